This design comes from an exercise in tuning for small area and a short achievable clock period on the open sky130 flow, not from production work.
RTL that was checked went through simulation tests only; none was proved equivalent to the original.
Runs are listed by start time; runs that overlapped did not see each other's results, and the first one shown may already differ from the original design.
The series may have gaps, and a smaller design here may also do less where the tests do not look.
No functional check of the RTL was part of runs 4, 5, 8 to 11 and 16.
No activity file was given, so power comes from the tool's default toggle rates. The clock port is modelled as an ideal driver; clocking choices that lean on that would not hold on a real chip.

==> flow/config.mk <==
export PLATFORM = sky130hd
export DESIGN_NAME = mem_stage
export DESIGN_NICKNAME = mem_stage
export VERILOG_FILES = /design/flow/design.v
export SDC_FILE = /design/flow/constraint.sdc
export NUM_CORES = 4
export LEC_CHECK = 0
export CAP_MARGIN = 20
export CORE_MARGIN = 2
export CORE_UTILIZATION = 40
export PLACE_DENSITY = 0.6
export SLEW_MARGIN = 20
==> flow/constraint.sdc <==
create_clock -name core_clock -period 4.0 [get_ports {clk}]
set_input_delay 0.8000 -clock core_clock [delete_from_list [all_inputs] [get_ports {clk}]]
set_output_delay 0.8000 -clock core_clock [all_outputs]
set_load 0.01 [all_outputs]
==> flow/design.v <==
package mem_pkg;
   localparam int WORD_W = 32;
   localparam int REG_ADDR_W = 4;
   localparam int DEF_BASE_ADDR = 1024;
endpackage
import mem_pkg::*;
module data_mem #(
   parameter int DEPTH = 64,
   parameter int AW = 6,
   parameter int SP = 4
) (
   input  logic              clk,
   input  logic              we,      
   input  logic [AW-1:0]     pos,     
   input  logic [WORD_W-1:0] wdata,
   output logic              hit,     
   output logic [WORD_W-1:0] rdata    
);
   localparam int NT = DEPTH / SP;
   localparam int TW = AW - $clog2(SP);
   logic [DEPTH-1:0][WORD_W-1:0] ring;
   logic [NT-1:0][WORD_W-1:0] taps;
   logic [TW-1:0] sel;
   assign hit = pos[$clog2(SP)-1:0] == '0;
   assign sel = pos[AW-1:$clog2(SP)];
   for (genvar i = 0; i < DEPTH; i++) begin : g_ring
      if (i % SP == 0) begin : g_tap
         assign taps[i / SP] = ring[(i + DEPTH - 1) % DEPTH];
         always_ff @(posedge clk)
            ring[i] <= (we && hit && sel == TW'(i / SP)) ? wdata : ring[(i + DEPTH - 1) % DEPTH];
      end else begin : g_shift
         always_ff @(posedge clk)
            ring[i] <= ring[i - 1];
      end
   end
   assign rdata = taps[sel];
endmodule
import mem_pkg::*;
module mem_stage #(
   parameter int DEPTH = 64,
   parameter int BASE_ADDR = DEF_BASE_ADDR
) (
   input  logic                  clk,
   input  logic                  rst,
   input  logic                  wb_en_in,
   input  logic                  mem_read_en_in,
   input  logic                  mem_write_en_in,
   input  logic [WORD_W-1:0]     alu_res_in,
   input  logic [WORD_W-1:0]     val_Rm_in,
   input  logic [REG_ADDR_W-1:0] dest_in,
   output logic                  ready,
   output logic                  wb_en,
   output logic                  mem_read_en,
   output logic [WORD_W-1:0]     alu_res,
   output logic [WORD_W-1:0]     mem_data,
   output logic [REG_ADDR_W-1:0] dest,
   output logic                  addr_err
);
   localparam int AW = $clog2(DEPTH);
   logic idle, s1, s2, s3, s4, done;
   logic req, acc, wr_q, ok_q, in_range, hit;
   logic [AW-1:0] phase, pos;
   logic [WORD_W-1:0] rdata, hold, word;
   assign req = mem_read_en_in | mem_write_en_in;
   assign ready = done | (idle & ~req);
   assign wb_en = wb_en_in & ready;
   assign mem_read_en = mem_read_en_in & ready;
   assign alu_res = alu_res_in;
   assign dest = dest_in;
   assign acc = s1 | s2 | s3 | s4;
   assign in_range = alu_res_in[WORD_W-1:AW+2] == (WORD_W-AW-2)'(BASE_ADDR >> (AW + 2));
   always_ff @(posedge clk or negedge rst)
      if (!rst) begin
         idle <= 1'b1;
         {s1, s2, s3, s4, done} <= '0;
         addr_err <= 1'b0;
      end else begin
         idle <= (idle & ~req) | done;
         s1 <= idle & req;
         s2 <= s1;
         s3 <= s2;
         s4 <= s3;
         done <= s4;
         if (s4 && !ok_q) addr_err <= 1'b1;
      end
   always_ff @(posedge clk)
      phase <= phase + AW'(1);
   always_ff @(posedge clk)
      if (idle) begin
         pos <= alu_res_in[AW+1:2] + phase + AW'(2);
         wr_q <= mem_write_en_in;
         ok_q <= in_range;
      end else begin
         pos <= pos + AW'(1);
      end
   data_mem #(.DEPTH(DEPTH), .AW(AW)) u_mem (
      .clk(clk),
      .we(acc & wr_q & ok_q),
      .pos(pos),
      .wdata(val_Rm_in),
      .hit(hit),
      .rdata(rdata)
   );
   assign word = hit ? rdata : hold;
   always_ff @(posedge clk)
      hold <= word;
   always_ff @(posedge clk or negedge rst)
      if (!rst) mem_data <= '0;
      else if (s4 && !wr_q) mem_data <= ok_q ? word : '0;
endmodule
==> flow/run.sh <==
#!/bin/bash
# synth_recipe.tcl (not shown) runs the flow's synth.tcl, then flattens the netlist and writes it again
# the make line also repeats each setting of config.mk as NAME=value (left out here)
make -C /OpenROAD-flow-scripts/flow DESIGN_CONFIG=/design/flow/config.mk WORK_HOME=/design/flow/orfs CLKGATE_MAP_FILE= SYNTH_SCRIPT=/design/flow/synth_recipe.tcl finish
==> flow_results.org, run 1 <==
** STA
- After layout, the worst path uses 78.06% of the clock period.
- Unrepaired setup endpoints after global routing :: no
- After routing, the total negative slack on setup checks comes to 0 ns.
- Subtracting the final worst setup slack from the clock period gives 3.122 ns.
- Relative slew margins :: 30.53%
- Final hold violations :: 0
- Worst Tran Pin Value :: 1.042 ns
- Final setup fails :: 0
- Timing would allow up to 0.3203 GHz.
- For the final database, setup skew stands at 0.03365 ns.
- The total count of max-transition violations in the final report came to 0.
- Post-route worst setup slack :: 0.8777 ns

** CTS
- Buffers inserted during clock tree synthesis total 194.
- The tree is rooted in a sky130_fd_sc_hd__clkbuf_16.
- After clock tree synthesis, the flow added hold-fix buffers numbering 0.
- Clk Latency, worst-skew pair :: 0.81 ns
- Buffers added to address setup during post-CTS repair amount to 0.
- After clock tree synthesis, the clock-pin slew on the worst setup and hold paths is 0.06 ns.
- Clock H-tree levels :: 4
- TritonCTS clock tree :: built
- Clock tree sinks :: 2133
- Maximum root-to-sink buffer count :: 3
- Post-CTS repair changed the size of 0 cells.

** GRT
- Overall fraction of global-route tracks in use :: 16.08%
- For this run the aggregate overflow at the end of global routing stands at 0.
- Wire length of the first global-routing pass :: 169200 um
- Entering global routing, the biggest net connects 97 pins.
- Vias in the first global route :: 26232
- The number of antenna violations at the first check in global routing came to 5.

** Critical path
- The startpoint identified for the worst register-to-register timing path is s4.
- Reg-to-reg endpoint :: u_mem.ring[1168]
- Timing endpoint of the critical path :: wb_en
- The worst setup path is launched from a flip-flop.
- The largest single stage delay on the critical path is 0.67 ns.
- The worst register-to-register path has a depth of 5.
- Slowest cell on the critical path :: sky130_fd_sc_hd__dfstp_2
- Critical setup path kind :: reg -> out
- Sequence of cells on the critical path :: a21o_1 -> and2_1 -> clkdlybuf4s50_1
- Of all nets on the critical path, the largest fanout is 14.
- Required time at the worst-slack endpoint :: 3.20 ns
- Data arrival at the endpoint of the critical path :: 2.32 ns
- Tracing the worst setup path back leads to its startpoint at idle.
- Setup slack on the worst reg-to-reg path comes out at 0.96 ns.
- The worst setup path is captured at a primary output.
- The kind of cell with the highest combined delay along the critical path is flip-flops.
- Counting buffers and inverters, the worst setup path is 3 cells deep.
- Buf+Inv Stages, Crit Path :: 1

** Placed design
- Count of input and output buffers :: 132
- In this run the cell area measured after placement is 58450 um2.
- Prior to clock tree synthesis, the placed netlist has a worst setup slack of 0.8999 ns.
- The HPWL after detailed placement is 63100 um.
- The congestion estimate from routability-driven global placement came to 0.7224.

** Die
- The core region is 137500 um2.
- The die covers 141500 um2.
- The floorplan step set the die width to 376.2 um.
- The floorplan has 136 rows.
- The floorplan step set the die height to 376.2 um.
- Initial Utilization :: 40.30%
- Count of boundary I/O pins :: 145

** Finish
- Summing all flip-flop and latch instances after layout gives 42930 um2.
- With fillers left out, the area of the finished cells amounts to 65130 um2.
- Fill count :: 11842
- Relative to the synthesized area, the layout overhead comes to 17.55%.
- Once layout is complete, the utilization of the core stands at 47.37%.
- Fraction of final layout cells sized beyond drive strength 1 :: 23.56%
- Multi-input gate area :: 11440 um2
- After the last flow step, the layout net total stands at 3799.

** Logic synthesis
- Biggest area consumer among synthesized cells :: sky130_fd_sc_hd__dfxtp_1
- Synthesis instantiated 46 different standard cells from the library.
- The Yosys step of the flow raised 2 warnings.
- Fraction of post-synthesis cell area in the top cell type by area :: 75.58%
- Seq/Total Area, Yosys :: 77.46%
- Synthesized Nets :: 3609
- The synthesized design contains 2 enable-type register cells.
- Total of flip-flops plus latches after synthesis :: 2133
- Yosys attributes the largest share of cell area to sky130_fd_sc_hd__dfxtp_1, sky130_fd_sc_hd__mux2_2, sky130_fd_sc_hd__mux2i_1, sky130_fd_sc_hd__dfrtp_1, sky130_fd_sc_hd__mux4_2.
- Cell Area, Synth :: 55410 um2
- Sorting the synthesized cells by how often they occur yields sky130_fd_sc_hd__dfxtp_1, sky130_fd_sc_hd__mux2_2, sky130_fd_sc_hd__mux2i_1.
- Per-instance average area after synthesis :: 15.73 um2
- After synthesis, the share of flip-flops with an asynchronous set or reset is 1.828%.
- Among all cell types in the netlist, the one instantiated most often is sky130_fd_sc_hd__dfxtp_1.
- The most used flip-flop cell after synthesis is sky130_fd_sc_hd__dfxtp_1.
- Counting every instance in the synthesized netlist gives 3523.

** Outcome
- The run finished with no timing, DRC or antenna violations.

** Detailed routing
- Vias :: 25946
- Number of nets with antenna violations after detailed routing :: 0
- For this block, the initial DRC count from the detailed router was 1544.
- Count of TritonRoute iterations in the first routing pass :: 5
- Using the TritonRoute via totals, the vias-per-cell ratio works out to 4.573.
- After detailed routing, the number of remaining DRC violations is 0.
- Routed wirelength normalized by instance count :: 20.04 um
- Wirelength, routed :: 113700 um

** Run
- Number of maximum-capacitance constraint violations :: 0

** Worst hold path
- Class of the most critical hold timing path :: in -> async
-- through the flow --
stage / std cells / hold slack [ns]
floorplan: 3523 / 0.3096
global placement: 5311 / 0.3096
detailed placement: 5311 / 0.3121
CTS: 5673 / 0.1529
global route: 5673 / 0.1893
finish: 5674 / 0.1813
-- how the worst min path moves through the flow --
stage / start / endpoint / slack [ns] / depth (start not counted)
6_report: rst / mem_data[7] / 0.18 / 1
5_1_grt: rst / mem_data[7] / 0.19 / 1
4_1_cts: rst / mem_data[7] / 0.15 / 1
3_5_place_dp: u_mem.ring[1116] / u_mem.ring[1148] / 0.31 / 0
3_3_place_gp: u_mem.ring[1950] / u_mem.ring[1982] / 0.31 / 0
2_1_floorplan: u_mem.ring[968] / u_mem.ring[1000] / 0.31 / 0
-- sequential cells by signal (all words and copies together) (netlist names), 6 cells and up --
register	cells
u_mem.ring	2048
pos	6
hold	32
mem_data	32
phase	6
-- kinds of logic (layout without fill, tap and decap cells) --
family	count (synthesis)	in the layout	share of synthesized area, %
adder cells (fa/ha/maj)	13	13	0.3071
multiplexers	738	738	15.27
flip-flops	2133	2133	77.46
XOR/XNOR	11	11	0.1739
other	0	1	0
buffers and inverters	205	561	2.168
AND/OR/NAND/NOR	155	155	1.461
AO/OA/AOI/OAI	268	268	3.168
-- routing by layer --
| layer | global-route usage [%] | vias up | share of wire (%) |
|---|---|---|---|
| met4 | 4.943 | 6 | 2.0 |
| met2 | 24.64 | 462 | 45 |
| li1 | - | 12418 | - |
| met5 | 0 | - | 0.024 |
| met3 | 3.081 | 182 | 3.9 |
| met1 | 22.97 | 12878 | 49 |
-- cell usage in the layout, fill, tap and decap left out, types with 8 or more instances in the layout --
master / instances
sky130_fd_sc_hd__nand2_1: 8
sky130_fd_sc_hd__clkbuf_8: 49
sky130_fd_sc_hd__mux2i_1: 193
sky130_fd_sc_hd__nor3_4: 10
sky130_fd_sc_hd__dfxtp_1: 2088
sky130_fd_sc_hd__clkbuf_16: 197
sky130_fd_sc_hd__nor2_1: 68
sky130_fd_sc_hd__buf_4: 54
sky130_fd_sc_hd__o21ai_0: 68
sky130_fd_sc_hd__a21oi_1: 67
sky130_fd_sc_hd__mux4_2: 32
sky130_fd_sc_hd__mux2_2: 468
sky130_fd_sc_hd__ha_1: 11
sky130_fd_sc_hd__clkdlybuf4s50_1: 131
sky130_fd_sc_hd__a2bb2oi_1: 32
sky130_fd_sc_hd__bufinv_16: 14
sky130_fd_sc_hd__a2111oi_0: 32
sky130_fd_sc_hd__nor3_1: 32
sky130_fd_sc_hd__o22ai_1: 32
sky130_fd_sc_hd__clkbuf_1: 45
sky130_fd_sc_hd__a221oi_1: 32
sky130_fd_sc_hd__mux2_4: 8
sky130_fd_sc_hd__dfrtp_1: 38
sky130_fd_sc_hd__inv_1: 10
sky130_fd_sc_hd__mux2_1: 37
sky130_fd_sc_hd__clkinv_2: 33
-- cell type report --
class	instances	share of cell area, %
Timing Repair Buffer	189	2.759
Inverter	10	0.05763
Sequential cell	2133	65.92
Clock buffer	291	8.864
Tap cell	1794	3.446
Antenna cell	1	0.003842
Clock inverter	71	1.389
Multi-Input combinational cell	1185	17.56
Power of run 1 is not shown: the default activity estimate is doubtful for this run.
==> inputs of run 2 (changes only) <==
--- a/flow/config.mk
+++ b/flow/config.mk
@@ -7,6 +7,7 @@
 export LEC_CHECK = 0
 export CAP_MARGIN = 20
 export CORE_MARGIN = 2
-export CORE_UTILIZATION = 40
-export PLACE_DENSITY = 0.6
+export CORE_UTILIZATION = 65
+export PLACE_DENSITY = 0.75
+export SETUP_SLACK_MARGIN = 2.0
 export SLEW_MARGIN = 20
==> run 2 against run 1 <==
Sequential share of layout area decreased by 3.9 points. Register-to-register slack improved by 0.65 ns. Count of clock-buffer cells in the layout decreased by 21. Synthesized cell count unchanged. Non-clock buffer count increased by 251. Hold slack got worse by 0.050 ns. Clock skew decreased by 0.00054 ns. Utilization increased by 34 points. Final area increased by 6.4%. Die area decreased by 38%. Critical path type unchanged. Critical endpoint unchanged. Highest routed layer unchanged.
==> flow_results.org, run 2 <==
** Logic synthesis
- XOR/XNOR share of the synthesized area :: 0.1739%
- Number of distinct library cells after synthesis :: 46
- In the synthesized netlist, mux cells make up 15.27% of the area.
- Synthesized Nets :: 3609
- After synthesis, the most frequently instantiated cells are sky130_fd_sc_hd__dfxtp_1, sky130_fd_sc_hd__mux2_2, sky130_fd_sc_hd__mux2i_1.
- Warnings from Yosys :: 2
- After technology mapping, the gate count stands at 3523.
- Dominant register cell in the synthesized netlist :: sky130_fd_sc_hd__dfxtp_1
- The biggest area contributor in the post-synthesis netlist is sky130_fd_sc_hd__dfxtp_1.
- Dominant cells by area after synthesis :: sky130_fd_sc_hd__dfxtp_1, sky130_fd_sc_hd__mux2_2, sky130_fd_sc_hd__mux2i_1, sky130_fd_sc_hd__dfrtp_1, sky130_fd_sc_hd__mux4_2
- Main combinational cell family by area after synthesis :: multiplexers
- Fraction of post-synthesis cell area in the top cell type by area :: 75.58%
- The synthesized design contains 2 enable-type register cells.
- Of the total synthesized cell area, the portion taken by full adders, half adders and majority gates is 0.3071%.
- For this run, asynchronously set or reset flops after synthesis account for 1.828%.
- Total of flip-flops plus latches after synthesis :: 2133
- Area share of and/or/nand/nor cells after synthesis :: 1.461%
- The share of the Yosys chip area taken by registers is 77.46%.
- Cell Area, Synth :: 55410 um2
- Post-synthesis compound-gate area fraction :: 3.168%
- The most common cell in the synthesized netlist is sky130_fd_sc_hd__dfxtp_1.
- After synthesis, the mean cell area works out to 15.73 um2.

** Critical path
- Worst Setup Start Kind :: flip-flop
- Required time at the worst-slack endpoint :: 3.20 ns
- Maximum fanout along the worst path :: 3
- Critical path startpoint :: idle
- The worst register-to-register path begins at pos[1].
- The worst setup path is captured at a primary output.
- Data arrival at the endpoint of the critical path :: 1.69 ns
- Critical setup path kind :: reg -> out

** STA
- The final count of hold timing violations is 0.
- Final setup fails :: 0
- Worst Tran Pin Value :: 0.9080 ns
- Unrepaired setup endpoints after global routing :: yes
- Sum of negative setup slack :: 0 ns
- The total count of max-transition violations in the final report was 0.
- Final worst path period need :: 2.487 ns
- After layout, the worst setup slack is 1.513 ns.
- Fmax :: 0.4021 GHz
- Of the available clock period, the critical path in the final layout requires 62.17%.
- In this run the tightest slew margin relative to its limit is 39.47%.
- The clock arrives with 0.03311 ns of skew.

** Detailed routing
- After detailed routing, the number of vias per cell comes to 5.883.
- Routed wirelength normalized by instance count :: 31.78 um
- For this block, the initial DRC count from the detailed router was 2982.
- Vias :: 30899
- After detailed routing, the total wire length is 166900 um.
- Number of nets with antenna violations after detailed routing :: 0
- DR DRC count :: 0
- Count of TritonRoute iterations in the first routing pass :: 5

** Finish
- The largest registers in the layout are u_mem.ring (2048), hold (32), mem_data (32).
- The top cell types in the final layout, fill and taps aside, are sky130_fd_sc_hd__dfxtp_1, sky130_fd_sc_hd__mux2_2, sky130_fd_sc_hd__clkbuf_16.
- For this run, the post-layout net count is 4041.
- Cells with a size suffix above 1 make up 33.24% of the layout.
- The library cell used most frequently in the layout, excluding fill and tap cells, is sky130_fd_sc_hd__dfxtp_1.
- Non-Filler Cell Area, Final :: 69270 um2
- Max FFs per register :: 2048
- Area growth, synth to finish :: 25.01%
- u_mem.ring holds more flip-flops than any other register.

** CTS
- Maximum root-to-sink buffer count :: 3
- Clock H-tree levels :: 4
- TritonCTS clock tree :: built
- The clock reaches the later pin of the worst-skew pair after 0.79 ns.
- Clock-pin slew was measured on the worst setup and hold paths at 0.06 ns.
- The number of clock buffers added by TritonCTS is 185.
- CTS saw 2133 sinks.
- Clock root buffer :: sky130_fd_sc_hd__clkbuf_16

** Placed design
- Placed standard-cell area :: 57720 um2
- Prior to clock tree synthesis, the placed netlist has a worst setup slack of 0.9069 ns.
- Placed wire-length estimate after detailed placement :: 61840 um
- RD Place Congestion :: 0.8193
- During placement, the flow inserted port buffers numbering 132.

** Die
- The region available for standard cell placement spans 84880 um2.
- In this run the horizontal extent of the chip is 296.0 um.
- Die area :: 87600 um2
- Placement row count :: 107
- Height of the die :: 296.0 um
- Count of boundary I/O pins :: 145
- Initial Utilization :: 65.28%

** GRT
- Pin count of the biggest net entering global routing :: 65
- Global routing used 33.23% of the available tracks.
- The first global-routing pass estimated 209000 um of wire.
- Vias in the first global route :: 30940
- Number of antenna violations at the first check in global routing :: 5
- Global routing finished with a remaining overflow of 0.

** Run
- Number of maximum-capacitance constraint violations :: 0

** Outcome
- The run finished with no timing, DRC or antenna violations.

** Worst hold path
- The min-delay analysis places its worst path in the category in -> async.
-- run 2: cell counts after synthesis --
Identical to the previous run, type by type.
-- run 2: cell families (layout without fill, tap and decap cells) --
group / count (synthesis) / in the layout
muxes: 738 / 738
and+or+nand+nor: 155 / 155
other: 0 / 1
xor gates and xnor gates: 11 / 11
buffers and inverters: 205 / 789
DFF: 2133 / 2133
adders and majority gates: 13 / 13
AOI/OAI and AO/OA: 268 / 268
-- run 2: final cells by class --
type                       count  area, um2
antenna                        1      2.502
clock buffer                 270       5390
clock inverter                69      937.1
fill                        3830      15610
inverter                      10      45.04
multi-input combinational   1185      12550
sequential                  2133      42940
tap                         1144       1431
timing repair buffer         440       5964
-- run 2: stage by stage --
step	util [%]	instances	hold slack, ns
after floorplan	-	3523	0.3096
after global placement	68.00	4659	0.3095
after detailed placement	68.00	4659	0.3121
after CTS	78.92	5159	0.09440
after global routing	81.61	5251	0.1154
final	81.61	5252	0.1309
-- run 2: timing repair --
| action | in CTS | in global routing |
|---|---|---|
| endpoints found under the setup margin | 643 | 611 |
| cloned | 51 | 17 |
| pin swaps | 20 | 36 |
| setup buffers | 110 | 75 |
| resized for setup | 598 | 327 |
| hold buffers | 0 | 0 |
-- run 2: path summary, 6_finish.rpt --
kind	to	slack, ns	depth (start not counted)
worst max-delay path	wb_en	1.51	3
max in group asynchronous	idle	2.91	2
worst min register to register	u_mem.ring[1603]	0.30	0
worst min-delay path	mem_data[10]	0.13	1
worst max register to register	u_mem.ring[1545]	1.61	10
min in group core_clock	u_mem.ring[1603]	0.30	0
-- run 2: worst max-delay path, cell delays in order, from the launching register on --
cell,delay (ns)
sky130_fd_sc_hd__dfstp_2,0.53
sky130_fd_sc_hd__a21o_1,0.14
sky130_fd_sc_hd__and2_4,0.14
sky130_fd_sc_hd__buf_6,0.09
-- run 2: metal layers --
| metal | global-route usage [%] | share of wire, % | vias to the layer above | routed length (um) |
|---|---|---|---|---|
| li1 | - | - | 12904 | - |
| met1 | 41.39 | 37 | 15570 | 62550 |
| met2 | 53.86 | 45 | 1723 | 75320 |
| met3 | 7.030 | 8.7 | 694 | 14500 |
| met4 | 19.34 | 8.7 | 8 | 14480 |
| met5 | 0 | 0.041 | - | 69 |
Power of run 2 is not shown: the default activity estimate is doubtful for this run.
==> inputs of run 3 (changes only) <==
--- a/flow/config.mk
+++ b/flow/config.mk
@@ -5,9 +5,12 @@
 export SDC_FILE = /design/flow/constraint.sdc
 export NUM_CORES = 4
 export LEC_CHECK = 0
+export ABC_CLOCK_PERIOD_IN_PS = 2000
 export CAP_MARGIN = 20
 export CORE_MARGIN = 2
 export CORE_UTILIZATION = 65
+export CTS_CLUSTER_DIAMETER = 100
+export CTS_CLUSTER_SIZE = 30
 export PLACE_DENSITY = 0.75
 export SETUP_SLACK_MARGIN = 2.0
 export SLEW_MARGIN = 20
==> run 3 against run 2 <==
Worst setup slack improved by 0.097 ns. Flip-flop and latch count unchanged. Synthesized cell count stayed put. Non-clock buffer count is 31 lower. First-iteration DRC count is 16% lower. Count of clock-buffer cells in the layout down 154. Routed wire length fell by 14%. Clock skew fell by 0.0022 ns. Global-route usage decreased by 3.3 points. Largest cell class unchanged. Final area fell by 7.3%. Utilization shrank 6.0 points. Critical path depth unchanged.
==> flow_results.org, run 3 <==
** Die
- The die covers 87600 um2.
- Once the floorplan was initialized, standard cells occupied 65.28% of the core.
- The initialized floorplan defines 107 standard-cell rows.
- Count of boundary I/O pins :: 145
- Core area :: 84880 um2
- The die is 296.0 um wide.
- Height of the die :: 296.0 um

** Detailed routing
- Iteration-0 DRC Markers :: 2513
- Vias :: 28360
- In the routed design, unresolved DRC markers number 0.
- Average via count per standard cell :: 5.669
- After detailed routing, the average wire length per cell comes to 28.55 um.
- Number of nets with antenna violations after detailed routing :: 0
- Count of TritonRoute iterations in the first routing pass :: 5
- Wirelength, routed :: 142900 um

** Critical path
- In this run the worst path has a maximum fanout of 3.
- The worst setup path is launched from a flip-flop.
- Among all stages on the critical path, the largest delay is contributed by sky130_fd_sc_hd__dfstp_2.
- Slowest cell delay on critical path :: 0.55 ns
- For the worst setup path, the data required time is 3.20 ns.
- For the worst setup path, the data arrival time is 1.59 ns.
- Critical setup path kind :: reg -> out
- Kind of end point of the critical path :: primary output
- The signal on the critical path passes through a21o_1 -> and2_4 -> buf_6.

** GRT
- Vias in the first global route :: 28329
- Entering global routing, the biggest net connects 65 pins.
- Number of antenna violations at the first check in global routing :: 5
- Wire length of the first global-routing pass :: 190000 um
- Global routing used 29.93% of the available tracks.
- Overall overflow remaining after global route :: 0

** Finish
- Commonest cells after routing, fill and taps aside :: sky130_fd_sc_hd__dfxtp_1, sky130_fd_sc_hd__mux2_2, sky130_fd_sc_hd__mux2i_1
- Summing all multi-input logic gate instances after layout gives 12030 um2.
- Top Registers :: u_mem.ring (2048), hold (32), mem_data (32)
- Fraction of final layout cells sized beyond drive strength 1 :: 27.82%
- Max FFs per register :: 2048
- The library cell used most frequently in the layout, excluding fill and tap cells, is sky130_fd_sc_hd__dfxtp_1.
- In the final design database the tool counted 3906 nets.
- Fill count :: 4810
- Area growth, synth to finish :: 15.84%
- Ranked by flip-flop count, first place goes to u_mem.ring.
- Sequential cell area in the final layout :: 42940 um2

** Outcome
- Run status :: finished clean

** Logic synthesis
- Per-instance average area after synthesis :: 15.73 um2
- Yosys mapped the design onto 46 distinct sky130hd cell types.
- Ranking of synthesized cells by instance count :: sky130_fd_sc_hd__dfxtp_1, sky130_fd_sc_hd__mux2_2, sky130_fd_sc_hd__mux2i_1
- Fraction of post-synthesis cell area in the top cell type by area :: 75.58%
- sky130_fd_sc_hd__dfxtp_1 takes more of the synthesized area than any other cell.
- Cell Area, Synth :: 55410 um2
- Post-synthesis async set-or-reset flop share :: 1.828%
- Number of standard cells after synthesis :: 3523
- Counting flops with a built-in enable in the synthesized netlist gives 2.
- Sorting the synthesized cells by area gives the leading types as sky130_fd_sc_hd__dfxtp_1, sky130_fd_sc_hd__mux2_2, sky130_fd_sc_hd__mux2i_1, sky130_fd_sc_hd__dfrtp_1, sky130_fd_sc_hd__mux4_2.
- Warnings from Yosys :: 2
- Count leader, synth :: sky130_fd_sc_hd__dfxtp_1
- Total of flip-flops plus latches after synthesis :: 2133
- Seq/Total Area, Yosys :: 77.46%
- The number of nets handed over by synthesis was 3609.
- Dominant register cell in the synthesized netlist :: sky130_fd_sc_hd__dfxtp_1

** Placed design
- At the end of routability-driven placement, the weighted congestion stood at 0.8193.
- The wire-length estimate of the detail-placed layout is 61840 um.
- Count of input and output buffers :: 132

** STA
- Setup total negative slack on the finished layout was measured at 0 ns.
- Final setup fails :: 0
- Pins Over Slew Limit :: 0
- Clock skew on the completed layout was measured at 0.03094 ns.
- Based on the critical path, the design can be clocked at up to 0.4184 GHz.
- Setup repair after global routing could not meet its margin everywhere.
- The routed design could run at a clock period as short as 2.390 ns.
- For the pin with the worst max-slew slack, the measured transition is 0.9213 ns.
- The final count of hold timing violations is 0.
- Relative slew margins :: 38.58%
- After layout, the worst path uses 59.75% of the clock period.

** CTS
- Total CTS buffers :: 81
- Clock root buffer :: sky130_fd_sc_hd__clkbuf_16
- In this run the deepest clock path goes through 3 buffers.
- After clock tree synthesis, the clock-pin slew on the worst setup and hold paths is 0.11 ns.
- For this design, the sink count on the clock tree is 2133.
- In this run the number of H-tree levels came out at 3.
- At the later pin of the worst-skew pair, clock insertion delay measures 0.69 ns.
- TritonCTS built the clock tree.
- Hold-fix buffers, CTS :: 0

** Run
- Number of maximum-capacitance constraint violations :: 0

** Worst hold path
- The min-delay analysis places its worst path in the category in -> async.
run 3: cell count changes in the layout (fill, tap and decap cells not counted), sizes merged:
| cell | change |
|---|---|
| buf | -31 |
| bufbuf | -1 |
| bufinv | -14 |
| clkbuf | -153 |
| clkinv | -37 |
| clkinvlp | -6 |
| diode | +1 |
| inv | -8 |
run 3: per-stage QoR:
step | hold WS, ns | worst slack [ns] | instance area, um2 | util, % | instances
after floorplan | 0.3096 | 1.623 | 55450 | - | 3523
after global routing | 0.2012 | 1.536 | 64190 | 75.62 | 5003
final | 0.2337 | 1.610 | 64190 | 75.62 | 5003
after CTS | 0.2045 | 1.576 | 62720 | 73.89 | 4922
after global placement | 0.3095 | 0.9326 | 57720 | 68.00 | 4659
after detailed placement | 0.3121 | 0.9069 | 57720 | 68.00 | 4659
run 3: worst paths after layout:
kind | cells after the start | from | slack [ns] | to
worst max-delay path | 3 | idle | 1.61 | wb_en
worst min-delay path | 1 | rst | 0.23 | mem_data[9]
worst max register to register | 9 | s1 | 1.71 | u_mem.ring[1815]
worst min register to register | 0 | u_mem.ring[66] | 0.31 | u_mem.ring[98]
max in group asynchronous | 2 | rst | 2.82 | idle
min in group core_clock | 0 | u_mem.ring[66] | 0.31 | u_mem.ring[98]
run 3: repair_timing:
action                                  4_1_cts  5_1_grt
endpoints found under the setup margin      643      610
pin swaps                                    17       27
setup buffers                                99       60
resized for setup                           604      175
gates cloned                                 44       19
run 3: worst max-delay path, delay by kind of cell (launching register included):
family | cells | cell delay, ns
flops | 1 | 0.55
simple gates | 1 | 0.14
compound gates | 1 | 0.14
buf+inv | 1 | 0.09
run 3: cells by family after synthesis:
kind of cell	synth area share, %
fa+ha+maj	0.3071
flops	77.46
compound gates	3.168
xor+xnor	0.1739
mux	15.27
buf+inv	2.168
simple gates	1.461
run 3: layout make-up:
cell class              count  share of cell area [%]
flip-flops and latches   2133                   66.90
multi-input cells        1185                   18.74
clock buffers             116                   3.495
clock inverters             4                 0.07797
well taps                1144                   2.230
inverters                  10                 0.07018
repair buffers            409                   8.478
diodes                      2                0.007797
run 3: per-layer routing:
metal	global-route usage (%)	routed length, um	vias up
met1	40.17	58260	14300
met5	0	9	-
met4	13.30	8844	2
li1	-	-	12505
met3	5.149	10810	406
met2	48.06	64940	1147
Power of run 3 is not shown: the default activity estimate is doubtful for this run.
==> inputs of run 4 (changes only) <==
==> flow/design.v (replaced) <==
package mem_pkg;
   localparam int WORD_W = 32;
   localparam int REG_ADDR_W = 4;
   localparam int DEF_BASE_ADDR = 1024;
endpackage
import mem_pkg::*;
module data_mem #(
   parameter int DEPTH = 64,
   parameter int SP = 4,
   parameter int NT = DEPTH / SP
) (
   input  logic              clk,
   input  logic              we,      
   input  logic [NT-1:0]     at,      
   input  logic [WORD_W-1:0] wdata,
   output logic [WORD_W-1:0] rdata    
);
   logic [DEPTH-1:0][WORD_W-1:0] ring;
   for (genvar i = 0; i < DEPTH; i++) begin : g_ring
      if (i % SP == 0) begin : g_tap
         always_ff @(posedge clk)
            ring[i] <= (we && at[i / SP]) ? wdata : ring[(i + DEPTH - 1) % DEPTH];
      end else begin : g_shift
         always_ff @(posedge clk)
            ring[i] <= ring[i - 1];
      end
   end
   always_comb begin
      rdata = '0;
      for (int j = 0; j < NT; j++)
         rdata = rdata | ({WORD_W{at[j]}} & ring[(j * SP + DEPTH - 1) % DEPTH]);
   end
endmodule
import mem_pkg::*;
module mem_stage #(
   parameter int DEPTH = 64,
   parameter int BASE_ADDR = DEF_BASE_ADDR
) (
   input  logic                  clk,
   input  logic                  rst,
   input  logic                  wb_en_in,
   input  logic                  mem_read_en_in,
   input  logic                  mem_write_en_in,
   input  logic [WORD_W-1:0]     alu_res_in,
   input  logic [WORD_W-1:0]     val_Rm_in,
   input  logic [REG_ADDR_W-1:0] dest_in,
   output logic                  ready,
   output logic                  wb_en,
   output logic                  mem_read_en,
   output logic [WORD_W-1:0]     alu_res,
   output logic [WORD_W-1:0]     mem_data,
   output logic [REG_ADDR_W-1:0] dest,
   output logic                  addr_err
);
   localparam int AW = $clog2(DEPTH);
   localparam int SP = 4;
   localparam int NT = DEPTH / SP;
   logic busy, s1, s2, s3, s4, done;
   logic req, wr_q, ok_q, wacc_q, hit_q;
   logic [AW-1:0] phase, pos_q, pos_n;
   logic [NT-1:0] at_q;
   logic [WORD_W-1:0] rdata, hold, word;
   assign req = mem_read_en_in | mem_write_en_in;
   assign ready = done | ~(busy | req);
   assign wb_en = wb_en_in & ready;
   assign mem_read_en = mem_read_en_in & ready;
   assign alu_res = alu_res_in;
   assign dest = dest_in;
   always_ff @(posedge clk or negedge rst)
      if (!rst) begin
         {busy, s1, s2, s3, s4, done} <= '0;
         addr_err <= 1'b0;
      end else begin
         busy <= (~busy & req) | s1 | s2 | s3 | s4;
         s1 <= ~busy & req;
         s2 <= s1;
         s3 <= s2;
         s4 <= s3;
         done <= s4;
         if (s4 && !ok_q) addr_err <= 1'b1;
      end
   always_ff @(posedge clk)
      phase <= phase + AW'(1);
   assign pos_n = busy ? pos_q + AW'(1) : alu_res_in[AW+1:2] + phase + AW'(2);
   always_ff @(posedge clk) begin
      pos_q <= pos_n;
      hit_q <= pos_n[1:0] == '0;
      for (int j = 0; j < NT; j++)
         at_q[j] <= pos_n == AW'(j * SP);
      if (!busy) begin
         wr_q <= mem_write_en_in;
         ok_q <= alu_res_in[WORD_W-1:AW+2] == (WORD_W-AW-2)'(BASE_ADDR >> (AW + 2));
      end
   end
   always_ff @(posedge clk or negedge rst)
      if (!rst) wacc_q <= 1'b0;
      else wacc_q <= (~busy & mem_write_en_in & alu_res_in[WORD_W-1:AW+2] == (WORD_W-AW-2)'(BASE_ADDR >> (AW + 2)))
                     | (wacc_q & ~s4);
   data_mem #(.DEPTH(DEPTH), .SP(SP)) u_mem (
      .clk(clk),
      .we(wacc_q),
      .at(at_q),
      .wdata(val_Rm_in),
      .rdata(rdata)
   );
   assign word = hit_q ? rdata : hold;
   always_ff @(posedge clk)
      hold <= word;
   always_ff @(posedge clk or negedge rst)
      if (!rst) mem_data <= '0;
      else if (s4 && !wr_q) mem_data <= ok_q ? word : '0;
endmodule
==> flow/flow/run.sh (new file) <==
#!/bin/bash
# Layout flow: the standard ORFS flow (standard.sh, unchanged synthesis),
# with the port buffers made plain buffers and clock tree synthesis run
# without dummy loads. Each tool's output goes to standard.log here.
set -euo pipefail
bash standard.sh \
   "BUFFER_PORTS_ARGS=-buffer_cell sky130_fd_sc_hd__buf_2" \
   "CTS_ARGS=-sink_clustering_enable -repair_clock_nets -dont_use_dummy_load -sink_clustering_size 25 -sink_clustering_max_diameter 80" \
   finish > standard.log 2>&1
==> flow/standard.sh (new file) <==
#!/bin/bash
# synth_recipe.tcl (not shown) runs the flow's synth.tcl, then flattens the netlist and writes it again
# the make line also repeats each setting of config.mk as NAME=value (left out here)
make -C /OpenROAD-flow-scripts/flow DESIGN_CONFIG=/design/flow/config.mk WORK_HOME=/design/flow/orfs CLKGATE_MAP_FILE= SYNTH_SCRIPT=/design/flow/synth_recipe.tcl "${@:-finish}"
--- a/flow/config.mk
+++ b/flow/config.mk
@@ -9,8 +9,6 @@
 export CAP_MARGIN = 20
 export CORE_MARGIN = 2
 export CORE_UTILIZATION = 65
-export CTS_CLUSTER_DIAMETER = 100
-export CTS_CLUSTER_SIZE = 30
 export PLACE_DENSITY = 0.75
-export SETUP_SLACK_MARGIN = 2.0
+export SETUP_SLACK_MARGIN = 1.9
 export SLEW_MARGIN = 20
removed: flow/run.sh
==> run 4 against run 3 <==
Utilization down 4.6 points. Non-clock buffer count fell by 214. Cell count down 9.4%. First-iteration DRC count fell by 13%. Via count shrank 10%. Worst setup slack improved by 0.026 ns. Critical path type is now reg -> reg. Critical endpoint is now at_q[0].
==> flow_results.org, run 4 <==
** Detailed routing
- Number of nets with antenna violations after detailed routing :: 0
- The first detailed-routing pass ran for 6 iterations.
- The routed layout has 25481 vias.
- In the routed design, unresolved DRC markers number 0.
- Routed wirelength normalized by instance count :: 25.52 um
- Wirelength, routed :: 115700 um
- The detailed router finished its first iteration with 2194 violations.
- Average via count per standard cell :: 5.619

** GRT
- Wire length of the first global-routing pass :: 170200 um
- The number of antenna violations at the first check in global routing is 3.
- In the global route stage, overall resource usage came out at 27.06%.
- Overall overflow remaining after global route :: 0
- Pin count of the biggest net entering global routing :: 38
- Vias in the first global route :: 26292

** Finish
- Leaving out fill and tap cells, the most frequent cell in the layout is sky130_fd_sc_hd__dfxtp_1.
- In the final layout, the registers with the most flip-flops are u_mem.ring (2048), hold (32), mem_data (32).
- Fill count :: 5281
- Counting flops per register, the top entry is u_mem.ring.
- Relative to the synthesized area, the layout overhead comes to 8.411%.
- The register with the most flip-flops in the layout has 2048 of them.
- Number of nets in the layout :: 3551
- Of the cells placed in the final design, the portion with a size suffix greater than 1 is 25.52%.
- The count of cells in the finished layout, fillers not included, comes to 4535.
- Commonest cells after routing, fill and taps aside :: sky130_fd_sc_hd__dfxtp_1, sky130_fd_sc_hd__mux2_2, sky130_fd_sc_hd__a22oi_1, sky130_fd_sc_hd__buf_2, sky130_fd_sc_hd__clkbuf_16

** Logic synthesis
- Total of flip-flops plus latches after synthesis :: 2151
- Seq/Total Area, Yosys :: 80.62%
- Warnings from Yosys :: 2
- Post-synthesis async set-or-reset flop share :: 1.860%
- Number of enable-type register cells in the synthesized netlist :: 2
- Synthesis instantiated 40 different standard cells from the library.
- The number of nets in the synthesized netlist is 3450.
- Of all cell types, the one taking the most synthesized area is sky130_fd_sc_hd__dfxtp_1.
- Dominant cells by area after synthesis :: sky130_fd_sc_hd__dfxtp_1, sky130_fd_sc_hd__mux2_2, sky130_fd_sc_hd__dfrtp_1, sky130_fd_sc_hd__a22oi_1, sky130_fd_sc_hd__a22o_1
- Yosys instantiated no cell more often than sky130_fd_sc_hd__dfxtp_1.
- After synthesis, the mean cell area works out to 15.95 um2.
- Cell Area, Synth :: 53690 um2
- Ranking of synthesized cells by instance count :: sky130_fd_sc_hd__dfxtp_1, sky130_fd_sc_hd__mux2_2, sky130_fd_sc_hd__a22oi_1
- Dominant register cell in the synthesized netlist :: sky130_fd_sc_hd__dfxtp_1
- Number of standard cells after synthesis :: 3365
- In this run the biggest area consumer among cell types represents 78.64% of the synthesized area.

** STA
- Maximum clock skew at final layout :: 0.03944 ns
- Relative slew margins :: 28.07%
- Final clock period utilization by the worst path :: 59.10%
- The final count of hold timing violations came to 0.
- The total count of max-transition violations in the final report is 0.
- The clock period could shrink to 2.364 ns.
- For the final routed database, the setup TNS stands at 0 ns.
- Worst Tran Pin Value :: 1.079 ns
- Final setup fails :: 0
- Fmax :: 0.4230 GHz
- Unrepaired setup endpoints after global routing :: yes

** Worst hold path
- HP Start :: u_mem.ring[1594]
- The path class of the tightest hold or removal check is reg -> reg.

** Die
- Core area :: 81980 um2
- The floorplan step defined a die boundary enclosing 84910 um2.
- 145 I/O pins were placed.
- Height of the die :: 291.4 um
- The initialized floorplan defines 105 standard-cell rows.
- The initial utilization of the core area, before any placement, comes to 65.49%.
- From left edge to right edge, the die measures 291.4 um.

** CTS
- Total CTS buffers :: 96
- Clock root buffer :: sky130_fd_sc_hd__clkbuf_16
- Clock tree sinks :: 2151
- At the later pin of the worst-skew pair, clock insertion delay measures 0.64 ns.
- The H-tree generated during clock tree synthesis spans 3 levels.
- Clock-pin slew was measured on the worst setup and hold paths at 0.09 ns.
- In this run the deepest clock path goes through 3 buffers.
- TritonCTS built the clock tree.
- The number of hold buffers added after CTS was 0.

** Critical path
- The largest single stage delay on the critical path is 0.47 ns.
- Kind of end point of the critical path :: flip-flop
- In this design, the largest share of critical-path delay is due to adder cells.
- The signal on the critical path passes through inv_2 -> ha_4 -> inv_2 -> ha_4 -> fa_2 -> nand3_2 -> a21oi_2 -> mux2_4 -> or4_4 -> nor2_2.
- Data arrival at the endpoint of the critical path :: 2.95 ns
- At the worst endpoint, the required time is 4.58 ns.
- The startpoint identified for the worst register-to-register timing path is phase[1].
- Together, buffers and inverters on the worst path number 2.
- Of all nets on the critical path, the largest fanout is 4.
- Slowest cell on the critical path :: sky130_fd_sc_hd__or4_4
- Worst Setup Start Kind :: flip-flop
- Tracing the worst setup path back leads to its startpoint at phase[1].
- The critical path in this run is classified as reg -> reg.

** Pwr
- The worst-case IR drop observed on VDD is 410.5 uV.
- Summed over all cells, the static leakage comes to 24.20 nW.
- Pwr per Cell Area :: 599.8 nW/um2

** Outcome
- The flow ran to the end and the layout has no timing, DRC or antenna violations.

** Placed design
- Routability-driven placement finished with a final weighted congestion of 0.7862.
- The HPWL after detailed placement is 63040 um.
- Counting tap cells, the placed design contains a total of 4422 instances.
- During placement, the flow inserted port buffers numbering 132.

** Run
- The tool flagged a number of max-cap violations equal to 0.
-- run 4: cell types whose count changed after synthesis, sizes merged, moves of 44 or more --
cell	previous run	this run
nand4	2	65
mux2i	193	0
nor3	44	0
a22oi	0	128
nand2	8	52
a22o	0	64
o21ai	68	6
a21oi	67	6
nor2	68	20
-- run 4: power by group --
group,switching [mW],total [mW],internal (mW)
combinational,1.31,2.05,0.736
clock,6.03,10.3,4.30
sequential,0.493,22.5,22.0
-- run 4: timing repair --
item	4_1_cts	5_1_grt
setup buffers	12	4
setup endpoints to repair	453	25
pin swaps	10	8
resized for setup	56	26
-- run 4: cell families (layout without fill, tap and decap cells) --
group	Yosys count	in the layout	synth area share (%)
adder cells (fa/ha/maj)	12	12	0.2937
other	0	1	0
buffers and inverters	202	301	1.753
XOR/XNOR	13	13	0.2121
AND/OR/NAND/NOR	163	163	1.585
multiplexers	514	514	10.79
flip-flops	2151	2151	80.62
AO/OA/AOI/OAI	310	310	4.747
-- run 4: worst paths after layout --
| kind | slack [ns] | to | cells past startpoint |
|---|---|---|---|
| max | 1.64 | at_q[0] | 10 |
| min | 0.28 | u_mem.ring[1626] | 0 |
| max reg2reg | 1.64 | at_q[0] | 10 |
| min reg2reg | 0.28 | u_mem.ring[1626] | 0 |
| max in group asynchronous | 2.75 | mem_data[21] | 2 |
| min in group asynchronous | 0.33 | s4 | 1 |
-- run 4: stage by stage --
step / hold WS [ns] / cell area, um2 / utilization (%) / setup WS, ns / power [mW]
floorplan: 0.3096 / 53770 / - / 1.368 / 23.74
global placement: 0.3097 / 55330 / 67.49 / 1.086 / 24.66
detailed placement: 0.3121 / 55330 / 67.49 / 1.048 / 24.73
CTS: 0.2857 / 58070 / 70.83 / 1.619 / 34.84
global route: 0.2825 / 58200 / 70.99 / 1.582 / 35.91
finish: 0.2792 / 58200 / 71.00 / 1.636 / 34.91
-- run 4: layer usage --
metal,track usage (%),up-vias,share of wire (%)
met5,0,-,0.010
met4,7.569,2,2.7
met3,3.703,207,5.0
met2,43.88,715,47
met1,38.45,12930,45
li1,-,11627,-
-- run 4: area by class of cell --
class / count / area, um2 / area share [%]
Timing Repair Buffer: 195 / 1271 / 2.184
Tap cell: 1070 / 1339 / 2.300
Multi-Input combinational cell: 1012 / 9816 / 16.87
Inverter: 10 / 47.55 / 0.08169
Clock buffer: 96 / 2402 / 4.128
Sequential cell: 2151 / 43320 / 74.44
Antenna cell: 1 / 2.502 / 0.004300
-- run 4: worst reg2reg max path: cells and delay by family (launching register included) --
family / cells / cell delay (ns)
AND/OR/NAND/NOR: 3 / 0.69
buffers and inverters: 2 / 0.08
AO/OA/AOI/OAI: 1 / 0.06
multiplexers: 1 / 0.31
adder cells (fa/ha/maj): 3 / 0.81
flip-flops: 1 / 0.34
==> inputs of run 5 (changes only) <==
==> flow/run.sh (new file) <==
#!/bin/bash
# synth_recipe.tcl (not shown) runs the flow's synth.tcl, then flattens the netlist and writes it again
# the make line also repeats each setting of config.mk as NAME=value (left out here)
make -C /OpenROAD-flow-scripts/flow DESIGN_CONFIG=/design/flow/config.mk WORK_HOME=/design/flow/orfs CLKGATE_MAP_FILE= SYNTH_SCRIPT=/design/flow/synth_recipe.tcl finish
--- a/flow/config.mk
+++ b/flow/config.mk
@@ -9,6 +9,8 @@
 export CAP_MARGIN = 20
 export CORE_MARGIN = 2
 export CORE_UTILIZATION = 65
+export CTS_CLUSTER_DIAMETER = 80
+export CTS_CLUSTER_SIZE = 25
 export PLACE_DENSITY = 0.75
 export SETUP_SLACK_MARGIN = 1.9
 export SLEW_MARGIN = 20
removed: flow/flow/run.sh
removed: flow/standard.sh
==> run 5 against run 4 <==
Cell count up 1.3%. Flip-flop and latch count did not move. Hold slack improved by 0.033 ns. Final area is 1.3% higher. Power increased by 1.4%. Still clean on timing, DRC and antenna. Clock power rose by 4%. Register-to-register slack worse by 0.07 ns. Utilization is 0.95 points higher.
==> flow_results.org, run 5 <==
** Detailed routing
- The count of nets left with antenna violations once routing finished came out at 0.
- In the routed design, unresolved DRC markers number 0.
- The first TritonRoute pass finished after 5 iterations.
- For this block, the initial DRC count from the detailed router was 2046.
- Average via count per standard cell :: 5.609
- The routed layout has 25772 vias.
- The routed design has 117900 um of wire.
- Routed wirelength normalized by instance count :: 25.65 um

** Pwr
- Internal power :: 27.33 mW
- In this run switching power makes up 22.81% of total power.
- VDD sags by at most 414.8 uV.
- LEAKAGE :: 24.46 nW
- Combinational share of power :: 6.4%
- Pwr per Cell Area :: 600.4 nW/um2
- Sequential Power Share :: 63.5%
- Relative contribution of the clock network to total power :: 30.1%
- Net switching power of the design :: 8.079 mW
- Power consumption :: 35.41 mW

** Finish
- Ant diodes :: 0
- The largest registers in the layout are u_mem.ring (2048), hold (32), mem_data (32).
- Commonest cells after routing, fill and taps aside :: sky130_fd_sc_hd__dfxtp_1, sky130_fd_sc_hd__mux2_2, sky130_fd_sc_hd__a22oi_1
- End-of-flow core utilization :: 71.95%
- Number of nets in the layout :: 3581
- The register with the most flip-flops in the final layout is u_mem.ring.
- Non-Filler Cell Area, Final :: 58980 um2
- Area growth, synth to finish :: 9.866%
- Most common cell after layout, fill and taps aside :: sky130_fd_sc_hd__dfxtp_1
- Fraction of final layout cells sized beyond drive strength 1 :: 24.48%
- Fill count :: 5255
- Max FFs per register :: 2048
- Excluding fillers, the count of instances in the completed layout stands at 4595.

** Critical path
- In this run the critical register-to-register path is launched from phase[1].
- Slowest cell delay on critical path :: 0.42 ns
- The critical path is of the reg -> reg type.
- Maximum fanout along the worst path :: 3
- Buf+Inv Stages, Crit Path :: 3
- Family with the most delay on the worst path :: adder cells
- Slowest cell on the critical path :: sky130_fd_sc_hd__fa_2
- Levels on crit path :: 9
- Worst Setup Start Kind :: flip-flop
- Data arrival at the endpoint of the critical path :: 3.00 ns
- Worst-case reg-to-reg path depth :: 9
- Sequence of cells on the critical path :: inv_2 -> ha_4 -> inv_2 -> ha_4 -> fa_2 -> buf_6 -> xor2_4 -> o32a_1 -> nor4b_2
- Slack of the worst reg-to-reg path :: 1.57 ns
- Required time at the worst-slack endpoint :: 4.57 ns
- Reg-to-reg endpoint :: at_q[5]
- Kind of end point of the critical path :: flip-flop

** Logic synthesis
- Cell Area, Synth :: 53690 um2
- Biggest area consumer among synthesized cells :: sky130_fd_sc_hd__dfxtp_1
- Dominant register cell in the synthesized netlist :: sky130_fd_sc_hd__dfxtp_1
- Total of flip-flops plus latches after synthesis :: 2151
- Fraction of post-synthesis cell area in the top cell type by area :: 78.64%
- Per-instance average area after synthesis :: 15.95 um2
- During synthesis, Yosys emitted a total of 2 warnings.
- The synthesized netlist contains 40 unique library cells.
- Sequential elements use 80.62% of the synthesized area.
- Counting flops with an async set or reset pin after synthesis yields a share of 1.860%.
- The number of nets in the synthesized netlist is 3450.
- Sorting the synthesized cells by how often they occur yields sky130_fd_sc_hd__dfxtp_1, sky130_fd_sc_hd__mux2_2, sky130_fd_sc_hd__a22oi_1.
- Dominant cells by area after synthesis :: sky130_fd_sc_hd__dfxtp_1, sky130_fd_sc_hd__mux2_2, sky130_fd_sc_hd__dfrtp_1, sky130_fd_sc_hd__a22oi_1, sky130_fd_sc_hd__a22o_1
- Number of standard cells after synthesis :: 3365
- Count leader, synth :: sky130_fd_sc_hd__dfxtp_1
- The synthesized design contains 2 enable-type register cells.

** GRT
- The total overflow left after global routing is 0.
- The via count of the first global-routing pass was 26378.
- The number of antenna violations at the first check in global routing is 2.
- Wire length of the first global-routing pass :: 171700 um
- Entering global routing, the biggest net connects 44 pins.
- Overall fraction of global-route tracks in use :: 27.32%

** STA
- Tightest hold margin :: 0.3119 ns
- Final hold violations :: 0
- Final clock period utilization by the worst path :: 60.81%
- Setup total negative slack on the finished layout was measured at 0 ns.
- At the pin with the least slew margin, the transition time is 0.9369 ns.
- Pins Over Slew Limit :: 0
- In the post-route analysis, the smallest setup slack over all paths is 1.568 ns.
- Setup repair after global routing could not meet its margin everywhere.
- Relative slew margins :: 37.54%
- Setup violations remaining at the end of the flow were counted as 0.
- Clock skew on the completed layout was measured at 0.02113 ns.
- Timing would allow up to 0.4111 GHz.
- For the finished layout, the period the worst path requires is 2.432 ns.

** Placed design
- Count of input and output buffers :: 132
- Summing all placed instances gives a cell area of 56030 um2.
- Number of placed instances, taps included :: 4425
- At the end of routability-driven placement, the weighted congestion stood at 0.7959.
- The wire-length estimate of the detail-placed layout is 62680 um.
- Before CTS, the worst setup slack after placement is 0.5459 ns.

** CTS
- TritonCTS created 96 clock buffers.
- The clock passes through at most 3 buffers.
- Clock tree sinks :: 2151
- Clock H-tree levels :: 3
- Clk Latency, worst-skew pair :: 0.69 ns
- Hold-fix buffers, CTS :: 0
- Clock-pin slew was measured on the worst setup and hold paths at 0.10 ns.
- TritonCTS clock tree :: built
- The cell sitting at the root of the clock tree is a sky130_fd_sc_hd__clkbuf_16.

** Worst hold path
- The tightest min-delay check is of the in -> async type.

** Die
- The die covers 84910 um2.
- Once the floorplan was initialized, standard cells occupied 65.49% of the core.
- Measured along the y axis, the die boundary spans 291.4 um.
- Width of the die :: 291.4 um
- Count of boundary I/O pins :: 145
- Core area :: 81980 um2
- The floorplan has 105 rows.

** Outcome
- The flow ran to the end and the layout has no timing, DRC or antenna violations.

** Run
- The tool flagged a number of max-cap violations equal to 0.
-- run 5: cells by family (layout without fill, tap and decap cells) --
logic type / after synthesis / count (layout) / share of synthesized area (%)
AO/OA/AOI/OAI: 310 / 310 / 4.747
XOR/XNOR: 13 / 13 / 0.2121
adder cells (fa/ha/maj): 12 / 12 / 0.2937
buffers and inverters: 202 / 362 / 1.753
flip-flops: 2151 / 2151 / 80.62
multiplexers: 514 / 514 / 10.79
AND/OR/NAND/NOR: 163 / 163 / 1.585
-- run 5: final cells by class --
type / instances / area [um2] / area share (%)
sequential: 2151 / 43320 / 73.45
multi-input combinational: 1012 / 9823 / 16.65
clock buffer: 118 / 2485 / 4.213
timing repair buffer: 225 / 1856 / 3.146
tap: 1070 / 1339 / 2.270
clock inverter: 9 / 108.9 / 0.1846
inverter: 10 / 47.55 / 0.08061
-- run 5: worst reg2reg max path, cell delays in order (launching register included) --
cell	delay (ns)
sky130_fd_sc_hd__dfxtp_2	0.35
sky130_fd_sc_hd__inv_2	0.05
sky130_fd_sc_hd__ha_4	0.25
sky130_fd_sc_hd__inv_2	0.04
sky130_fd_sc_hd__ha_4	0.16
sky130_fd_sc_hd__fa_2	0.42
sky130_fd_sc_hd__buf_6	0.15
sky130_fd_sc_hd__xor2_4	0.16
sky130_fd_sc_hd__o32a_1	0.38
sky130_fd_sc_hd__nor4b_2	0.35
-- run 5: worst max path at each step --
stage                        startpoint  endpoint  slack [ns]
after floorplan           alu_res_in[3]   at_q[0]        1.37
after global placement    alu_res_in[3]   at_q[0]        0.65
after detailed placement  alu_res_in[3]  at_q[11]        0.55
after CTS                          busy     wb_en        1.60
after global routing           phase[1]   at_q[0]        1.53
final                          phase[1]   at_q[5]        1.57
-- run 5: metal layers --
metal,part of all wire [%],track usage (%),vias up
met2,47,44.28,774
li1,-,-,11724
met5,0.021,0,-
met3,5.2,3.871,200
met4,2.4,8.084,4
met1,45,38.55,13070
-- run 5: power groups by stage --
stage | sequential, mW | clock (mW) | combinational [mW]
after detailed placement | 23.0 | 0 | 1.91
after CTS | 22.5 | 10.8 | 2.13
after global routing | 22.6 | 11.5 | 2.34
after global placement | 23.0 | 0 | 1.86
after floorplan | 22.7 | 0 | 1.02
final | 22.5 | 10.7 | 2.25
-- run 5: repair_timing --
item                                    CTS  global route
setup buffers                            36             7
endpoints found under the setup margin  449            95
pin swaps                                19            12
resized for setup                       359            24
==> inputs of run 6 (changes only) <==
--- a/flow/design.v
+++ b/flow/design.v
@@ -56,19 +56,22 @@
    localparam int SP = 4;
    localparam int NT = DEPTH / SP;
    logic busy, s1, s2, s3, s4, done;
-   logic req, wr_q, ok_q, wacc_q, hit_q;
-   logic [AW-1:0] phase, pos_q, pos_n;
-   logic [NT-1:0] at_q;
+   logic req, in_range, wr_q, ok_q, wacc_q;
+   logic [AW-1:0] phase, u;
+   logic [NT-1:0] tap_q;
+   logic [SP-1:0] hit_q;
    logic [WORD_W-1:0] rdata, hold, word;
    assign req = mem_read_en_in | mem_write_en_in;
    assign ready = done | ~(busy | req);
    assign wb_en = wb_en_in & ready;
-   assign mem_read_en = mem_read_en_in & ready;
+   assign mem_read_en = mem_read_en_in & done;    
    assign alu_res = alu_res_in;
    assign dest = dest_in;
+   assign in_range = alu_res_in[WORD_W-1:AW+2] == (WORD_W-AW-2)'(BASE_ADDR >> (AW + 2));
    always_ff @(posedge clk or negedge rst)
       if (!rst) begin
          {busy, s1, s2, s3, s4, done} <= '0;
+         wacc_q <= 1'b0;
          addr_err <= 1'b0;
       end else begin
          busy <= (~busy & req) | s1 | s2 | s3 | s4;
@@ -77,33 +80,31 @@
          s3 <= s2;
          s4 <= s3;
          done <= s4;
+         wacc_q <= (~busy & mem_write_en_in & in_range) | (wacc_q & ~s4);
          if (s4 && !ok_q) addr_err <= 1'b1;
       end
    always_ff @(posedge clk)
       phase <= phase + AW'(1);
-   assign pos_n = busy ? pos_q + AW'(1) : alu_res_in[AW+1:2] + phase + AW'(2);
-   always_ff @(posedge clk) begin
-      pos_q <= pos_n;
-      hit_q <= pos_n[1:0] == '0;
-      for (int j = 0; j < NT; j++)
-         at_q[j] <= pos_n == AW'(j * SP);
+   assign u = alu_res_in[AW+1:2] + phase;
+   always_ff @(posedge clk)
       if (!busy) begin
+         for (int j = 0; j < NT; j++)
+            tap_q[j] <= u[AW-1:2] == (AW-2)'(j);
+         for (int k = 0; k < SP; k++)
+            hit_q[k] <= u[1:0] == 2'(SP - 1 - k);
          wr_q <= mem_write_en_in;
-         ok_q <= alu_res_in[WORD_W-1:AW+2] == (WORD_W-AW-2)'(BASE_ADDR >> (AW + 2));
+         ok_q <= in_range;
+      end else begin
+         hit_q <= hit_q >> 1;
       end
-   end
-   always_ff @(posedge clk or negedge rst)
-      if (!rst) wacc_q <= 1'b0;
-      else wacc_q <= (~busy & mem_write_en_in & alu_res_in[WORD_W-1:AW+2] == (WORD_W-AW-2)'(BASE_ADDR >> (AW + 2)))
-                     | (wacc_q & ~s4);
    data_mem #(.DEPTH(DEPTH), .SP(SP)) u_mem (
       .clk(clk),
-      .we(wacc_q),
-      .at(at_q),
+      .we(wacc_q & hit_q[0]),
+      .at(tap_q),
       .wdata(val_Rm_in),
       .rdata(rdata)
    );
-   assign word = hit_q ? rdata : hold;
+   assign word = hit_q[0] ? rdata : hold;
    always_ff @(posedge clk)
       hold <= word;
    always_ff @(posedge clk or negedge rst)
==> flow/flow/run.sh (new file) <==
#!/bin/bash
# Layout flow: the standard ORFS flow (standard.sh, unchanged synthesis),
# with the port buffers made plain buffers and clock tree synthesis run
# without dummy loads. Each tool's output goes to standard.log here.
set -euo pipefail
bash standard.sh \
   "BUFFER_PORTS_ARGS=-buffer_cell sky130_fd_sc_hd__buf_2" \
   "CTS_ARGS=-sink_clustering_enable -repair_clock_nets -dont_use_dummy_load -sink_clustering_size 25 -sink_clustering_max_diameter 80" \
   finish > standard.log 2>&1
==> flow/standard.sh (new file) <==
#!/bin/bash
# synth_recipe.tcl (not shown) runs the flow's synth.tcl, then flattens the netlist and writes it again
# the make line also repeats each setting of config.mk as NAME=value (left out here)
make -C /OpenROAD-flow-scripts/flow DESIGN_CONFIG=/design/flow/config.mk WORK_HOME=/design/flow/orfs CLKGATE_MAP_FILE= SYNTH_SCRIPT=/design/flow/synth_recipe.tcl "${@:-finish}"
--- a/flow/config.mk
+++ b/flow/config.mk
@@ -9,8 +9,6 @@
 export CAP_MARGIN = 20
 export CORE_MARGIN = 2
 export CORE_UTILIZATION = 65
-export CTS_CLUSTER_DIAMETER = 80
-export CTS_CLUSTER_SIZE = 25
 export PLACE_DENSITY = 0.75
 export SETUP_SLACK_MARGIN = 1.9
 export SLEW_MARGIN = 20
removed: flow/run.sh
==> run 6 against run 5 <==
Die area up 0.58%. Count of clock-buffer cells in the layout is 22 lower. Routed wire length shrank 0.52%. Power is 0.23% lower. Combinational power is 16% higher. Via count down 0.67%. Synthesized area is 0.59% higher. Fmax rose by 3.0%. Cell count down 0.94%. Clock power down 4%. Sequential power about the same. Hold slack worse by 0.025 ns. Critical path type is now reg -> out. Critical endpoint is now wb_en.
==> flow_results.org, run 6 <==
** Outcome
- Run status :: finished clean

** GRT
- The via count of the first global-routing pass came to 26354.
- Pin count of the biggest net entering global routing :: 40
- Wire length of the first global-routing pass :: 170100 um
- Number of antenna violations at the first check in global routing :: 7
- Global routing used 27.19% of the available tracks.
- Overall overflow remaining after global route :: 0

** Logic synthesis
- The synthesized netlist contains 51 unique library cells.
- Ranked by total cell area, the synthesized netlist is headed by sky130_fd_sc_hd__dfxtp_1, sky130_fd_sc_hd__mux2_2, sky130_fd_sc_hd__dfrtp_1, sky130_fd_sc_hd__a22oi_1, sky130_fd_sc_hd__a22o_1.
- The synthesized netlist devotes 0.1622% of its cell area to XOR and XNOR gates.
- Adder-Cell Fraction of Synth Area :: 0.1761%
- The synthesized netlist devotes 1.589% of its cell area to simple gates.
- Number of standard cells after synthesis :: 3365
- Biggest area consumer among synthesized cells :: sky130_fd_sc_hd__dfxtp_1
- Post-synthesis compound-gate area fraction :: 5.130%
- Number of enable-type register cells in the synthesized netlist :: 18
- Dividing the synthesized area by the synthesized cell count gives 16.05 um2.
- Fraction of post-synthesis cell area in the top cell type by area :: 77.48%
- Dominant register cell in the synthesized netlist :: sky130_fd_sc_hd__dfxtp_1
- For this run, the register share of the synthesized area comes to 80.33%.
- Cell Area, Synth :: 54000 um2
- For this run, asynchronously set or reset flops after synthesis account for 1.862%.
- Counting flops and latches in the post-synthesis netlist gives 2148.
- Proportion of synthesized area in mux cells :: 10.73%
- Sorting the synthesized cells by how often they occur yields sky130_fd_sc_hd__dfxtp_1, sky130_fd_sc_hd__mux2_2, sky130_fd_sc_hd__a22oi_1.
- Main combinational cell family by area after synthesis :: multiplexers
- Count leader, synth :: sky130_fd_sc_hd__dfxtp_1
- Synthesized Nets :: 3445
- During synthesis, Yosys emitted a total of 2 warnings.

** Finish
- The library cell used most frequently in the layout, excluding fill and tap cells, is sky130_fd_sc_hd__dfxtp_1.
- The final layout contains 3561 nets.
- End-of-flow core utilization :: 71.21%
- Register containing the most flip-flops in the final layout :: u_mem.ring
- The filler cells instantiated in the layout total 5116.
- Area growth, synth to finish :: 8.267%
- In the layout the commonest cells are sky130_fd_sc_hd__dfxtp_1, sky130_fd_sc_hd__mux2_2, sky130_fd_sc_hd__buf_2.
- Top Registers :: u_mem.ring (2048), hold (32), mem_data (32)
- The register with the most flip-flops in the layout has 2048 of them.
- Cells with a size suffix above 1 make up 25.18% of the layout.

** Detailed routing
- Number of nets with antenna violations after detailed routing :: 0
- DR DRC count :: 0
- Average via count per standard cell :: 5.624
- After the first detailed-routing iteration, the DRC count stood at 2112.
- The routed layout has 25599 vias.
- Wirelength, routed :: 117300 um
- Routed wirelength normalized by instance count :: 25.76 um
- Before antenna repair, the detailed router went through 7 iterations.

** Die
- From bottom edge to top edge, the die measures 292.2 um.
- In this run the core area contains 105 standard-cell rows.
- Pin placement for this block handled 145 I/O pins.
- The die covers 85400 um2.
- Once the floorplan was initialized, standard cells occupied 65.77% of the core.
- The floorplan step defined a core boundary enclosing 82110 um2.
- The die is 292.2 um wide.

** Critical path
- The worst setup path is captured at a primary output.
- STA classifies the critical path startpoint as a flip-flop.
- Data arrival at the endpoint of the critical path :: 1.56 ns
- Data on the critical path is required at its endpoint by 3.20 ns.
- Of all nets on the critical path, the largest fanout is 2.
- The setup path with the least slack is of type reg -> out.

** Pwr
- In this run, the clock network consumes 29.2% of the power.
- Switching part of the total power :: 23.16%
- Across the VDD grid, the largest voltage drop is 459.3 uV.
- Net switching power of the design :: 8.183 mW
- Pwr per Cell Area :: 604.3 nW/um2
- In this run the static leakage power is 24.40 nW.
- Internal power :: 27.15 mW
- Per report_power, the combinational group accounts for 7.4% of the total.
- The share of total power dissipated in sequential elements is 63.5%.

** STA
- Worst Tran Pin Value :: 0.9755 ns
- Unrepaired setup endpoints after global routing :: yes
- Relative slew margins :: 34.97%
- Final worst path period need :: 2.362 ns
- In the finished design, the share of the clock period the worst path needs comes to 59.05%.
- Maximum clock skew at final layout :: 0.04091 ns
- Sum of negative setup slack :: 0 ns
- Final setup fails :: 0
- Final hold violations :: 0
- Pins Over Slew Limit :: 0
- Timing would allow up to 0.4234 GHz.

** CTS
- Clock root buffer :: sky130_fd_sc_hd__clkbuf_16
- Maximum root-to-sink buffer count :: 3
- TritonCTS clock tree :: built
- The H-tree was split into 3 levels.
- After clock tree synthesis, the clock-pin slew on the worst setup and hold paths is 0.09 ns.
- Clock tree sinks :: 2148
- Buffers inserted during clock tree synthesis total 96.
- In this run, post-CTS hold repair placed 0 buffers.
- The later pin in the worst-skew pair is clocked with a latency of 0.66 ns.

** Placed design
- RD Place Congestion :: 0.8104
- Input and output buffers added on the ports amount to 132.
- Placed wire-length estimate after detailed placement :: 65090 um

** Run
- Number of maximum-capacitance constraint violations :: 0

** Worst hold path
- The tightest min-delay check is of the in -> async type.
-- run 6: logic make-up after synthesis --
| group | after synthesis |
|---|---|
| AO/OA/AOI/OAI | 314 |
| XOR/XNOR | 10 |
| adder cells (fa/ha/maj) | 7 |
| buffers and inverters | 203 |
| flip-flops | 2148 |
| multiplexers | 515 |
| AND/OR/NAND/NOR | 168 |
-- run 6: cell type report --
cell class,count,area (um2),area share (%)
Timing Repair inverter,1,5.005,0.008560
Timing Repair Buffer,213,1443,2.467
Multi-Input combinational cell,1014,9848,16.84
Sequential cell,2148,43390,74.22
Clock buffer,96,2402,4.109
Tap cell,1070,1339,2.290
Inverter,7,30.03,0.05136
Antenna cell,3,7.507,0.01284
-- run 6: path summary, 6_finish.rpt --
path	startpoint	to	slack, ns	depth (start not counted)
max in group asynchronous	rst	mem_data[14]	2.86	2
worst min-delay path	rst	mem_data[1]	0.29	1
min in group core_clock	u_mem.ring[802]	u_mem.ring[834]	0.29	0
worst max register to register	phase[0]	tap_q[10]	1.69	9
worst min register to register	u_mem.ring[802]	u_mem.ring[834]	0.29	0
worst max-delay path	busy	wb_en	1.64	4
-- run 6: stage by stage --
step                worst slack, ns  instances  hold WS, ns  total power [mW]  area, um2
finish                        1.638       4552       0.2871             35.33      58470
global placement              1.195       4427       0.3097             25.27      55610
global route                  1.582       4551       0.2854             36.31      58460
detailed placement            1.113       4427       0.3121             25.32      55610
CTS                           1.615       4542       0.2913             35.35      58260
floorplan                     1.482       3365       0.3096             23.93      54020
-- run 6: worst max-delay path, stage by stage (launching register included) --
cell and delay [ns]:
sky130_fd_sc_hd__dfrtp_2 0.39, sky130_fd_sc_hd__clkinvlp_4 0.09, sky130_fd_sc_hd__a21o_1 0.16, sky130_fd_sc_hd__and2_1 0.14
sky130_fd_sc_hd__buf_2 0.13
-- run 6: per-layer routing --
metal,routed length [um],global-route usage [%]
met1,50100,36.37
met2,56030,44.83
met3,6675,4.636
met4,4399,10.08
met5,52,0
-- run 6: power groups by stage --
stage	registers [mW]	logic, mW	clock network (mW)
after floorplan	22.8	1.09	0
after global placement	23.0	2.31	0
after detailed placement	23.0	2.32	0
after CTS	22.4	2.51	10.4
after global routing	22.5	2.66	11.2
final	22.4	2.61	10.3
-- run 6: timing repair --
action | in CTS | in global routing
setup endpoints to repair | 469 | 38
pin swaps | 6 | 6
cloned | 1 | 0
resized for setup | 27 | 27
setup buffers | 18 | 7
==> inputs of run 7 (changes only) <==
--- a/flow/flow/run.sh
+++ b/flow/flow/run.sh
@@ -5,5 +5,5 @@
 set -euo pipefail
 bash standard.sh \
    "BUFFER_PORTS_ARGS=-buffer_cell sky130_fd_sc_hd__buf_2" \
-   "CTS_ARGS=-sink_clustering_enable -repair_clock_nets -dont_use_dummy_load -sink_clustering_size 25 -sink_clustering_max_diameter 80" \
+   "CTS_ARGS=-sink_clustering_enable -repair_clock_nets -dont_use_dummy_load -sink_clustering_size 30 -sink_clustering_max_diameter 60" \
    finish > standard.log 2>&1
--- a/flow/config.mk
+++ b/flow/config.mk
@@ -8,7 +8,7 @@
 export ABC_CLOCK_PERIOD_IN_PS = 2000
 export CAP_MARGIN = 20
 export CORE_MARGIN = 2
-export CORE_UTILIZATION = 65
-export PLACE_DENSITY = 0.75
+export CORE_UTILIZATION = 75
+export PLACE_DENSITY = 0.8
 export SETUP_SLACK_MARGIN = 1.9
 export SLEW_MARGIN = 20
==> run 7 against run 6 <==
Worst setup slack better by 0.030 ns. Global-route usage increased by 4.5 points. Via count up 1.0%. Non-clock buffer count down 10. Synthesized area unchanged. Fmax grew 1.3%. Clock skew up 0.023 ns. Die area fell by 13%. First-iteration DRC count rose by 17%. Utilization increased by 10 points. Register-to-register slack improved by 0.14 ns. Critical endpoint unchanged. Highest routed layer unchanged.
==> flow_results.org, run 7 <==
** Outcome
- The run finished with no timing, DRC or antenna violations.

** Logic synthesis
- Warnings from Yosys :: 2
- Cell Area, Synth :: 54000 um2
- Sorting the synthesized cells by area gives the leading types as sky130_fd_sc_hd__dfxtp_1, sky130_fd_sc_hd__mux2_2, sky130_fd_sc_hd__dfrtp_1, sky130_fd_sc_hd__a22oi_1, sky130_fd_sc_hd__a22o_1.
- Biggest area consumer among synthesized cells :: sky130_fd_sc_hd__dfxtp_1
- Of the post-synthesis cell area, the dominant cell type holds 77.48%.
- The synthesized design contains 18 enable-type register cells.
- Number of standard cells after synthesis :: 3365
- After synthesis the netlist holds a flip-flop and latch count of 2148.
- Synthesis produced a netlist with a net count of 3445.
- The number of different library cells used by synthesis comes to 51.
- Of all flip-flops after synthesis, the portion carrying an async set or reset was 1.862%.
- By instance count, the leading cell after synthesis is sky130_fd_sc_hd__dfxtp_1.
- Ranking of synthesized cells by instance count :: sky130_fd_sc_hd__dfxtp_1, sky130_fd_sc_hd__mux2_2, sky130_fd_sc_hd__a22oi_1
- Seq/Total Area, Yosys :: 80.33%
- Per-instance average area after synthesis :: 16.05 um2
- For this run, the leading register cell type out of synthesis is sky130_fd_sc_hd__dfxtp_1.

** STA
- After routing, the total negative slack on setup checks comes to 0 ns.
- Maximum clock skew at final layout :: 0.06410 ns
- Dividing the final minimum period by the clock period gives 58.29%.
- Headroom to the max-slew limit came out at 39.23%.
- For the pin with the worst max-slew slack, the measured transition is 0.9116 ns.
- Fmax :: 0.4289 GHz
- Final hold violations :: 0
- Pins Over Slew Limit :: 0
- Setup violations remaining at the end of the flow were counted as 0.
- Final worst path period need :: 2.332 ns
- Across all hold checks on the routed design, the worst slack comes to 0.2632 ns.
- Setup repair after global routing could not meet its margin everywhere.
- Post-route worst setup slack :: 1.668 ns

** CTS
- Maximum root-to-sink buffer count :: 3
- In this run the number of H-tree levels came out at 3.
- The clock reaches the later pin of the worst-skew pair after 0.68 ns.
- Clock tree sinks :: 2148
- TritonCTS clock tree :: built
- The tree is rooted in a sky130_fd_sc_hd__clkbuf_16.
- Hold-fix buffers, CTS :: 0
- In this run, CTS created clock tree buffers numbering 90.
- Clock-pin slew of the registers on the worst-case setup and hold paths :: 0.11 ns

** Critical path
- The worst setup path is launched from a flip-flop.
- Slack of the worst reg-to-reg path :: 1.83 ns
- Critical setup path kind :: reg -> out
- In this run the critical register-to-register path is captured at tap_q[7].
- Timing endpoint of the critical path :: wb_en
- Worst-case reg-to-reg path depth :: 7
- Data arrival at the endpoint of the critical path :: 1.53 ns
- Worst reg2reg path startpoint :: phase[0]
- Maximum fanout along the worst path :: 2
- For the worst setup path, the data required time is 3.20 ns.
- The worst setup path is captured at a primary output.
- The critical path starts at busy.

** Finish
- Number of nets in the layout :: 3545
- In the final layout, the share of cells above drive strength 1 is 24.75%.
- Register containing the most flip-flops in the final layout :: u_mem.ring
- Fill count :: 3655
- Max FFs per register :: 2048
- The library cell used most frequently in the layout, excluding fill and tap cells, is sky130_fd_sc_hd__dfxtp_1.
- From synthesis to final layout, the design area changed by 7.616%.
- The library cells used most frequently in the layout, excluding fill and tap cells, are sky130_fd_sc_hd__dfxtp_1, sky130_fd_sc_hd__mux2_2, sky130_fd_sc_hd__buf_2.
- The largest registers in the layout are u_mem.ring (2048), hold (32), mem_data (32).

** Die
- Height of the die :: 272.3 um
- Once the floorplan was initialized, standard cells occupied 75.67% of the core.
- The die covers 74170 um2.
- The floorplan has 98 rows.
- In this run the horizontal extent of the chip is 272.3 um.
- Core area :: 71360 um2
- Count of boundary I/O pins :: 145

** Detailed routing
- For this run, design rule violations remaining after detail routing come to 0.
- In this run the remaining antenna-violating nets after routing total 0.
- For this block, the routed nets add up to 117900 um of wire.
- The detailed router finished its first iteration with 2469 violations.
- The first detailed-routing pass took 6 iterations.
- Dividing the detail-routed wire length by the instance count gives 26.71 um.
- Vias :: 25864
- Dividing the detail-routed via count by the number of cells gives 5.858.

** GRT
- The first global-routing pass estimated 172000 um of wire.
- Vias in the first global route :: 26390
- The number of antenna violations at the first check in global routing was 4.
- Overall fraction of global-route tracks in use :: 31.72%
- Global routing finished with a remaining overflow of 0.
- Pin count of the biggest net entering global routing :: 41

** Pwr
- For this design the static power due to leakage is 24.30 nW.
- VDD sags by at most 482.2 uV.
- Dividing total power by cell area gives a power density of 603.1 nW/um2.

** Placed design
- Detailed placement finished with a half-perimeter wire length of 64150 um.
- The count of buffers added on input and output ports is 132.
- At the placement stage, the worst setup path has a slack of 1.198 ns.
- RD Place Congestion :: 0.8145

** Worst hold path
- The worst hold path belongs to the class in -> async.

** Run
- Number of maximum-capacitance constraint violations :: 0
==> run 7: changes by cell type in the layout (fill, tap and decap cells not counted), moves of 2 or more <==
cell | before | now
sky130_fd_sc_hd__nor2_2 | 3 | 1
sky130_fd_sc_hd__buf_4 | 62 | 51
sky130_fd_sc_hd__nor2_1 | 16 | 18
sky130_fd_sc_hd__buf_8 | 3 | 1
sky130_fd_sc_hd__clkbuf_16 | 96 | 90
sky130_fd_sc_hd__nand2_2 | 10 | 7
sky130_fd_sc_hd__buf_12 | 9 | 13
sky130_fd_sc_hd__nand2_4 | 6 | 9
==> run 7: repair_timing <==
action	in CTS	in global routing
setup buffers	14	2
cloned	1	0
endpoints found under the setup margin	413	82
pin swaps	9	8
resized for setup	23	26
==> run 7: area by class of cell <==
type	instances	area, um2	area share (%)
Clock buffer	90	2252	3.875
Timing Repair Buffer	203	1399	2.407
Timing Repair inverter	1	5.005	0.008612
Tap cell	950	1189	2.045
Inverter	7	30.03	0.05167
Antenna cell	2	5.005	0.008612
Multi-Input combinational cell	1014	9843	16.94
Sequential cell	2148	43390	74.67
==> run 7: worst min path at each step <==
stage | startpoint | end | slack [ns] | cells after the start
CTS | rst | mem_data[2] | 0.26 | 1
global placement | u_mem.ring[1729] | u_mem.ring[1761] | 0.31 | 0
global route | rst | mem_data[5] | 0.28 | 1
finish | rst | s3 | 0.26 | 1
detailed placement | u_mem.ring[1578] | u_mem.ring[1610] | 0.31 | 0
floorplan | u_mem.ring[968] | u_mem.ring[1000] | 0.31 | 0
==> run 7: cell families after synthesis <==
family / count (synthesis) / share of synthesized area, %
buf+inv: 203 / 1.877
flops: 2148 / 80.33
xor+xnor: 10 / 0.1622
mux: 515 / 10.73
compound gates: 314 / 5.130
fa+ha+maj: 7 / 0.1761
simple gates: 168 / 1.589
==> run 7: stage by stage <==
stage / util (%) / instance area (um2) / std cells / power, mW
after CTS: 81.23 / 57970 / 4411 / 35.01
after global routing: 81.43 / 58110 / 4414 / 35.90
final: 81.44 / 58120 / 4415 / 35.05
after detailed placement: 77.79 / 55510 / 4306 / 25.35
after global placement: 77.79 / 55510 / 4306 / 25.27
after floorplan: - / 54020 / 3365 / 23.93
==> run 7: worst max-delay path, cell delays in order, from the launching register on <==
cell	delay (ns)
sky130_fd_sc_hd__dfrtp_2	0.39
sky130_fd_sc_hd__clkinvlp_4	0.09
sky130_fd_sc_hd__a21o_1	0.18
sky130_fd_sc_hd__and2_4	0.15
sky130_fd_sc_hd__buf_6	0.11
==> run 7: per-layer routing <==
metal  up-vias  GRT usage (%)  wire length, um  share of wire, %
met5         -              0               30             0.025
met4         6          10.48             3726               3.2
met3       233          4.091             6806               5.8
met2       879          52.77            57090                48
met1     13109          43.62            50270                43
li1      11637              -                -                 -
==> run 7: power by group <==
part	internal, mW	leakage (nW)	total, mW	switching [mW]
Combinational	0.736	5.27	2.61	1.87
Sequential	22.1	17.9	22.4	0.318
Clock	4.05	1.11	10.0	5.96
==> inputs of run 8 (changes only) <==
--- a/flow/design.v
+++ b/flow/design.v
@@ -55,14 +55,14 @@
    localparam int AW = $clog2(DEPTH);
    localparam int SP = 4;
    localparam int NT = DEPTH / SP;
-   logic busy, s1, s2, s3, s4, done;
+   logic busy, s1, s2, s3, s4, done, done_n;
    logic req, in_range, wr_q, ok_q, wacc_q;
    logic [AW-1:0] phase, u;
    logic [NT-1:0] tap_q;
    logic [SP-1:0] hit_q;
    logic [WORD_W-1:0] rdata, hold, word;
    assign req = mem_read_en_in | mem_write_en_in;
-   assign ready = done | ~(busy | req);
+   assign ready = ~(done_n & (busy | req));
    assign wb_en = wb_en_in & ready;
    assign mem_read_en = mem_read_en_in & done;    
    assign alu_res = alu_res_in;
@@ -71,6 +71,7 @@
    always_ff @(posedge clk or negedge rst)
       if (!rst) begin
          {busy, s1, s2, s3, s4, done} <= '0;
+         done_n <= 1'b1;
          wacc_q <= 1'b0;
          addr_err <= 1'b0;
       end else begin
@@ -80,6 +81,7 @@
          s3 <= s2;
          s4 <= s3;
          done <= s4;
+         done_n <= ~s4;
          wacc_q <= (~busy & mem_write_en_in & in_range) | (wacc_q & ~s4);
          if (s4 && !ok_q) addr_err <= 1'b1;
       end
==> run 8 against run 7 <==
Hold slack better by 0.030 ns. Critical path type unchanged. Count of clock-buffer cells in the layout fell by 2. Utilization grew 0.074 points. Final area hardly changed. Clock skew shrank 0.019 ns. Power decreased by 0.10%. Cell count increased by 0.32%. Global-route usage grew 0.71 points. Synthesized area is essentially flat.
==> flow_results.org, run 8 <==
** Outcome
- The flow ran to the end and the layout has no timing, DRC or antenna violations.

** Critical path
- The setup check on the worst reg-to-reg path leaves a slack of 1.86 ns.
- For the worst setup path, the data arrival time is 1.55 ns.
- Data on the critical path is required at its endpoint by 3.20 ns.
- The worst setup path is launched from a flip-flop.
- The critical path is of the reg -> out type.
- In this run the worst path has a maximum fanout of 2.
- STA classifies the critical path endpoint as a primary output.

** Die
- Once the floorplan was initialized, standard cells occupied 75.75% of the core.
- In this run the count of I/O pins placed on the die edge is 145.
- The floorplan step set the die width to 272.5 um.
- Measured along the y axis, the die boundary spans 272.5 um.
- The core region is 71360 um2.
- The die covers 74240 um2.
- The initialized floorplan defines 98 standard-cell rows.

** Finish
- Top Registers :: u_mem.ring (2048), hold (32), mem_data (32)
- Leaving out fill and tap cells, the most frequent cells in the layout are sky130_fd_sc_hd__dfxtp_1, sky130_fd_sc_hd__mux2_2, sky130_fd_sc_hd__buf_2.
- Cells fill 81.51% of the core in the end.
- Max FFs per register :: 2048
- Number of nets in the layout :: 3560
- Once layout is done, the placed cells without fillers occupy 58170 um2.
- Register containing the most flip-flops in the final layout :: u_mem.ring
- Area growth, synth to finish :: 7.606%
- The library cell used most frequently in the layout, excluding fill and tap cells, is sky130_fd_sc_hd__dfxtp_1.
- Cells with a size suffix above 1 make up 25.10% of the layout.
- Fill count :: 3637
- Layout Cells excl Fill :: 4429

** CTS
- Clock-pin slew was measured on the worst setup and hold paths at 0.10 ns.
- Buffers inserted to repair hold after CTS numbered 0.
- TritonCTS created 88 clock buffers.
- TritonCTS built the clock tree.
- Counting along the longest clock path gives a buffer depth of 3.
- The H-tree was split into 3 levels.
- The clock reaches the later pin of the worst-skew pair after 0.68 ns.
- Clock root buffer :: sky130_fd_sc_hd__clkbuf_16
- Clock tree sinks :: 2149

** STA
- The smallest clock period supported by the final layout is computed as 2.345 ns.
- The total count of max-transition violations in the final report is 0.
- Dividing the final minimum period by the clock period gives 58.64%.
- For this run, the top clock speed supported by timing is 0.4264 GHz.
- Setup violations remaining at the end of the flow were counted as 0.
- Between clock sinks in the finished design, the worst skew comes to 0.04485 ns.
- Final hold violations :: 0
- Setup total negative slack on the finished layout was measured at 0 ns.
- Relative slew margins :: 36.35%
- Setup slack on the critical path of the routed design comes to 1.655 ns.
- Setup repair after global routing could not meet its margin everywhere.
- At the pin with the least slew margin, the transition time is 0.9547 ns.
- Tightest hold margin :: 0.2934 ns

** Logic synthesis
- By count the netlist is led by sky130_fd_sc_hd__dfxtp_1, sky130_fd_sc_hd__mux2_2, sky130_fd_sc_hd__a22oi_1.
- Seq/Total Area, Yosys :: 80.30%
- Post-synthesis async set-or-reset flop share :: 1.908%
- After synthesis, the largest area contributor takes up 77.40% of total cell area.
- Total of flip-flops plus latches after synthesis :: 2149
- For this run, the leading register cell type out of synthesis is sky130_fd_sc_hd__dfxtp_1.
- Dominant cells by area after synthesis :: sky130_fd_sc_hd__dfxtp_1, sky130_fd_sc_hd__mux2_2, sky130_fd_sc_hd__dfrtp_1, sky130_fd_sc_hd__a22oi_1, sky130_fd_sc_hd__a22o_1
- Summing every instance area after synthesis gives 54060 um2.
- Synthesized Nets :: 3449
- Of all cell types, the one taking the most synthesized area is sky130_fd_sc_hd__dfxtp_1.
- In this run, distinct cell masters in the synthesized netlist total 51.
- During synthesis, Yosys emitted a total of 2 warnings.
- Count leader, synth :: sky130_fd_sc_hd__dfxtp_1
- Number of standard cells after synthesis :: 3369
- Yosys mapped a number of flops with a built-in enable equal to 18.
- A synthesized cell averages 16.05 um2.

** Run
- Number of maximum-capacitance constraint violations :: 0

** Pwr
- Peak VDD IR :: 461.8 uV
- Power consumption :: 35.01 mW
- LEAKAGE :: 24.34 nW
- Pwr per Cell Area :: 601.9 nW/um2

** Placed design
- The count of buffers added on input and output ports is 132.
- Worst slack, placed :: 1.112 ns
- After detailed placement, the design holds a cell count of 4313.
- After legalization and detailed placement, the total HPWL measured 67580 um.
- Placed standard-cell area :: 55490 um2
- RD Place Congestion :: 0.8491

** GRT
- Overall overflow remaining after global route :: 0
- Pin count of the biggest net entering global routing :: 47
- Number of antenna violations at the first check in global routing :: 4
- Overall fraction of global-route tracks in use :: 32.43%
- Wire length of the first global-routing pass :: 175300 um
- Vias in the first global route :: 27004

** Detailed routing
- Count of TritonRoute iterations in the first routing pass :: 7
- Number of nets with antenna violations after detailed routing :: 0
- The first routing iteration left 2617 violations.
- Routed wirelength normalized by instance count :: 27.32 um
- For this run, design rule violations remaining after detail routing come to 0.
- The final layout contains routed wiring with a total length of 121000 um.
- Dividing the detail-routed via count by the number of cells gives 5.950.
- Vias :: 26353

** Worst hold path
- Class of the most critical hold timing path :: reg -> reg
## run 8: changes by cell type in the layout (fill, tap and decap cells not counted), sizes merged
cell      before  now
buf          203  219
clkbuf        90   88
clkinvlp       2    0
a21o           4    3
and2           4    5
dfstp          0    1
diode          2    1
inv            6    7
o31ai          3    4
## run 8: critical path: stages, from the launching register on
cell and delay, ns:
sky130_fd_sc_hd__dfrtp_2 0.44, sky130_fd_sc_hd__o31ai_4 0.18, sky130_fd_sc_hd__and2_4 0.17, sky130_fd_sc_hd__buf_6 0.09
## run 8: repair_timing
| item | CTS | global route |
|---|---|---|
| resized for setup | 30 | 32 |
| endpoints found under the setup margin | 580 | 49 |
| setup buffers | 18 | 8 |
| cloned | 1 | 0 |
| pin swaps | 7 | 9 |
## run 8: cell families after synthesis
group / Yosys count / synth area share [%]
xor+xnor: 10 / 0.1620
compound gates: 314 / 5.090
buf+inv: 206 / 1.965
mux: 515 / 10.72
flops: 2149 / 80.30
fa+ha+maj: 7 / 0.1759
simple gates: 168 / 1.583
## run 8: routing by layer
metal	global-route usage, %	wire, um	share of wire [%]
met5	0	19	0.016
met4	14.76	4961	4.1
met3	5.246	7754	6.4
met2	52.16	57320	47
met1	43.79	50940	42
## run 8: path summary, 6_finish.rpt
path | to | startpoint | depth (start not counted)
max in group asynchronous | busy | rst | 2
max reg2reg | tap_q[7] | phase[0] | 7
max | wb_en | busy | 3
min in group asynchronous | mem_data[19] | rst | 2
min reg2reg | u_mem.ring[821] | u_mem.ring[789] | 0
min | u_mem.ring[821] | u_mem.ring[789] | 0
## run 8: cell type report
class | instances | area (um2) | area share, %
inverters | 7 | 26.28 | 0.04517
multi-input cells | 1015 | 9834 | 16.91
well taps | 950 | 1189 | 2.043
repair buffers | 219 | 1496 | 2.573
diodes | 1 | 2.502 | 0.004302
clock buffers | 88 | 2202 | 3.786
flip-flops and latches | 2149 | 43420 | 74.64
## run 8: where the power goes
group	internal [mW]	leakage [nW]	total, mW	switching [mW]
registers	22.1	17.9	22.5	0.347
logic	0.753	5.33	2.62	1.86
clock network	3.96	1.08	9.92	5.96
total	26.8	24.3	35.0	8.17
==> inputs of run 9 (changes only) <==
--- a/flow/design.v
+++ b/flow/design.v
@@ -91,7 +91,7 @@
    always_ff @(posedge clk)
       if (!busy) begin
          for (int j = 0; j < NT; j++)
-            tap_q[j] <= u[AW-1:2] == (AW-2)'(j);
+            tap_q[j] <= in_range && u[AW-1:2] == (AW-2)'(j);    
          for (int k = 0; k < SP; k++)
             hit_q[k] <= u[1:0] == 2'(SP - 1 - k);
          wr_q <= mem_write_en_in;
@@ -111,5 +111,5 @@
       hold <= word;
    always_ff @(posedge clk or negedge rst)
       if (!rst) mem_data <= '0;
-      else if (s4 && !wr_q) mem_data <= ok_q ? word : '0;
+      else if (s4 && !wr_q) mem_data <= word;
 endmodule
==> run 9 against run 8 <==
Still clean. Fmax down 0.25%. Global-route usage down 0.95 points. Sequential power about the same. Critical path depth unchanged. Cell count up 1.1%. Final area up 1.1%. Clock skew up 0.0086 ns. Die area up 0.14%. Critical path type unchanged.
==> flow_results.org, run 9 <==
** Outcome
- Run status :: finished clean

** Logic synthesis
- Total of flip-flops plus latches after synthesis :: 2149
- The number of nets in the synthesized netlist is 3465.
- After synthesis, the most frequently instantiated cells are sky130_fd_sc_hd__dfxtp_1, sky130_fd_sc_hd__mux2_2, sky130_fd_sc_hd__a22oi_1.
- Among all flip-flop cells after synthesis, the most frequent one is sky130_fd_sc_hd__dfxtp_1.
- Number of standard cells after synthesis :: 3385
- The synthesized netlist contains 46 unique library cells.
- Among all cell types in the netlist, the one instantiated most often is sky130_fd_sc_hd__dfxtp_1.
- Seq/Total Area, Yosys :: 80.18%
- In the post-synthesis netlist, the biggest area contributors are sky130_fd_sc_hd__dfxtp_1, sky130_fd_sc_hd__mux2_2, sky130_fd_sc_hd__dfrtp_1, sky130_fd_sc_hd__a22oi_1, sky130_fd_sc_hd__edfxtp_1.
- The synthesized design devotes to its leading area cell type 77.29% of total area.
- Number of enable-type register cells in the synthesized netlist :: 18
- Cell Area, Synth :: 54140 um2
- After synthesis, the mean cell area works out to 15.99 um2.
- For this run, the number of Yosys warnings is 2.
- The synthesized design spends more area on one cell type than any other, namely sky130_fd_sc_hd__dfxtp_1.
- Post-synthesis async set-or-reset flop share :: 1.908%

** Pwr
- In this run the static leakage power is 24.73 nW.
- Relative contribution of the clock network to total power :: 28.0%
- Combinational share of power :: 8.6%
- Across the VDD grid, the largest voltage drop is 483.3 uV.
- Cell internal power was estimated by the tool at 27.22 mW.
- Pwr per Cell Area :: 603.6 nW/um2
- The share of total power dissipated in sequential elements is 63.3%.
- Switching part of the total power :: 23.28%
- Net switching power of the design :: 8.263 mW

** CTS
- Maximum root-to-sink buffer count :: 3
- Clk Latency, worst-skew pair :: 0.68 ns
- Hold-fix buffers, CTS :: 0
- Clock tree sinks :: 2149
- TritonCTS clock tree :: built
- Clock root buffer :: sky130_fd_sc_hd__clkbuf_16
- Total CTS buffers :: 89
- Clock-pin slew of the registers on the worst-case setup and hold paths :: 0.10 ns
- Clock H-tree levels :: 3

** STA
- Clock skew on the completed layout was measured at 0.05345 ns.
- The final count of hold timing violations came to 0.
- At the pin with the least slew margin, the transition time is 0.7023 ns.
- Final setup fails :: 0
- Tightest hold margin :: 0.1454 ns
- Static timing analysis puts the maximum clock frequency at 0.4253 GHz.
- Adding up every negative setup slack in the final design gives 0 ns.
- Final worst path period need :: 2.351 ns
- Relative slew margins :: 53.18%
- The total count of max-transition violations in the final report was 0.
- Setup repair after global routing could not meet its margin everywhere.
- Dividing the final minimum period by the clock period gives 58.78%.

** Finish
- In the final design database the tool counted 3608 nets.
- Fill cells in the final layout number 3511.
- Fraction of final layout cells sized beyond drive strength 1 :: 26.21%
- Max FFs per register :: 2048
- Top Registers :: u_mem.ring (2048), hold (32), mem_data (32)
- The register with the most flip-flops in the final layout is u_mem.ring.
- The area growth from synthesis to layout is 8.591%.
- The top cell types in the final layout, fill and taps aside, are sky130_fd_sc_hd__dfxtp_1, sky130_fd_sc_hd__mux2_2, sky130_fd_sc_hd__buf_2.
- Leaving out fill and tap cells, the most frequent cell in the layout is sky130_fd_sc_hd__dfxtp_1.

** Die
- Die area :: 74350 um2
- Height of the die :: 272.7 um
- Core area :: 71490 um2
- For this configuration, the core starts out at a cell density of 75.73%.
- Count of boundary I/O pins :: 145
- The initialized floorplan defines 98 standard-cell rows.
- Width of the die :: 272.7 um

** Critical path
- Walking the worst path, the cells encountered are o31ai_4 -> and2_4 -> buf_6.
- The critical path in this run is classified as reg -> out.
- The largest individual stage delay along the critical path comes from the cell sky130_fd_sc_hd__dfstp_2.
- In this design, the stage delay of the slowest critical-path cell is 0.56 ns.
- Worst Setup Start Kind :: flip-flop
- Family with the most delay on the worst path :: flip-flops
- The number of buffers and inverters on the critical path is 1.
- Required time at the worst-slack endpoint :: 3.20 ns
- Maximum fanout along the worst path :: 2
- STA puts the critical path data arrival time at 1.55 ns.
- Kind of end point of the critical path :: primary output

** Detailed routing
- The final route contains 26504 vias.
- Iteration-0 DRC Markers :: 2672
- The first TritonRoute pass finished after 6 iterations.
- After detailed routing, the average wire length per cell comes to 26.95 um.
- Average via count per standard cell :: 5.920
- Wirelength, routed :: 120600 um
- In the routed design, unresolved DRC markers number 0.
- Once detail routing completed, the nets flagged for antenna violations numbered 0.

** Placed design
- Count of input and output buffers :: 132
- Detailed placement finished with a half-perimeter wire length of 65850 um.
- RD Place Congestion :: 0.8183

** GRT
- The number of antenna violations at the first check in global routing came to 3.
- The via count of the first global-routing pass was 26583.
- Overall fraction of global-route tracks in use :: 31.48%
- Wire length of the first global-routing pass :: 171300 um
- Entering global routing, the biggest net connects 39 pins.
- Overall overflow remaining after global route :: 0

** Run
- Number of maximum-capacitance constraint violations :: 0

** Worst hold path
- Class of the most critical hold timing path :: in -> async
-- run 9: cells by family (layout without fill, tap and decap cells) --
| logic type | after synthesis | after routing | share of synthesized area (%) |
|---|---|---|---|
| other | 0 | 1 | 0 |
| XOR/XNOR | 12 | 12 | 0.1941 |
| adder cells (fa/ha/maj) | 7 | 7 | 0.1757 |
| AO/OA/AOI/OAI | 276 | 276 | 4.551 |
| buffers and inverters | 196 | 337 | 1.877 |
| AND/OR/NAND/NOR | 199 | 199 | 1.666 |
| multiplexers | 546 | 546 | 11.35 |
| flip-flops | 2149 | 2149 | 80.18 |
-- run 9: final timing paths --
| check | slack [ns] | cells after the start | end | from |
|---|---|---|---|---|
| worst max-delay path | 1.65 | 3 | wb_en | done_n |
| worst min-delay path | 0.15 | 1 | mem_data[26] | rst |
| worst max register to register | 1.77 | 5 | mem_data[30] | tap_q[9] |
| worst min register to register | 0.27 | 0 | u_mem.ring[328] | u_mem.ring[296] |
| max in group asynchronous | 3.01 | 2 | mem_data[19] | rst |
| min in group core_clock | 0.27 | 0 | u_mem.ring[328] | u_mem.ring[296] |
-- run 9: through the flow --
step | power [mW] | utilization, % | worst slack [ns] | std cells | cell area (um2)
final | 35.49 | 82.23 | 1.649 | 4477 | 58790
after global routing | 36.36 | 82.23 | 1.605 | 4477 | 58790
after CTS | 35.09 | 81.45 | 1.643 | 4448 | 58220
after detailed placement | 25.35 | 77.72 | 1.265 | 4331 | 55560
after global placement | 25.27 | 77.72 | 1.291 | 4331 | 55560
after floorplan | 24.02 | - | 1.657 | 3385 | 54180
-- run 9: timing repair --
item	CTS	global route
resized for setup	48	45
endpoints found under the setup margin	469	83
setup buffers	27	21
hold endpoints to repair	0	0
pin swaps	14	59
gates cloned	1	7
-- run 9: power by group through the flow --
stage | registers (mW) | logic [mW] | clock network [mW]
final | 22.5 | 3.06 | 9.95
after global routing | 22.5 | 3.11 | 10.7
after CTS | 22.5 | 2.65 | 9.97
after detailed placement | 23.1 | 2.28 | 0
after global placement | 23.0 | 2.23 | 0
after floorplan | 22.9 | 1.14 | 0
-- run 9: worst reg2reg max path, delay by kind of cell (launching register included) --
family | cells | cell delay [ns]
AO/OA/AOI/OAI | 2 | 0.94
flip-flops | 1 | 0.51
multiplexers | 1 | 0.28
buffers and inverters | 1 | 0.23
AND/OR/NAND/NOR | 1 | 0.17
-- run 9: layout make-up --
| type | instances | area (um2) | area share [%] |
|---|---|---|---|
| sequential | 2149 | 43420 | 73.86 |
| multi-input combinational | 1040 | 9981 | 16.98 |
| clock buffer | 89 | 2227 | 3.789 |
| timing repair buffer | 243 | 1951 | 3.318 |
| tap | 950 | 1189 | 2.022 |
| inverter | 5 | 18.77 | 0.03193 |
| antenna | 1 | 2.502 | 0.004257 |
-- run 9: routing by layer --
layer | vias to the layer above | part of all wire, % | global-route usage, %
li1 | 11737 | - | -
met1 | 13490 | 44 | 45.53
met2 | 1045 | 46 | 50.82
met3 | 230 | 6.9 | 4.068
met4 | 2 | 3.1 | 8.473
met5 | - | 0.012 | 0
==> inputs of run 10 (changes only) <==
--- a/flow/design.v
+++ b/flow/design.v
@@ -55,14 +55,14 @@
    localparam int AW = $clog2(DEPTH);
    localparam int SP = 4;
    localparam int NT = DEPTH / SP;
-   logic busy, s1, s2, s3, s4, done, done_n;
+   logic busy, s1, s2, s3, s4, done, done_n, nacc;
    logic req, in_range, wr_q, ok_q, wacc_q;
    logic [AW-1:0] phase, u;
    logic [NT-1:0] tap_q;
    logic [SP-1:0] hit_q;
    logic [WORD_W-1:0] rdata, hold, word;
    assign req = mem_read_en_in | mem_write_en_in;
-   assign ready = ~(done_n & (busy | req));
+   assign ready = nacc & ~(done_n & req);    
    assign wb_en = wb_en_in & ready;
    assign mem_read_en = mem_read_en_in & done;    
    assign alu_res = alu_res_in;
@@ -72,6 +72,7 @@
       if (!rst) begin
          {busy, s1, s2, s3, s4, done} <= '0;
          done_n <= 1'b1;
+         nacc <= 1'b1;
          wacc_q <= 1'b0;
          addr_err <= 1'b0;
       end else begin
@@ -82,6 +83,7 @@
          s4 <= s3;
          done <= s4;
          done_n <= ~s4;
+         nacc <= ~((~busy & req) | s1 | s2 | s3);
          wacc_q <= (~busy & mem_write_en_in & in_range) | (wacc_q & ~s4);
          if (s4 && !ok_q) addr_err <= 1'b1;
       end
==> run 10 against run 9 <==
Synthesized area hardly changed. Die area about the same. Cell count is essentially flat. Hold slack got worse by 0.010 ns. Routed wire length fell by 0.61%. Flip-flop and latch count increased by 1. Sequential power is essentially flat. Register-to-register slack better by 0.05 ns. Largest power group unchanged. Clock skew is 0.0074 ns lower.
==> flow_results.org, run 10 <==
** Logic synthesis
- Number of enable-type register cells in the synthesized netlist :: 18
- Each instance of the synthesized netlist takes up on average 15.98 um2.
- By count the netlist is led by sky130_fd_sc_hd__dfxtp_1, sky130_fd_sc_hd__mux2_2, sky130_fd_sc_hd__a22oi_1.
- The number of nets in the synthesized netlist is 3468.
- Sequential elements use 80.20% of the synthesized area.
- Biggest area consumer among synthesized cells :: sky130_fd_sc_hd__dfxtp_1
- The synthesized netlist occupies a cell area of 54160 um2.
- Among all flip-flop cells after synthesis, the most frequent one is sky130_fd_sc_hd__dfxtp_1.
- Yosys instantiated no cell more often than sky130_fd_sc_hd__dfxtp_1.
- Synthesis produced 3388 cells.
- Dominant cells by area after synthesis :: sky130_fd_sc_hd__dfxtp_1, sky130_fd_sc_hd__mux2_2, sky130_fd_sc_hd__dfrtp_1, sky130_fd_sc_hd__a22oi_1, sky130_fd_sc_hd__edfxtp_1
- The synthesized design contains 2150 register bits.
- Fraction of post-synthesis cell area in the top cell type by area :: 77.26%
- Warnings from Yosys :: 2
- Number of distinct library cells after synthesis :: 46
- Post-synthesis async set-or-reset flop share :: 1.953%

** Critical path
- Reg-to-reg endpoint :: mem_data[21]
- STA puts the critical path data required time at 3.20 ns.
- Worst reg2reg path startpoint :: tap_q[6]
- In this design, the stage delay of the slowest critical-path cell is 0.55 ns.
- The critical path goes through o21ai_2 -> and2_1 -> buf_2.
- The number of cells on the worst reg-to-reg path is 6.
- Data on the critical path arrives at its endpoint at 1.52 ns.
- Critical path startpoint :: done_n
- For this design, the slowest cell found on the critical path is sky130_fd_sc_hd__dfstp_2.
- Maximum fanout along the worst path :: 2
- Timing endpoint of the critical path :: ready
- STA classifies the critical path startpoint as a flip-flop.
- Slack of the worst reg-to-reg path :: 1.82 ns
- Kind of end point of the critical path :: primary output
- The setup path with the least slack is of type reg -> out.

** Worst hold path
- In this run the worst hold path is classified as in -> async.

** Pwr
- For this design the ratio of total power to cell area is 603.1 nW/um2.
- Switching part of the total power :: 23.32%
- Per report_power, the sequential group accounts for 63.6% of the total.
- VDD sags by at most 521.9 uV.
- The internal portion of the total power is 27.10 mW.
- Net switching power of the design :: 8.240 mW
- The clock network is responsible for 28.0% of the overall power.
- Power consumption :: 35.34 mW
- The share of total power dissipated in combinational logic is 8.5%.
- In this run the static leakage power is 24.64 nW.

** Placed design
- Worst slack, placed :: 1.292 ns
- In this run the tool buffered the top-level ports with 132 buffer cells.
- Number of placed instances, taps included :: 4342
- Routability-driven placement finished with a final weighted congestion of 0.8213.
- Placed wire-length estimate after detailed placement :: 66140 um

** STA
- After routing, the total negative slack on setup checks comes to 0 ns.
- Setup violations remaining at the end of the flow were counted as 0.
- Final hold violations :: 0
- After layout, the minimum clock period comes to 2.316 ns.
- The total count of max-transition violations in the final report came to 0.
- Timing would allow up to 0.4319 GHz.
- In the post-route analysis, the smallest setup slack over all paths is 1.684 ns.
- The worst path uses 57.89% of the clock period.
- Maximum clock skew at final layout :: 0.04601 ns
- For the pin with the worst max-slew slack, the measured transition is 0.8358 ns.
- Relative slew margins :: 44.28%
- Setup repair after global routing could not meet its margin everywhere.

** Finish
- Leaving out fill and tap cells, the most frequent cells in the layout are sky130_fd_sc_hd__dfxtp_1, sky130_fd_sc_hd__mux2_2, sky130_fd_sc_hd__buf_2.
- Max FFs per register :: 2048
- u_mem.ring holds more flip-flops than any other register.
- Of the cells placed in the final design, the portion with a size suffix greater than 1 is 25.95%.
- Excluding fillers, the count of instances in the completed layout stands at 4473.
- Cells fill 81.97% of the core in the end.
- Most common cell after layout, fill and taps aside :: sky130_fd_sc_hd__dfxtp_1
- Area growth, synth to finish :: 8.207%
- After the last flow step, the layout net total stands at 3604.
- In the final layout, the registers with the most flip-flops are u_mem.ring (2048), hold (32), mem_data (32).

** Die
- The floorplan step set the die width to 272.7 um.
- Count of boundary I/O pins :: 145
- Height of the die :: 272.7 um
- In this run the core area contains 98 standard-cell rows.
- Core area :: 71490 um2
- Initial Utilization :: 75.76%
- Die area :: 74370 um2

** GRT
- Overall overflow remaining after global route :: 0
- Overall fraction of global-route tracks in use :: 31.99%
- The number of antenna violations at the first check in global routing is 4.
- The first global-routing pass estimated 174000 um of wire.
- The via count of the first global-routing pass was 26636.
- Pin count of the biggest net entering global routing :: 35

** Detailed routing
- Number of nets with antenna violations after detailed routing :: 0
- Count of TritonRoute iterations in the first routing pass :: 8
- After detailed routing, the total wire length is 119900 um.
- Dividing the detail-routed via count by the number of cells gives 5.840.
- In the routed design, unresolved DRC markers number 0.
- Iteration-0 DRC Markers :: 2376
- Dividing the detail-routed wire length by the instance count gives 26.81 um.
- Vias :: 26121

** Run
- Number of maximum-capacitance constraint violations :: 0

** CTS
- TritonCTS clock tree :: built
- In this run the number of H-tree levels came out at 3.
- Clock root buffer :: sky130_fd_sc_hd__clkbuf_16
- After clock tree synthesis, the clock-pin slew on the worst setup and hold paths is 0.11 ns.
- Maximum root-to-sink buffer count :: 3
- For the worst-skew pair, the clock arrives at the later sink with an insertion delay of 0.66 ns.
- Buffers inserted to repair hold after CTS numbered 0.
- Total CTS buffers :: 87
- Clock tree sinks :: 2150

** Outcome
- Run status :: finished clean
[run 10: changes by cell type after synthesis]
| cell | before | now |
|---|---|---|
| sky130_fd_sc_hd__a221oi_1 | 6 | 4 |
| sky130_fd_sc_hd__buf_1 | 6 | 13 |
| sky130_fd_sc_hd__dfstp_2 | 1 | 2 |
| sky130_fd_sc_hd__o31ai_1 | 2 | 1 |
| sky130_fd_sc_hd__clkbuf_1 | 76 | 84 |
| sky130_fd_sc_hd__a221oi_2 | 26 | 28 |
| sky130_fd_sc_hd__buf_2 | 62 | 51 |
| sky130_fd_sc_hd__and3_1 | 2 | 3 |
| sky130_fd_sc_hd__nand2_1 | 120 | 121 |
| sky130_fd_sc_hd__buf_4 | 40 | 37 |
[run 10: worst min-delay path by stage]
stage | cells after the start | start | endpoint
floorplan | 0 | u_mem.ring[968] | u_mem.ring[1000]
global placement | 0 | u_mem.ring[1219] | u_mem.ring[1251]
detailed placement | 0 | u_mem.ring[1152] | u_mem.ring[1184]
CTS | 1 | rst | mem_data[9]
global route | 1 | rst | mem_data[1]
finish | 1 | rst | mem_data[9]
[run 10: final cells by class]
type | instances | area, um2
clock buffer | 87 | 2177
timing repair buffer | 239 | 1863
antenna | 1 | 2.502
sequential | 2150 | 43440
fill | 3579 | 12890
inverter | 5 | 18.77
multi-input combinational | 1041 | 9906
tap | 950 | 1189
[run 10: logic make-up after synthesis]
kind of cell | after synthesis | synth area share, %
buffers and inverters | 197 | 1.837
adders and majority gates | 7 | 0.1756
and+or+nand+nor | 201 | 1.684
xor gates and xnor gates | 12 | 0.1941
AOI/OAI and AO/OA | 275 | 4.558
DFF | 2150 | 80.20
muxes | 546 | 11.35
[run 10: per-stage QoR]
stage | hold WS (ns) | area, um2
2_1_floorplan | 0.3096 | 54190
4_1_cts | 0.1228 | 58410
5_1_grt | 0.1331 | 58600
3_3_place_gp | 0.3096 | 55700
6_report | 0.1352 | 58600
3_5_place_dp | 0.3121 | 55700
[run 10: per-layer routing]
metal  part of all wire [%]  routed length (um)  global-route usage (%)  vias up
met1                     44               52620                   45.76    13279
met3                    6.0                7209                   4.244      198
met4                    3.1                3693                   9.615        4
met5                  0.019                  23                       0        -
li1                       -                   -                       -    11729
met2                     47               56360                   51.58      911
[run 10: what timing repair did]
item,in CTS,in global routing
pin swaps,40,44
setup buffers,29,8
endpoints found under the setup margin,560,104
resized for setup,41,22
gates cloned,5,1
[run 10: power by group through the flow]
| stage | Combinational, mW | Sequential (mW) | Clock, mW |
|---|---|---|---|
| 2_1_floorplan | 1.14 | 22.9 | 0 |
| 3_3_place_gp | 2.26 | 23.0 | 0 |
| 3_5_place_dp | 2.32 | 23.1 | 0 |
| 4_1_cts | 2.87 | 22.5 | 9.91 |
| 5_1_grt | 3.05 | 22.5 | 10.7 |
| 6_report | 2.99 | 22.5 | 9.88 |
[run 10: critical path: cells and delay by family, from the launching register on]
kind / cells / cell delay (ns)
AOI/OAI and AO/OA: 1 / 0.05
buffers and inverters: 1 / 0.13
and+or+nand+nor: 1 / 0.13
DFF: 1 / 0.55
==> inputs of run 11 (changes only) <==
--- a/flow/design.v
+++ b/flow/design.v
@@ -55,14 +55,14 @@
    localparam int AW = $clog2(DEPTH);
    localparam int SP = 4;
    localparam int NT = DEPTH / SP;
-   logic busy, s1, s2, s3, s4, done, done_n, nacc;
+   logic busy, s1, s2, s3, s4, done, acc;
    logic req, in_range, wr_q, ok_q, wacc_q;
    logic [AW-1:0] phase, u;
    logic [NT-1:0] tap_q;
    logic [SP-1:0] hit_q;
    logic [WORD_W-1:0] rdata, hold, word;
    assign req = mem_read_en_in | mem_write_en_in;
-   assign ready = nacc & ~(done_n & req);    
+   assign ready = ~acc & (done | ~req);    
    assign wb_en = wb_en_in & ready;
    assign mem_read_en = mem_read_en_in & done;    
    assign alu_res = alu_res_in;
@@ -70,9 +70,7 @@
    assign in_range = alu_res_in[WORD_W-1:AW+2] == (WORD_W-AW-2)'(BASE_ADDR >> (AW + 2));
    always_ff @(posedge clk or negedge rst)
       if (!rst) begin
-         {busy, s1, s2, s3, s4, done} <= '0;
-         done_n <= 1'b1;
-         nacc <= 1'b1;
+         {busy, s1, s2, s3, s4, done, acc} <= '0;
          wacc_q <= 1'b0;
          addr_err <= 1'b0;
       end else begin
@@ -82,8 +80,7 @@
          s3 <= s2;
          s4 <= s3;
          done <= s4;
-         done_n <= ~s4;
-         nacc <= ~((~busy & req) | s1 | s2 | s3);
+         acc <= (~busy & req) | s1 | s2 | s3;
          wacc_q <= (~busy & mem_write_en_in & in_range) | (wacc_q & ~s4);
          if (s4 && !ok_q) addr_err <= 1'b1;
       end
==> run 11 against run 10 <==
Still clean. Synthesized cell count barely moved. Routed wire length rose by 2.5%. Synthesized area barely moved. Hold slack got worse by 0.043 ns. Clock skew fell by 0.00096 ns. Worst setup slack got worse by 0.016 ns. Count of clock-buffer cells in the layout rose by 1. Clock power barely moved. Global-route usage rose by 0.49 points. Fmax fell by 0.68%. Non-clock buffer count rose by 4. Largest power group unchanged. Highest routed layer unchanged.
==> flow_results.org, run 11 <==
** Logic synthesis
- Warnings from Yosys :: 2
- When the netlist entered floorplanning its net count stood at 3465.
- Dominant cells by area after synthesis :: sky130_fd_sc_hd__dfxtp_1, sky130_fd_sc_hd__mux2_2, sky130_fd_sc_hd__dfrtp_1, sky130_fd_sc_hd__a22oi_1, sky130_fd_sc_hd__edfxtp_1
- After synthesis the cells add up to 54120 um2.
- The most used flip-flop cell after synthesis is sky130_fd_sc_hd__dfxtp_1.
- Yosys mapped the design onto 46 distinct sky130hd cell types.
- After synthesis, the mean cell area works out to 15.99 um2.
- Number of standard cells after synthesis :: 3385
- After synthesis, the most frequently instantiated cells are sky130_fd_sc_hd__dfxtp_1, sky130_fd_sc_hd__mux2_2, sky130_fd_sc_hd__a22oi_1.
- Yosys mapped a number of flops with a built-in enable equal to 18.
- Seq/Total Area, Yosys :: 80.20%
- Summed over all instances, the cell type with the most area after synthesis is sky130_fd_sc_hd__dfxtp_1.
- Total of flip-flops plus latches after synthesis :: 2149
- For this run, asynchronously set or reset flops after synthesis account for 1.908%.
- The synthesized design devotes to its leading area cell type 77.31% of total area.
- Among all cell types in the netlist, the one instantiated most often is sky130_fd_sc_hd__dfxtp_1.

** Detailed routing
- Average via count per standard cell :: 5.904
- The routed design has 122900 um of wire.
- For this block, the via count after detailed routing is 26450.
- Iteration-0 DRC Markers :: 2537
- After detailed routing, the average wire length per cell comes to 27.43 um.
- DR DRC count :: 0
- Number of nets with antenna violations after detailed routing :: 0
- The first detailed-routing pass ran for 7 iterations.

** Critical path
- Critical setup path kind :: reg -> out
- The worst setup path is captured at a primary output.
- Worst-case reg-to-reg path depth :: 9
- Sequence of cells on the critical path :: nor2_2 -> nor2_2 -> and2_1 -> buf_2
- Slack of the worst reg-to-reg path :: 1.67 ns
- Most repeated library cell on the critical path :: sky130_fd_sc_hd__nor2_2
- Worst reg2reg path startpoint :: phase[0]
- For the worst setup path, the data required time is 3.20 ns.
- Data arrival at the endpoint of the critical path :: 1.53 ns
- For this design, the slowest cell found on the critical path is sky130_fd_sc_hd__dfrtp_1.
- In this design, the stage delay of the slowest critical-path cell is 0.41 ns.
- In this run the critical register-to-register path is captured at tap_q[13].
- Maximum fanout along the worst path :: 2
- STA classifies the critical path startpoint as a flip-flop.

** STA
- Final setup fails :: 0
- Setup repair after global routing could not meet its margin everywhere.
- Based on the critical path, the design can be clocked at up to 0.4289 GHz.
- Final hold violations :: 0
- Maximum clock skew at final layout :: 0.04506 ns
- The total count of max-transition violations in the final report came to 0.
- Sum of negative setup slack :: 0 ns
- Worst Tran Pin Value :: 0.8296 ns
- The worst path uses 58.29% of the clock period.
- In this run the tightest slew margin relative to its limit is 44.69%.
- The worst path needs 2.331 ns of the cycle, external delays included.

** Die
- Pin placement for this block handled 145 I/O pins.
- The die is 272.6 um tall.
- The die covers 74330 um2.
- Core area :: 71490 um2
- Initial Utilization :: 75.71%
- Width of the die :: 272.6 um
- Placement row count :: 98

** CTS
- TritonCTS clock tree :: built
- In this run the number of H-tree levels came out at 3.
- CTS saw 2149 sinks.
- Clock tree synthesis inserted a total of 88 buffers.
- In this run, post-CTS hold repair placed 0 buffers.
- The cell sitting at the root of the clock tree is a sky130_fd_sc_hd__clkbuf_16.
- Counting along the longest clock path gives a buffer depth of 3.
- For the worst-skew pair, the clock arrives at the later sink with an insertion delay of 0.67 ns.
- After clock tree synthesis, the clock-pin slew on the worst setup and hold paths is 0.10 ns.

** Pwr
- VDD sags by at most 541.6 uV.
- LEAKAGE :: 24.77 nW
- In this run the power density over the cells is 602.8 nW/um2.

** GRT
- Overall overflow remaining after global route :: 0
- Pin count of the biggest net entering global routing :: 43
- The via count of the first global-routing pass came to 27225.
- Overall fraction of global-route tracks in use :: 32.48%
- The first global-routing pass estimated 176500 um of wire.
- Number of antenna violations at the first check in global routing :: 5

** Finish
- Commonest cells after routing, fill and taps aside :: sky130_fd_sc_hd__dfxtp_1, sky130_fd_sc_hd__mux2_2, sky130_fd_sc_hd__buf_2
- u_mem.ring holds more flip-flops than any other register.
- Compared with the post-synthesis result, the final layout area differs by 8.794%.
- Fill count :: 3475
- Number of nets in the layout :: 3608
- The register with the most flip-flops in the layout has 2048 of them.
- The largest registers in the layout are u_mem.ring (2048), hold (32), mem_data (32).
- Summing all non-filler instances in the final layout gives an area of 58880 um2.
- Fraction of final layout cells sized beyond drive strength 1 :: 26.43%
- Most common cell after layout, fill and taps aside :: sky130_fd_sc_hd__dfxtp_1

** Run
- Number of maximum-capacitance constraint violations :: 0

** Placed design
- In this run the tool buffered the top-level ports with 132 buffer cells.
- In this run the cell area measured after placement is 55550 um2.
- Routability-driven placement finished with a final weighted congestion of 0.8179.
- Detailed placement ended at an HPWL of 66060 um.

** Worst hold path
- The path class of the tightest hold or removal check is in -> async.

** Outcome
- Run status :: finished clean
-- run 11: cell count changes after synthesis, sizes merged --
cell and change:
nor2 +2, dfstp -2, o21ai -1, nor4 -1
buf +3, nand2b +1, clkbuf -5, nand2 -1
and3 -1, dfrtp +1, or4 +1
-- run 11: cells by family after synthesis --
group,Yosys count,synth area share [%]
xor gates and xnor gates,12,0.1942
DFF,2149,80.20
AOI/OAI and AO/OA,274,4.517
adders and majority gates,7,0.1757
buffers and inverters,195,1.863
muxes,546,11.36
and+or+nand+nor,202,1.695
-- run 11: where the power goes --
part / switching [mW] / internal (mW)
Combinational: 2.00 / 1.04
Clock: 6.03 / 3.97
Sequential: 0.314 / 22.1
Total: 8.34 / 27.1
-- run 11: routing by layer --
layer | vias to the layer above | GRT usage (%) | wire length [um]
met2 | 1016 | 52.78 | 58540
met4 | 4 | 13.10 | 4683
li1 | 11707 | - | -
met1 | 13453 | 44.48 | 51980
met3 | 270 | 4.666 | 7659
met5 | - | 0 | 28
-- run 11: how the worst max path moves through the flow --
stage | start | end | slack [ns]
after floorplan | alu_res_in[2] | tap_q[4] | 1.66
after global placement | hit_q[0] | u_mem.ring[1300] | 1.12
after detailed placement | hit_q[0] | u_mem.ring[1297] | 0.97
after CTS | done | wb_en | 1.70
after global routing | phase[0] | tap_q[13] | 1.61
final | done | wb_en | 1.67
-- run 11: final cells by class --
class,count,area [um2],share of cell area [%]
Antenna cell,4,10.01,0.01700
Clock buffer,88,2202,3.740
Inverter,5,18.77,0.03187
Multi-Input combinational cell,1041,10070,17.10
Sequential cell,2149,43420,73.73
Tap cell,950,1189,2.019
Timing Repair Buffer,243,1977,3.357
-- run 11: worst max-delay path: cells and delay by family (launching register included) --
| kind | cells | cell delay (ns) |
|---|---|---|
| flip-flops | 1 | 0.41 |
| buffers and inverters | 1 | 0.13 |
| AND/OR/NAND/NOR | 3 | 0.32 |
-- run 11: what timing repair did --
| item | 4_1_cts | 5_1_grt |
|---|---|---|
| setup endpoints to repair | 591 | 79 |
| cloned | 5 | 0 |
| setup buffers | 36 | 18 |
| pin swaps | 47 | 48 |
| hold endpoints to repair | 0 | 0 |
| resized for setup | 68 | 43 |
-- run 11: metrics by stage --
stage	worst slack (ns)	hold WS, ns	std cells	total power, mW	utilization, %
2_1_floorplan	1.657	0.3096	3385	24.02	-
3_5_place_dp	0.9712	0.3121	4329	25.35	77.70
6_report	1.669	0.09263	4480	35.49	82.37
5_1_grt	1.611	0.08294	4479	36.29	82.37
4_1_cts	1.697	0.08101	4458	35.28	81.90
3_3_place_gp	1.123	0.3095	4329	25.26	77.69
==> inputs of run 12 (changes only) <==
--- a/flow/design.v
+++ b/flow/design.v
@@ -10,7 +10,8 @@
    parameter int NT = DEPTH / SP
 ) (
    input  logic              clk,
-   input  logic              we,      
+   input  logic [NT-1:0]     we,      
+   input  logic [NT-1:0]     keep,    
    input  logic [NT-1:0]     at,      
    input  logic [WORD_W-1:0] wdata,
    output logic [WORD_W-1:0] rdata    
@@ -19,7 +20,8 @@
    for (genvar i = 0; i < DEPTH; i++) begin : g_ring
       if (i % SP == 0) begin : g_tap
          always_ff @(posedge clk)
-            ring[i] <= (we && at[i / SP]) ? wdata : ring[(i + DEPTH - 1) % DEPTH];
+            ring[i] <= ({WORD_W{we[i / SP]}} & wdata)
+                     | ({WORD_W{keep[i / SP]}} & ring[(i + DEPTH - 1) % DEPTH]);
       end else begin : g_shift
          always_ff @(posedge clk)
             ring[i] <= ring[i - 1];
@@ -55,22 +57,24 @@
    localparam int AW = $clog2(DEPTH);
    localparam int SP = 4;
    localparam int NT = DEPTH / SP;
-   logic busy, s1, s2, s3, s4, done, acc;
-   logic req, in_range, wr_q, ok_q, wacc_q;
+   logic busy, s1, s2, s3, s4, done, done_n, acc;
+   logic req, in_range, wr_q, ok_q, wacc_q, wacc_n, hit_n;
    logic [AW-1:0] phase, u;
-   logic [NT-1:0] tap_q;
+   logic [NT-1:0] tap_q, tap_n, we, keep_q;
    logic [SP-1:0] hit_q;
    logic [WORD_W-1:0] rdata, hold, word;
    assign req = mem_read_en_in | mem_write_en_in;
-   assign ready = ~acc & (done | ~req);    
+   assign ready = ~(acc | (done_n & req));
    assign wb_en = wb_en_in & ready;
    assign mem_read_en = mem_read_en_in & done;    
    assign alu_res = alu_res_in;
    assign dest = dest_in;
    assign in_range = alu_res_in[WORD_W-1:AW+2] == (WORD_W-AW-2)'(BASE_ADDR >> (AW + 2));
+   assign wacc_n = (~busy & mem_write_en_in & in_range) | (wacc_q & ~s4);
    always_ff @(posedge clk or negedge rst)
       if (!rst) begin
          {busy, s1, s2, s3, s4, done, acc} <= '0;
+         done_n <= 1'b1;
          wacc_q <= 1'b0;
          addr_err <= 1'b0;
       end else begin
@@ -80,17 +84,21 @@
          s3 <= s2;
          s4 <= s3;
          done <= s4;
+         done_n <= ~s4;
          acc <= (~busy & req) | s1 | s2 | s3;
-         wacc_q <= (~busy & mem_write_en_in & in_range) | (wacc_q & ~s4);
+         wacc_q <= wacc_n;
          if (s4 && !ok_q) addr_err <= 1'b1;
       end
    always_ff @(posedge clk)
       phase <= phase + AW'(1);
    assign u = alu_res_in[AW+1:2] + phase;
-   always_ff @(posedge clk)
+   for (genvar j = 0; j < NT; j++) begin : g_tap
+      assign tap_n[j] = busy ? tap_q[j] : u[AW-1:2] == (AW-2)'(j);
+   end
+   assign hit_n = busy ? hit_q[1] : u[1:0] == 2'(SP - 1);
+   always_ff @(posedge clk) begin
+      tap_q <= tap_n;
       if (!busy) begin
-         for (int j = 0; j < NT; j++)
-            tap_q[j] <= in_range && u[AW-1:2] == (AW-2)'(j);    
          for (int k = 0; k < SP; k++)
             hit_q[k] <= u[1:0] == 2'(SP - 1 - k);
          wr_q <= mem_write_en_in;
@@ -98,9 +106,15 @@
       end else begin
          hit_q <= hit_q >> 1;
       end
+   end
+   assign we = tap_q & {NT{hit_q[0] & wacc_q}};
+   always_ff @(posedge clk or negedge rst)
+      if (!rst) keep_q <= '1;
+      else keep_q <= ~(tap_n & {NT{hit_n & wacc_n}});
    data_mem #(.DEPTH(DEPTH), .SP(SP)) u_mem (
       .clk(clk),
-      .we(wacc_q & hit_q[0]),
+      .we(we),
+      .keep(keep_q),
       .at(tap_q),
       .wdata(val_Rm_in),
       .rdata(rdata)
@@ -110,5 +124,5 @@
       hold <= word;
    always_ff @(posedge clk or negedge rst)
       if (!rst) mem_data <= '0;
-      else if (s4 && !wr_q) mem_data <= word;
+      else if (s4 && !wr_q) mem_data <= ok_q ? word : '0;
 endmodule
==> run 12 against run 11 <==
Power is 1.4% higher. Synthesized cell count up 4.2%. Critical path type is now in -> out. Critical endpoint unchanged. Routed wire length increased by 15%. Hold slack better by 0.16 ns. Critical path depth grew 1. Count of clock-buffer cells in the layout rose by 1. Register-to-register slack improved by 0.20 ns. Synthesized area down 0.77%. Combinational power is 15% lower. Utilization down 1.5 points. Clock skew rose by 0.00087 ns. Final area down 2.2%.
==> flow_results.org, run 12 <==
** Die
- In this run the vertical extent of the chip is 271.6 um.
- Core area :: 71240 um2
- Count of boundary I/O pins :: 145
- After floorplanning, the core was divided into 98 placement rows.
- The die covers 73770 um2.
- The initial utilization of the core area, before any placement, comes to 75.39%.
- From left edge to right edge, the die measures 271.6 um.

** STA
- For this run, the top clock speed supported by timing is 0.4276 GHz.
- Maximum clock skew at final layout :: 0.04593 ns
- Final hold violations :: 0
- Setup repair after global routing could not meet its margin everywhere.
- Worst Tran Pin Value :: 1.194 ns
- Final setup fails :: 0
- Pins Over Slew Limit :: 0
- Setup total negative slack on the finished layout was measured at 0 ns.
- The final critical path takes up 58.47% of the cycle.
- Relative slew margins :: 20.41%
- Final worst path period need :: 2.339 ns

** Logic synthesis
- The most used flip-flop cell after synthesis is sky130_fd_sc_hd__dfxtp_1.
- Post-synthesis async set-or-reset flop share :: 2.678%
- Synthesis handed over a netlist of 3526 instances.
- Synthesized Nets :: 3606
- The synthesized design spends more area on one cell type than any other, namely sky130_fd_sc_hd__dfxtp_1.
- In this run the biggest area consumer among cell types represents 78.50% of the synthesized area.
- Count leader, synth :: sky130_fd_sc_hd__dfxtp_1
- The share of the Yosys chip area taken by registers is 81.35%.
- Dominant cells by area after synthesis :: sky130_fd_sc_hd__dfxtp_1, sky130_fd_sc_hd__a22o_1, sky130_fd_sc_hd__dfrtp_1, sky130_fd_sc_hd__a221oi_1, sky130_fd_sc_hd__clkbuf_1
- The synthesized design contains 2 enable-type register cells.
- The synthesized netlist contains 50 unique library cells.
- Warnings from Yosys :: 2
- Ranking of synthesized cells by instance count :: sky130_fd_sc_hd__dfxtp_1, sky130_fd_sc_hd__a22o_1, sky130_fd_sc_hd__clkbuf_1
- In this run, synthesis produced a sequential element count of 2166.
- A synthesized cell averages 15.23 um2.
- After synthesis the cells add up to 53710 um2.

** CTS
- After clock tree synthesis, the flow added hold-fix buffers numbering 0.
- In this run, CTS created clock tree buffers numbering 89.
- Clock root buffer :: sky130_fd_sc_hd__clkbuf_16
- Clock tree sinks :: 2166
- TritonCTS built the clock tree.
- Clk Latency, worst-skew pair :: 0.68 ns
- The clock passes through at most 3 buffers.
- The H-tree generated during clock tree synthesis spans 3 levels.
- Clock-pin slew of the registers on the worst-case setup and hold paths :: 0.10 ns

** Placed design
- Count of input and output buffers :: 132
- Placed wire-length estimate after detailed placement :: 77370 um
- Summing all placed instances gives a cell area of 54960 um2.
- RD Place Congestion :: 0.8653

** Critical path
- Slack of the worst reg-to-reg path :: 1.87 ns
- Reg-to-reg endpoint :: mem_data[20]
- Worst Setup Start Kind :: input port
- The worst register-to-register path has a depth of 6.
- Critical setup path kind :: in -> out
- Worst reg2reg path startpoint :: tap_q[7]
- Kind of end point of the critical path :: primary output
- The critical path starts at mem_write_en_in.
- Required time at the worst-slack endpoint :: 3.20 ns
- Along the worst path, the maximum fanout reaches 3.
- The most critical setup path has its endpoint at wb_en.
- For the worst setup path, the data arrival time is 1.54 ns.

** Finish
- At the end of the flow, the number of nets in the layout was 3606.
- The register with the most flip-flops in the final layout is u_mem.ring.
- The largest registers in the layout are u_mem.ring (2048), hold (32), mem_data (32).
- Relative to the synthesized area, the layout overhead comes to 7.217%.
- Fill cells in the final layout number 3734.
- Sequential cell area in the final layout :: 43760 um2
- The register with the most flip-flops in the layout has 2048 of them.
- The finished cells cover 57580 um2.
- Most common cell after layout, fill and taps aside :: sky130_fd_sc_hd__dfxtp_1
- The multi-input combinational cells in the finished layout cover a total of 8935 um2.
- Commonest cells after routing, fill and taps aside :: sky130_fd_sc_hd__dfxtp_1, sky130_fd_sc_hd__a22o_1, sky130_fd_sc_hd__buf_2
- The post-route netlist has 11.10% of its cells at a drive strength greater than 1.

** Pwr
- Power consumption :: 36.00 mW
- For this design the ratio of total power to cell area is 625.2 nW/um2.
- Peak VDD IR :: 534.7 uV
- For this design the static power due to leakage is 22.98 nW.

** GRT
- The number of antenna violations at the first check in global routing was 9.
- Global routing finished with a remaining overflow of 0.
- Entering global routing, the biggest net connects 50 pins.
- Overall fraction of global-route tracks in use :: 37.64%
- The via count of the first global-routing pass was 29621.
- The first global-routing pass estimated 201000 um of wire.

** Worst hold path
- Class of the most critical hold timing path :: in -> async

** Detailed routing
- Using the TritonRoute via totals, the vias-per-cell ratio works out to 6.667.
- In the routed design, unresolved DRC markers number 0.
- Vias :: 29886
- The final layout contains routed wiring with a total length of 141100 um.
- Once detail routing completed, the nets flagged for antenna violations numbered 0.
- The first TritonRoute pass finished after 6 iterations.
- For this block, the initial DRC count from the detailed router was 3999.
- Dividing the detail-routed wire length by the instance count gives 31.47 um.

** Outcome
- The run finished with no timing, DRC or antenna violations.

** Run
- Number of maximum-capacitance constraint violations :: 0
-- run 12: repair_timing --
item | CTS | global route
hold endpoints to repair | 0 | 0
gates resized for setup | 37 | 22
setup endpoints to repair | 237 | 42
pin swaps | 4 | 8
setup buffers | 7 | 6
-- run 12: power breakdown --
part           switching, mW  total, mW  internal (mW)
Clock                   6.06       10.1           4.01
Combinational           1.58       2.57          0.984
Sequential             0.831       23.4           22.5
Total                   8.47       36.0           27.5
-- run 12: kinds of logic after synthesis --
kind of cell	share of synthesized area [%]
xor+xnor	0.2074
buf+inv	2.476
simple gates	1.407
mux	0.03728
fa+ha+maj	0.1771
flops	81.35
compound gates	14.34
-- run 12: cell type report --
type / instances / share of cell area (%)
timing repair buffer: 206 / 2.481
clock buffer: 89 / 3.868
sequential: 2166 / 75.99
multi-input combinational: 1056 / 15.52
antenna: 9 / 0.03911
tap: 950 / 2.064
inverter: 7 / 0.04563
-- run 12: worst min path at each step --
stage	from	to	depth (start not counted)
after CTS	rst	mem_data[6]	1
after global placement	u_mem.ring[415]	u_mem.ring[447]	0
final	rst	mem_data[6]	1
after floorplan	u_mem.ring[968]	u_mem.ring[1000]	0
after detailed placement	u_mem.ring[1610]	u_mem.ring[1642]	0
after global routing	rst	mem_data[6]	1
-- run 12: stage by stage --
step	hold WS, ns	cells	utilization (%)	worst slack [ns]
5_1_grt	0.2528	4479	80.82	1.613
4_1_cts	0.2394	4467	80.57	1.637
3_5_place_dp	0.3121	4371	77.15	1.217
3_3_place_gp	0.3096	4371	77.15	1.248
2_1_floorplan	0.3096	3526	-	1.547
6_report	0.2484	4483	80.83	1.661
-- run 12: worst max-delay path, stage by stage --
cell	delay, ns
sky130_fd_sc_hd__buf_2	0.11
sky130_fd_sc_hd__or2_4	0.26
sky130_fd_sc_hd__a21oi_4	0.12
sky130_fd_sc_hd__and2_4	0.16
sky130_fd_sc_hd__buf_6	0.09
-- run 12: per-layer routing --
layer	routed length, um	vias to the layer above	GRT usage, %
li1	-	12360	-
met1	56060	14961	52.33
met2	62240	2042	56.42
met3	15160	523	8.642
met4	7641	0	18.39
met5	0	-	0
==> inputs of run 13 (changes only) <==
--- a/flow/config.mk
+++ b/flow/config.mk
@@ -10,5 +10,5 @@
 export CORE_MARGIN = 2
 export CORE_UTILIZATION = 75
 export PLACE_DENSITY = 0.8
-export SETUP_SLACK_MARGIN = 1.9
+export SETUP_SLACK_MARGIN = 1.7
 export SLEW_MARGIN = 20
==> run 13 against run 12 <==
Critical endpoint is now u_mem.ring[913]. Routed wire length up 1.0%. Count of clock-buffer cells in the layout did not move. Sequential power hardly changed.
==> flow_results.org, run 13 <==
** Placed design
- Placed standard-cell area :: 55030 um2
- Routability-driven placement finished with a final weighted congestion of 0.8744.
- Number of placed instances, taps included :: 4375
- Placed wire-length estimate after detailed placement :: 77560 um
- Count of input and output buffers :: 132

** CTS
- Hold-fix buffers, CTS :: 0
- Clock latency on the worst-skew pair, taken at its later pin, is 0.70 ns.
- TritonCTS clock tree :: built
- The clock passes through at most 3 buffers.
- Clock root buffer :: sky130_fd_sc_hd__clkbuf_16
- Clock-pin slew of the registers on the worst-case setup and hold paths :: 0.10 ns
- Clock H-tree levels :: 3
- Clock tree sinks :: 2166
- TritonCTS created 89 clock buffers.

** Logic synthesis
- XOR/XNOR share of the synthesized area :: 0.2073%
- Post-synthesis compound-gate area fraction :: 14.34%
- Total of flip-flops plus latches after synthesis :: 2166
- Cell Area, Synth :: 53710 um2
- A synthesized cell averages 15.23 um2.
- The cell count after synthesis came out at 3526.
- Dominant cells by area after synthesis :: sky130_fd_sc_hd__dfxtp_1, sky130_fd_sc_hd__a22o_1, sky130_fd_sc_hd__dfrtp_1, sky130_fd_sc_hd__a221oi_1, sky130_fd_sc_hd__clkbuf_1
- Of all flip-flops after synthesis, the portion carrying an async set or reset was 2.678%.
- After synthesis, the share of cell area in mux cells is 0.03727%.
- sky130_fd_sc_hd__dfxtp_1 takes more of the synthesized area than any other cell.
- Synthesized Nets :: 3606
- Count leader, synth :: sky130_fd_sc_hd__dfxtp_1
- Main combinational cell family by area after synthesis :: compound AO/OA/AOI/OAI gates
- Area share of and/or/nand/nor cells after synthesis :: 1.407%
- The share of the Yosys chip area taken by registers is 81.35%.
- Adder-Cell Fraction of Synth Area :: 0.1771%
- Warnings from Yosys :: 2
- Number of distinct library cells after synthesis :: 50
- Number of enable-type register cells in the synthesized netlist :: 2
- Fraction of post-synthesis cell area in the top cell type by area :: 78.50%
- Dominant register cell in the synthesized netlist :: sky130_fd_sc_hd__dfxtp_1
- Ranking of synthesized cells by instance count :: sky130_fd_sc_hd__dfxtp_1, sky130_fd_sc_hd__a22o_1, sky130_fd_sc_hd__clkbuf_1

** Pwr
- Pwr per Cell Area :: 626.8 nW/um2
- Power consumption :: 35.95 mW
- Across the VDD grid, the largest voltage drop is 496.3 uV.
- The analysis attributes to cell leakage a power of 22.91 nW.

** Finish
- In the layout the commonest cells are sky130_fd_sc_hd__dfxtp_1, sky130_fd_sc_hd__a22o_1, sky130_fd_sc_hd__buf_2.
- Non-Filler Cell Area, Final :: 57360 um2
- Fraction of final layout cells sized beyond drive strength 1 :: 10.32%
- Fill count :: 3729
- The finished layout holds 4472 standard cells, fillers aside.
- Register containing the most flip-flops in the final layout :: u_mem.ring
- The library cell used most frequently in the layout, excluding fill and tap cells, is sky130_fd_sc_hd__dfxtp_1.
- Top Registers :: u_mem.ring (2048), hold (32), mem_data (32)
- Number of nets in the layout :: 3598
- Area growth, synth to finish :: 6.800%
- The register with the most flip-flops in the layout has 2048 of them.

** Critical path
- Slowest cell delay on critical path :: 0.95 ns
- In this design, the largest share of critical-path delay is due to flip-flops.
- Worst Setup Start Kind :: flip-flop
- By startpoint and endpoint, the worst setup path is classified as reg -> reg.
- The signal on the critical path passes through and3_2 -> buf_12 -> a22o_1.
- Of all nets on the critical path, the largest fanout is 18.
- Data arrival at the endpoint of the critical path :: 2.94 ns
- Kind of end point of the critical path :: flip-flop
- Slowest cell on the critical path :: sky130_fd_sc_hd__dfxtp_2
- Required time at the worst-slack endpoint :: 4.58 ns
- The number of buffers and inverters on the critical path is 1.

** STA
- Relative slew margins :: 16.19%
- The final count of hold timing violations was 0.
- At the pin with the least slew margin, the transition time is 1.257 ns.
- Summed over all failing endpoints, the final setup total negative slack is 0 ns.
- Setup violations remaining at the end of the flow were counted as 0.
- Final clock period utilization by the worst path :: 58.96%
- Fmax :: 0.4240 GHz
- The total count of max-transition violations in the final report is 0.
- Setup repair after global routing could not meet its margin everywhere.
- Subtracting the final worst setup slack from the clock period gives 2.359 ns.
- Maximum clock skew at final layout :: 0.06347 ns

** Run
- Max-cap violations in this run came to 0.

** Die
- The floorplan step set the die height to 271.6 um.
- The die covers 73770 um2.
- Count of boundary I/O pins :: 145
- The floorplan step set the die width to 271.6 um.
- The core region is 71240 um2.
- Placement row count :: 98
- Initial Utilization :: 75.39%

** Detailed routing
- The detailed router used layers up to and including met5.
- In this run the remaining antenna-violating nets after routing total 0.
- Count of TritonRoute iterations in the first routing pass :: 19
- The detailed router finished its first iteration with 3970 violations.
- In the routed design, unresolved DRC markers number 0.
- The detailed router placed 29867 vias in this run.
- Using the TritonRoute via totals, the vias-per-cell ratio works out to 6.679.
- Routed length on met3 :: 16490 um
- Met1 layer wirelength in the final routing :: 55840 um
- After detailed routing, the average wire length per cell comes to 31.87 um.
- Wirelength, routed :: 142500 um
- Summed over all nets, wire length on met2 after detailed routing comes to 62410 um.

** GRT
- The first global-routing pass estimated 201800 um of wire.
- Overall overflow remaining after global route :: 0
- The number of antenna violations at the first check in global routing came to 10.
- Overall fraction of global-route tracks in use :: 38.05%
- Pin count of the biggest net entering global routing :: 59
- The via count of the first global-routing pass was 29549.

** Outcome
- Run status :: finished clean

** Worst hold path
- Class of the most critical hold timing path :: in -> async
-- run 13: changes by cell type in the layout (fill, tap and decap cells not counted), moves of 3 or more --
| cell | before | now |
|---|---|---|
| sky130_fd_sc_hd__diode_2 | 9 | 6 |
| sky130_fd_sc_hd__dfxtp_2 | 9 | 12 |
| sky130_fd_sc_hd__dfrtp_1 | 35 | 40 |
| sky130_fd_sc_hd__buf_4 | 56 | 53 |
| sky130_fd_sc_hd__dfstp_2 | 17 | 14 |
| sky130_fd_sc_hd__dfrtp_2 | 5 | 1 |
| sky130_fd_sc_hd__buf_6 | 10 | 3 |
| sky130_fd_sc_hd__dfxtp_4 | 11 | 5 |
| sky130_fd_sc_hd__dfxtp_1 | 2086 | 2089 |
| sky130_fd_sc_hd__dfstp_4 | 0 | 3 |
-- run 13: worst paths after layout --
kind,start,to,slack [ns],cells after the start
worst max-delay path,tap_q[7],u_mem.ring[913],1.64,3
worst min-delay path,rst,mem_data[7],0.15,1
max in group asynchronous,rst,busy,3.13,1
min in group core_clock,u_mem.ring[1492],u_mem.ring[1524],0.29,0
worst max register to register,tap_q[7],u_mem.ring[913],1.64,3
worst min register to register,u_mem.ring[1492],u_mem.ring[1524],0.29,0
-- run 13: cell families after synthesis --
group           Yosys count
compound gates          895
xor+xnor                 11
simple gates            141
fa+ha+maj                 7
mux                       2
buf+inv                 304
flops                  2166
-- run 13: timing repair --
item / CTS / global route
hold endpoints to repair: 0 / 0
resized for setup: 4 / 13
pin swaps: 3 / 5
setup endpoints to repair: 8 / 59
setup buffers: 0 / 2
gates cloned: 0 / 0
-- run 13: metal layers --
metal,vias up,global-route usage (%)
li1,12347,-
met1,14807,53.11
met2,2176,56.96
met3,531,8.386
met4,6,18.80
met5,-,0
-- run 13: where the power goes --
group	leakage, nW	internal (mW)	switching (mW)
sequential	18.0	22.5	0.860
combinational	3.78	0.946	1.54
clock	1.10	4.01	6.07
total	22.9	27.5	8.47
-- run 13: final cells by class --
type                            instances  area (um2)  area share, %
Sequential cell                      2166       43740          76.25
Multi-Input combinational cell       1056        8826          15.39
Clock buffer                           89        2227          3.883
Timing Repair Buffer                  198        1338          2.332
Tap cell                              950        1189          2.072
Inverter                                7       26.28        0.04581
Antenna cell                            6       15.01        0.02618
-- run 13: stage by stage --
step           util [%]  hold slack (ns)  setup slack, ns
2_1_floorplan         -           0.3096            1.547
3_3_place_gp      77.23           0.3097            1.292
6_report          80.52           0.1515            1.641
3_5_place_dp      77.24           0.3121            1.168
5_1_grt           80.51           0.1771            1.618
4_1_cts           80.38           0.2898            1.635
-- run 13: worst register-to-register path, delay by kind of cell (launching register included) --
family	cells	cell delay (ns)
AND/OR/NAND/NOR	1	0.83
flip-flops	1	0.95
AO/OA/AOI/OAI	1	0.19
buffers and inverters	1	0.31
==> inputs of run 14 (changes only) <==
--- a/flow/config.mk
+++ b/flow/config.mk
@@ -10,5 +10,5 @@
 export CORE_MARGIN = 2
 export CORE_UTILIZATION = 75
 export PLACE_DENSITY = 0.8
-export SETUP_SLACK_MARGIN = 1.7
+export SETUP_SLACK_MARGIN = 2.1
 export SLEW_MARGIN = 20
==> run 14 against run 13 <==
Synthesized area did not move. First-iteration DRC count grew 5.8%. Count of clock-buffer cells in the layout decreased by 3. Sequential power hardly changed. Routed wire length up 2.4%. Global-route usage increased by 0.36 points. Final area increased by 1.7%. Utilization grew 1.4 points. Non-clock buffer count is 55 higher. Synthesized cell count unchanged. Critical endpoint is now wb_en.
==> flow_results.org, run 14 <==
** Outcome
- Run status :: finished clean

** Detailed routing
- Iteration-0 DRC Markers :: 4201
- For this run, design rule violations remaining after detail routing come to 0.
- The pre-antenna-repair detailed-routing pass consisted of 6 iterations.
- Vias :: 30445
- Average via count per standard cell :: 6.725
- Wirelength, routed :: 146000 um
- Number of nets with antenna violations after detailed routing :: 0
- Routed wirelength normalized by instance count :: 32.25 um

** Finish
- Most common cell after layout, fill and taps aside :: sky130_fd_sc_hd__dfxtp_1
- The post-route netlist has 12.98% of its cells at a drive strength greater than 1.
- Area growth, synth to finish :: 8.634%
- Non-Filler Cell Area, Final :: 58340 um2
- Layout Cells excl Fill :: 4527
- Number of nets in the layout :: 3650
- The register with the most flip-flops in the layout has 2048 of them.
- Commonest cells after routing, fill and taps aside :: sky130_fd_sc_hd__dfxtp_1, sky130_fd_sc_hd__a22o_1, sky130_fd_sc_hd__buf_2
- The largest registers in the layout are u_mem.ring (2048), hold (32), mem_data (32).
- For this run, the share of the core covered by cells in the final layout is 81.90%.
- Ranked by flip-flop count, first place goes to u_mem.ring.

** Logic synthesis
- Number of standard cells after synthesis :: 3526
- Per-instance average area after synthesis :: 15.23 um2
- Counting flops and latches in the post-synthesis netlist gives 2166.
- Dominant cells by area after synthesis :: sky130_fd_sc_hd__dfxtp_1, sky130_fd_sc_hd__a22o_1, sky130_fd_sc_hd__dfrtp_1, sky130_fd_sc_hd__a221oi_1, sky130_fd_sc_hd__clkbuf_1
- Seq/Total Area, Yosys :: 81.35%
- Cell Area, Synth :: 53710 um2
- Fraction of post-synthesis cell area in the top cell type by area :: 78.50%
- sky130_fd_sc_hd__dfxtp_1 is the most common cell in the netlist.
- Counting flops with a built-in enable in the synthesized netlist gives 2.
- Dominant register cell in the synthesized netlist :: sky130_fd_sc_hd__dfxtp_1
- Number of distinct library cells after synthesis :: 50
- Of all cell types, the one taking the most synthesized area is sky130_fd_sc_hd__dfxtp_1.
- The Yosys step of the flow raised 2 warnings.
- Post-synthesis async set-or-reset flop share :: 2.678%
- Ranking of synthesized cells by instance count :: sky130_fd_sc_hd__dfxtp_1, sky130_fd_sc_hd__a22o_1, sky130_fd_sc_hd__clkbuf_1
- Synthesized Nets :: 3606

** Critical path
- The setup path with the least slack is of type reg -> out.
- Slowest cell delay on critical path :: 0.56 ns
- The signal on the critical path passes through a21oi_4 -> and2_4 -> buf_6.
- Maximum fanout along the worst path :: 2
- Data arrival at the endpoint of the critical path :: 1.53 ns
- The number of buffers and inverters on the critical path is 1.
- The worst setup path is captured at a primary output.
- Required time at the worst-slack endpoint :: 3.20 ns
- Slowest cell on the critical path :: sky130_fd_sc_hd__dfstp_2
- Worst Setup Start Kind :: flip-flop
- Family with the most delay on the worst path :: flip-flops

** Die
- In this run the core area contains 98 standard-cell rows.
- Count of boundary I/O pins :: 145
- Height of the die :: 271.6 um
- The die covers 73770 um2.
- Measured along the x axis, the die boundary spans 271.6 um.
- The floorplan step defined a core boundary enclosing 71240 um2.
- Initial Utilization :: 75.39%

** STA
- Setup repair after global routing could not meet its margin everywhere.
- Final setup fails :: 0
- Fmax :: 0.4285 GHz
- Final worst path period need :: 2.334 ns
- Setup total negative slack on the finished layout was measured at 0 ns.
- Final clock period utilization by the worst path :: 58.35%
- Pins Over Slew Limit :: 0
- Post-route worst setup slack :: 1.666 ns
- Relative slew margins :: 17.57%
- Final hold violations :: 0
- Between clock sinks in the finished design, the worst skew comes to 0.05395 ns.
- Worst Tran Pin Value :: 1.236 ns
- Tightest hold margin :: 0.1302 ns

** Placed design
- RD Place Congestion :: 0.8726
- Count of input and output buffers :: 132
- The placed instances occupy a cell area of 54940 um2.
- Worst slack, placed :: 1.244 ns
- Number of placed instances, taps included :: 4371
- Placed wire-length estimate after detailed placement :: 76540 um

** GRT
- Wire length of the first global-routing pass :: 203800 um
- Overall fraction of global-route tracks in use :: 38.41%
- Pin count of the biggest net entering global routing :: 38
- The number of antenna violations at the first check in global routing came to 10.
- Overall overflow remaining after global route :: 0
- Vias in the first global route :: 30007

** Pwr
- Power consumption :: 36.29 mW
- Pwr per Cell Area :: 622.0 nW/um2
- LEAKAGE :: 23.28 nW
- Across the VDD grid, the largest voltage drop is 523.3 uV.

** CTS
- TritonCTS clock tree :: built
- Clock-pin slew of the registers on the worst-case setup and hold paths :: 0.11 ns
- Counting every sink on the clock net gives 2166.
- Clock H-tree levels :: 3
- Hold-fix buffers, CTS :: 0
- Total CTS buffers :: 86
- Clock root buffer :: sky130_fd_sc_hd__clkbuf_16
- Clk Latency, worst-skew pair :: 0.69 ns
- Maximum root-to-sink buffer count :: 3

** Run
- Across the run, the number of max-cap violations was 0.

** Worst hold path
- In this run the worst hold path is classified as in -> async.
[run 14: logic make-up (layout without fill, tap and decap cells)]
| family | count (synthesis) | after routing | synth area share (%) |
|---|---|---|---|
| fa+ha+maj | 7 | 7 | 0.1771 |
| mux | 2 | 2 | 0.03728 |
| compound gates | 895 | 895 | 14.34 |
| flops | 2166 | 2166 | 81.35 |
| xor+xnor | 11 | 11 | 0.2074 |
| buf+inv | 304 | 346 | 2.476 |
| other cells | 0 | 9 | 0 |
| simple gates | 141 | 141 | 1.407 |
[run 14: path summary, 6_finish.rpt]
| kind | startpoint | end | slack [ns] | cells past startpoint |
|---|---|---|---|---|
| max reg2reg | phase[3] | keep_q[10] | 1.76 | 6 |
| min in group core_clock | u_mem.ring[811] | u_mem.ring[843] | 0.29 | 0 |
| max | done_n | wb_en | 1.67 | 3 |
| max in group asynchronous | rst | keep_q[8] | 3.10 | 2 |
| min reg2reg | u_mem.ring[811] | u_mem.ring[843] | 0.29 | 0 |
| min | rst | mem_data[11] | 0.13 | 1 |
[run 14: per-layer routing]
layer,share of wire [%],global-route usage [%],up-vias
li1,-,-,12437
met1,39,54.02,15223
met2,44,57.34,2261
met3,12,8.695,524
met4,5.4,18.03,0
met5,0,0,-
[run 14: area by class of cell]
cell class              count  area, um2
well taps                 950       1189
fillers                  3515      12900
diodes                      9      22.52
clock buffers              86       2152
repair buffers            253       2021
flip-flops and latches   2166      43780
inverters                   7      26.28
multi-input cells        1056       9150
[run 14: repair_timing]
action                                  CTS  global route
setup buffers                            34            27
endpoints found under the setup margin  578           133
pin swaps                                27            12
gates resized for setup                 111            57
hold endpoints to repair                  0             0
[run 14: power breakdown]
group	switching (mW)	leakage, nW	internal [mW]
logic	1.89	4.20	1.22
clock network	6.11	1.06	3.88
registers	0.648	18.0	22.5
==> inputs of run 15 (changes only) <==
--- a/flow/config.mk
+++ b/flow/config.mk
@@ -8,7 +8,7 @@
 export ABC_CLOCK_PERIOD_IN_PS = 2000
 export CAP_MARGIN = 20
 export CORE_MARGIN = 2
-export CORE_UTILIZATION = 75
-export PLACE_DENSITY = 0.8
-export SETUP_SLACK_MARGIN = 2.1
+export CORE_UTILIZATION = 80
+export PLACE_DENSITY = 0.85
+export SETUP_SLACK_MARGIN = 1.9
 export SLEW_MARGIN = 20
==> run 15 against run 14 <==
Worst setup slack worse by 0.043 ns. Clock power hardly changed. Hold slack better by 0.066 ns.
==> flow_results.org, run 15 <==
** Outcome
- The run finished with no timing, DRC or antenna violations.

** CTS
- The clock passes through at most 3 buffers.
- Clock-pin slew was measured on the worst setup and hold paths at 0.10 ns.
- Total CTS buffers :: 84
- TritonCTS clock tree :: built
- Clock tree sinks :: 2166
- Clk Latency, worst-skew pair :: 0.70 ns
- For this design, the CTS-stage hold fixing added 0 buffers.
- The cell sitting at the root of the clock tree is a sky130_fd_sc_hd__clkbuf_16.
- The H-tree generated during clock tree synthesis spans 3 levels.

** Die
- The die covers 69220 um2.
- For this configuration, the core starts out at a cell density of 81.25%.
- In this run the count of I/O pins placed on the die edge is 145.
- The core region is 66100 um2.
- The die is 263.1 um tall.
- Row generation in the floorplan step produced 94 rows.
- Measured along the x axis, the die boundary spans 263.1 um.

** Finish
- Register containing the most flip-flops in the final layout :: u_mem.ring
- Layout Cells excl Fill :: 4396
- Commonest cells after routing, fill and taps aside :: sky130_fd_sc_hd__dfxtp_1, sky130_fd_sc_hd__a22o_1, sky130_fd_sc_hd__buf_2
- Area growth, synth to finish :: 7.285%
- The register with the most flip-flops in the layout has 2048 of them.
- Fill count :: 2584
- Number of nets in the layout :: 3610
- In the final layout, the share of cells above drive strength 1 is 11.71%.
- Leaving out fill and tap cells, the most frequent cell in the layout is sky130_fd_sc_hd__dfxtp_1.
- Top Registers :: u_mem.ring (2048), hold (32), mem_data (32)

** Pwr
- Pwr per Cell Area :: 629.5 nW/um2
- The completed layout was analyzed and its total power is 36.27 mW.
- Internal power :: 27.38 mW
- Net switching power of the design :: 8.888 mW
- In this run, the combinational gates consume 7.8% of the power.
- Net switching is 24.50% of the power.
- For this design the static power due to leakage is 23.04 nW.
- The clock network burns 27.6% of the power.
- VDD sags by at most 579.9 uV.
- Sequential Power Share :: 64.7%

** Detailed routing
- Count of TritonRoute iterations in the first routing pass :: 8
- Number of nets with antenna violations after detailed routing :: 0
- Dividing the detail-routed via count by the number of cells gives 7.173.
- Wirelength, routed :: 155700 um
- Vias :: 31533
- DR DRC count :: 0
- For this block, the initial DRC count from the detailed router was 4770.
- Routed wirelength normalized by instance count :: 35.43 um

** STA
- Between clock sinks in the finished design, the worst skew comes to 0.06194 ns.
- Sum of negative setup slack :: 0 ns
- Tightest hold margin :: 0.1958 ns
- The total count of max-transition violations in the final report came to 0.
- Relative slew margins :: 11.45%
- The final count of hold timing violations was 0.
- Fmax :: 0.4208 GHz
- Final setup fails :: 0
- Worst Tran Pin Value :: 1.328 ns
- The worst path uses 59.41% of the clock period.
- The worst path needs 2.376 ns of the cycle, external delays included.
- Setup repair after global routing could not meet its margin everywhere.
- Post-route worst setup slack :: 1.624 ns

** Critical path
- STA classifies the critical path startpoint as an input port.
- On the worst path, the slowest cell contributes a delay of 0.25 ns.
- Following the worst setup path forward leads to its endpoint at wb_en.
- Data on the critical path is required at its endpoint by 3.20 ns.
- For this design, the slowest cell found on the critical path is sky130_fd_sc_hd__or2_4.
- Critical path startpoint :: mem_read_en_in
- The cell that appears most often on the critical path is sky130_fd_sc_hd__buf_6.
- Critical setup path kind :: in -> out
- Reg-to-reg endpoint :: tap_q[15]
- Worst reg2reg path startpoint :: phase[0]
- Maximum fanout along the worst path :: 2
- Slack of the worst reg-to-reg path :: 1.74 ns
- The worst setup path is captured at a primary output.
- Sequence of cells on the critical path :: buf_6 -> or2_4 -> a21oi_4 -> and2_4 -> buf_6
- Worst-case reg-to-reg path depth :: 9
- Data on the critical path arrives at its endpoint at 1.58 ns.

** Placed design
- OpenSTA, run right after detailed placement, puts the worst setup slack at 1.164 ns.
- Summed over all nets, the half-perimeter wirelength after detailed placement is 81580 um.
- Buffers placed on the I/O ports in this run total 132.
- Routability-driven placement finished with a final weighted congestion of 0.8764.
- Number of placed instances, taps included :: 4286

** Logic synthesis
- In the synthesized netlist, the cells that appear most often are sky130_fd_sc_hd__dfxtp_1, sky130_fd_sc_hd__a22o_1, sky130_fd_sc_hd__clkbuf_1.
- The synthesized design contains 2 enable-type register cells.
- The synthesized design spends more area on one cell type than any other, namely sky130_fd_sc_hd__dfxtp_1.
- Number of standard cells after synthesis :: 3526
- The Yosys step of the flow raised 2 warnings.
- Post-synthesis async set-or-reset flop share :: 2.678%
- The synthesized netlist contains 50 unique library cells.
- Count leader, synth :: sky130_fd_sc_hd__dfxtp_1
- For this run, the register share of the synthesized area comes to 81.35%.
- A synthesized cell averages 15.23 um2.
- Synthesized Nets :: 3606
- Cell Area, Synth :: 53710 um2
- After synthesis, the largest area contributor takes up 78.50% of total cell area.
- Dominant cells by area after synthesis :: sky130_fd_sc_hd__dfxtp_1, sky130_fd_sc_hd__a22o_1, sky130_fd_sc_hd__dfrtp_1, sky130_fd_sc_hd__a221oi_1, sky130_fd_sc_hd__clkbuf_1
- Total of flip-flops plus latches after synthesis :: 2166
- Dominant register cell in the synthesized netlist :: sky130_fd_sc_hd__dfxtp_1

** GRT
- The number of antenna violations at the first check in global routing came to 7.
- Wire length of the first global-routing pass :: 213700 um
- Entering global routing, the biggest net connects 45 pins.
- Global routing finished with a remaining overflow of 0.
- Global routing used 42.92% of the available tracks across all layers.
- The via count of the first global-routing pass came to 30964.

** Run
- Max-cap violations in this run came to 0.

** Worst hold path
- Class of the most critical hold timing path :: in -> async
run 15: cell counts after synthesis:
No cell type changed its count.
run 15: power by group through the flow:
stage | Clock (mW) | Sequential, mW | Combinational, mW
3_5_place_dp | 0 | 23.8 | 2.34
3_3_place_gp | 0 | 23.8 | 2.21
4_1_cts | 9.82 | 23.4 | 2.53
5_1_grt | 10.5 | 23.5 | 2.85
6_report | 9.99 | 23.5 | 2.82
2_1_floorplan | 0 | 23.3 | 1.54
run 15: area by class of cell:
cell class,instances,area [um2],share of cell area (%)
antenna,4,10.01,0.01737
inverter,7,26.28,0.04560
sequential,2166,43760,75.95
clock buffer,84,2102,3.648
tap,864,1081,1.876
multi-input combinational,1056,9092,15.78
timing repair buffer,215,1545,2.682
run 15: critical path: cells and delay by family:
family | cells | cell delay (ns)
AOI/OAI and AO/OA | 1 | 0.16
and+or+nand+nor | 2 | 0.42
buffers and inverters | 2 | 0.18
run 15: timing repair:
action,CTS,global route
setup endpoints to repair,262,64
setup buffers,13,9
gates resized for setup,51,51
pin swaps,13,23
endpoints found under the hold margin,0,0
run 15: kinds of logic after synthesis:
family	after synthesis	synth area share, %
flip-flops	2166	81.35
AO/OA/AOI/OAI	895	14.34
buffers and inverters	304	2.476
AND/OR/NAND/NOR	141	1.407
XOR/XNOR	11	0.2074
adder cells (fa/ha/maj)	7	0.1771
multiplexers	2	0.03728
run 15: layer usage:
layer	global-route usage, %	share of wire [%]	wire length, um
met5	0	0.018	28
met4	24.80	7.3	11350
met3	9.971	13	20100
met2	65.90	45	69510
met1	56.70	35	54760
run 15: per-stage QoR:
step | utilization [%] | instance area, um2
floorplan | - | 53790
global placement | 82.98 | 54850
detailed placement | 82.98 | 54850
CTS | 86.65 | 57270
global route | 87.17 | 57620
finish | 87.17 | 57620
run 15: how the worst min path moves through the flow:
| stage | end | depth (start not counted) |
|---|---|---|
| 6_report | mem_data[16] | 1 |
| 2_1_floorplan | u_mem.ring[1000] | 0 |
| 4_1_cts | mem_data[16] | 1 |
| 5_1_grt | mem_data[16] | 1 |
| 3_5_place_dp | u_mem.ring[1209] | 0 |
| 3_3_place_gp | u_mem.ring[1326] | 0 |
==> inputs of run 16 (changes only) <==
--- a/flow/design.v
+++ b/flow/design.v
@@ -60,7 +60,7 @@
    logic busy, s1, s2, s3, s4, done, done_n, acc;
    logic req, in_range, wr_q, ok_q, wacc_q, wacc_n, hit_n;
    logic [AW-1:0] phase, u;
-   logic [NT-1:0] tap_q, tap_n, we, keep_q;
+   logic [NT-1:0] tap_q, tap_n, we_n, we_q, keep_q;
    logic [SP-1:0] hit_q;
    logic [WORD_W-1:0] rdata, hold, word;
    assign req = mem_read_en_in | mem_write_en_in;
@@ -107,13 +107,18 @@
          hit_q <= hit_q >> 1;
       end
    end
-   assign we = tap_q & {NT{hit_q[0] & wacc_q}};
+   assign we_n = tap_n & {NT{hit_n & wacc_n}};
    always_ff @(posedge clk or negedge rst)
-      if (!rst) keep_q <= '1;
-      else keep_q <= ~(tap_n & {NT{hit_n & wacc_n}});
+      if (!rst) begin
+         we_q <= '0;
+         keep_q <= '1;
+      end else begin
+         we_q <= we_n;
+         keep_q <= ~we_n;
+      end
    data_mem #(.DEPTH(DEPTH), .SP(SP)) u_mem (
       .clk(clk),
-      .we(we),
+      .we(we_q),
       .keep(keep_q),
       .at(tap_q),
       .wdata(val_Rm_in),
--- a/flow/config.mk
+++ b/flow/config.mk
@@ -8,7 +8,7 @@
 export ABC_CLOCK_PERIOD_IN_PS = 2000
 export CAP_MARGIN = 20
 export CORE_MARGIN = 2
-export CORE_UTILIZATION = 80
-export PLACE_DENSITY = 0.85
+export CORE_UTILIZATION = 75
+export PLACE_DENSITY = 0.8
 export SETUP_SLACK_MARGIN = 1.9
 export SLEW_MARGIN = 20
==> run 16 against run 15 <==
Still clean on timing, DRC and antenna. First-iteration DRC count fell by 18%. Synthesized cell count rose by 0.17%. Routed wire length fell by 7.1%. Register-to-register slack barely moved. Final area rose by 0.80%. Fmax rose by 2.5%. Count of clock-buffer cells in the layout rose by 5. Utilization fell by 5.8 points. Die area rose by 7.2%. Global-route usage fell by 4.5 points. Largest cell class unchanged. Highest routed layer unchanged.
==> flow_results.org, run 16 <==
** CTS
- Clock-pin slew of the registers on the worst-case setup and hold paths :: 0.11 ns
- CTS saw 2182 sinks.
- Counting along the longest clock path gives a buffer depth of 3.
- Clock root buffer :: sky130_fd_sc_hd__clkbuf_16
- Clock H-tree levels :: 3
- TritonCTS clock tree :: built
- Clk Latency, worst-skew pair :: 0.68 ns
- Total CTS buffers :: 89

** STA
- Worst Tran Pin Value :: 1.292 ns
- Fmax :: 0.4313 GHz
- The clock arrives with 0.07056 ns of skew.
- The routed design could run at a clock period as short as 2.319 ns.
- Unrepaired setup endpoints after global routing :: yes
- Relative slew margins :: 13.84%
- Final hold violations :: 0
- The final critical path takes up 57.97% of the cycle.
- After routing, the total negative slack on setup checks comes to 0 ns.
- Final setup fails :: 0
- The total count of max-transition violations in the final report was 0.

** Die
- Initial Utilization :: 75.72%
- Count of boundary I/O pins :: 145
- In this run the core area contains 98 standard-cell rows.
- Core area :: 71360 um2
- Die area :: 74210 um2
- From bottom edge to top edge, the die measures 272.4 um.
- In this run the horizontal extent of the chip is 272.4 um.

** GRT
- Met1 track utilization from global routing :: 53.86%
- Met3 global-route usage :: 8.807%
- Overall overflow remaining after global route :: 0
- Pin count of the biggest net entering global routing :: 61
- Wire length of the first global-routing pass :: 204600 um
- The number of antenna violations at the first check in global routing is 6.
- Vias in the first global route :: 29952
- Global routing consumed, over all layers together, 38.42% of the routing resources.
- Busiest layer in global routing :: met2
- For this run, global-route usage on met2 was measured as 58.01%.

** Critical path
- Data on the critical path arrives at its endpoint at 1.52 ns.
- In this run the critical register-to-register path is launched from phase[3].
- Critical setup path kind :: in -> out
- The worst register-to-register path has a depth of 6.
- Of all nets on the critical path, the largest fanout is 2.
- In this run the register-to-register setup slack is 1.73 ns.
- Worst Setup Start Kind :: input port
- Kind of end point of the critical path :: primary output
- In this run the critical register-to-register path is captured at tap_q[10].
- At the worst endpoint, the required time is 3.20 ns.

** Logic synthesis
- Area share of and/or/nand/nor cells after synthesis :: 1.172%
- Per-instance average area after synthesis :: 15.30 um2
- Post-synthesis async set-or-reset flop share :: 3.391%
- Yosys printed 2 warnings.
- Number of distinct library cells after synthesis :: 46
- Summing the areas of all compound-gate instances in the mapped netlist gives 14.54% of the synthesized area.
- Among all flip-flop cells after synthesis, the most frequent one is sky130_fd_sc_hd__dfxtp_1.
- In the synthesized netlist, the cells that appear most often are sky130_fd_sc_hd__dfxtp_1, sky130_fd_sc_hd__a22o_1, sky130_fd_sc_hd__clkbuf_1.
- Multiplexer cells account for 0% of the synthesized area.
- The share of synthesized area in the top cell type comes to 78.03%.
- Number of enable-type register cells in the synthesized netlist :: 2
- The number of nets in the synthesized netlist is 3612.
- sky130_fd_sc_hd__dfxtp_1 takes more of the synthesized area than any other cell.
- Number of standard cells after synthesis :: 3532
- Cell Area, Synth :: 54030 um2
- Dominant cells by area after synthesis :: sky130_fd_sc_hd__dfxtp_1, sky130_fd_sc_hd__a22o_1, sky130_fd_sc_hd__dfrtp_1, sky130_fd_sc_hd__a221oi_1, sky130_fd_sc_hd__clkbuf_1
- The synthesized design contains 2182 register bits.
- Adder-Cell Fraction of Synth Area :: 0.1760%
- By area, the combinational part of the netlist is dominated by compound AO/OA/AOI/OAI gates.
- XOR/XNOR share of the synthesized area :: 0.2223%
- Among all cell types in the netlist, the one instantiated most often is sky130_fd_sc_hd__dfxtp_1.
- Seq/Total Area, Yosys :: 81.60%

** Worst hold path
- For hold timing, the worst endpoint is u_mem.ring[441].
- Cell depth of the worst hold path :: 0
- The startpoint identified for the worst hold timing path is u_mem.ring[409].
- The path class of the tightest hold or removal check is reg -> reg.

** Finish
- Max FFs per register :: 2048
- Ranked by flip-flop count, first place goes to u_mem.ring.
- Area growth, synth to finish :: 7.489%
- The library cell used most frequently in the layout, excluding fill and tap cells, is sky130_fd_sc_hd__dfxtp_1.
- The largest registers in the layout are u_mem.ring (2048), hold (32), mem_data (32).
- Leaving out fill and tap cells, the most frequent cells in the layout are sky130_fd_sc_hd__dfxtp_1, sky130_fd_sc_hd__a22o_1, sky130_fd_sc_hd__buf_2.
- Fill count :: 3613
- In the final layout, the share of cells above drive strength 1 is 11.43%.
- In the final design database the tool counted 3616 nets.

** Pwr
- Of the total power, the share spent switching nets is 23.18%.
- Pwr per Cell Area :: 600.1 nW/um2
- Per report_power, the combinational group accounts for 5.0% of the total.
- The analysis attributes to cell leakage a power of 22.68 nW.
- The design draws 34.85 mW.
- For this design the total switching power over the nets is 8.079 mW.
- Internal power :: 26.77 mW
- Of the total power, the clock network draws 29.0%.
- Registers are responsible for 66.0% of the overall power.
- Peak VDD IR :: 469.2 uV

** Detailed routing
- Iteration-0 DRC Markers :: 3906
- Average via count per standard cell :: 6.684
- Routed wirelength normalized by instance count :: 32.22 um
- The first detailed-routing pass took 6 iterations.
- Number of nets with antenna violations after detailed routing :: 0
- Across all layers, the routed design uses 30006 vias.
- In the routed design, unresolved DRC markers number 0.
- Wirelength, routed :: 144600 um

** Placed design
- Summed over all nets, the half-perimeter wirelength after detailed placement is 74620 um.
- Count of input and output buffers :: 132
- RD Place Congestion :: 0.8997

** Outcome
- Run status :: finished clean

** Run
- Across the run, the number of max-cap violations was 0.
run 16: cell types whose count changed after synthesis, moves of 7 or more:
cell                       before  now
sky130_fd_sc_hd__a221oi_1      96  104
sky130_fd_sc_hd__a22o_1       649  656
sky130_fd_sc_hd__buf_1         40    7
sky130_fd_sc_hd__dfrtp_1       41   57
sky130_fd_sc_hd__and3_1        50   34
sky130_fd_sc_hd__a211o_1        0   10
sky130_fd_sc_hd__buf_2         43   10
sky130_fd_sc_hd__a211oi_1       2   11
sky130_fd_sc_hd__clkbuf_1     178  233
run 16: worst max path at each step:
stage	end	startpoint	slack, ns
2_1_floorplan	we_q[10]	alu_res_in[2]	1.52
3_3_place_gp	we_q[0]	alu_res_in[3]	1.17
3_5_place_dp	keep_q[8]	alu_res_in[3]	1.13
4_1_cts	wb_en	mem_read_en_in	1.66
5_1_grt	wb_en	mem_read_en_in	1.65
6_report	wb_en	mem_read_en_in	1.68
run 16: metal layers:
layer / routed length [um] / vias up
met4: 8176 / 4
met1: 56500 / 14848
met3: 16450 / 560
li1: - / 12421
met2: 63490 / 2173
met5: 29 / -
run 16: cell families (layout without fill, tap and decap cells):
group	count (synthesis)	after routing
flops	2182	2182
fa+ha+maj	7	7
buf+inv	290	290
compound gates	916	918
simple gates	125	125
xor+xnor	12	12
other cells	0	5
run 16: layout make-up:
class                      count  area, um2  share of cell area (%)
sequential                  2182      44190                   76.08
multi-input combinational   1062       9155                   15.76
clock buffer                  89       2227                   3.835
timing repair buffer         197       1294                   2.228
tap                          950       1189                   2.047
inverter                       4      15.01                 0.02585
antenna                        5      12.51                 0.02154
run 16: timing repair:
item,4_1_cts,5_1_grt
setup endpoints to repair,108,68
gates resized for setup,39,52
pin swaps,16,20
setup buffers,4,10
hold buffers,0,0
gates cloned,2,0
run 16: worst max-delay path: stages:
cell	delay, ns
sky130_fd_sc_hd__buf_6	0.09
sky130_fd_sc_hd__or2_4	0.25
sky130_fd_sc_hd__a21oi_4	0.13
sky130_fd_sc_hd__and2_4	0.15
sky130_fd_sc_hd__buf_6	0.09
run 16: power by group through the flow:
| stage | sequential (mW) | combinational [mW] | clock, mW |
|---|---|---|---|
| final | 23.0 | 1.73 | 10.1 |
| after global routing | 23.0 | 1.80 | 10.8 |
| after CTS | 22.9 | 1.61 | 10.1 |
| after detailed placement | 23.4 | 1.56 | 0 |
| after global placement | 23.4 | 1.50 | 0 |
| after floorplan | 22.8 | 1.04 | 0 |
run 16: per-stage QoR:
| stage | utilization (%) | hold slack [ns] | area, um2 | cells | setup WS [ns] |
|---|---|---|---|---|---|
| floorplan | - | 0.3096 | 54160 | 3532 | 1.525 |
| global placement | 77.42 | 0.3098 | 55250 | 4379 | 1.171 |
| detailed placement | 77.42 | 0.3121 | 55250 | 4379 | 1.131 |
| CTS | 80.83 | 0.2641 | 57690 | 4474 | 1.659 |
| global route | 81.37 | 0.2639 | 58070 | 4486 | 1.655 |
| finish | 81.39 | 0.2689 | 58080 | 4489 | 1.681 |
==> inputs of run 17 (changes only) <==
--- a/flow/design.v
+++ b/flow/design.v
@@ -60,7 +60,7 @@
    logic busy, s1, s2, s3, s4, done, done_n, acc;
    logic req, in_range, wr_q, ok_q, wacc_q, wacc_n, hit_n;
    logic [AW-1:0] phase, u;
-   logic [NT-1:0] tap_q, tap_n, we_n, we_q, keep_q;
+   logic [NT-1:0] tap_q, tap_n, we, keep_q;
    logic [SP-1:0] hit_q;
    logic [WORD_W-1:0] rdata, hold, word;
    assign req = mem_read_en_in | mem_write_en_in;
@@ -107,18 +107,13 @@
          hit_q <= hit_q >> 1;
       end
    end
-   assign we_n = tap_n & {NT{hit_n & wacc_n}};
+   assign we = tap_q & {NT{hit_q[0] & wacc_q}};
    always_ff @(posedge clk or negedge rst)
-      if (!rst) begin
-         we_q <= '0;
-         keep_q <= '1;
-      end else begin
-         we_q <= we_n;
-         keep_q <= ~we_n;
-      end
+      if (!rst) keep_q <= '1;
+      else keep_q <= ~(tap_n & {NT{hit_n & wacc_n}});
    data_mem #(.DEPTH(DEPTH), .SP(SP)) u_mem (
       .clk(clk),
-      .we(we_q),
+      .we(we),
       .keep(keep_q),
       .at(tap_q),
       .wdata(val_Rm_in),
--- a/flow/config.mk
+++ b/flow/config.mk
@@ -6,9 +6,9 @@
 export NUM_CORES = 4
 export LEC_CHECK = 0
 export ABC_CLOCK_PERIOD_IN_PS = 2000
-export CAP_MARGIN = 20
+export CAP_MARGIN = 10
 export CORE_MARGIN = 2
 export CORE_UTILIZATION = 75
 export PLACE_DENSITY = 0.8
 export SETUP_SLACK_MARGIN = 1.9
-export SLEW_MARGIN = 20
+export SLEW_MARGIN = 10
==> run 17 against run 16 <==
Routed wire length down 2.6%. Via count down 0.63%. First-iteration DRC count up 5.6%. Hold slack worse by 0.042 ns. Non-clock buffer count up 8.
==> flow_results.org, run 17 <==
** Logic synthesis
- Number of standard cells after synthesis :: 3526
- Sequential elements use 81.35% of the synthesized area.
- Cell Area, Synth :: 53710 um2
- Biggest area consumer among synthesized cells :: sky130_fd_sc_hd__dfxtp_1
- Count leader, synth :: sky130_fd_sc_hd__dfxtp_1
- In the synthesized netlist the async set-or-reset flop fraction comes to 2.678%.
- Total of flip-flops plus latches after synthesis :: 2166
- Synthesized Nets :: 3606
- Per-instance average area after synthesis :: 15.23 um2
- Number of distinct library cells after synthesis :: 50
- Dominant cells by area after synthesis :: sky130_fd_sc_hd__dfxtp_1, sky130_fd_sc_hd__a22o_1, sky130_fd_sc_hd__dfrtp_1, sky130_fd_sc_hd__a221oi_1, sky130_fd_sc_hd__clkbuf_1
- Dominant register cell in the synthesized netlist :: sky130_fd_sc_hd__dfxtp_1
- Summed over its instances, the top area cell type makes up 78.50% of the synthesized netlist area.
- For this run, the number of Yosys warnings is 2.
- Number of enable-type register cells in the synthesized netlist :: 2
- Ranking of synthesized cells by instance count :: sky130_fd_sc_hd__dfxtp_1, sky130_fd_sc_hd__a22o_1, sky130_fd_sc_hd__clkbuf_1

** Critical path
- Sequence of cells on the critical path :: buf_2 -> or2_4 -> a21oi_4 -> and2_4 -> buf_6
- Buf+Inv Stages, Crit Path :: 2
- STA classifies the critical path startpoint as an input port.
- The largest individual stage delay along the critical path comes from the cell sky130_fd_sc_hd__or2_4.
- The worst setup path is of the in -> out kind.
- Slowest cell delay on critical path :: 0.26 ns
- Required time at the worst-slack endpoint :: 3.20 ns
- Maximum fanout along the worst path :: 3
- The cell family contributing the most delay on the critical path is simple AND/OR/NAND/NOR gates.
- Data arrival at the endpoint of the critical path :: 1.54 ns
- STA classifies the critical path endpoint as a primary output.

** STA
- Worst Tran Pin Value :: 1.255 ns
- Final setup fails :: 0
- Fmax :: 0.4274 GHz
- Final clock period utilization by the worst path :: 58.49%
- Across the routed clock network, the largest skew measured is 0.04499 ns.
- The total count of max-transition violations in the final report is 0.
- Unrepaired setup endpoints after global routing :: yes
- The final count of hold timing violations was 0.
- Final worst path period need :: 2.340 ns
- Relative slew margins :: 16.31%
- Sum of negative setup slack :: 0 ns

** Pwr
- Per report_power, the clock group accounts for 28.0% of the total.
- Peak VDD IR :: 532.0 uV
- LEAKAGE :: 22.97 nW
- Power consumption :: 36.00 mW
- Combinational logic is responsible for 7.1% of the overall power.
- In this run switching power makes up 23.52% of total power.
- The internal power of the cells totals 27.53 mW.
- Pwr per Cell Area :: 625.3 nW/um2
- Sequential Power Share :: 64.9%
- Net switching power of the design :: 8.469 mW

** CTS
- Clock H-tree levels :: 3
- TritonCTS built the clock tree.
- Clock-pin slew of the registers on the worst-case setup and hold paths :: 0.10 ns
- Total CTS buffers :: 89
- The clock passes through at most 3 buffers.
- Clock tree synthesis selected as its root buffer the cell sky130_fd_sc_hd__clkbuf_16.
- For this design, the sink count on the clock tree is 2166.
- The clock reaches the later pin of the worst-skew pair after 0.68 ns.

** Finish
- Fill count :: 3735
- The top cell types in the final layout, fill and taps aside, are sky130_fd_sc_hd__dfxtp_1, sky130_fd_sc_hd__a22o_1, sky130_fd_sc_hd__buf_2.
- Of the cells placed in the final design, the portion with a size suffix greater than 1 is 11.07%.
- The multi-input combinational cells in the finished layout cover a total of 8935 um2.
- Register containing the most flip-flops in the final layout :: u_mem.ring
- Most common cell after layout, fill and taps aside :: sky130_fd_sc_hd__dfxtp_1
- Number of nets in the layout :: 3605
- Registers take 43760 um2.
- In the final layout, the registers with the most flip-flops are u_mem.ring (2048), hold (32), mem_data (32).
- Max FFs per register :: 2048
- Relative to the synthesized area, the layout overhead comes to 7.185%.

** Detailed routing
- Number of nets with antenna violations after detailed routing :: 0
- Count of TritonRoute iterations in the first routing pass :: 6
- After the first detailed-routing iteration, the DRC count stood at 4126.
- Average via count per standard cell :: 6.651
- Routed wirelength normalized by instance count :: 31.44 um
- DR DRC count :: 0
- Summed over all layers, the routed wires come to 140900 um.
- Across all layers, the routed design uses 29816 vias.

** Placed design
- At the end of routability-driven placement, the weighted congestion stood at 0.8653.
- Count of input and output buffers :: 132
- Placed wire-length estimate after detailed placement :: 77370 um

** GRT
- Overall overflow remaining after global route :: 0
- Pin count of the biggest net entering global routing :: 50
- The number of antenna violations at the first check in global routing came to 9.
- Vias in the first global route :: 29621
- For this run, global-route usage on met1 was measured as 52.33%.
- The first global-routing pass estimated 201000 um of wire.
- For this run, global-route usage on met2 was measured as 56.42%.
- Met3 global-route usage :: 8.642%
- Overall fraction of global-route tracks in use :: 37.64%
- Busiest layer in global routing :: met2

** Die
- Die area :: 73770 um2
- Count of boundary I/O pins :: 145
- The region available for standard cell placement spans 71240 um2.
- In this run the core area contains 98 standard-cell rows.
- From bottom edge to top edge, the die measures 271.6 um.
- Width of the die :: 271.6 um
- Initial Utilization :: 75.39%

** Run
- Max-cap violations in this run came to 0.

** Worst hold path
- In this run the worst hold path is classified as in -> async.

** Outcome
- The run finished with no timing, DRC or antenna violations.
[run 17: cell types whose count changed after synthesis, sizes merged, moves of 4 or more]
cell / before / now
nor3: 3 / 7
a22oi: 72 / 68
a221o: 2 / 8
dfrtp: 57 / 41
clkbuf: 233 / 178
and3: 34 / 50
a211o: 10 / 0
a32oi: 0 / 4
a21oi: 5 / 10
a221oi: 104 / 96
buf: 53 / 119
a211oi: 12 / 2
a22o: 656 / 649
[run 17: routing by layer]
| metal | part of all wire, % | up-vias |
|---|---|---|
| li1 | - | 12363 |
| met1 | 40 | 14906 |
| met2 | 44 | 2011 |
| met3 | 11 | 536 |
| met4 | 5.6 | 0 |
| met5 | 0 | - |
[run 17: power groups by stage]
| stage | logic [mW] | registers, mW | clock network [mW] |
|---|---|---|---|
| after floorplan | 1.54 | 23.3 | 0 |
| after global placement | 2.26 | 23.8 | 0 |
| after detailed placement | 2.35 | 23.8 | 0 |
| after CTS | 2.48 | 23.3 | 10.0 |
| after global routing | 2.65 | 23.4 | 10.8 |
| final | 2.57 | 23.4 | 10.1 |
[run 17: cells by family (layout without fill, tap and decap cells)]
logic type	after synthesis	in the layout	synth area share, %
other	0	10	0
AOI/OAI and AO/OA	895	895	14.34
xor gates and xnor gates	11	11	0.2074
DFF	2166	2166	81.35
and+or+nand+nor	141	141	1.407
buffers and inverters	304	301	2.476
adders and majority gates	7	7	0.1771
muxes	2	2	0.03728
[run 17: area by class of cell]
cell class	count	area share [%]
sequential	2166	76.01
tap	950	2.065
timing repair buffer	205	2.447
antenna	10	0.04347
inverter	7	0.04564
clock buffer	89	3.869
multi-input combinational	1056	15.52
[run 17: worst paths after layout]
kind                                      start              to  slack (ns)  cells after the start
max in group asynchronous                   rst            busy        2.93                      1
worst max register to register         tap_q[0]     mem_data[2]        1.87                      5
min in group core_clock          u_mem.ring[50]  u_mem.ring[82]        0.29                      0
worst min register to register   u_mem.ring[50]  u_mem.ring[82]        0.29                      0
worst min-delay path                        rst     mem_data[6]        0.23                      1
worst max-delay path            mem_write_en_in           wb_en        1.66                      5
[run 17: worst reg2reg max path, cell delays in order (launching register included)]
cell	delay, ns
sky130_fd_sc_hd__dfxtp_2	0.33
sky130_fd_sc_hd__buf_4	0.41
sky130_fd_sc_hd__a22o_1	0.34
sky130_fd_sc_hd__a221oi_1	0.43
sky130_fd_sc_hd__a41oi_1	0.29
sky130_fd_sc_hd__a22o_1	0.27
[run 17: what timing repair did]
item,CTS,global route
gates resized for setup,37,22
setup buffers,7,6
hold buffers,0,0
pin swaps,4,8
endpoints found under the setup margin,237,42
[run 17: through the flow]
stage	hold WS, ns	area [um2]	cells	util, %	worst slack, ns
final	0.2265	57570	4483	80.81	1.660
after global placement	0.3096	54960	4371	77.15	1.248
after floorplan	0.3096	53790	3526	-	1.547
after detailed placement	0.3121	54960	4371	77.15	1.217
after CTS	0.2394	57400	4467	80.57	1.637
after global routing	0.2528	57550	4478	80.79	1.613

-- separate check: timing with driven ports --
In the flow no input, the clock included, has a driving cell. The finished layouts below were timed again as built, in two steps. Step 1 sets driving cells, clkbuf_16 on the clock port and buf_2 on the other inputs (assumed; they add their load-dependent delay and slew). Step 2 moves the port delays by t, midway between the first and last clock arrival at a register: inputs arrive t later, outputs are due t later. That takes back most of the time a late clock gives input paths. a / b / c = no drivers / after step 1 / after step 2; a / b = the first two.
| run | t, ns | slack for setup (ns) | worst hold slack (ns) | latest minus earliest clock arrival (ns) | worst data-port slew with drivers (ns) |
|---|---|---|---|---|---|
| run 1 | 0.861 | 0.878 / 0.809 / 0.940 | 0.181 / 0.156 / 0.301 | 0.038 / 0.037 | 0.13 |
| run 2 | 0.851 | 1.513 / 1.442 / 1.380 | 0.131 / 0.085 / 0.300 | 0.051 / 0.050 | 0.16 |
| run 3 | 0.736 | 1.610 / 1.546 / 1.418 | 0.234 / 0.196 / 0.305 | 0.041 / 0.041 | 0.18 |
| run 4 | 0.705 | 1.636 / 1.583 / 1.034 | 0.279 / 0.279 / 0.279 | 0.074 / 0.074 | 0.09 |
| run 5 | 0.737 | 1.568 / 1.509 / 0.863 | 0.312 / 0.288 / 0.318 | 0.026 / 0.026 | 0.10 |
| run 6 | 0.716 | 1.638 / 1.572 / 1.100 | 0.287 / 0.249 / 0.287 | 0.055 / 0.055 | 0.09 |
| run 7 | 0.712 | 1.668 / 1.602 / 1.247 | 0.263 / 0.226 / 0.292 | 0.069 / 0.069 | 0.09 |
| run 8 | 0.720 | 1.655 / 1.589 / 1.248 | 0.293 / 0.268 / 0.293 | 0.046 / 0.046 | 0.10 |
| run 9 | 0.721 | 1.649 / 1.581 / 1.344 | 0.145 / 0.101 / 0.271 | 0.054 / 0.054 | 0.12 |
| run 10 | 0.710 | 1.684 / 1.619 / 1.324 | 0.135 / 0.101 / 0.277 | 0.065 / 0.065 | 0.10 |
| run 11 | 0.718 | 1.669 / 1.601 / 1.128 | 0.093 / 0.046 / 0.284 | 0.053 / 0.054 | 0.10 |
| run 12 | 0.721 | 1.661 / 1.601 / 1.300 | 0.248 / 0.209 / 0.286 | 0.064 / 0.064 | 0.14 |
| run 13 | 0.730 | 1.641 / 1.624 / 1.176 | 0.152 / 0.123 / 0.288 | 0.077 / 0.077 | 0.20 |
| run 14 | 0.736 | 1.666 / 1.595 / 1.199 | 0.130 / 0.092 / 0.295 | 0.057 / 0.057 | 0.18 |
| run 15 | 0.737 | 1.624 / 1.580 / 1.124 | 0.196 / 0.151 / 0.293 | 0.061 / 0.062 | 0.16 |
| run 16 | 0.717 | 1.681 / 1.624 / 1.109 | 0.269 / 0.256 / 0.269 | 0.072 / 0.072 | 0.11 |
| run 17 | 0.720 | 1.660 / 1.596 / 1.300 | 0.227 / 0.188 / 0.290 | 0.062 / 0.063 | 0.15 |
After both steps every run listed still meets setup and hold. For run 5, which loses most, drivers alone change the setup slack by -0.059 ns; drivers and shift together by -0.705 ns.
